Context: an optimization exercise on an open-source flow, tuned for small area, a short achievable clock period and few clock cycles. The choices shown serve that exercise and are no tape-out recipe. Function was checked by simulation only, so behaviour that the tests miss may differ from the original. The runs stand in the order in which they began. Some may have run side by side, so a run need not build on the results above it, and the first need not be the original design. The series may have gaps, and a smaller design here may also do less where the tests do not look.

## flow/design.v

```verilog
package dfdi_pkg;
   localparam int FracBits = 16;
   localparam int DtBits   = 16;
   localparam int RootSteps = 32;
   localparam logic [2:0] REG_DRAG_COEFF   = 3'd0;
   localparam logic [2:0] REG_LIFT_COEFF   = 3'd1;
   localparam logic [2:0] REG_FRONTAL_AREA = 3'd2;
   localparam logic [2:0] REG_INV_MASS     = 3'd3;
   localparam logic [2:0] REG_LIFT_PRODUCT = 3'd4;
   localparam logic [2:0] REG_WIND_X       = 3'd5;
   localparam logic [2:0] REG_WIND_Y       = 3'd6;
   localparam logic [2:0] REG_WIND_Z       = 3'd7;
   localparam logic REQ_TICK   = 1'b0;
   localparam logic REQ_LAUNCH = 1'b1;
   typedef enum logic [9:0] {
      ST_IDLE  = 10'b0000000001,
      ST_SQSUM = 10'b0000000010,
      ST_ROOT  = 10'b0000000100,
      ST_COEF  = 10'b0000001000,
      ST_AXIS  = 10'b0000010000,
      ST_LIFT  = 10'b0000100000,
      ST_DONE  = 10'b0001000000,
      ST_OUT   = 10'b0010000000,
      ST_SPARE = 10'b0100000000,
      ST_HOLD  = 10'b1000000000
   } state_type;
   function automatic logic signed [31:0] clip32(input logic signed [65:0] v,
                                                 output logic sat);
      begin
         sat = 1'b0;
         if (v > 66'sd2147483647) begin
            sat = 1'b1;
            clip32 = 32'sh7fffffff;
         end else if (v < -66'sd2147483648) begin
            sat = 1'b1;
            clip32 = 32'sh80000000;
         end else begin
            clip32 = v[31:0];
         end
      end
   endfunction
endpackage
module disc_flight_drag_integrator_core (
   input  logic                clock,
   input  logic                reset,
   input  logic                csr_write,
   input  logic [2:0]          csr_index,
   input  logic [31:0]         csr_data,
   input  logic                req_valid,
   output logic                req_stall,
   input  logic                req_type,
   input  logic [15:0]         req_time_step,
   input  logic signed [31:0]  req_load_pos_x,
   input  logic signed [31:0]  req_load_pos_y,
   input  logic signed [31:0]  req_load_pos_z,
   input  logic signed [31:0]  req_load_vel_x,
   input  logic signed [31:0]  req_load_vel_y,
   input  logic signed [31:0]  req_load_vel_z,
   output logic                rsp_valid,
   input  logic                rsp_stall,
   output logic signed [31:0]  rsp_out_pos_x,
   output logic signed [31:0]  rsp_out_pos_y,
   output logic signed [31:0]  rsp_out_pos_z,
   output logic signed [31:0]  rsp_out_vel_x,
   output logic signed [31:0]  rsp_out_vel_y,
   output logic signed [31:0]  rsp_out_vel_z,
   output logic                rsp_saturated
);
   dfdi_pkg::state_type state_ff, state_in;
   logic [30:0] drag_ff, lift_ff, area_ff, imass_ff;
   logic signed [31:0] lprod_ff;
   logic [2:0][31:0] wind_ff;
   logic [2:0][31:0] pos_ff, pos_in;
   logic [2:0][31:0] vel_ff, vel_in;
   logic [2:0][31:0] vnew_ff, vnew_in;
   logic [15:0] dt_ff, dt_in;
   logic sat_ff, sat_in;
   logic [63:0] rem_ff, rem_in;
   logic [31:0] root_ff, root_in;
   logic [5:0] cnt_ff, cnt_in;
   logic [1:0] axis_ff, axis_in;
   logic signed [31:0] ks_ff, ks_in, acc_ff, acc_in;
   logic signed [32:0] ma_ff, ma_in, mb_ff, mb_in;
   logic signed [65:0] prod_ff;
   logic rsp_valid_ff, rsp_valid_in;
   logic signed [65:0] pshift, sum;
   logic signed [31:0] cv, cs;
   logic s1, s2;
   always_ff @(posedge clock) begin
      prod_ff <= ma_ff * mb_ff;
   end
   always_ff @(posedge clock) begin
      if (reset) begin
         drag_ff <= '0; lift_ff <= '0; area_ff <= '0; imass_ff <= 31'd65536;
         lprod_ff <= '0;
         wind_ff[0] <= '0; wind_ff[1] <= '0; wind_ff[2] <= '0;
      end else if (csr_write) begin
         case (csr_index)
            dfdi_pkg::REG_DRAG_COEFF:   drag_ff  <= csr_data[30:0];
            dfdi_pkg::REG_LIFT_COEFF:   lift_ff  <= csr_data[30:0];
            dfdi_pkg::REG_FRONTAL_AREA: area_ff  <= csr_data[30:0];
            dfdi_pkg::REG_INV_MASS:     imass_ff <= csr_data[30:0];
            dfdi_pkg::REG_LIFT_PRODUCT: lprod_ff <= csr_data;
            dfdi_pkg::REG_WIND_X:       wind_ff[0] <= csr_data;
            dfdi_pkg::REG_WIND_Y:       wind_ff[1] <= csr_data;
            dfdi_pkg::REG_WIND_Z:       wind_ff[2] <= csr_data;
            default: ;
         endcase
      end
   end
   always_ff @(posedge clock) begin
      if (reset) begin
         state_ff <= dfdi_pkg::ST_IDLE;
         rsp_valid_ff <= 1'b0;
         for (int i = 0; i < 3; i++) begin
            pos_ff[i] <= '0;
            vel_ff[i] <= '0;
         end
      end else begin
         state_ff <= state_in;
         rsp_valid_ff <= rsp_valid_in;
         pos_ff <= pos_in;
         vel_ff <= vel_in;
      end
      vnew_ff <= vnew_in; dt_ff <= dt_in; sat_ff <= sat_in;
      rem_ff <= rem_in; root_ff <= root_in; cnt_ff <= cnt_in;
      axis_ff <= axis_in; ks_ff <= ks_in; acc_ff <= acc_in;
      ma_ff <= ma_in; mb_ff <= mb_in;
   end
   assign pshift = prod_ff >>> dfdi_pkg::FracBits;
   always_comb begin
      logic [63:0] sq;
      state_in = state_ff; rsp_valid_in = rsp_valid_ff;
      pos_in = pos_ff; vel_in = vel_ff; vnew_in = vnew_ff;
      dt_in = dt_ff; sat_in = sat_ff; rem_in = rem_ff; root_in = root_ff;
      cnt_in = cnt_ff; axis_in = axis_ff;
      ks_in = ks_ff; acc_in = acc_ff; ma_in = ma_ff; mb_in = mb_ff;
      sum = '0; cv = '0; cs = '0; s1 = 1'b0; s2 = 1'b0; sq = '0;
      case (state_ff)
         dfdi_pkg::ST_IDLE: begin
            if (req_valid) begin
               if (req_type == dfdi_pkg::REQ_LAUNCH) begin
                  pos_in[0] = req_load_pos_x; pos_in[1] = req_load_pos_y;
                  pos_in[2] = req_load_pos_z;
                  vel_in[0] = req_load_vel_x; vel_in[1] = req_load_vel_y;
                  vel_in[2] = req_load_vel_z;
                  sat_in = 1'b0;
                  rsp_valid_in = 1'b1;
                  state_in = dfdi_pkg::ST_OUT;
               end else begin
                  dt_in = req_time_step;
                  sat_in = 1'b0;
                  rem_in = '0;
                  cnt_in = '0;
                  ma_in = 33'($signed(vel_ff[0])); mb_in = 33'($signed(vel_ff[0]));
                  state_in = dfdi_pkg::ST_SQSUM;
               end
            end
         end
         dfdi_pkg::ST_SQSUM: begin
            if (cnt_ff != 6'd0) rem_in = rem_ff + prod_ff[63:0];
            if (cnt_ff == 6'd0) begin ma_in = 33'($signed(vel_ff[1])); mb_in = 33'($signed(vel_ff[1])); end
            if (cnt_ff == 6'd1) begin ma_in = 33'($signed(vel_ff[2])); mb_in = 33'($signed(vel_ff[2])); end
            if (cnt_ff == 6'd0) rem_in = '0;
            if (cnt_ff == 6'd0) begin
               cnt_in = 6'd1;
            end else if (cnt_ff == 6'd3) begin
               cnt_in = '0;
               root_in = '0;
               acc_in = '0;
               state_in = dfdi_pkg::ST_ROOT;
            end else begin
               cnt_in = cnt_ff + 6'd1;
            end
         end
         dfdi_pkg::ST_ROOT: begin
            sq = rem_ff;
            begin
               logic [33:0] r2;
               logic [33:0] tr;
               r2 = {acc_ff[31:0], sq[63:62]};
               tr = r2 - {root_ff[31:0], 2'b01};
               if (!tr[33]) begin
                  acc_in = tr[31:0];
                  root_in = {root_ff[30:0], 1'b1};
               end else begin
                  acc_in = r2[31:0];
                  root_in = {root_ff[30:0], 1'b0};
               end
               if (!tr[33] && tr[33:32] != 2'b00) acc_in = tr[31:0];
               ks_in = ks_ff;
            end
            rem_in = {rem_ff[61:0], 2'b00};
            if (cnt_ff == 6'(dfdi_pkg::RootSteps - 1)) begin
               cnt_in = '0;
               state_in = dfdi_pkg::ST_COEF;
            end else begin
               cnt_in = cnt_ff + 6'd1;
            end
         end
         dfdi_pkg::ST_COEF: begin
            case (cnt_ff)
               6'd0: begin
                  if (root_ff[31]) begin sat_in = 1'b1; root_in = 32'h7fffffff; end
                  ma_in = 33'(drag_ff); mb_in = 33'(area_ff);
               end
               6'd2: begin
                  sq = prod_ff[63:0] >> (dfdi_pkg::FracBits + 1);
                  if (sq > 64'h7fffffff) begin sat_in = 1'b1; sq = 64'h7fffffff; end
                  ma_in = 33'(sq[31:0]); mb_in = 33'(root_ff);
               end
               6'd4: begin
                  ks_in = dfdi_pkg::clip32(pshift, s1);
                  sat_in = sat_ff | s1;
               end
               default: ;
            endcase
            if (cnt_ff == 6'd4) begin
               cnt_in = '0; axis_in = '0; state_in = dfdi_pkg::ST_AXIS;
            end else begin
               cnt_in = cnt_ff + 6'd1;
            end
         end
         dfdi_pkg::ST_AXIS: begin
            case (cnt_ff)
               6'd0: begin
                  ma_in = -$signed({ks_ff[31], ks_ff}); mb_in = 33'($signed(vel_ff[axis_ff]));
               end
               6'd2: begin
                  cv = dfdi_pkg::clip32(pshift, s1);
                  sum = 66'(cv) + 66'($signed(wind_ff[axis_ff]));
                  cs = dfdi_pkg::clip32(sum, s2);
                  sat_in = sat_ff | s1 | s2;
                  ma_in = 33'(cs); mb_in = 33'(imass_ff);
               end
               6'd4: begin
                  cv = dfdi_pkg::clip32(pshift, s1);
                  sat_in = sat_ff | s1;
                  ma_in = 33'(cv); mb_in = 33'(dt_ff);
               end
               6'd6: begin
                  cv = dfdi_pkg::clip32(prod_ff >>> dfdi_pkg::DtBits, s1);
                  sum = 66'($signed(vel_ff[axis_ff])) + 66'(cv);
                  cs = dfdi_pkg::clip32(sum, s2);
                  sat_in = sat_ff | s1 | s2;
                  vnew_in[axis_ff] = cs;
                  sum = 66'($signed(vel_ff[axis_ff])) + 66'(cs);
                  ma_in = sum[32:0]; mb_in = 33'(dt_ff);
               end
               6'd8: begin
                  sum = 66'($signed(pos_ff[axis_ff])) + (prod_ff >>> (dfdi_pkg::DtBits + 1));
                  cs = dfdi_pkg::clip32(sum, s1);
                  sat_in = sat_ff | s1;
                  pos_in[axis_ff] = cs;
               end
               default: ;
            endcase
            if (cnt_ff == 6'd8) begin
               cnt_in = '0;
               if (axis_ff == 2'd2) state_in = dfdi_pkg::ST_LIFT;
               else axis_in = axis_ff + 2'd1;
            end else begin
               cnt_in = cnt_ff + 6'd1;
            end
         end
         dfdi_pkg::ST_LIFT: begin
            case (cnt_ff)
               6'd0: begin ma_in = 33'(lift_ff); mb_in = 33'(area_ff); end
               6'd2: begin
                  sq = prod_ff[63:0] >> (dfdi_pkg::FracBits + 1);
                  if (sq > 64'h7fffffff) begin sat_in = 1'b1; sq = 64'h7fffffff; end
                  ma_in = 33'(sq[31:0]); mb_in = 33'(lprod_ff);
               end
               6'd4: begin
                  cv = dfdi_pkg::clip32(pshift, s1);
                  sat_in = sat_ff | s1;
                  ma_in = 33'(cv); mb_in = 33'(imass_ff);
               end
               6'd6: begin
                  cv = dfdi_pkg::clip32(pshift, s1);
                  sat_in = sat_ff | s1;
                  ma_in = 33'(cv); mb_in = 33'(dt_ff);
               end
               6'd8: begin
                  cv = dfdi_pkg::clip32(prod_ff >>> dfdi_pkg::DtBits, s1);
                  sum = 66'($signed(vnew_ff[2])) + 66'(cv);
                  cs = dfdi_pkg::clip32(sum, s2);
                  sat_in = sat_ff | s1 | s2;
                  vel_in[0] = vnew_ff[0]; vel_in[1] = vnew_ff[1]; vel_in[2] = cs;
               end
               default: ;
            endcase
            if (cnt_ff == 6'd8) begin
               cnt_in = '0; rsp_valid_in = 1'b1; state_in = dfdi_pkg::ST_OUT;
            end else begin
               cnt_in = cnt_ff + 6'd1;
            end
         end
         dfdi_pkg::ST_OUT: begin
            if (!rsp_stall) begin
               rsp_valid_in = 1'b0;
               state_in = dfdi_pkg::ST_IDLE;
            end
         end
         default: state_in = dfdi_pkg::ST_IDLE;
      endcase
   end
   assign req_stall = (state_ff != dfdi_pkg::ST_IDLE);
   assign rsp_valid = rsp_valid_ff;
   assign rsp_out_pos_x = pos_ff[0];
   assign rsp_out_pos_y = pos_ff[1];
   assign rsp_out_pos_z = pos_ff[2];
   assign rsp_out_vel_x = vel_ff[0];
   assign rsp_out_vel_y = vel_ff[1];
   assign rsp_out_vel_z = vel_ff[2];
   assign rsp_saturated = sat_ff;
endmodule
```

## flow/run.sh

```bash
#!/bin/bash
# synth_recipe.tcl (not shown) runs the flow's synth.tcl, then flattens the netlist and writes it again
# the make line also repeats each setting of config.mk as NAME=value (left out here)
make -C /OpenROAD-flow-scripts/flow DESIGN_CONFIG=/design/flow/config.mk WORK_HOME=/design/flow/orfs CLKGATE_MAP_FILE= SYNTH_SCRIPT=/design/flow/synth_recipe.tcl finish
```

## flow/config.mk

```make
export PLATFORM = sky130hd
export DESIGN_NAME = disc_flight_drag_integrator_core
export DESIGN_NICKNAME = disc_flight_drag_integrator_core
export VERILOG_FILES = /design/flow/design.v
export SDC_FILE = /design/flow/constraint.sdc
export NUM_CORES = 4
export LEC_CHECK = 0
export CAP_MARGIN = 20
export CORE_MARGIN = 2
export CORE_UTILIZATION = 40
export PLACE_DENSITY = 0.6
export SLEW_MARGIN = 20
```

## flow/constraint.sdc

```tcl
create_clock -name core_clock -period 12.0 [get_ports {clock}]
set_input_delay 2.4000 -clock core_clock [delete_from_list [all_inputs] [get_ports {clock}]]
set_output_delay 2.4000 -clock core_clock [all_outputs]
set_load 0.01 [all_outputs]
```

==> results.sh, run 1 <==
export IMPL_reg2reg_from="prod_ff[52]"
export IMPL_vias=83100
export IMPL_grt_pass1_wl_um=561000
export IMPL_drt_iter0_markers=9424
export IMPL_start_util_pct=40.3
export IMPL_slew_headroom_pct=12.3
export IMPL_synth_net_count=12700
export IMPL_cts_resized=0
export IMPL_critical_path_required_ns=12.52
export IMPL_postCtsHoldBufs=0
export IMPL_area_delta_synth_final_pct=12.2
export IMPL_critPathMaxStageDelay_ns=0.80
export IMPL_cts_setup_buffers=0
export IMPL_ff2ff_path_depth=34
export IMPL_timing_rr_end="ma_ff[30]"
export IMPL_fin_util_pct=45.2
export IMPL_crit_type="reg2reg"
export IMPL_period_share_pct=87.7
export IMPL_gp_congestion=1.06
export IMPL_synth_most_common_cell="nand2_1"
export IMPL_row_count=176
export IMPL_clkTransAtPathRegs_ns=0.06
export IMPL_ys_seq_area_share_pct=22.4
export IMPL_yosys_most_used_dff="dfxtp_1"
export IMPL_routed_top_layer="met5"
export IMPL_worst_clock_skew_ns=0.113
export IMPL_cp_num_cells=34
export IMPL_finalSetupViolCount=0
export IMPL_num_io_pins=444
export IMPL_synth_area_top_cells="fa_1 25%, edfxtp_1 11%, dfxtp_1 11%"
export IMPL_hold_path_depth=2
export IMPL_min_period_ns=10.52
export IMPL_synthDistinctLibCells=97
export IMPL_overflow=0
export IMPL_met2WireLength_um=170000
export IMPL_dp_hpwl_um=297000
export IMPL_root_buffer="clkbuf_16"
export IMPL_grt_total_usage_pct=32.1
export IMPL_reg2reg_slack_ns=1.48
export IMPL_placed_area_um2=101000
export IMPL_die_w_um=485
export IMPL_path_buf_inv=4
export IMPL_synth_avg_cell_area_um2=8.59
export IMPL_grt_pass1_vias=83600
export IMPL_syn_area_um2=92700
export IMPL_dr_pass1_iters=10
export IMPL_critPathArrivalTime_ns=11.05
export IMPL_place_ws_ns=1.76
export IMPL_tns_ns=0
export IMPL_drive_gt1_share_pct=4.71
export IMPL_crit_path_max_fanout=21
export IMPL_layout_setup_ws_ns=1.48
export IMPL_antenna_found_initial=25
export IMPL_start_kind="flip-flop"
export IMPL_io_buffers=443
export IMPL_cts_path_max_buffers=3
export IMPL_cpMaxStageDelayCell="xnor2_1"
export IMPL_synth_async_reset_ratio_pct=0
export IMPL_yosysWarnings=1
export IMPL_finalWirelength_um=384000
export IMPL_drt_wirelength_per_cell_um=27.3
export IMPL_critical_path_endpoint_type="flip-flop"
export IMPL_ys_ff_latch=865
export IMPL_drtAntennaViolNets=0
export IMPL_slew_violations=0
export IMPL_die_y_um=485
export IMPL_cp_startpoint="prod_ff[52]"
export IMPL_worstHoldPathType="reg2reg"
export IMPL_endpoint="ma_ff[30]"
export IMPL_netlist_top_cell_by_area="fa_1"
export IMPL_design_area_um2=104000
export IMPL_nets=12800
export IMPL_cts_sinks=865
export IMPL_hold_viol=0
export IMPL_core_area_um2=230000
export IMPL_status="finished clean"
export IMPL_h_tree_depth=3
export IMPL_die_area_um2=236000
export IMPL_synth_top_area_share_pct=24.9
export IMPL_wl_met1_um=149000
export IMPL_max_cap_violations=0
export IMPL_cts_tree="built"
export IMPL_synth_edf_count=347
export IMPL_ys_top_cells_by_count="1,900 x nand2_1, 1,267 x inv_1, 1,151 x fa_1, 798 x a21oi_1, 629 x o21ai_0"
export IMPL_numCtsBuffers=103
export IMPL_path_delay_family="compound AO/OA/AOI/OAI gates"
export IMPL_drc_errors=0
export IMPL_clk_latency_ns=0.80
export IMPL_via_per_inst=5.90
export IMPL_grt_max_degree=105
export IMPL_rsz0062_at_grt="false"
export IMPL_synthCells=10800
export IMPL_crit_top_cell="o21ai_0"
export IMPL_wl_met3_um=36300
export IMPL_max_freq_ghz=0.0950
export IMPL_worstMarginPinSlew_ns=1.32
cell usage in the layout, fill, tap and decap left out, types with 32 or more instances in the layout:
cell type,synthesis,routed
o21ai_0,629,617
mux2i_1,181,181
clkbuf_16,0,107
inv_1,1267,1266
nand3_1,88,86
o211ai_1,58,58
fa_1,1151,1151
edfxtp_1,347,347
o21a_1,50,50
dfxtp_1,518,518
a221oi_1,41,41
buf_4,7,248
or3_1,34,34
a22oi_1,49,49
and2_1,337,336
o22ai_1,112,112
nor2_1,467,449
nor3_1,121,117
ha_1,499,496
a21o_1,214,214
nand2_1,1900,1897
nor4_1,32,32
a222oi_1,33,33
o221ai_1,48,48
o21bai_1,41,41
nand2b_1,91,91
xnor2_1,204,204
xor2_1,134,133
o21ai_1,27,34
a211oi_1,109,109
a21oi_1,798,796
nor2b_1,57,57
nand4_1,50,50
and3_1,60,58
clkdlybuf4s50_1,0,442
cells by family after synthesis:
family	after synthesis	share of synthesized area, %
AOI/OAI and AO/OA	2496	16.8
buffers and inverters	1916	7.86
DFF	865	22.4
adders and majority gates	1664	31.7
muxes	186	2.02
xor gates and xnor gates	338	3.19
and+or+nand+nor	3333	16.0
how the worst min path moves through the flow:
| stage | from | endpoint | slack (ns) |
|---|---|---|---|
| 6_report | wind_ff[68] | wind_ff[68] | 0.45 |
| 5_1_grt | wind_ff[93] | wind_ff[93] | 0.47 |
| 4_1_cts | wind_ff[31] | wind_ff[31] | 0.46 |
| 3_5_place_dp | wind_ff[78] | wind_ff[78] | 0.45 |
| 3_3_place_gp | lprod_ff[7] | lprod_ff[7] | 0.44 |
| 2_1_floorplan | wind_ff[0] | wind_ff[0] | 0.44 |
through the flow:
stage / instances / hold WS (ns)
global route: 14100 / 0.470
floorplan: 10800 / 0.436
finish: 14100 / 0.454
global placement: 13900 / 0.441
detailed placement: 13900 / 0.447
CTS: 14100 / 0.456
registers in the layout, summed over array words and instances, names as in the netlist, 16 cells and up:
name / cells
ma_ff: 33
wind_ff: 96
imass_ff: 31
area_ff: 31
dt_ff: 16
root_ff: 32
vnew_ff: 96
mb_ff: 33
drag_ff: 31
vel_ff: 96
prod_ff: 66
rem_ff: 64
pos_ff: 96
ks_ff: 32
acc_ff: 32
lift_ff: 31
lprod_ff: 32
per-layer routing:
| layer | GRT usage [%] | up-vias |
|---|---|---|
| met3 | 7.29 | 1048 |
| met5 | 0 | - |
| met2 | 49.6 | 4272 |
| li1 | - | 36300 |
| met4 | 19.9 | 14 |
| met1 | 40.6 | 41500 |
worst min-delay path, stage by stage (launching register included):
cell and delay [ns]:
dfxtp_1 0.31, nand2_1 0.05, a21oi_1 0.05
layout make-up:
type	count	area [um^2]
clock buffer	148	2960
antenna	11	27.5
clock inverter	48	514
inverter	1268	4760
timing repair buffer	691	6300
fill	22400	126000
multi-input combinational	8017	64900
tap	3026	3790
sequential	865	20800
Testbench counts, summed over its fixed seeds: cycles 75,888.
Power of run 1 is not shown: default switching activity piles up to over one toggle a cycle in this logic, so the estimate is an artifact.
==> run 2, diff against run 1 <==
==> flow/design.v (replaced) <==
package dfdi_pkg;
   localparam int FracBits = 16;
   localparam int DtBits   = 16;
   localparam logic [2:0] REG_DRAG_COEFF   = 3'd0;
   localparam logic [2:0] REG_LIFT_COEFF   = 3'd1;
   localparam logic [2:0] REG_FRONTAL_AREA = 3'd2;
   localparam logic [2:0] REG_INV_MASS     = 3'd3;
   localparam logic [2:0] REG_LIFT_PRODUCT = 3'd4;
   localparam logic [2:0] REG_WIND_X       = 3'd5;
   localparam logic [2:0] REG_WIND_Y       = 3'd6;
   localparam logic [2:0] REG_WIND_Z       = 3'd7;
   localparam logic REQ_TICK   = 1'b0;
   localparam logic REQ_LAUNCH = 1'b1;
   function automatic logic [32:0] sat50(input logic signed [49:0] v);
      logic hi_ok;
      begin
         hi_ok = (v[49:31] == {19{v[49]}});
         if (hi_ok) sat50 = {1'b0, v[31:0]};
         else if (v[49]) sat50 = {1'b1, 32'h80000000};
         else sat50 = {1'b1, 32'h7fffffff};
      end
   endfunction
   function automatic logic [32:0] sat33(input logic signed [32:0] v);
      begin
         if (v[32] == v[31]) sat33 = {1'b0, v[31:0]};
         else if (v[32]) sat33 = {1'b1, 32'h80000000};
         else sat33 = {1'b1, 32'h7fffffff};
      end
   endfunction
endpackage
module disc_flight_drag_integrator_core (
   input  logic                clock,
   input  logic                reset,
   input  logic                csr_write,
   input  logic [2:0]          csr_index,
   input  logic [31:0]         csr_data,
   input  logic                req_valid,
   output logic                req_stall,
   input  logic                req_type,
   input  logic [15:0]         req_time_step,
   input  logic signed [31:0]  req_load_pos_x,
   input  logic signed [31:0]  req_load_pos_y,
   input  logic signed [31:0]  req_load_pos_z,
   input  logic signed [31:0]  req_load_vel_x,
   input  logic signed [31:0]  req_load_vel_y,
   input  logic signed [31:0]  req_load_vel_z,
   output logic                rsp_valid,
   input  logic                rsp_stall,
   output logic signed [31:0]  rsp_out_pos_x,
   output logic signed [31:0]  rsp_out_pos_y,
   output logic signed [31:0]  rsp_out_pos_z,
   output logic signed [31:0]  rsp_out_vel_x,
   output logic signed [31:0]  rsp_out_vel_y,
   output logic signed [31:0]  rsp_out_vel_z,
   output logic                rsp_saturated
);
   localparam logic [3:0] F_IDLE = 4'd0, F_SQ0 = 4'd1, F_SQ1 = 4'd2, F_SQ2 = 4'd3,
                          F_RT = 4'd4, F_P0 = 4'd5, F_P1 = 4'd6, F_P2 = 4'd7,
                          F_P3 = 4'd8, F_P4 = 4'd9, F_P5 = 4'd10, F_P6 = 4'd11,
                          F_C0 = 4'd12, F_C1 = 4'd13, F_C2 = 4'd14, F_C3 = 4'd15;
   localparam logic [2:0] T_IDLE = 3'd0, T_Z = 3'd1, T_X = 3'd2, T_Y = 3'd3,
                          T_P = 3'd4;
   logic [30:0] drag_ff, lift_ff, area_ff, imass_ff;
   logic [31:0] lprod_ff;
   logic [2:0][31:0] wind_ff;
   logic        dirty_ff;
   logic [30:0] kd_ff;
   logic [31:0] lacc_ff;
   logic        csat_ff;
   logic [2:0][31:0] pos_ff, vel_ff, vnew_ff;
   logic        sat_ff, rsp_valid_ff;
   logic [3:0]  fst_ff;
   logic [15:0] dtf_ff;
   logic        flagf_ff;
   logic signed [31:0] ma_ff, mb_ff;
   logic [63:0] s2_ff;
   logic [33:0] rem_ff;
   logic [31:0] root_ff;
   logic [3:0]  rcnt_ff;
   logic        ssat_ff;
   logic [31:0] ks_ff, drag_ff2, fsum_ff, dvl_ff;
   logic [2:0]  tst_ff;
   logic        flagt_ff;
   logic        lift_ff2;    
   logic [31:0] vzpre_ff;    
   logic signed [32:0] sa_ff;
   logic [15:0] sb_ff;
   logic [31:0] sc_ff;       
   logic        scsh_ff;
   logic rsp_free, tick_ok, launch_ok, acc_tick, acc_launch, f_hold, f_pre;
   logic csr_dep;
   assign rsp_free  = !rsp_valid_ff || !rsp_stall;
   assign f_pre     = (fst_ff[3:2] == 2'b11);
   assign f_hold    = (fst_ff == F_P1) && (tst_ff != T_IDLE);
   assign tick_ok   = ((fst_ff == F_IDLE) || (fst_ff == F_P6)) && !dirty_ff;
   assign launch_ok = ((fst_ff == F_IDLE) || f_pre) && (tst_ff == T_IDLE) && rsp_free;
   assign req_stall = (req_type == dfdi_pkg::REQ_LAUNCH) ? !launch_ok : !tick_ok;
   assign acc_tick   = req_valid && (req_type == dfdi_pkg::REQ_TICK) && tick_ok;
   assign acc_launch = req_valid && (req_type == dfdi_pkg::REQ_LAUNCH) && launch_ok;
   assign csr_dep = csr_write && (csr_index <= dfdi_pkg::REG_LIFT_PRODUCT);
   logic signed [65:0] mp;
   logic signed [65:0] maddend;
   always_comb begin
      case (fst_ff)
         F_SQ1, F_SQ2:     maddend = {2'b00, s2_ff};
         F_P1, F_P2, F_P4: maddend = 66'(mb_ff);
         default:          maddend = '0;
      endcase
   end
   assign mp = ma_ff * mb_ff + maddend;
   logic [32:0] mq;          
   logic [31:0] mclamp;      
   logic        mclamp_s;
   always_comb begin
      if (mp[65:47] == {19{mp[65]}}) mq = {1'b0, mp[47:16]};
      else if (mp[65]) mq = {1'b1, 32'h80000000};
      else mq = {1'b1, 32'h7fffffff};
      mclamp_s = (mp[63:48] != 16'd0);
      mclamp = mclamp_s ? 32'h7fffffff : {1'b0, mp[47:17]};
   end
   logic [32:0] fs;
   logic [31:0] wsel;
   always_comb begin
      case (fst_ff)
         F_P3:    wsel = wind_ff[1];
         F_P5:    wsel = wind_ff[2];
         default: wsel = wind_ff[0];
      endcase
      fs = dfdi_pkg::sat33({drag_ff2[31], drag_ff2} + {wsel[31], wsel});
   end
   logic [2:0] lzg;
   always_comb begin
      logic [31:0] m;
      logic [7:0] okxy, okz;
      m = vnew_ff[2] ^ {32{vnew_ff[2][31]}};
      okxy[0] = !s2_ff[63]; okz[0] = 1'b1;
      for (int i = 1; i < 8; i++) begin
         okxy[i] = okxy[i-1] && (s2_ff[70 - 8*i -: 8] == 8'd0);
         okz[i] = okz[i-1] && (m[34 - 4*i -: 4] == 4'd0);
      end
      lzg = 3'd0;
      for (int i = 1; i < 8; i++) if (okxy[i] && okz[i]) lzg = 3'(i);
   end
   logic [33:0] rem_nx;
   logic [31:0] root_nx;
   always_comb begin
      logic [38:0] x, t1, t2, t3;
      logic [33:0] r;
      logic [31:0] q;
      r = rem_ff; q = root_ff;
      for (int j = 0; j < 2; j++) begin
         x = {1'b0, r, s2_ff[63 - 4*j -: 4]};
         t1 = x - {4'd0, q, 3'b001};
         t2 = x - {3'd0, q, 4'b0100};
         t3 = x - ({3'd0, q, 4'b0000} + {4'd0, q, 3'b000} + 39'd9);
         if (!t3[38]) begin r = t3[33:0]; q = {q[29:0], 2'b11}; end
         else if (!t2[38]) begin r = t2[33:0]; q = {q[29:0], 2'b10}; end
         else if (!t1[38]) begin r = t1[33:0]; q = {q[29:0], 2'b01}; end
         else begin r = x[33:0]; q = {q[29:0], 2'b00}; end
      end
      rem_nx = r; root_nx = q;
   end
   logic signed [32:0] sa;
   logic signed [16:0] sb;
   logic signed [49:0] sp;
   logic        t_dp;
   assign t_dp = (tst_ff == T_X) || (tst_ff == T_Y) || (tst_ff == T_P);
   always_comb begin
      sa = sa_ff;
      sb = {1'b0, sb_ff};
   end
   assign sp = sa * sb + (scsh_ff ? $signed({{1{sc_ff[31]}}, sc_ff, 17'd0})
                                  : $signed({{2{sc_ff[31]}}, sc_ff, 16'd0}));
   logic [32:0] sv;          
   logic [32:0] svl;         
   logic [32:0] spos;        
   always_comb begin
      sv = dfdi_pkg::sat50(sp >>> 16);
      svl = dfdi_pkg::sat33({vzpre_ff[31], vzpre_ff} + {dvl_ff[31], dvl_ff});
      spos = dfdi_pkg::sat50(sp >>> 17);
   end
   logic [31:0] vz_now;
   assign vz_now = lift_ff2 ? svl[31:0] : vnew_ff[2];
   always_ff @(posedge clock) begin
      if (reset) begin
         drag_ff <= '0; lift_ff <= '0; area_ff <= '0; imass_ff <= 31'd65536;
         lprod_ff <= '0;
         wind_ff[0] <= '0; wind_ff[1] <= '0; wind_ff[2] <= '0;
      end else if (csr_write) begin
         case (csr_index)
            dfdi_pkg::REG_DRAG_COEFF:   drag_ff  <= csr_data[30:0];
            dfdi_pkg::REG_LIFT_COEFF:   lift_ff  <= csr_data[30:0];
            dfdi_pkg::REG_FRONTAL_AREA: area_ff  <= csr_data[30:0];
            dfdi_pkg::REG_INV_MASS:     imass_ff <= csr_data[30:0];
            dfdi_pkg::REG_LIFT_PRODUCT: lprod_ff <= csr_data;
            dfdi_pkg::REG_WIND_X:       wind_ff[0] <= csr_data;
            dfdi_pkg::REG_WIND_Y:       wind_ff[1] <= csr_data;
            dfdi_pkg::REG_WIND_Z:       wind_ff[2] <= csr_data;
            default: ;
         endcase
      end
   end
   always_ff @(posedge clock) begin
      if (reset) begin
         fst_ff <= F_IDLE;
         dirty_ff <= 1'b1;
      end else begin
         if (csr_dep) dirty_ff <= 1'b1;
         case (fst_ff)
            F_IDLE: begin
               if (acc_tick) fst_ff <= F_SQ0;
               else if (dirty_ff && !csr_dep) fst_ff <= F_C0;
            end
            F_SQ0: fst_ff <= F_SQ1;
            F_SQ1: fst_ff <= F_SQ2;
            F_SQ2: fst_ff <= F_RT;
            F_RT: if (rcnt_ff == 4'd1) fst_ff <= F_P0;
            F_P1: if (!f_hold) fst_ff <= F_P2;
            F_P6: fst_ff <= acc_tick ? F_SQ0 : F_IDLE;
            F_C3: begin
               fst_ff <= F_IDLE;
               if (!csr_dep) dirty_ff <= 1'b0;
            end
            default: fst_ff <= fst_ff + 4'd1;
         endcase
         if (f_pre && csr_dep) fst_ff <= F_IDLE;
      end
   end
   always_ff @(posedge clock) begin
      case (fst_ff)
         F_IDLE, F_P6: begin
            if (dirty_ff) begin
               ma_ff <= {1'b0, drag_ff}; mb_ff <= {1'b0, area_ff};
            end else begin
               ma_ff <= $signed(vnew_ff[0]); mb_ff <= $signed(vnew_ff[0]);
            end
         end
         F_SQ0: begin ma_ff <= $signed(vnew_ff[1]); mb_ff <= $signed(vnew_ff[1]); end
         F_SQ1: begin ma_ff <= $signed(vz_now); mb_ff <= $signed(vz_now); end
         F_SQ2: begin ma_ff <= $signed(lacc_ff); mb_ff <= {16'd0, dtf_ff}; end
         F_RT: begin
            ma_ff <= {1'b0, kd_ff};
            mb_ff <= ssat_ff ? 32'sh7fffffff : root_nx;
         end
         F_P0: begin ma_ff <= ~mq[31:0]; mb_ff <= vnew_ff[0]; end
         F_P1: if (!f_hold) begin ma_ff <= ~ks_ff; mb_ff <= vnew_ff[1]; end
         F_P2, F_P5: begin ma_ff <= fs[31:0]; mb_ff <= {1'b0, imass_ff}; end
         F_P3: begin ma_ff <= ~ks_ff; mb_ff <= vnew_ff[2]; end
         F_P4: begin ma_ff <= fsum_ff; mb_ff <= {1'b0, imass_ff}; end
         F_C0: begin ma_ff <= {1'b0, lift_ff}; mb_ff <= {1'b0, area_ff}; end
         F_C1: begin ma_ff <= mclamp; mb_ff <= lprod_ff; end
         F_C2: begin ma_ff <= mq[31:0]; mb_ff <= {1'b0, imass_ff}; end
         default: ;
      endcase
   end
   always_ff @(posedge clock) begin
      if (acc_tick) dtf_ff <= req_time_step;
      case (fst_ff)
         F_SQ0, F_SQ1: s2_ff <= mp[63:0];
         F_SQ2: begin
            s2_ff <= mp[63:0] << {lzg, 3'b000};
            rcnt_ff <= 4'd8 - {1'b0, lzg};
            rem_ff <= '0; root_ff <= '0;
            ssat_ff <= 1'b0;
         end
         F_RT: begin
            if (rcnt_ff == 4'd8 && s2_ff[63:62] != 2'd0) ssat_ff <= 1'b1;
            rcnt_ff <= rcnt_ff - 4'd1;
            s2_ff <= {s2_ff[55:0], 8'd0};
            rem_ff <= rem_nx; root_ff <= root_nx;
         end
         default: ;
      endcase
      case (fst_ff)
         F_P0: ks_ff <= mq[31:0];
         F_P1: if (!f_hold) drag_ff2 <= mq[31:0];
         F_P2, F_P4: drag_ff2 <= mq[31:0];
         default: ;
      endcase
      if (fst_ff == F_P3) fsum_ff <= fs[31:0];
      if (fst_ff == F_C0) kd_ff <= mclamp[30:0];
      if (fst_ff == F_C3) lacc_ff <= mq[31:0];
      case (fst_ff)
         F_C0: csat_ff <= mclamp_s;
         F_C1: csat_ff <= csat_ff | mclamp_s;
         F_C2, F_C3: csat_ff <= csat_ff | mq[32];
         default: ;
      endcase
   end
   logic rt_first;
   always_ff @(posedge clock) begin
      rt_first <= (fst_ff == F_SQ2);
      if (rt_first) dvl_ff <= mq[31:0];
   end
   always_ff @(posedge clock) begin
      if (acc_tick) flagf_ff <= 1'b0;
      else begin
         case (fst_ff)
            F_RT: if (rt_first) flagf_ff <= flagf_ff | mq[32];
            F_P0: flagf_ff <= flagf_ff | csat_ff | ssat_ff | mq[32];
            F_P1: if (!f_hold) flagf_ff <= flagf_ff | mq[32];
            F_P2: flagf_ff <= flagf_ff | mq[32] | fs[32];
            F_P3: flagf_ff <= flagf_ff | mq[32] | fs[32];
            F_P4: flagf_ff <= flagf_ff | mq[32] | sv[32];
            F_P5: flagf_ff <= flagf_ff | mq[32] | fs[32];
            default: ;
         endcase
      end
   end
   always_ff @(posedge clock) begin
      if (reset) begin
         tst_ff <= T_IDLE;
         lift_ff2 <= 1'b0;
      end else begin
         lift_ff2 <= (tst_ff == T_Z);
         case (tst_ff)
            T_IDLE: if (fst_ff == F_P6) tst_ff <= T_Z;
            T_Z: tst_ff <= T_X;
            T_X: if (rsp_free) tst_ff <= T_Y;
            T_Y: tst_ff <= T_P;
            default: tst_ff <= T_IDLE;
         endcase
      end
   end
   always_ff @(posedge clock) begin
      if (fst_ff == F_P6) begin
         flagt_ff <= flagf_ff | mq[32] | sv[32];
      end else begin
         flagt_ff <= flagt_ff | (lift_ff2 & svl[32]) |
                     (tst_ff == T_Z ? sv[32] : 1'b0) |
                     (((tst_ff == T_X && rsp_free) || tst_ff == T_Y) ? spos[32] : 1'b0);
      end
      if (tst_ff == T_Z) vzpre_ff <= sv[31:0];
      if (fst_ff == F_P3 || fst_ff == F_P5 || fst_ff == F_P6) begin
         sa_ff <= {mq[31], mq[31:0]};
         sb_ff <= dtf_ff;
         scsh_ff <= 1'b0;
         case (fst_ff)
            F_P3:    sc_ff <= vnew_ff[0];
            F_P5:    sc_ff <= vnew_ff[1];
            default: sc_ff <= vnew_ff[2];
         endcase
      end else begin
         case (tst_ff)
            T_Z: begin
               sa_ff <= {vel_ff[0][31], vel_ff[0]} + {vnew_ff[0][31], vnew_ff[0]};
               sc_ff <= pos_ff[0]; scsh_ff <= 1'b1;
            end
            T_X: if (rsp_free) begin
               sa_ff <= {vel_ff[1][31], vel_ff[1]} + {vnew_ff[1][31], vnew_ff[1]};
               sc_ff <= pos_ff[1];
            end
            T_Y: begin
               sa_ff <= {vel_ff[2][31], vel_ff[2]} + {vzpre_ff[31], vzpre_ff};
               sc_ff <= pos_ff[2];
            end
            default: ;
         endcase
      end
   end
   always_ff @(posedge clock) begin
      if (reset) begin
         rsp_valid_ff <= 1'b0;
         for (int i = 0; i < 3; i++) begin
            pos_ff[i] <= '0;
            vel_ff[i] <= '0;
            vnew_ff[i] <= '0;
         end
      end else begin
         if (acc_launch || tst_ff == T_P) rsp_valid_ff <= 1'b1;
         else if (!rsp_stall) rsp_valid_ff <= 1'b0;
         if (acc_launch) begin
            pos_ff[0] <= req_load_pos_x; pos_ff[1] <= req_load_pos_y;
            pos_ff[2] <= req_load_pos_z;
            vel_ff[0] <= req_load_vel_x; vel_ff[1] <= req_load_vel_y;
            vel_ff[2] <= req_load_vel_z;
            vnew_ff[0] <= req_load_vel_x; vnew_ff[1] <= req_load_vel_y;
            vnew_ff[2] <= req_load_vel_z;
         end
         if (fst_ff == F_P4) vnew_ff[0] <= sv[31:0];
         if (fst_ff == F_P6) vnew_ff[1] <= sv[31:0];
         if (lift_ff2) vnew_ff[2] <= svl[31:0];
         if (tst_ff == T_X && rsp_free) pos_ff[0] <= spos[31:0];
         if (tst_ff == T_Y) pos_ff[1] <= spos[31:0];
         if (tst_ff == T_P) begin
            pos_ff[2] <= spos[31:0];
            vel_ff[0] <= vnew_ff[0]; vel_ff[1] <= vnew_ff[1]; vel_ff[2] <= vnew_ff[2];
         end
      end
   end
   always_ff @(posedge clock) begin
      if (reset) sat_ff <= 1'b0;
      else if (acc_launch) sat_ff <= 1'b0;
      else if (tst_ff == T_P) sat_ff <= flagt_ff | spos[32];
   end
   assign rsp_valid = rsp_valid_ff;
   assign rsp_out_pos_x = pos_ff[0];
   assign rsp_out_pos_y = pos_ff[1];
   assign rsp_out_pos_z = pos_ff[2];
   assign rsp_out_vel_x = vel_ff[0];
   assign rsp_out_vel_y = vel_ff[1];
   assign rsp_out_vel_z = vel_ff[2];
   assign rsp_saturated = sat_ff;
endmodule
==> run 2 against run 1 <==
Net effect:
- still clean on timing, DRC and antenna
- area after synthesis is 40% higher
- flip-flop and latch count rose by 210
- count of clock-buffer cells in the layout rose by 35
- non-clock buffer count grew 131
- critical path depth did not move
- setup slack got worse by 1.2 ns
- core utilization fell by 0.57 points
- critical path type unchanged
- largest cell class unchanged
- highest routed layer unchanged
==> results.sh, run 2 <==
export IMPL_status="finished clean"
export IMPL_clk_latency_ns=0.82
export IMPL_num_io_pins=444
export IMPL_synth_top_area_share_pct=28.4
export IMPL_crit_type="reg2reg"
export IMPL_yosysWarnings=1
export IMPL_worstHoldPathType="reg2reg"
export IMPL_final_common_cell="inv_1"
export IMPL_drc_errors=0
export IMPL_critPathMaxStageDelay_ns=0.57
export IMPL_cts_path_max_buffers=3
export IMPL_numCtsBuffers=132
export IMPL_vias=114000
export IMPL_synth_most_common_cell="inv_1"
export IMPL_worstMarginPinSlew_ns=1.29
export IMPL_critical_path_required_ns=12.69
export IMPL_drtAntennaViolNets=0
export IMPL_drt_iter0_markers=14400
export IMPL_netlist_top_cell_by_area="fa_1"
export IMPL_final_cell_mix="2,142 x inv_1, 1,999 x nand2_1, 1,847 x fa_1, 961 x a21oi_1, 775 x nor2_1"
export IMPL_met1_usage_pct=43.3
export IMPL_tns_ns=0
export IMPL_die_y_um=575
export IMPL_cpMaxStageDelayCell="fa_1"
export IMPL_num_fill_cells=31900
export IMPL_hold_path_depth=2
export IMPL_ys_ff_latch=1075
export IMPL_fin_util_pct=44.6
export IMPL_gp_congestion=1.04
export IMPL_row_count=209
export IMPL_finalWirelength_um=538000
export IMPL_slew_headroom_pct=13.1
export IMPL_synthDistinctLibCells=102
export IMPL_synth_avg_cell_area_um2=8.86
export IMPL_dr_pass1_iters=14
export IMPL_ys_seq_area_share_pct=20.5
export IMPL_crit_top_cell="fa_1"
export IMPL_crit_path_max_fanout=20
export IMPL_ys_top_cells_by_count="2,144 x inv_1, 2,009 x nand2_1, 1,847 x fa_1, 968 x a21oi_1, 795 x nor2_1"
export IMPL_syn_area_um2=130000
export IMPL_hold_viol=0
export IMPL_grt_max_degree=190
export IMPL_synth_net_count=17600
export IMPL_h_tree_depth=4
export IMPL_io_buffers=443
export IMPL_busiest_layer="met2"
export IMPL_ff2ff_path_depth=34
export IMPL_die_area_um2=330000
export IMPL_holdWs_ns=0.454
export IMPL_clkTransAtPathRegs_ns=0.06
export IMPL_area_delta_synth_final_pct=11.0
export IMPL_overflow=0
export IMPL_synthCells=14700
export IMPL_critPathArrivalTime_ns=12.43
export IMPL_min_period_ns=11.74
export IMPL_finalSetupViolCount=0
export IMPL_via_per_inst=5.89
export IMPL_synth_async_reset_ratio_pct=0
export IMPL_nets=17700
export IMPL_die_w_um=575
export IMPL_dp_hpwl_um=425000
export IMPL_cts_tree="built"
export IMPL_rsz0062_at_grt="false"
export IMPL_grt_pass1_vias=110000
export IMPL_synth_edf_count=520
export IMPL_gr_usage_met3_pct=8.01
export IMPL_max_cap_violations=0
export IMPL_use_met2_pct=47.5
export IMPL_multi_input_area_um2=92500
export IMPL_max_freq_ghz=0.0852
export IMPL_drive_gt1_share_pct=5.32
export IMPL_postCtsHoldBufs=0
export IMPL_synth_area_top_cells="fa_1 28%, edfxtp_1 12%, dfxtp_1 8.5%"
export IMPL_worst_clock_skew_ns=0.0458
export IMPL_grt_total_usage_pct=32.0
export IMPL_drt_wirelength_per_cell_um=27.9
export IMPL_core_area_um2=324000
export IMPL_yosys_most_used_dff="dfxtp_1"
export IMPL_period_share_pct=97.8
export IMPL_start_kind="flip-flop"
export IMPL_grt_pass1_wl_um=777000
export IMPL_regArea_um2=26700
export IMPL_cts_sinks=1075
export IMPL_root_buffer="clkbuf_16"
export IMPL_slew_violations=0
export IMPL_start_util_pct=40.2
export IMPL_antenna_found_initial=63
export IMPL_critical_path_endpoint_type="flip-flop"
-- run 2: cell types whose count changed after synthesis, sizes merged, moves of 173 or more --
cell    previous run  this run
and2             337       730
fa              1151      1847
ha               499       767
a22oi             49       318
clkbuf           592       768
o21ai            657       475
inv             1267      2146
nor2             467       795
edfxtp           347       520
-- run 2: path summary, 6_finish.rpt --
| kind | start | to | slack, ns |
|---|---|---|---|
| hold reg to reg | lprod_ff[28] | lprod_ff[28] | 0.45 |
| setup reg to reg | fst_ff[0] | flagt_ff | 0.26 |
| setup / recovery | fst_ff[0] | flagt_ff | 0.26 |
| hold / removal | lprod_ff[28] | lprod_ff[28] | 0.45 |
-- run 2: routing by layer --
layer,wire length [um],vias to the layer above
met1,215000,56900
met2,230000,6331
li1,-,49000
met3,60200,1298
met4,32400,60
met5,396,-
-- run 2: area by class of cell --
cell class	count	area share, %
multi-input cells	10600	64.0
flip-flops and latches	1075	18.5
inverters	2153	5.59
repair buffers	822	5.16
well taps	4325	3.74
clock buffers	183	2.62
clock inverters	58	0.385
diodes	23	0.0398
-- run 2: metrics by stage --
step                      setup slack, ns  instance area, um^2  cells
after CTS                           0.349               144000  19200
after detailed placement            0.357               140000  19000
final                               0.261               145000  19300
after global placement              0.359               140000  19000
after floorplan                      1.64               130000  14700
after global routing               0.0661               145000  19300
-- run 2: logic make-up (layout without fill, tap and decap cells) --
kind of cell,after synthesis,after routing,synth area share (%)
mux,124,124,0.994
simple gates,4275,4275,15.1
flops,1075,1075,20.5
other cells,0,23,0
fa+ha+maj,2643,2643,36.0
buf+inv,2996,3216,8.71
xor+xnor,410,410,2.76
compound gates,3181,3181,16.0
-- run 2: timing repair --
action | CTS | global route
setup endpoints to repair | 0 | 170
resized for setup | 0 | 9
setup buffers | 0 | 2
-- run 2: worst max-delay path, delay by kind of cell (launching register included) --
kind / cells / cell delay [ns]
fa+ha+maj: 10 / 4.71
simple gates: 8 / 2.84
flops: 1 / 0.43
mux: 1 / 0.35
compound gates: 7 / 1.90
buf+inv: 8 / 1.32
Testbench counts for the RTL of run 2, summed over its fixed seeds: cycles 15,129.
Power of run 2 is left out for the same reason.
==> run 3, diff against run 2 <==
--- a/flow/design.v
+++ b/flow/design.v
@@ -58,8 +58,8 @@
                           F_RT = 4'd4, F_P0 = 4'd5, F_P1 = 4'd6, F_P2 = 4'd7,
                           F_P3 = 4'd8, F_P4 = 4'd9, F_P5 = 4'd10, F_P6 = 4'd11,
                           F_C0 = 4'd12, F_C1 = 4'd13, F_C2 = 4'd14, F_C3 = 4'd15;
-   localparam logic [2:0] T_IDLE = 3'd0, T_Z = 3'd1, T_X = 3'd2, T_Y = 3'd3,
-                          T_P = 3'd4;
+   localparam logic [2:0] T_IDLE = 3'd0, T_Z = 3'd1, T_L = 3'd5, T_X = 3'd2,
+                          T_Y = 3'd3, T_P = 3'd4;
    logic [30:0] drag_ff, lift_ff, area_ff, imass_ff;
    logic [31:0] lprod_ff;
    logic [2:0][31:0] wind_ff;
@@ -78,10 +78,9 @@
    logic [31:0] root_ff;
    logic [3:0]  rcnt_ff;
    logic        ssat_ff;
-   logic [31:0] ks_ff, drag_ff2, fsum_ff, dvl_ff;
+   logic [31:0] ks_ff, drag_ff2, fsum_ff;
    logic [2:0]  tst_ff;
    logic        flagt_ff;
-   logic        lift_ff2;    
    logic [31:0] vzpre_ff;    
    logic signed [32:0] sa_ff;
    logic [15:0] sb_ff;
@@ -107,7 +106,28 @@
          default:          maddend = '0;
       endcase
    end
-   assign mp = ma_ff * mb_ff + maddend;
+   always_comb begin
+      logic [32:0] bx;
+      logic [2:0]  g;
+      logic [33:0] m;
+      logic [65:0] acc;
+      bx = {mb_ff, 1'b0};
+      acc = maddend;
+      for (int i = 0; i < 16; i++) acc = acc - (66'd1 << (33 + 2*i));
+      for (int i = 0; i < 16; i++) begin
+         g = bx[2*i +: 3];
+         case (g)
+            3'b001, 3'b010: m = {{2{ma_ff[31]}}, ma_ff};
+            3'b011:         m = {ma_ff[31], ma_ff, 1'b0};
+            3'b100:         m = ~{ma_ff[31], ma_ff, 1'b0};
+            3'b101, 3'b110: m = ~{{2{ma_ff[31]}}, ma_ff};
+            default:        m = 34'd0;
+         endcase
+         acc = acc + (66'({~m[33], m[32:0]}) << (2*i))
+                   + (66'(g[2] & ~(g[1] & g[0])) << (2*i));
+      end
+      mp = acc;
+   end
    logic [32:0] mq;          
    logic [31:0] mclamp;      
    logic        mclamp_s;
@@ -160,27 +180,37 @@
       end
       rem_nx = r; root_nx = q;
    end
-   logic signed [32:0] sa;
-   logic signed [16:0] sb;
    logic signed [49:0] sp;
-   logic        t_dp;
-   assign t_dp = (tst_ff == T_X) || (tst_ff == T_Y) || (tst_ff == T_P);
    always_comb begin
-      sa = sa_ff;
-      sb = {1'b0, sb_ff};
+      logic [18:0] bx;
+      logic [2:0]  g;
+      logic [34:0] m;
+      logic [49:0] acc;
+      bx = {2'b00, sb_ff, 1'b0};
+      acc = scsh_ff ? {{1{sc_ff[31]}}, sc_ff, 17'd0} : {{2{sc_ff[31]}}, sc_ff, 16'd0};
+      for (int i = 0; i < 9; i++) acc = acc - (50'd1 << (34 + 2*i));
+      for (int i = 0; i < 9; i++) begin
+         g = bx[2*i +: 3];
+         case (g)
+            3'b001, 3'b010: m = {{2{sa_ff[32]}}, sa_ff};
+            3'b011:         m = {sa_ff[32], sa_ff, 1'b0};
+            3'b100:         m = ~{sa_ff[32], sa_ff, 1'b0};
+            3'b101, 3'b110: m = ~{{2{sa_ff[32]}}, sa_ff};
+            default:        m = 35'd0;
+         endcase
+         acc = acc + (50'({~m[34], m[33:0]}) << (2*i))
+                   + (50'(g[2] & ~(g[1] & g[0])) << (2*i));
+      end
+      sp = acc;
    end
-   assign sp = sa * sb + (scsh_ff ? $signed({{1{sc_ff[31]}}, sc_ff, 17'd0})
-                                  : $signed({{2{sc_ff[31]}}, sc_ff, 16'd0}));
    logic [32:0] sv;          
-   logic [32:0] svl;         
    logic [32:0] spos;        
    always_comb begin
       sv = dfdi_pkg::sat50(sp >>> 16);
-      svl = dfdi_pkg::sat33({vzpre_ff[31], vzpre_ff} + {dvl_ff[31], dvl_ff});
       spos = dfdi_pkg::sat50(sp >>> 17);
    end
    logic [31:0] vz_now;
-   assign vz_now = lift_ff2 ? svl[31:0] : vnew_ff[2];
+   assign vz_now = (tst_ff == T_L) ? sv[31:0] : vnew_ff[2];
    always_ff @(posedge clock) begin
       if (reset) begin
          drag_ff <= '0; lift_ff <= '0; area_ff <= '0; imass_ff <= 31'd65536;
@@ -237,7 +267,6 @@
          end
          F_SQ0: begin ma_ff <= $signed(vnew_ff[1]); mb_ff <= $signed(vnew_ff[1]); end
          F_SQ1: begin ma_ff <= $signed(vz_now); mb_ff <= $signed(vz_now); end
-         F_SQ2: begin ma_ff <= $signed(lacc_ff); mb_ff <= {16'd0, dtf_ff}; end
          F_RT: begin
             ma_ff <= {1'b0, kd_ff};
             mb_ff <= ssat_ff ? 32'sh7fffffff : root_nx;
@@ -287,16 +316,10 @@
          default: ;
       endcase
    end
-   logic rt_first;
-   always_ff @(posedge clock) begin
-      rt_first <= (fst_ff == F_SQ2);
-      if (rt_first) dvl_ff <= mq[31:0];
-   end
    always_ff @(posedge clock) begin
       if (acc_tick) flagf_ff <= 1'b0;
       else begin
          case (fst_ff)
-            F_RT: if (rt_first) flagf_ff <= flagf_ff | mq[32];
             F_P0: flagf_ff <= flagf_ff | csat_ff | ssat_ff | mq[32];
             F_P1: if (!f_hold) flagf_ff <= flagf_ff | mq[32];
             F_P2: flagf_ff <= flagf_ff | mq[32] | fs[32];
@@ -310,12 +333,11 @@
    always_ff @(posedge clock) begin
       if (reset) begin
          tst_ff <= T_IDLE;
-         lift_ff2 <= 1'b0;
       end else begin
-         lift_ff2 <= (tst_ff == T_Z);
          case (tst_ff)
             T_IDLE: if (fst_ff == F_P6) tst_ff <= T_Z;
-            T_Z: tst_ff <= T_X;
+            T_Z: tst_ff <= T_L;
+            T_L: tst_ff <= T_X;
             T_X: if (rsp_free) tst_ff <= T_Y;
             T_Y: tst_ff <= T_P;
             default: tst_ff <= T_IDLE;
@@ -326,8 +348,8 @@
       if (fst_ff == F_P6) begin
          flagt_ff <= flagf_ff | mq[32] | sv[32];
       end else begin
-         flagt_ff <= flagt_ff | (lift_ff2 & svl[32]) |
-                     (tst_ff == T_Z ? sv[32] : 1'b0) |
+         flagt_ff <= flagt_ff |
+                     ((tst_ff == T_Z || tst_ff == T_L) ? sv[32] : 1'b0) |
                      (((tst_ff == T_X && rsp_free) || tst_ff == T_Y) ? spos[32] : 1'b0);
       end
       if (tst_ff == T_Z) vzpre_ff <= sv[31:0];
@@ -343,6 +365,10 @@
       end else begin
          case (tst_ff)
             T_Z: begin
+               sa_ff <= {lacc_ff[31], lacc_ff};
+               sc_ff <= sv[31:0];
+            end
+            T_L: begin
                sa_ff <= {vel_ff[0][31], vel_ff[0]} + {vnew_ff[0][31], vnew_ff[0]};
                sc_ff <= pos_ff[0]; scsh_ff <= 1'b1;
             end
@@ -379,7 +405,7 @@
          end
          if (fst_ff == F_P4) vnew_ff[0] <= sv[31:0];
          if (fst_ff == F_P6) vnew_ff[1] <= sv[31:0];
-         if (lift_ff2) vnew_ff[2] <= svl[31:0];
+         if (tst_ff == T_L) vnew_ff[2] <= sv[31:0];
          if (tst_ff == T_X && rsp_free) pos_ff[0] <= spos[31:0];
          if (tst_ff == T_Y) pos_ff[1] <= spos[31:0];
          if (tst_ff == T_P) begin
==> run 3 against run 2 <==
Net effect:
- still clean on timing, DRC and antenna
- cell count down 6.8%
- synthesized cell count down 3.5%
- first-iteration DRC count up 17%
- hold slack worse by 0.035 ns
- die area down 11%
- clock skew up 0.061 ns
- register-to-register slack about the same
- setup slack worse by 0.014 ns
- flip-flop and latch count down 34
- via count up 1.3%
- wire length up 4.9%
- non-clock buffer count up 80
- critical path type unchanged
==> results.sh, run 3 <==
export IMPL_antenna_found_initial=64
export IMPL_finalSetupViolCount=0
export IMPL_tns_ns=0
export IMPL_hold_viol=0
export IMPL_synth_top_area_share_pct=14.3
export IMPL_die_w_um=541
export IMPL_ys_ff_latch=1041
export IMPL_cts_setup_buffers=0
export IMPL_worst_clock_skew_ns=0.107
export IMPL_cts_sinks=1041
export IMPL_overflow=0
export IMPL_critical_path_required_ns=12.48
export IMPL_dp_hpwl_um=430000
export IMPL_core_area_um2=287000
export IMPL_synthCells=14200
export IMPL_drc_errors=0
export IMPL_die_area_um2=293000
export IMPL_crit_type="reg2reg"
export IMPL_h_tree_depth=3
export IMPL_ff2ff_path_depth=31
export IMPL_final_common_cell="nand2_1"
export IMPL_cts_tree="built"
export IMPL_ys_top_cells_by_count="1,794 x nand2_1, 1,409 x nor2_1, 1,123 x inv_1, 1,099 x a21oi_1, 947 x clkbuf_1"
export IMPL_holdPathEnd="sb_ff[8]"
export IMPL_grt_max_degree=176
export IMPL_period_share_pct=97.9
export IMPL_status="finished clean"
export IMPL_max_freq_ghz=0.0851
export IMPL_synth_area_top_cells="fa_1 14%, edfxtp_1 13%, dfxtp_1 9.6%"
export IMPL_crit_path_max_fanout=17
export IMPL_yosysWarnings=1
export IMPL_worstHoldPathType="reg2reg"
export IMPL_critPathArrivalTime_ns=12.23
export IMPL_timing_rr_end="mb_ff[1]"
export IMPL_dr_pass1_iters=10
export IMPL_num_io_pins=444
export IMPL_reg2reg_from="root_ff[3]"
export IMPL_netlist_top_cell_by_area="fa_1"
export IMPL_grt_total_usage_pct=37.1
export IMPL_synth_most_common_cell="nand2_1"
export IMPL_clkTransAtPathRegs_ns=0.07
export IMPL_drt_iter0_markers=16900
export IMPL_synth_avg_cell_area_um2=8.13
export IMPL_numCtsBuffers=115
export IMPL_nets=15900
export IMPL_reg2reg_slack_ns=0.25
export IMPL_final_cell_mix="1,783 x nand2_1, 1,370 x nor2_1, 1,119 x inv_1, 1,094 x a21oi_1, 824 x fa_1"
export IMPL_grt_pass1_vias=106000
export IMPL_slew_headroom_pct=13.1
export IMPL_cts_path_max_buffers=3
export IMPL_cpMaxStageDelayCell="o311ai_1"
export IMPL_start_kind="flip-flop"
export IMPL_area_delta_synth_final_pct=11.3
export IMPL_finalWirelength_um=564000
export IMPL_slew_violations=0
export IMPL_synth_edf_count=488
export IMPL_gp_congestion=1.07
export IMPL_syn_area_um2=115000
export IMPL_via_per_inst=6.40
export IMPL_rsz0062_at_grt="false"
export IMPL_yosys_most_used_dff="dfxtp_1"
export IMPL_max_cap_violations=0
export IMPL_row_count=197
export IMPL_drtAntennaViolNets=0
export IMPL_io_buffers=443
export IMPL_hold_start="dtf_ff[8]"
export IMPL_worstMarginPinSlew_ns=1.29
export IMPL_synth_net_count=16000
export IMPL_synthDistinctLibCells=111
export IMPL_die_y_um=541
export IMPL_postCtsHoldBufs=0
export IMPL_vias=115000
export IMPL_synth_async_reset_ratio_pct=0
export IMPL_critical_path_endpoint_type="flip-flop"
export IMPL_clk_latency_ns=0.82
export IMPL_critPathMaxStageDelay_ns=0.81
export IMPL_hold_path_depth=0
export IMPL_start_util_pct=40.1
export IMPL_root_buffer="clkbuf_16"
export IMPL_drt_wirelength_per_cell_um=31.4
export IMPL_min_period_ns=11.75
export IMPL_drive_gt1_share_pct=6.28
export IMPL_grt_pass1_wl_um=792000
export IMPL_ys_seq_area_share_pct=22.3
==> run 3: changes by cell type after synthesis, sizes merged, moves of 134 or more <==
cell and delta:
o221ai +175, and2 -660, a211oi +292, o21ai +141, xor2 +270, fa -1023
xnor2 +399, a221oi +134, nor2 +614, clkbuf +210, inv -1020, nand2 -215
a21oi +135
==> run 3: worst max path at each step <==
stage,start,to,slack [ns],cells after the start
floorplan,fst_ff[0],ma_ff[15],2.89,34
global placement,root_ff[3],mb_ff[1],0.64,31
detailed placement,root_ff[3],mb_ff[1],0.45,31
CTS,root_ff[3],mb_ff[1],0.41,31
global route,root_ff[3],mb_ff[1],0.03,31
finish,root_ff[3],mb_ff[1],0.25,31
==> run 3: through the flow <==
stage | hold WS [ns] | cells | area [um^2] | util [%] | worst slack, ns
2_1_floorplan | 0.400 | 14200 | 115000 | - | 2.89
6_report | 0.419 | 18000 | 128000 | 44.7 | 0.247
3_5_place_dp | 0.409 | 17700 | 124000 | 43.3 | 0.453
4_1_cts | 0.420 | 17900 | 128000 | 44.6 | 0.405
5_1_grt | 0.425 | 17900 | 128000 | 44.7 | 0.0317
3_3_place_gp | 0.403 | 17700 | 124000 | 43.2 | 0.643
==> run 3: layout make-up <==
cell class	instances	area [um^2]
fill	28800	159000
multi-input combinational	10900	81600
sequential	1041	25700
timing repair buffer	902	8070
tap	3781	4730
inverter	1128	4240
clock buffer	162	3340
clock inverter	57	583
antenna	43	108
==> run 3: cell families after synthesis <==
| logic type | Yosys count | share of synthesized area, % |
|---|---|---|
| buffers and inverters | 2287 | 7.53 |
| adder cells (fa/ha/maj) | 1568 | 22.4 |
| flip-flops | 1041 | 22.3 |
| XOR/XNOR | 1079 | 8.22 |
| AND/OR/NAND/NOR | 3940 | 14.3 |
| AO/OA/AOI/OAI | 4116 | 23.9 |
| multiplexers | 153 | 1.40 |
==> run 3: worst max-delay path: cells and delay by family (launching register included) <==
kind / cells / cell delay (ns)
flip-flops: 1 / 0.43
AND/OR/NAND/NOR: 9 / 2.71
buffers and inverters: 4 / 0.60
adder cells (fa/ha/maj): 5 / 1.90
AO/OA/AOI/OAI: 13 / 5.76
==> run 3: metal layers <==
metal  vias up  track usage (%)  share of wire (%)
met2      7941             54.4                 42
met3      1749             11.8                 13
met1     55900             47.3                 38
met4        42             22.9                7.6
li1      49400                -                  -
met5         -           0.0329              0.057
==> run 3: what timing repair did <==
action | 4_1_cts | 5_1_grt
setup endpoints to repair | 0 | 1
hold endpoints to repair | 0 | 0
gates resized for setup | 0 | 1
Testbench counts for the RTL of run 3, summed over its fixed seeds: cycles 15,153.
Power of run 3 is left out for the same reason.
==> run 4, diff against run 3 <==
--- a/flow/design.v
+++ b/flow/design.v
@@ -76,6 +76,7 @@
    logic [63:0] s2_ff;
    logic [33:0] rem_ff;
    logic [31:0] root_ff;
+   logic [33:0] root3_ff;    
    logic [3:0]  rcnt_ff;
    logic        ssat_ff;
    logic [31:0] ks_ff, drag_ff2, fsum_ff;
@@ -99,12 +100,11 @@
    assign csr_dep = csr_write && (csr_index <= dfdi_pkg::REG_LIFT_PRODUCT);
    logic signed [65:0] mp;
    logic signed [65:0] maddend;
+   logic        add_s2_ff, add_v_ff;    
    always_comb begin
-      case (fst_ff)
-         F_SQ1, F_SQ2:     maddend = {2'b00, s2_ff};
-         F_P1, F_P2, F_P4: maddend = 66'(mb_ff);
-         default:          maddend = '0;
-      endcase
+      maddend = '0;
+      if (add_s2_ff) maddend = {2'b00, s2_ff};
+      if (add_v_ff) maddend = 66'(mb_ff);
    end
    always_comb begin
       logic [32:0] bx;
@@ -163,22 +163,28 @@
    end
    logic [33:0] rem_nx;
    logic [31:0] root_nx;
+   logic [33:0] root3_nx;
    always_comb begin
       logic [38:0] x, t1, t2, t3;
-      logic [33:0] r;
+      logic [33:0] r, q3;
       logic [31:0] q;
-      r = rem_ff; q = root_ff;
+      r = rem_ff; q = root_ff; q3 = root3_ff;
       for (int j = 0; j < 2; j++) begin
          x = {1'b0, r, s2_ff[63 - 4*j -: 4]};
          t1 = x - {4'd0, q, 3'b001};
          t2 = x - {3'd0, q, 4'b0100};
-         t3 = x - ({3'd0, q, 4'b0000} + {4'd0, q, 3'b000} + 39'd9);
-         if (!t3[38]) begin r = t3[33:0]; q = {q[29:0], 2'b11}; end
-         else if (!t2[38]) begin r = t2[33:0]; q = {q[29:0], 2'b10}; end
-         else if (!t1[38]) begin r = t1[33:0]; q = {q[29:0], 2'b01}; end
-         else begin r = x[33:0]; q = {q[29:0], 2'b00}; end
+         t3 = x - {2'd0, q3, 3'b000} - 39'd9;
+         if (!t3[38]) begin
+            r = t3[33:0]; q = {q[29:0], 2'b11}; q3 = {q3[31:0], 2'b00} + 34'd9;
+         end else if (!t2[38]) begin
+            r = t2[33:0]; q = {q[29:0], 2'b10}; q3 = {q3[31:0], 2'b00} + 34'd6;
+         end else if (!t1[38]) begin
+            r = t1[33:0]; q = {q[29:0], 2'b01}; q3 = {q3[31:0], 2'b00} + 34'd3;
+         end else begin
+            r = x[33:0]; q = {q[29:0], 2'b00}; q3 = {q3[31:0], 2'b00};
+         end
       end
-      rem_nx = r; root_nx = q;
+      rem_nx = r; root_nx = q; root3_nx = q3;
    end
    logic signed [49:0] sp;
    always_comb begin
@@ -257,6 +263,8 @@
       end
    end
    always_ff @(posedge clock) begin
+      add_s2_ff <= (fst_ff == F_SQ0) || (fst_ff == F_SQ1);
+      add_v_ff <= (fst_ff == F_P0) || (fst_ff == F_P1) || (fst_ff == F_P3);
       case (fst_ff)
          F_IDLE, F_P6: begin
             if (dirty_ff) begin
@@ -289,14 +297,14 @@
          F_SQ2: begin
             s2_ff <= mp[63:0] << {lzg, 3'b000};
             rcnt_ff <= 4'd8 - {1'b0, lzg};
-            rem_ff <= '0; root_ff <= '0;
+            rem_ff <= '0; root_ff <= '0; root3_ff <= '0;
             ssat_ff <= 1'b0;
          end
          F_RT: begin
             if (rcnt_ff == 4'd8 && s2_ff[63:62] != 2'd0) ssat_ff <= 1'b1;
             rcnt_ff <= rcnt_ff - 4'd1;
             s2_ff <= {s2_ff[55:0], 8'd0};
-            rem_ff <= rem_nx; root_ff <= root_nx;
+            rem_ff <= rem_nx; root_ff <= root_nx; root3_ff <= root3_nx;
          end
          default: ;
       endcase
==> run 4 against run 3 <==
Net effect:
- still clean on timing, DRC and antenna
- wire length increased by 4.8%
- sequential share of layout area increased by 0.20 points
- final area up 3.0%
- maximum frequency up 4.4%
- synthesized cell count up 3.3%
- non-clock buffer count increased by 13
- setup slack gained 0.49 ns
- global-route usage is 0.77 points higher
- flip-flop and latch count is 35 higher
- critical endpoint is now lacc_ff[8]
==> results.sh, run 4 <==
export IMPL_status="finished clean"
export IMPL_finalWirelength_um=592000
export IMPL_vias=118000
export IMPL_min_period_ns=11.26
export IMPL_critPathArrivalTime_ns=11.78
export IMPL_grt_total_usage_pct=37.9
export IMPL_via_per_inst=6.38
export IMPL_ff2ff_path_depth=28
export IMPL_crit_path_max_fanout=38
export IMPL_grt_pass1_vias=110000
export IMPL_crit_top_cell="fa_1"
export IMPL_clk_latency_ns=0.88
export IMPL_dp_hpwl_um=454000
export IMPL_synth_net_count=16400
export IMPL_dr_pass1_iters=9
export IMPL_synth_top_area_share_pct=13.2
export IMPL_cts_setup_buffers=0
export IMPL_yosysWarnings=1
export IMPL_num_io_pins=444
export IMPL_period_share_pct=93.9
export IMPL_yosys_most_used_dff="dfxtp_1"
export IMPL_overflow=0
export IMPL_row_count=199
export IMPL_netlist_top_cell_by_area="edfxtp_1"
export IMPL_io_buffers=443
export IMPL_drt_wirelength_per_cell_um=31.8
export IMPL_final_cell_mix="1,775 x nand2_1, 1,394 x nor2_1, 1,116 x inv_1, 1,073 x a21oi_1, 769 x ha_1"
export IMPL_finalSetupViolCount=0
export IMPL_rsz0062_at_grt="false"
export IMPL_cts_resized=0
export IMPL_synth_async_reset_ratio_pct=0
export IMPL_worstHoldPathType="reg2reg"
export IMPL_syn_area_um2=119000
export IMPL_numCtsBuffers=141
export IMPL_grt_max_degree=172
export IMPL_path_buf_inv=6
export IMPL_synthDistinctLibCells=109
export IMPL_critical_path_required_ns=12.52
export IMPL_timing_rr_end="lacc_ff[8]"
export IMPL_critical_path_endpoint_type="flip-flop"
export IMPL_reg2reg_from="mb_ff[23]"
export IMPL_slew_violations=0
export IMPL_drc_errors=0
export IMPL_holdPathEnd="sb_ff[14]"
export IMPL_hold_path_depth=0
export IMPL_ys_top_cells_by_count="1,788 x nand2_1, 1,434 x nor2_1, 1,119 x inv_1, 1,079 x a21oi_1, 994 x clkbuf_1"
export IMPL_cp_startpoint="mb_ff[23]"
export IMPL_final_common_cell="nand2_1"
export IMPL_reg2reg_slack_ns=0.74
export IMPL_synthCells=14700
export IMPL_postCtsHoldBufs=0
export IMPL_worstMarginPinSlew_ns=1.40
export IMPL_grt_pass1_wl_um=829000
export IMPL_hold_viol=0
export IMPL_cpMaxStageDelayCell="nand2_1"
export IMPL_synth_most_common_cell="nand2_1"
export IMPL_drive_gt1_share_pct=6.39
export IMPL_path_delay_family="adder cells"
export IMPL_start_kind="flip-flop"
export IMPL_worst_clock_skew_ns=0.101
export IMPL_tns_ns=0
export IMPL_max_freq_ghz=0.0888
export IMPL_cts_tree="built"
export IMPL_cts_path_max_buffers=4
export IMPL_h_tree_depth=4
export IMPL_critPathMaxStageDelay_ns=0.65
export IMPL_ys_seq_area_share_pct=22.6
export IMPL_area_delta_synth_final_pct=11.6
export IMPL_antenna_found_initial=78
export IMPL_synth_area_top_cells="edfxtp_1 13%, fa_1 13%, dfxtp_1 9.4%"
export IMPL_cts_sinks=1076
export IMPL_ys_ff_latch=1076
export IMPL_die_area_um2=301000
export IMPL_clkTransAtPathRegs_ns=0.07
export IMPL_slew_headroom_pct=6.39
export IMPL_synth_avg_cell_area_um2=8.09
export IMPL_crit_type="reg2reg"
export IMPL_nets=16300
export IMPL_core_area_um2=294000
export IMPL_die_w_um=548
export IMPL_die_y_um=548
export IMPL_root_buffer="clkbuf_16"
export IMPL_gp_congestion=1.06
export IMPL_drt_iter0_markers=17300
export IMPL_synth_edf_count=521
export IMPL_max_cap_violations=0
export IMPL_drtAntennaViolNets=0
export IMPL_start_util_pct=40.3
export IMPL_hold_start="dtf_ff[14]"
[run 4: final cells by class]
| cell class | instances | area [um^2] |
|---|---|---|
| clock inverter | 50 | 467 |
| antenna | 56 | 140 |
| sequential | 1076 | 26800 |
| tap | 3919 | 4900 |
| timing repair buffer | 915 | 8180 |
| fill | 29600 | 162000 |
| multi-input combinational | 11200 | 83600 |
| clock buffer | 197 | 4000 |
| inverter | 1125 | 4230 |
[run 4: per-layer routing]
layer,part of all wire (%),global-route usage [%],wire [um],up-vias
li1,-,-,-,51200
met1,39,48.8,229000,58100
met2,42,55.8,249000,7482
met3,12,11.3,71200,1627
met4,7.2,22.9,42400,68
met5,0.085,0.206,503,-
[run 4: how the worst max path moves through the flow]
| stage | to | slack [ns] | cells past startpoint |
|---|---|---|---|
| 2_1_floorplan | sa_ff[24] | 3.23 | 30 |
| 3_3_place_gp | drag_ff2[18] | 1.17 | 28 |
| 3_5_place_dp | drag_ff2[8] | 1.10 | 25 |
| 4_1_cts | lacc_ff[8] | 1.09 | 25 |
| 5_1_grt | lacc_ff[8] | 0.31 | 28 |
| 6_report | lacc_ff[8] | 0.74 | 28 |
[run 4: through the flow]
| step | utilization (%) | instance area [um^2] | hold WS (ns) | instances | setup slack [ns] |
|---|---|---|---|---|---|
| 3_3_place_gp | 43.3 | 128000 | 0.403 | 18300 | 1.17 |
| 6_report | 44.9 | 132000 | 0.422 | 18600 | 0.737 |
| 3_5_place_dp | 43.4 | 128000 | 0.406 | 18300 | 1.10 |
| 4_1_cts | 44.9 | 132000 | 0.415 | 18500 | 1.09 |
| 2_1_floorplan | - | 119000 | 0.400 | 14700 | 3.23 |
| 5_1_grt | 44.9 | 132000 | 0.432 | 18500 | 0.314 |
[run 4: logic make-up (layout without fill, tap and decap cells)]
group                      Yosys count  count (layout)  synth area share [%]
adders and majority gates         1555            1555                  21.2
AOI/OAI and AO/OA                 4281            4281                  24.1
other                                0              56                     0
muxes                              170             170                  1.47
DFF                               1076            1076                  22.6
and+or+nand+nor                   4103            4103                  14.8
buffers and inverters             2332            2287                  7.46
xor gates and xnor gates          1135            1135                  8.39
[run 4: worst reg2reg max path: cells and delay by family (launching register included)]
| family | cells | cell delay (ns) |
|---|---|---|
| adder cells (fa/ha/maj) | 7 | 3.32 |
| AO/OA/AOI/OAI | 8 | 2.81 |
| flip-flops | 1 | 0.46 |
| XOR/XNOR | 1 | 0.19 |
| buffers and inverters | 6 | 1.26 |
| AND/OR/NAND/NOR | 6 | 2.88 |
Testbench counts for the RTL of run 4, summed over its fixed seeds: cycles 15,153.
Power of run 4 is left out for the same reason.
==> run 5, diff against run 4 <==
--- a/flow/config.mk
+++ b/flow/config.mk
@@ -9,4 +9,5 @@
 export CORE_MARGIN = 2
 export CORE_UTILIZATION = 40
 export PLACE_DENSITY = 0.6
+export SETUP_SLACK_MARGIN = 2.5
 export SLEW_MARGIN = 20
==> run 5 against run 4 <==
Net effect:
- final area increased by 2.2%
- synthesized cell count unchanged
- hold slack about the same
- clock skew increased by 0.0078 ns
- via count increased by 1.2%
- register-to-register slack improved by 1.8 ns
==> results.sh, run 5 <==
export IMPL_h_tree_depth=4
export IMPL_stdcell_count=18700
export IMPL_yosysWarnings=1
export IMPL_grt_max_degree=172
export IMPL_dp_hpwl_um=454000
export IMPL_drt_iter0_markers=17700
export IMPL_slew_headroom_pct=13.4
export IMPL_area_delta_synth_final_pct=14.0
export IMPL_cts_tree="built"
export IMPL_cts_path_max_buffers=4
export IMPL_ys_ff_latch=1076
export IMPL_synth_top_area_share_pct=13.2
export IMPL_worstMarginPinSlew_ns=1.29
export IMPL_yosys_most_used_dff="dfxtp_1"
export IMPL_vias=120000
export IMPL_cpMaxStageDelayCell="a211oi_1"
export IMPL_rsz0062_at_grt="true"
export IMPL_final_cell_mix="1,758 x nand2_1, 1,385 x nor2_1, 1,116 x inv_1, 1,053 x a21oi_1, 758 x fa_1"
export IMPL_critical_path_required_ns=12.56
export IMPL_synthCells=14700
export IMPL_netlist_top_cell_by_area="edfxtp_1"
export IMPL_numCtsBuffers=141
export IMPL_dr_pass1_iters=14
export IMPL_die_y_um=548
export IMPL_critPathArrivalTime_ns=9.99
export IMPL_nets=16400
export IMPL_antenna_found_initial=80
export IMPL_max_cap_violations=0
export IMPL_critical_path_endpoint_type="flip-flop"
export IMPL_overflow=0
export IMPL_reg2reg_from="mb_ff[11]"
export IMPL_drc_errors=0
export IMPL_grt_total_usage_pct=38.1
export IMPL_synth_async_reset_ratio_pct=0
export IMPL_crit_path_max_fanout=31
export IMPL_hold_viol=0
export IMPL_period_share_pct=78.6
export IMPL_core_area_um2=294000
export IMPL_drive_gt1_share_pct=8.35
export IMPL_synthDistinctLibCells=109
export IMPL_slew_violations=0
export IMPL_clkTransAtPathRegs_ns=0.07
export IMPL_min_period_ns=9.44
export IMPL_final_common_cell="nand2_1"
export IMPL_tns_ns=0
export IMPL_drtAntennaViolNets=0
export IMPL_start_kind="flip-flop"
export IMPL_postCtsHoldBufs=0
export IMPL_synth_avg_cell_area_um2=8.09
export IMPL_hold_start="dtf_ff[14]"
export IMPL_finalSetupViolCount=0
export IMPL_ff2ff_path_depth=29
export IMPL_io_buffers=443
export IMPL_worst_clock_skew_ns=0.108
export IMPL_die_area_um2=301000
export IMPL_holdPathEnd="sb_ff[14]"
export IMPL_synth_edf_count=521
export IMPL_num_io_pins=444
export IMPL_gp_congestion=1.06
export IMPL_grt_pass1_vias=110000
export IMPL_grt_pass1_wl_um=833000
export IMPL_synth_net_count=16400
export IMPL_via_per_inst=6.40
export IMPL_timing_rr_end="sa_ff[16]"
export IMPL_crit_type="reg2reg"
export IMPL_ys_seq_area_share_pct=22.6
export IMPL_syn_area_um2=119000
export IMPL_max_freq_ghz=0.106
export IMPL_root_buffer="clkbuf_16"
export IMPL_start_util_pct=40.3
export IMPL_synth_area_top_cells="edfxtp_1 13%, fa_1 13%, dfxtp_1 9.4%"
export IMPL_critPathMaxStageDelay_ns=0.73
export IMPL_row_count=199
export IMPL_worstHoldPathType="reg2reg"
export IMPL_ys_top_cells_by_count="1,788 x nand2_1, 1,434 x nor2_1, 1,119 x inv_1, 1,079 x a21oi_1, 994 x clkbuf_1"
export IMPL_synth_most_common_cell="nand2_1"
export IMPL_hold_path_depth=0
export IMPL_reg2reg_slack_ns=2.56
export IMPL_clk_latency_ns=0.90
export IMPL_die_w_um=548
export IMPL_placed_cells=18300
export IMPL_cts_sinks=1076
export IMPL_finalWirelength_um=598000
export IMPL_drt_wirelength_per_cell_um=31.9
export IMPL_status="finished clean"
export IMPL_crit_top_cell="fa_1"
==> run 5: how the worst max path moves through the flow <==
stage,startpoint,endpoint,slack (ns),cells after the start
final,mb_ff[11],sa_ff[16],2.56,29
after global routing,root_ff[0],root3_ff[19],2.45,29
after CTS,mb_ff[25],sa_ff[29],2.51,30
after detailed placement,mb_ff[23],drag_ff2[8],1.10,25
after global placement,mb_ff[13],drag_ff2[18],1.17,28
after floorplan,mb_ff[27],sa_ff[24],3.23,30
==> run 5: cell type report <==
type | instances | area [um^2]
Fill cell | 29500 | 159000
Multi-Input combinational cell | 11200 | 84800
Sequential cell | 1076 | 26800
Timing Repair Buffer | 1052 | 9890
Tap cell | 3919 | 4900
Inverter | 1125 | 4230
Clock buffer | 197 | 4000
Clock inverter | 50 | 467
Antenna cell | 56 | 140
==> run 5: logic make-up after synthesis <==
group / after synthesis / share of synthesized area [%]
AO/OA/AOI/OAI: 4281 / 24.1
AND/OR/NAND/NOR: 4103 / 14.8
buffers and inverters: 2332 / 7.46
adder cells (fa/ha/maj): 1555 / 21.2
XOR/XNOR: 1135 / 8.39
flip-flops: 1076 / 22.6
multiplexers: 170 / 1.47
==> run 5: through the flow <==
step	hold slack (ns)	cell area [um^2]	util [%]	worst slack, ns
detailed placement	0.406	128000	43.4	1.10
global route	0.432	135000	45.9	2.45
finish	0.421	135000	45.9	2.56
global placement	0.403	128000	43.3	1.17
CTS	0.415	134000	45.4	2.51
floorplan	0.400	119000	-	3.23
==> run 5: timing repair <==
action	in CTS	in global routing
resized for setup	139	198
setup buffers	97	39
cloned	1	5
setup endpoints to repair	220	277
pin swaps	13	28
==> run 5: layer usage <==
metal	track usage, %	share of wire (%)	vias up
met2	56.2	42	7895
li1	-	-	51500
met3	11.5	12	1758
met5	0.0633	0.071	-
met1	48.9	38	58700
met4	22.8	7.5	68
==> run 5: worst max-delay path: cells and delay by family, from the launching register on <==
kind | cells | cell delay, ns
flops | 1 | 0.49
buf+inv | 6 | 0.84
simple gates | 9 | 2.43
xor+xnor | 1 | 0.15
fa+ha+maj | 7 | 3.09
compound gates | 6 | 2.13
Power of run 5 is left out for the same reason.
==> run 6, diff against run 5 <==
--- a/flow/config.mk
+++ b/flow/config.mk
@@ -5,6 +5,7 @@
 export SDC_FILE = /design/flow/constraint.sdc
 export NUM_CORES = 4
 export LEC_CHECK = 0
+export ABC_AREA = 1
 export CAP_MARGIN = 20
 export CORE_MARGIN = 2
 export CORE_UTILIZATION = 40
==> run 6 against run 5 <==
Net effect:
- die area is 1.0% higher
- still clean
- core utilization down 0.84 points
- critical path depth increased by 3
- cell count rose by 11%
- register-to-register slack is essentially flat
- highest routed layer unchanged
- final area down 0.84%
- sequential share of layout area grew 0.17 points
- count of clock-buffer cells in the layout unchanged
- via count increased by 11%
- clock skew shrank 0.012 ns
- hold slack gained 0.0027 ns
==> results.sh, run 6 <==
export IMPL_path_delay_family="adder cells"
export IMPL_tns_ns=0
export IMPL_vias=133000
export IMPL_max_cap_violations=0
export IMPL_cts_tree="built"
export IMPL_cts_path_max_buffers=4
export IMPL_cts_sinks=1076
export IMPL_period_share_pct=78.6
export IMPL_grt_max_degree=131
export IMPL_drt_wirelength_per_cell_um=32.6
export IMPL_ys_ff_latch=1076
export IMPL_ff2ff_path_depth=32
export IMPL_drc_errors=0
export IMPL_die_area_um2=304000
export IMPL_fin_util_pct=45.1
export IMPL_rsz0062_at_grt="true"
export IMPL_h_tree_depth=4
export IMPL_io_buffers=443
export IMPL_ys_top_cells_by_count="3,465 x nand2_1, 2,145 x inv_1, 1,735 x nor2_1, 1,092 x o21ai_0, 914 x clkbuf_1"
export IMPL_drt_iter0_markers=20600
export IMPL_root_buffer="clkbuf_16"
export IMPL_timing_rr_end="ma_ff[23]"
export IMPL_final_common_cell="nand2_1"
export IMPL_critical_path_required_ns=12.57
export IMPL_routed_top_layer="met5"
export IMPL_hold_start="dtf_ff[2]"
export IMPL_slew_violations=0
export IMPL_start_util_pct=40.3
export IMPL_overflow=0
export IMPL_path_buf_inv=7
export IMPL_core_area_um2=297000
export IMPL_synth_top_area_share_pct=13.1
export IMPL_syn_area_um2=120000
export IMPL_wl_met3_um=95800
export IMPL_cp_num_cells=32
export IMPL_die_w_um=551
export IMPL_synth_area_top_cells="edfxtp_1 13%, fa_1 13%, nand2_1 11%"
export IMPL_dr_pass1_iters=8
export IMPL_clk_latency_ns=0.87
export IMPL_grt_pass1_wl_um=938000
export IMPL_critical_path_endpoint_type="flip-flop"
export IMPL_met2WireLength_um=274000
export IMPL_synth_avg_cell_area_um2=7.14
export IMPL_finalWirelength_um=678000
export IMPL_row_count=200
export IMPL_critPathMaxStageDelay_ns=0.66
export IMPL_reg2reg_from="ma_ff[17]"
export IMPL_antenna_found_initial=98
export IMPL_ys_seq_area_share_pct=22.3
export IMPL_reg2reg_slack_ns=2.57
export IMPL_wl_met1_um=245000
export IMPL_worstMarginPinSlew_ns=1.39
export IMPL_worstHoldPathType="reg2reg"
export IMPL_synth_net_count=18500
export IMPL_final_cell_mix="3,439 x nand2_1, 2,121 x inv_1, 1,669 x nor2_1, 1,063 x o21ai_0, 892 x a21oi_1"
export IMPL_crit_path_max_fanout=18
export IMPL_area_delta_synth_final_pct=11.9
export IMPL_slew_headroom_pct=7.32
export IMPL_endpoint="ma_ff[23]"
export IMPL_synthDistinctLibCells=76
export IMPL_via_per_inst=6.40
export IMPL_netlist_top_cell_by_area="edfxtp_1"
export IMPL_grt_pass1_vias=121000
export IMPL_finalSetupViolCount=0
export IMPL_max_freq_ghz=0.106
export IMPL_grt_total_usage_pct=43.2
export IMPL_num_fill_cells=31100
export IMPL_yosys_most_used_dff="dfxtp_1"
export IMPL_crit_top_cell="nand2_1"
export IMPL_critPathArrivalTime_ns=10.01
export IMPL_synth_async_reset_ratio_pct=0
export IMPL_synth_most_common_cell="nand2_1"
export IMPL_drive_gt1_share_pct=5.99
export IMPL_start_kind="flip-flop"
export IMPL_yosysWarnings=1
export IMPL_synthCells=16800
export IMPL_cp_startpoint="ma_ff[17]"
export IMPL_worst_clock_skew_ns=0.0966
export IMPL_hold_viol=0
export IMPL_synth_edf_count=521
export IMPL_cpMaxStageDelayCell="fa_1"
export IMPL_drtAntennaViolNets=0
export IMPL_min_period_ns=9.43
export IMPL_numCtsBuffers=142
export IMPL_hold_path_depth=0
export IMPL_num_io_pins=444
export IMPL_crit_type="reg2reg"
export IMPL_die_y_um=551
export IMPL_nets=18500
export IMPL_status="finished clean"
export IMPL_clkTransAtPathRegs_ns=0.07
export IMPL_dp_hpwl_um=527000
export IMPL_gp_congestion=1.12
## run 6: layout make-up
cell class,instances,area [um^2],area share (%)
Tap cell,3939,4930,3.68
Antenna cell,56,140,0.105
Inverter,2228,8490,6.33
Sequential cell,1076,26800,20.0
Clock buffer,197,4130,3.08
Multi-Input combinational cell,12400,81000,60.4
Timing Repair inverter,2,15.0,0.0112
Clock inverter,51,566,0.422
Timing Repair Buffer,861,7990,5.96
## run 6: worst min path at each step
stage          endpoint
2_1_floorplan  sb_ff[0]
3_3_place_gp   sb_ff[4]
3_5_place_dp   sb_ff[9]
4_1_cts        sb_ff[2]
5_1_grt        sb_ff[2]
6_report       sb_ff[2]
## run 6: logic make-up after synthesis
family,Yosys count,share of synthesized area (%)
flip-flops,1076,22.3
multiplexers,2,0.0167
buffers and inverters,3330,10.6
AND/OR/NAND/NOR,6277,21.4
adder cells (fa/ha/maj),1533,20.8
AO/OA/AOI/OAI,4233,22.5
XOR/XNOR,314,2.30
## run 6: worst reg2reg max path, delay by kind of cell (launching register included)
| family | cells | cell delay, ns |
|---|---|---|
| flip-flops | 1 | 0.53 |
| buffers and inverters | 7 | 1.66 |
| adder cells (fa/ha/maj) | 7 | 3.51 |
| AO/OA/AOI/OAI | 1 | 0.35 |
| AND/OR/NAND/NOR | 17 | 3.12 |
## run 6: repair_timing
action | 4_1_cts | 5_1_grt
endpoints found under the setup margin | 223 | 200
setup buffers | 21 | 35
cloned | 2 | 0
hold buffers | 0 | 0
resized for setup | 33 | 84
pin swaps | 1 | 4
## run 6: per-layer routing
metal  vias to the layer above  track usage (%)
met5                         -           0.0782
met4                        82             31.5
met3                      2240             16.2
met2                      9856             61.8
met1                     63700             52.9
li1                      57000                -
## run 6: stage by stage
| step | cells | cell area [um^2] | hold slack [ns] | setup WS (ns) |
|---|---|---|---|---|
| global placement | 20400 | 128000 | 0.406 | 0.831 |
| floorplan | 16800 | 120000 | 0.400 | 4.66 |
| CTS | 20700 | 133000 | 0.429 | 2.36 |
| global route | 20700 | 134000 | 0.437 | 2.47 |
| detailed placement | 20400 | 128000 | 0.407 | 0.918 |
| finish | 20800 | 134000 | 0.424 | 2.57 |
Power of run 6 is left out for the same reason.
==> run 7, diff against run 6 <==
--- a/flow/design.v
+++ b/flow/design.v
@@ -78,6 +78,9 @@
    logic [31:0] root_ff;
    logic [33:0] root3_ff;    
    logic [3:0]  rcnt_ff;
+   logic        rt_first_ff;   
+   logic        rskip;         
+   logic [7:0]  rbits;         
    logic        ssat_ff;
    logic [31:0] ks_ff, drag_ff2, fsum_ff;
    logic [2:0]  tst_ff;
@@ -85,8 +88,9 @@
    logic [31:0] vzpre_ff;    
    logic signed [32:0] sa_ff;
    logic [15:0] sb_ff;
-   logic [31:0] sc_ff;       
-   logic        scsh_ff;
+   logic [6:0]  scs_ff;
+   logic [31:0] sc;
+   logic        scsh;
    logic rsp_free, tick_ok, launch_ok, acc_tick, acc_launch, f_hold, f_pre;
    logic csr_dep;
    assign rsp_free  = !rsp_valid_ff || !rsp_stall;
@@ -164,13 +168,15 @@
    logic [33:0] rem_nx;
    logic [31:0] root_nx;
    logic [33:0] root3_nx;
+   assign rskip = rt_first_ff && (s2_ff[63:56] == 8'd0) && (rcnt_ff != 4'd1);
+   assign rbits = rskip ? s2_ff[55:48] : s2_ff[63:56];
    always_comb begin
       logic [38:0] x, t1, t2, t3;
       logic [33:0] r, q3;
       logic [31:0] q;
       r = rem_ff; q = root_ff; q3 = root3_ff;
       for (int j = 0; j < 2; j++) begin
-         x = {1'b0, r, s2_ff[63 - 4*j -: 4]};
+         x = {1'b0, r, rbits[7 - 4*j -: 4]};
          t1 = x - {4'd0, q, 3'b001};
          t2 = x - {3'd0, q, 4'b0100};
          t3 = x - {2'd0, q3, 3'b000} - 39'd9;
@@ -193,7 +199,12 @@
       logic [34:0] m;
       logic [49:0] acc;
       bx = {2'b00, sb_ff, 1'b0};
-      acc = scsh_ff ? {{1{sc_ff[31]}}, sc_ff, 17'd0} : {{2{sc_ff[31]}}, sc_ff, 16'd0};
+      sc = ({32{scs_ff[0]}} & vnew_ff[0]) | ({32{scs_ff[1]}} & vnew_ff[1]) |
+           ({32{scs_ff[2]}} & vnew_ff[2]) | ({32{scs_ff[3]}} & vzpre_ff) |
+           ({32{scs_ff[4]}} & pos_ff[0]) | ({32{scs_ff[5]}} & pos_ff[1]) |
+           ({32{scs_ff[6]}} & pos_ff[2]);
+      scsh = |scs_ff[6:4];
+      acc = scsh ? {{1{sc[31]}}, sc, 17'd0} : {{2{sc[31]}}, sc, 16'd0};
       for (int i = 0; i < 9; i++) acc = acc - (50'd1 << (34 + 2*i));
       for (int i = 0; i < 9; i++) begin
          g = bx[2*i +: 3];
@@ -250,7 +261,7 @@
             F_SQ0: fst_ff <= F_SQ1;
             F_SQ1: fst_ff <= F_SQ2;
             F_SQ2: fst_ff <= F_RT;
-            F_RT: if (rcnt_ff == 4'd1) fst_ff <= F_P0;
+            F_RT: if (rcnt_ff == 4'd1 || (rskip && rcnt_ff == 4'd2)) fst_ff <= F_P0;
             F_P1: if (!f_hold) fst_ff <= F_P2;
             F_P6: fst_ff <= acc_tick ? F_SQ0 : F_IDLE;
             F_C3: begin
@@ -291,6 +302,7 @@
       endcase
    end
    always_ff @(posedge clock) begin
+      rt_first_ff <= (fst_ff == F_SQ2);
       if (acc_tick) dtf_ff <= req_time_step;
       case (fst_ff)
          F_SQ0, F_SQ1: s2_ff <= mp[63:0];
@@ -302,8 +314,8 @@
          end
          F_RT: begin
             if (rcnt_ff == 4'd8 && s2_ff[63:62] != 2'd0) ssat_ff <= 1'b1;
-            rcnt_ff <= rcnt_ff - 4'd1;
-            s2_ff <= {s2_ff[55:0], 8'd0};
+            rcnt_ff <= rcnt_ff - (rskip ? 4'd2 : 4'd1);
+            s2_ff <= rskip ? {s2_ff[47:0], 16'd0} : {s2_ff[55:0], 8'd0};
             rem_ff <= rem_nx; root_ff <= root_nx; root3_ff <= root3_nx;
          end
          default: ;
@@ -364,29 +376,28 @@
       if (fst_ff == F_P3 || fst_ff == F_P5 || fst_ff == F_P6) begin
          sa_ff <= {mq[31], mq[31:0]};
          sb_ff <= dtf_ff;
-         scsh_ff <= 1'b0;
          case (fst_ff)
-            F_P3:    sc_ff <= vnew_ff[0];
-            F_P5:    sc_ff <= vnew_ff[1];
-            default: sc_ff <= vnew_ff[2];
+            F_P3:    scs_ff <= 7'b0000001;
+            F_P5:    scs_ff <= 7'b0000010;
+            default: scs_ff <= 7'b0000100;
          endcase
       end else begin
          case (tst_ff)
             T_Z: begin
                sa_ff <= {lacc_ff[31], lacc_ff};
-               sc_ff <= sv[31:0];
+               scs_ff <= 7'b0001000;
             end
             T_L: begin
                sa_ff <= {vel_ff[0][31], vel_ff[0]} + {vnew_ff[0][31], vnew_ff[0]};
-               sc_ff <= pos_ff[0]; scsh_ff <= 1'b1;
+               scs_ff <= 7'b0010000;
             end
             T_X: if (rsp_free) begin
                sa_ff <= {vel_ff[1][31], vel_ff[1]} + {vnew_ff[1][31], vnew_ff[1]};
-               sc_ff <= pos_ff[1];
+               scs_ff <= 7'b0100000;
             end
             T_Y: begin
                sa_ff <= {vel_ff[2][31], vel_ff[2]} + {vzpre_ff[31], vzpre_ff};
-               sc_ff <= pos_ff[2];
+               scs_ff <= 7'b1000000;
             end
             default: ;
          endcase
--- a/flow/config.mk
+++ b/flow/config.mk
@@ -6,7 +6,7 @@
 export NUM_CORES = 4
 export LEC_CHECK = 0
 export ABC_AREA = 1
-export CAP_MARGIN = 20
+export CAP_MARGIN = 35
 export CORE_MARGIN = 2
 export CORE_UTILIZATION = 40
 export PLACE_DENSITY = 0.6
==> run 7 against run 6 <==
Net effect:
- still clean
- die area is 1.5% lower
- cell count is 0.96% lower
- non-clock buffer count is 175 higher
- maximum frequency is 2.2% lower
- register-to-register slack worse by 0.21 ns
- via count is 0.24% lower
- highest routed layer unchanged
==> results.sh, run 7 <==
export IMPL_overflow=0
export IMPL_crit_type="reg2reg"
export IMPL_synth_top_area_share_pct=13.0
export IMPL_synth_edf_count=496
export IMPL_antenna_found_initial=66
export IMPL_placed_cells=20200
export IMPL_yosys_most_used_dff="dfxtp_1"
export IMPL_num_io_pins=444
export IMPL_h_tree_depth=4
export IMPL_io_buffers=443
export IMPL_min_period_ns=9.64
export IMPL_synthCells=16400
export IMPL_dp_hpwl_um=544000
export IMPL_clkTransAtPathRegs_ns=0.07
export IMPL_dr_pass1_iters=9
export IMPL_numCtsBuffers=143
export IMPL_synth_net_count=18200
export IMPL_max_freq_ghz=0.104
export IMPL_start_kind="flip-flop"
export IMPL_worst_clock_skew_ns=0.0971
export IMPL_cts_path_max_buffers=4
export IMPL_critPathArrivalTime_ns=9.99
export IMPL_final_cell_mix="3,243 x nand2_1, 2,013 x inv_1, 1,601 x nor2_1, 1,191 x o21ai_0, 936 x a21oi_1"
export IMPL_final_common_cell="nand2_1"
export IMPL_status="finished clean"
export IMPL_gp_congestion=1.11
export IMPL_grt_total_usage_pct=44.8
export IMPL_nets=18300
export IMPL_drtAntennaViolNets=0
export IMPL_vias=133000
export IMPL_slew_violations=0
export IMPL_num_fill_cells=29900
export IMPL_tns_ns=0
export IMPL_drt_iter0_markers=22600
export IMPL_yosysWarnings=1
export IMPL_area_delta_synth_final_pct=13.5
export IMPL_worstMarginPinSlew_ns=1.12
export IMPL_cts_tree="built"
export IMPL_drt_wirelength_per_cell_um=33.8
export IMPL_ys_top_cells_by_count="3,270 x nand2_1, 2,049 x inv_1, 1,672 x nor2_1, 1,212 x o21ai_0, 952 x a21oi_1"
export IMPL_cts_sinks=1051
export IMPL_grt_pass1_vias=120000
export IMPL_netlist_top_cell_by_area="fa_1"
export IMPL_synth_most_common_cell="nand2_1"
export IMPL_stdcell_count=20600
export IMPL_critPathMaxStageDelay_ns=0.75
export IMPL_worstHoldPathType="reg2reg"
export IMPL_finalSetupViolCount=0
export IMPL_grt_pass1_wl_um=957000
export IMPL_holdWs_ns=0.409
export IMPL_place_ws_ns=1.19
export IMPL_synth_area_top_cells="fa_1 13%, edfxtp_1 13%, nand2_1 10%"
export IMPL_critical_path_required_ns=12.34
export IMPL_postCtsHoldBufs=0
export IMPL_period_share_pct=80.4
export IMPL_hold_viol=0
export IMPL_root_buffer="clkbuf_16"
export IMPL_row_count=199
export IMPL_crit_path_max_fanout=21
export IMPL_core_area_um2=294000
export IMPL_die_y_um=547
export IMPL_ys_seq_area_share_pct=22.1
export IMPL_clk_latency_ns=0.89
export IMPL_start_util_pct=40.2
export IMPL_synth_async_reset_ratio_pct=0
export IMPL_crit_top_cell="nand2_1"
export IMPL_synth_avg_cell_area_um2=7.17
export IMPL_critical_path_endpoint_type="flip-flop"
export IMPL_drive_gt1_share_pct=7.20
export IMPL_die_area_um2=299000
export IMPL_syn_area_um2=118000
export IMPL_path_delay_family="compound AO/OA/AOI/OAI gates"
export IMPL_ys_ff_latch=1051
export IMPL_cpMaxStageDelayCell="nand3b_1"
export IMPL_grt_max_degree=128
export IMPL_die_w_um=547
export IMPL_path_buf_inv=6
export IMPL_drc_errors=0
export IMPL_max_cap_violations=0
export IMPL_slew_headroom_pct=25.3
export IMPL_finalWirelength_um=696000
export IMPL_via_per_inst=6.45
export IMPL_layout_setup_ws_ns=2.36
export IMPL_rsz0062_at_grt="false"
export IMPL_synthDistinctLibCells=75
-- run 7: cell count changes after synthesis, moves of 37 or more --
cell,previous run,this run
inv_1,2145,2049
nand4_1,157,108
o21ai_0,1092,1212
o211ai_1,77,130
nand2_1,3465,3270
nor2_1,1735,1672
xor2_1,204,252
a21oi_1,894,952
inv_2,57,20
nand3_1,588,542
-- run 7: logic make-up after synthesis --
kind of cell	count (synthesis)	share of synthesized area [%]
simple gates	5887	20.1
buf+inv	3215	10.4
flops	1051	22.1
xor+xnor	355	2.64
compound gates	4399	23.6
fa+ha+maj	1531	21.1
mux	2	0.0170
-- run 7: worst reg2reg max path: cells and delay by family, from the launching register on --
kind / cells / cell delay, ns
fa+ha+maj: 6 / 2.34
compound gates: 9 / 2.80
simple gates: 12 / 2.52
buf+inv: 6 / 0.99
flops: 1 / 0.45
-- run 7: final cells by class --
type	instances	area (um^2)	area share, %
multi-input combinational	12200	80700	60.3
sequential	1051	26000	19.4
timing repair buffer	1036	9550	7.14
inverter	2096	8010	5.99
tap	3919	4900	3.66
clock buffer	198	3960	2.96
clock inverter	53	549	0.410
antenna	34	85.1	0.0636
timing repair inverter	5	32.5	0.0243
-- run 7: timing repair --
| action | in CTS | in global routing |
|---|---|---|
| pin swaps | 3 | 10 |
| endpoints found under the setup margin | 195 | 232 |
| gates resized for setup | 64 | 172 |
| gates cloned | 6 | 3 |
| setup buffers | 28 | 58 |
-- run 7: routing by layer --
metal | wire (um) | part of all wire, % | vias to the layer above | global-route usage, %
met5 | 713 | 0.10 | - | 0.823
met1 | 263000 | 38 | 63300 | 58.1
met4 | 58800 | 8.4 | 60 | 29.6
li1 | - | - | 56500 | -
met3 | 105000 | 15 | 2147 | 17.0
met2 | 269000 | 39 | 10600 | 61.2
-- run 7: path summary, 6_finish.rpt --
path	slack, ns	start	end	depth (start not counted)
hold / removal	0.41	dtf_ff[15]	sb_ff[15]	0
hold reg to reg	0.41	dtf_ff[15]	sb_ff[15]	0
setup reg to reg	2.36	scs_ff[0]	mb_ff[15]	33
setup / recovery	2.36	scs_ff[0]	mb_ff[15]	33
-- run 7: per-stage QoR --
stage / area [um^2] / utilization (%)
floorplan: 118000 / -
global placement: 127000 / 43.1
detailed placement: 127000 / 43.4
CTS: 132000 / 45.1
global route: 134000 / 45.6
finish: 134000 / 45.6
Testbench counts for the RTL of run 7, summed over its fixed seeds: cycles 14,754.
Power of run 7 is left out for the same reason.
==> run 8, diff against run 7 <==
--- a/flow/config.mk
+++ b/flow/config.mk
@@ -10,5 +10,5 @@
 export CORE_MARGIN = 2
 export CORE_UTILIZATION = 40
 export PLACE_DENSITY = 0.6
-export SETUP_SLACK_MARGIN = 2.5
+export SETUP_SLACK_MARGIN = 3.25
 export SLEW_MARGIN = 20
==> run 8 against run 7 <==
Net effect:
- still clean
- final area is 3.8% higher
- sequential share of layout area decreased by 0.71 points
- non-clock buffer count up 183
- critical path type unchanged
- highest routed layer unchanged
==> results.sh, run 8 <==
export IMPL_status="finished clean"
export IMPL_slew_violations=0
export IMPL_cpMaxStageDelayCell="dfxtp_1"
export IMPL_area_delta_synth_final_pct=17.8
export IMPL_synth_edf_count=496
export IMPL_ff2ff_path_depth=35
export IMPL_final_cell_mix="3,171 x nand2_1, 1,972 x inv_1, 1,535 x nor2_1, 1,096 x o21ai_0, 874 x a21oi_1"
export IMPL_dp_hpwl_um=544000
export IMPL_grt_max_degree=128
export IMPL_synthDistinctLibCells=75
export IMPL_yosysWarnings=1
export IMPL_busiest_layer="met2"
export IMPL_hold_path_depth=0
export IMPL_tns_ns=0
export IMPL_start_util_pct=40.2
export IMPL_grt_pass1_vias=121000
export IMPL_synth_top_area_share_pct=13.0
export IMPL_grt_pass1_wl_um=963000
export IMPL_num_fill_cells=29500
export IMPL_path_buf_inv=5
export IMPL_ys_ff_latch=1051
export IMPL_die_y_um=547
export IMPL_path_delay_family="adder cells"
export IMPL_row_count=199
export IMPL_crit_path_max_fanout=14
export IMPL_grt_total_usage_pct=45.1
export IMPL_reg2reg_slack_ns=3.04
export IMPL_critical_path_required_ns=12.59
export IMPL_worstMarginPinSlew_ns=1.16
export IMPL_hold_start="dtf_ff[15]"
export IMPL_netlist_top_cell_by_area="fa_1"
export IMPL_drc_errors=0
export IMPL_antenna_found_initial=71
export IMPL_h_tree_depth=4
export IMPL_met1_usage_pct=58.1
export IMPL_die_area_um2=299000
export IMPL_synthCells=16400
export IMPL_max_cap_violations=0
export IMPL_worstHoldPathType="reg2reg"
export IMPL_min_period_ns=8.96
export IMPL_synth_async_reset_ratio_pct=0
export IMPL_drt_iter0_markers=22400
export IMPL_clkTransAtPathRegs_ns=0.07
export IMPL_overflow=0
export IMPL_ys_seq_area_share_pct=22.1
export IMPL_root_buffer="clkbuf_16"
export IMPL_num_io_pins=444
export IMPL_numCtsBuffers=143
export IMPL_start_kind="flip-flop"
export IMPL_gp_congestion=1.11
export IMPL_vias=135000
export IMPL_core_area_um2=294000
export IMPL_drive_gt1_share_pct=11.2
export IMPL_cts_tree="built"
export IMPL_drt_wirelength_per_cell_um=34.0
export IMPL_slew_headroom_pct=22.8
export IMPL_drtAntennaViolNets=0
export IMPL_hold_viol=0
export IMPL_synth_most_common_cell="nand2_1"
export IMPL_cts_path_max_buffers=4
export IMPL_dr_pass1_iters=9
export IMPL_final_common_cell="nand2_1"
export IMPL_crit_type="reg2reg"
export IMPL_via_per_inst=6.48
export IMPL_crit_top_cell="nand2_1"
export IMPL_rsz0062_at_grt="true"
export IMPL_ys_top_cells_by_count="3,270 x nand2_1, 2,049 x inv_1, 1,672 x nor2_1, 1,212 x o21ai_0, 952 x a21oi_1"
export IMPL_critPathMaxStageDelay_ns=0.62
export IMPL_holdPathEnd="sb_ff[15]"
export IMPL_timing_rr_end="ma_ff[25]"
export IMPL_io_buffers=443
export IMPL_critPathArrivalTime_ns=9.56
export IMPL_max_freq_ghz=0.112
export IMPL_finalWirelength_um=706000
export IMPL_die_w_um=547
export IMPL_syn_area_um2=118000
export IMPL_yosys_most_used_dff="dfxtp_1"
export IMPL_synth_area_top_cells="fa_1 13%, edfxtp_1 13%, nand2_1 10%"
export IMPL_nets=18500
export IMPL_cts_sinks=1051
export IMPL_clk_latency_ns=0.88
export IMPL_use_met2_pct=61.6
export IMPL_synth_avg_cell_area_um2=7.17
export IMPL_holdWs_ns=0.408
export IMPL_period_share_pct=74.7
export IMPL_gr_usage_met3_pct=18.3
export IMPL_reg2reg_from="vnew_ff[58]"
export IMPL_synth_net_count=18200
export IMPL_multi_input_area_um2=83500
export IMPL_finalSetupViolCount=0
export IMPL_regArea_um2=26000
export IMPL_critical_path_endpoint_type="flip-flop"
export IMPL_worst_clock_skew_ns=0.103
-- run 8: cell types whose count changed in the layout (fill, tap and decap cells not counted), moves of 62 or more --
cell / change
a21oi_1: -62
a221oi_1: -112
a221oi_2: +102
buf_4: +108
nand2_1: -72
nor2_1: -66
o21ai_0: -95
o21ai_1: +68
-- run 8: what timing repair did --
| item | 4_1_cts | 5_1_grt |
|---|---|---|
| pin swaps | 22 | 111 |
| cloned | 15 | 12 |
| hold buffers | 0 | 0 |
| endpoints found under the setup margin | 490 | 299 |
| resized for setup | 314 | 737 |
| setup buffers | 113 | 154 |
-- run 8: final cells by class --
class                   count  area share [%]
diodes                     45          0.0811
repair buffers           1219            8.40
clock inverters            53           0.395
flip-flops and latches   1051            18.7
inverters                2096            5.87
repair inverters           12          0.0622
multi-input cells       12200            60.1
well taps                3919            3.53
clock buffers             198            2.85
-- run 8: how the worst max path moves through the flow --
stage | startpoint | to | cells after the start
floorplan | mb_ff[7] | ma_ff[21] | 41
global placement | scs_ff[1] | mb_ff[13] | 32
detailed placement | scs_ff[1] | mb_ff[25] | 31
CTS | mb_ff[21] | ma_ff[25] | 44
global route | mb_ff[23] | ma_ff[13] | 41
finish | vnew_ff[58] | ma_ff[25] | 35
-- run 8: cells by family after synthesis --
| group | count (synthesis) | share of synthesized area, % |
|---|---|---|
| buf+inv | 3215 | 10.4 |
| flops | 1051 | 22.1 |
| fa+ha+maj | 1531 | 21.1 |
| mux | 2 | 0.0170 |
| compound gates | 4399 | 23.6 |
| xor+xnor | 355 | 2.64 |
| simple gates | 5887 | 20.1 |
-- run 8: worst reg2reg max path: cells and delay by family, from the launching register on --
| family | cells | cell delay, ns |
|---|---|---|
| simple gates | 15 | 2.39 |
| flops | 1 | 0.62 |
| compound gates | 9 | 1.93 |
| buf+inv | 5 | 1.20 |
| fa+ha+maj | 6 | 2.57 |
-- run 8: metrics by stage --
step | setup slack (ns) | std cells | instance area [um^2] | utilization [%]
global route | 3.12 | 20700 | 139000 | 47.3
finish | 3.04 | 20800 | 139000 | 47.3
CTS | 3.23 | 20600 | 134000 | 45.7
detailed placement | 1.19 | 20200 | 127000 | 43.4
floorplan | 4.53 | 16400 | 118000 | -
global placement | 0.480 | 20100 | 127000 | 43.1
-- run 8: layer usage --
metal	share of wire, %	wire, um
met1	37	263000
met2	39	273000
met4	8.6	60400
met3	15	109000
met5	0.084	590
Power of run 8 is left out for the same reason.
==> run 9, diff against run 8 <==
--- a/flow/config.mk
+++ b/flow/config.mk
@@ -8,7 +8,7 @@
 export ABC_AREA = 1
 export CAP_MARGIN = 35
 export CORE_MARGIN = 2
-export CORE_UTILIZATION = 40
-export PLACE_DENSITY = 0.6
-export SETUP_SLACK_MARGIN = 3.25
+export CORE_UTILIZATION = 50
+export PLACE_DENSITY = 0.65
+export SETUP_SLACK_MARGIN = 2.5
 export SLEW_MARGIN = 20
==> run 9 against run 8 <==
Net effect:
- cell count fell by 4.5%
- first-iteration DRC count rose by 19%
- count of clock-buffer cells in the layout fell by 39
- area after synthesis did not move
- synthesized cell count did not move
- critical path depth fell by 5
- global-route usage rose by 11 points
- setup slack got worse by 0.60 ns
- register-to-register slack got worse by 0.60 ns
- sequential share of layout area rose by 0.85 points
- maximum frequency fell by 6.2%
- via count rose by 2.2%
- still clean
==> results.sh, run 9 <==
export IMPL_vias=137000
export IMPL_start_util_pct=50.2
export IMPL_synth_net_count=18200
export IMPL_ys_top_cells_by_count="3,270 x nand2_1, 2,049 x inv_1, 1,672 x nor2_1, 1,212 x o21ai_0, 952 x a21oi_1"
export IMPL_row_count=178
export IMPL_cp_num_cells=30
export IMPL_core_area_um2=235000
export IMPL_synth_top_area_share_pct=13.0
export IMPL_cts_path_max_buffers=3
export IMPL_final_common_cell="nand2_1"
export IMPL_start_kind="flip-flop"
export IMPL_via_per_inst=6.93
export IMPL_area_delta_synth_final_pct=12.7
export IMPL_grt_total_usage_pct=56.5
export IMPL_path_buf_inv=5
export IMPL_ys_ff_latch=1051
export IMPL_cts_sinks=1051
export IMPL_dp_hpwl_um=550000
export IMPL_ys_seq_area_share_pct=22.1
export IMPL_synthDistinctLibCells=75
export IMPL_antenna_found_initial=81
export IMPL_worstMarginPinSlew_ns=1.31
export IMPL_io_buffers=443
export IMPL_overflow=0
export IMPL_status="finished clean"
export IMPL_grt_max_degree=102
export IMPL_grt_pass1_vias=122000
export IMPL_reg2reg_from="vnew_ff[5]"
export IMPL_rsz0062_at_grt="true"
export IMPL_crit_top_cell="fa_1"
export IMPL_critical_path_required_ns=12.24
export IMPL_reg2reg_slack_ns=2.44
export IMPL_drt_wirelength_per_cell_um=35.5
export IMPL_h_tree_depth=3
export IMPL_die_y_um=490
export IMPL_cp_startpoint="vnew_ff[5]"
export IMPL_drc_errors=0
export IMPL_num_fill_cells=22500
export IMPL_synthCells=16400
export IMPL_finalSetupViolCount=0
export IMPL_syn_area_um2=118000
export IMPL_path_delay_family="adder cells"
export IMPL_die_area_um2=240000
export IMPL_max_freq_ghz=0.105
export IMPL_crit_path_max_fanout=19
export IMPL_clkTransAtPathRegs_ns=0.08
export IMPL_finalWirelength_um=704000
export IMPL_postCtsHoldBufs=0
export IMPL_endpoint="mb_ff[7]"
export IMPL_root_buffer="clkbuf_16"
export IMPL_slew_violations=0
export IMPL_grt_pass1_wl_um=953000
export IMPL_synth_area_top_cells="fa_1 13%, edfxtp_1 13%, nand2_1 10%"
export IMPL_min_period_ns=9.56
export IMPL_worstHoldPathType="reg2reg"
export IMPL_max_cap_violations=0
export IMPL_dr_pass1_iters=17
export IMPL_netlist_top_cell_by_area="fa_1"
export IMPL_yosysWarnings=1
export IMPL_timing_rr_end="mb_ff[7]"
export IMPL_critPathMaxStageDelay_ns=0.84
export IMPL_die_w_um=490
export IMPL_cts_tree="built"
export IMPL_synth_edf_count=496
export IMPL_yosys_most_used_dff="dfxtp_1"
export IMPL_clk_latency_ns=0.88
export IMPL_critPathArrivalTime_ns=9.80
export IMPL_crit_type="reg2reg"
export IMPL_drt_iter0_markers=26700
export IMPL_drtAntennaViolNets=0
export IMPL_synth_async_reset_ratio_pct=0
export IMPL_numCtsBuffers=112
export IMPL_ff2ff_path_depth=30
export IMPL_drive_gt1_share_pct=7.48
export IMPL_tns_ns=0
export IMPL_worst_clock_skew_ns=0.110
export IMPL_cpMaxStageDelayCell="nand4_1"
export IMPL_synth_most_common_cell="nand2_1"
export IMPL_final_cell_mix="3,234 x nand2_1, 2,000 x inv_1, 1,604 x nor2_1, 1,175 x o21ai_0, 934 x a21oi_1"
export IMPL_critical_path_endpoint_type="flip-flop"
export IMPL_nets=18300
export IMPL_slew_headroom_pct=12.7
export IMPL_num_io_pins=444
export IMPL_hold_viol=0
export IMPL_synth_avg_cell_area_um2=7.17
export IMPL_period_share_pct=79.7
export IMPL_gp_congestion=1.17
-- run 9: final cells by class --
cell class                 instances  area [um^2]  area share (%)
multi-input combinational      12200        80900            60.9
antenna                           67          168           0.126
timing repair inverter             9         65.1          0.0490
sequential                      1051        26000            19.6
clock buffer                     159         3340            2.51
tap                             3150         3940            2.97
clock inverter                    54          646           0.486
timing repair buffer            1079         9770            7.35
inverter                        2096         8060            6.06
-- run 9: worst min-delay path by stage --
stage                     depth (start not counted)  slack [ns]    startpoint      endpoint
after floorplan                                   0        0.40     dtf_ff[0]      sb_ff[0]
after global placement                            2        0.44  imass_ff[16]  imass_ff[16]
after detailed placement                          2        0.44  imass_ff[16]  imass_ff[16]
after CTS                                         2        0.46  imass_ff[16]  imass_ff[16]
after global routing                              2        0.50    vnew_ff[8]     vel_ff[8]
final                                             2        0.45    vnew_ff[8]     vel_ff[8]
-- run 9: per-layer routing --
| metal | share of wire (%) | wire, um | global-route usage (%) |
|---|---|---|---|
| met4 | 9.9 | 69500 | 42.1 |
| met2 | 37 | 258000 | 72.7 |
| met1 | 35 | 243000 | 69.0 |
| met3 | 19 | 132000 | 31.5 |
| met5 | 0.13 | 899 | 2.13 |
-- run 9: timing repair --
item / in CTS / in global routing
gates resized for setup: 90 / 177
endpoints found under the setup margin: 346 / 260
pin swaps: 10 / 15
cloned: 7 / 4
setup buffers: 28 / 76
-- run 9: cell families (layout without fill, tap and decap cells) --
logic type                 after synthesis  after routing  share of synthesized area, %
and+or+nand+nor                       5887           5889                          20.1
adders and majority gates             1531           1531                          21.1
xor gates and xnor gates               355            355                          2.64
AOI/OAI and AO/OA                     4399           4399                          23.6
DFF                                   1051           1051                          22.1
other                                    0             67                             0
buffers and inverters                 3215           3397                          10.4
muxes                                    2              2                        0.0170
-- run 9: tightest hold or removal path: stages, from the launching register on --
cell,delay (ns)
dfxtp_1,0.33
nand2_1,0.07
a31oi_1,0.07
-- run 9: stage by stage --
step | hold slack [ns] | cell area (um^2) | utilization (%) | instances | setup WS, ns
final | 0.453 | 133000 | 56.6 | 19800 | 2.44
after detailed placement | 0.444 | 126000 | 53.7 | 19400 | 0.919
after global placement | 0.444 | 126000 | 53.4 | 19300 | 0.384
after global routing | 0.496 | 133000 | 56.5 | 19800 | 2.38
after CTS | 0.461 | 131000 | 55.7 | 19700 | 2.50
after floorplan | 0.400 | 118000 | - | 16400 | 4.53
Power of run 9 is left out for the same reason.
==> run 10, diff against run 9 <==
--- a/flow/design.v
+++ b/flow/design.v
@@ -58,8 +58,8 @@
                           F_RT = 4'd4, F_P0 = 4'd5, F_P1 = 4'd6, F_P2 = 4'd7,
                           F_P3 = 4'd8, F_P4 = 4'd9, F_P5 = 4'd10, F_P6 = 4'd11,
                           F_C0 = 4'd12, F_C1 = 4'd13, F_C2 = 4'd14, F_C3 = 4'd15;
-   localparam logic [2:0] T_IDLE = 3'd0, T_Z = 3'd1, T_L = 3'd5, T_X = 3'd2,
-                          T_Y = 3'd3, T_P = 3'd4;
+   localparam logic [2:0] T_IDLE = 3'd0, T_Z = 3'd1, T_L = 3'd5, T_PZ = 3'd2,
+                          T_PX = 3'd3, T_PY = 3'd4;
    logic [30:0] drag_ff, lift_ff, area_ff, imass_ff;
    logic [31:0] lprod_ff;
    logic [2:0][31:0] wind_ff;
@@ -85,10 +85,9 @@
    logic [31:0] ks_ff, drag_ff2, fsum_ff;
    logic [2:0]  tst_ff;
    logic        flagt_ff;
-   logic [31:0] vzpre_ff;    
    logic signed [32:0] sa_ff;
    logic [15:0] sb_ff;
-   logic [6:0]  scs_ff;
+   logic [5:0]  scs_ff;
    logic [31:0] sc;
    logic        scsh;
    logic rsp_free, tick_ok, launch_ok, acc_tick, acc_launch, f_hold, f_pre;
@@ -200,10 +199,10 @@
       logic [49:0] acc;
       bx = {2'b00, sb_ff, 1'b0};
       sc = ({32{scs_ff[0]}} & vnew_ff[0]) | ({32{scs_ff[1]}} & vnew_ff[1]) |
-           ({32{scs_ff[2]}} & vnew_ff[2]) | ({32{scs_ff[3]}} & vzpre_ff) |
-           ({32{scs_ff[4]}} & pos_ff[0]) | ({32{scs_ff[5]}} & pos_ff[1]) |
-           ({32{scs_ff[6]}} & pos_ff[2]);
-      scsh = |scs_ff[6:4];
+           ({32{scs_ff[2]}} & vnew_ff[2]) |
+           ({32{scs_ff[3]}} & pos_ff[0]) | ({32{scs_ff[4]}} & pos_ff[1]) |
+           ({32{scs_ff[5]}} & pos_ff[2]);
+      scsh = |scs_ff[5:3];
       acc = scsh ? {{1{sc[31]}}, sc, 17'd0} : {{2{sc[31]}}, sc, 16'd0};
       for (int i = 0; i < 9; i++) acc = acc - (50'd1 << (34 + 2*i));
       for (int i = 0; i < 9; i++) begin
@@ -357,9 +356,9 @@
          case (tst_ff)
             T_IDLE: if (fst_ff == F_P6) tst_ff <= T_Z;
             T_Z: tst_ff <= T_L;
-            T_L: tst_ff <= T_X;
-            T_X: if (rsp_free) tst_ff <= T_Y;
-            T_Y: tst_ff <= T_P;
+            T_L: tst_ff <= T_PZ;
+            T_PZ: if (rsp_free) tst_ff <= T_PX;
+            T_PX: tst_ff <= T_PY;
             default: tst_ff <= T_IDLE;
          endcase
       end
@@ -370,34 +369,33 @@
       end else begin
          flagt_ff <= flagt_ff |
                      ((tst_ff == T_Z || tst_ff == T_L) ? sv[32] : 1'b0) |
-                     (((tst_ff == T_X && rsp_free) || tst_ff == T_Y) ? spos[32] : 1'b0);
+                     (((tst_ff == T_PZ && rsp_free) || tst_ff == T_PX) ? spos[32] : 1'b0);
       end
-      if (tst_ff == T_Z) vzpre_ff <= sv[31:0];
       if (fst_ff == F_P3 || fst_ff == F_P5 || fst_ff == F_P6) begin
          sa_ff <= {mq[31], mq[31:0]};
          sb_ff <= dtf_ff;
          case (fst_ff)
-            F_P3:    scs_ff <= 7'b0000001;
-            F_P5:    scs_ff <= 7'b0000010;
-            default: scs_ff <= 7'b0000100;
+            F_P3:    scs_ff <= 6'b000001;
+            F_P5:    scs_ff <= 6'b000010;
+            default: scs_ff <= 6'b000100;
          endcase
       end else begin
          case (tst_ff)
             T_Z: begin
                sa_ff <= {lacc_ff[31], lacc_ff};
-               scs_ff <= 7'b0001000;
+               scs_ff <= 6'b000100;
             end
             T_L: begin
+               sa_ff <= {vel_ff[2][31], vel_ff[2]} + {vnew_ff[2][31], vnew_ff[2]};
+               scs_ff <= 6'b100000;
+            end
+            T_PZ: if (rsp_free) begin
                sa_ff <= {vel_ff[0][31], vel_ff[0]} + {vnew_ff[0][31], vnew_ff[0]};
-               scs_ff <= 7'b0010000;
+               scs_ff <= 6'b001000;
             end
-            T_X: if (rsp_free) begin
+            T_PX: begin
                sa_ff <= {vel_ff[1][31], vel_ff[1]} + {vnew_ff[1][31], vnew_ff[1]};
-               scs_ff <= 7'b0100000;
-            end
-            T_Y: begin
-               sa_ff <= {vel_ff[2][31], vel_ff[2]} + {vzpre_ff[31], vzpre_ff};
-               scs_ff <= 7'b1000000;
+               scs_ff <= 6'b010000;
             end
             default: ;
          endcase
@@ -412,7 +410,7 @@
             vnew_ff[i] <= '0;
          end
       end else begin
-         if (acc_launch || tst_ff == T_P) rsp_valid_ff <= 1'b1;
+         if (acc_launch || tst_ff == T_PY) rsp_valid_ff <= 1'b1;
          else if (!rsp_stall) rsp_valid_ff <= 1'b0;
          if (acc_launch) begin
             pos_ff[0] <= req_load_pos_x; pos_ff[1] <= req_load_pos_y;
@@ -424,11 +422,11 @@
          end
          if (fst_ff == F_P4) vnew_ff[0] <= sv[31:0];
          if (fst_ff == F_P6) vnew_ff[1] <= sv[31:0];
-         if (tst_ff == T_L) vnew_ff[2] <= sv[31:0];
-         if (tst_ff == T_X && rsp_free) pos_ff[0] <= spos[31:0];
-         if (tst_ff == T_Y) pos_ff[1] <= spos[31:0];
-         if (tst_ff == T_P) begin
-            pos_ff[2] <= spos[31:0];
+         if (tst_ff == T_Z || tst_ff == T_L) vnew_ff[2] <= sv[31:0];
+         if (tst_ff == T_PZ && rsp_free) pos_ff[2] <= spos[31:0];
+         if (tst_ff == T_PX) pos_ff[0] <= spos[31:0];
+         if (tst_ff == T_PY) begin
+            pos_ff[1] <= spos[31:0];
             vel_ff[0] <= vnew_ff[0]; vel_ff[1] <= vnew_ff[1]; vel_ff[2] <= vnew_ff[2];
          end
       end
@@ -436,7 +434,7 @@
    always_ff @(posedge clock) begin
       if (reset) sat_ff <= 1'b0;
       else if (acc_launch) sat_ff <= 1'b0;
-      else if (tst_ff == T_P) sat_ff <= flagt_ff | spos[32];
+      else if (tst_ff == T_PY) sat_ff <= flagt_ff | spos[32];
    end
    assign rsp_valid = rsp_valid_ff;
    assign rsp_out_pos_x = pos_ff[0];
--- a/flow/config.mk
+++ b/flow/config.mk
@@ -8,7 +8,7 @@
 export ABC_AREA = 1
 export CAP_MARGIN = 35
 export CORE_MARGIN = 2
-export CORE_UTILIZATION = 50
-export PLACE_DENSITY = 0.65
-export SETUP_SLACK_MARGIN = 2.5
+export CORE_UTILIZATION = 40
+export PLACE_DENSITY = 0.6
+export SETUP_SLACK_MARGIN = 3.25
 export SLEW_MARGIN = 20
==> run 10 against run 9 <==
Net effect:
- still clean on timing, DRC and antenna
- sequential share of layout area is 1.1 points lower
- critical path depth is 3 lower
- count of clock-buffer cells in the layout is 1 lower
- hold slack better by 0.0081 ns
- core utilization is 9.9 points lower
- synthesized cell count is 1.1% lower
- non-clock buffer count is 57 higher
- register-to-register slack better by 0.62 ns
- wire length is 0.96% lower
- flip-flop and latch count is 33 lower
- setup slack better by 0.62 ns
- highest routed layer unchanged
==> results.sh, run 10 <==
export IMPL_ys_seq_area_share_pct=21.5
export IMPL_final_cell_mix="3,053 x nand2_1, 1,877 x inv_1, 1,593 x nor2_1, 1,152 x o21ai_0, 939 x a21oi_1"
export IMPL_synthCells=16300
export IMPL_drive_gt1_share_pct=10.0
export IMPL_root_buffer="clkbuf_16"
export IMPL_slew_headroom_pct=26.8
export IMPL_numCtsBuffers=119
export IMPL_dr_pass1_iters=9
export IMPL_ff2ff_path_depth=27
export IMPL_max_freq_ghz=0.112
export IMPL_grt_max_degree=99
export IMPL_status="finished clean"
export IMPL_worst_clock_skew_ns=0.124
export IMPL_reg2reg_from="add_v_ff"
export IMPL_grt_total_usage_pct=45.5
export IMPL_syn_area_um2=116000
export IMPL_synthDistinctLibCells=73
export IMPL_netlist_top_cell_by_area="fa_1"
export IMPL_h_tree_depth=3
export IMPL_die_w_um=544
export IMPL_via_per_inst=6.53
export IMPL_yosysWarnings=1
export IMPL_critPathArrivalTime_ns=9.49
export IMPL_yosys_most_used_dff="dfxtp_1"
export IMPL_row_count=198
export IMPL_start_util_pct=40.1
export IMPL_io_buffers=443
export IMPL_num_io_pins=444
export IMPL_crit_type="reg2reg"
export IMPL_cts_path_max_buffers=3
export IMPL_clk_latency_ns=0.88
export IMPL_rsz0062_at_grt="true"
export IMPL_layout_setup_ws_ns=3.06
export IMPL_synth_edf_count=463
export IMPL_drtAntennaViolNets=0
export IMPL_cts_tree="built"
export IMPL_cts_sinks=1018
export IMPL_cp_startpoint="add_v_ff"
export IMPL_drt_iter0_markers=22600
export IMPL_overflow=0
export IMPL_reg2reg_slack_ns=3.06
export IMPL_worstMarginPinSlew_ns=1.09
export IMPL_grt_pass1_wl_um=954000
export IMPL_crit_path_max_fanout=29
export IMPL_nets=18200
export IMPL_max_cap_violations=0
export IMPL_ys_top_cells_by_count="3,164 x nand2_1, 1,937 x inv_1, 1,726 x nor2_1, 1,227 x o21ai_0, 997 x a21oi_1"
export IMPL_finalSetupViolCount=0
export IMPL_endpoint="s2_ff[58]"
export IMPL_synth_net_count=18000
export IMPL_core_area_um2=290000
export IMPL_ys_ff_latch=1018
export IMPL_tns_ns=0
export IMPL_holdWs_ns=0.461
export IMPL_drt_wirelength_per_cell_um=34.1
export IMPL_finalWirelength_um=697000
export IMPL_area_delta_synth_final_pct=16.2
export IMPL_antenna_found_initial=78
export IMPL_synth_most_common_cell="nand2_1"
export IMPL_timing_rr_end="s2_ff[58]"
export IMPL_slew_violations=0
export IMPL_synth_avg_cell_area_um2=7.17
export IMPL_synth_top_area_share_pct=13.1
export IMPL_dp_hpwl_um=541000
export IMPL_die_y_um=544
export IMPL_critical_path_endpoint_type="flip-flop"
export IMPL_gp_congestion=1.14
export IMPL_hold_viol=0
export IMPL_synth_area_top_cells="fa_1 13%, edfxtp_1 12%, nand2_1 10%"
export IMPL_postCtsHoldBufs=0
export IMPL_die_area_um2=296000
export IMPL_synth_async_reset_ratio_pct=0
export IMPL_critical_path_required_ns=12.55
export IMPL_grt_pass1_vias=120000
export IMPL_vias=134000
export IMPL_final_common_cell="nand2_1"
export IMPL_worstHoldPathType="reg2reg"
export IMPL_period_share_pct=74.5
export IMPL_drc_errors=0
export IMPL_place_ws_ns=1.55
export IMPL_min_period_ns=8.94
export IMPL_start_kind="flip-flop"
export IMPL_clkTransAtPathRegs_ns=0.07
## run 10: cell count changes in the layout (fill, tap and decap cells not counted), sizes merged, moves of 30 or more
cell / change
nand2: -116
nor2: +61
inv: -98
a21oi: +44
o221ai: +55
nand3: -51
edfxtp: -33
diode: -30
o211ai: -39
buf: +57
## run 10: worst max-delay path, cell delays in order (launching register included)
cell      delay, ns
dfxtp_1        0.32
inv_1          0.47
nand2_1        0.18
buf_4          0.31
o21ai_0        0.68
fa_1           0.60
fa_1           0.42
fa_1           0.53
fa_1           0.44
fa_1           0.59
inv_1          0.09
fa_1           0.48
inv_1          0.08
ha_4           0.25
a21oi_2        0.18
o21ai_1        0.14
a21oi_2        0.36
nand2_1        0.14
a21oi_1        0.58
o21ai_0        0.20
xor2_1         0.18
buf_4          0.18
inv_1          0.20
o21ai_0        0.24
nor2_1         0.20
o21ai_0        0.11
o211ai_1       0.17
o221ai_1       0.24
## run 10: worst min-delay path by stage
stage | start | to | slack [ns] | cells past startpoint
2_1_floorplan | dtf_ff[0] | sb_ff[0] | 0.40 | 0
3_3_place_gp | imass_ff[16] | imass_ff[16] | 0.44 | 2
3_5_place_dp | imass_ff[16] | imass_ff[16] | 0.44 | 2
4_1_cts | imass_ff[16] | imass_ff[16] | 0.46 | 2
5_1_grt | lift_ff[3] | lift_ff[3] | 0.48 | 2
6_report | lift_ff[3] | lift_ff[3] | 0.46 | 2
## run 10: per-stage QoR
stage / cells / utilization, % / instance area, um^2
6_report: 20400 / 46.6 / 135000
3_5_place_dp: 20000 / 43.4 / 126000
3_3_place_gp: 19900 / 43.1 / 125000
5_1_grt: 20400 / 46.6 / 135000
2_1_floorplan: 16300 / - / 116000
4_1_cts: 20300 / 45.4 / 132000
## run 10: layer usage
metal,track usage (%),share of wire (%),up-vias
li1,-,-,56200
met1,58.1,37,64200
met2,62.4,39,10800
met3,20.0,16,2250
met4,27.0,7.7,86
met5,1.90,0.23,-
## run 10: logic make-up (layout without fill, tap and decap cells)
kind of cell | Yosys count | after routing | share of synthesized area, %
AOI/OAI and AO/OA | 4475 | 4475 | 24.3
xor gates and xnor gates | 353 | 353 | 2.66
adders and majority gates | 1531 | 1531 | 21.4
buffers and inverters | 3115 | 3351 | 10.3
DFF | 1018 | 1018 | 21.5
other | 0 | 37 | 0
and+or+nand+nor | 5759 | 5767 | 19.9
## run 10: area by class of cell
type / instances / area (um^2)
fillers: 29900 / 155000
multi-input cells: 12100 / 82700
flip-flops and latches: 1018 / 25000
repair buffers: 1136 / 10700
inverters: 1986 / 7630
well taps: 3900 / 4880
clock buffers: 158 / 3380
clock inverters: 69 / 951
diodes: 37 / 92.6
repair inverters: 2 / 15.0
## run 10: timing repair
item | 4_1_cts | 5_1_grt
setup endpoints to repair | 409 | 377
gates cloned | 9 | 4
pin swaps | 18 | 57
gates resized for setup | 254 | 576
setup buffers | 69 | 89
Testbench counts for the RTL of run 10, summed over its fixed seeds: cycles 14,754.
Power of run 10 is left out for the same reason.
==> run 11, diff against run 10 <==
--- a/flow/config.mk
+++ b/flow/config.mk
@@ -6,9 +6,9 @@
 export NUM_CORES = 4
 export LEC_CHECK = 0
 export ABC_AREA = 1
-export CAP_MARGIN = 35
+export CAP_MARGIN = 40
 export CORE_MARGIN = 2
 export CORE_UTILIZATION = 40
 export PLACE_DENSITY = 0.6
-export SETUP_SLACK_MARGIN = 3.25
+export SETUP_SLACK_MARGIN = 3.75
 export SLEW_MARGIN = 20
==> run 11 against run 10 <==
Net effect:
- still clean on timing, DRC and antenna
- global-route usage rose by 0.32 points
- wire length increased by 1.5%
- final area grew 4.4%
- hold slack better by 0.0048 ns
- flip-flop and latch count is the same
- setup slack improved by 0.43 ns
- register-to-register slack improved by 0.43 ns
- critical endpoint is now mb_ff[19]
==> results.sh, run 11 <==
export IMPL_ff2ff_path_depth=31
export IMPL_final_cell_mix="2,974 x nand2_1, 1,825 x inv_1, 1,558 x nor2_1, 1,080 x o21ai_0, 914 x a21oi_1"
export IMPL_postCtsHoldBufs=0
export IMPL_critical_path_required_ns=12.53
export IMPL_grt_pass1_wl_um=961000
export IMPL_clk_latency_ns=0.88
export IMPL_core_area_um2=290000
export IMPL_overflow=0
export IMPL_drtAntennaViolNets=0
export IMPL_h_tree_depth=3
export IMPL_crit_path_max_fanout=11
export IMPL_critPathArrivalTime_ns=9.04
export IMPL_start_util_pct=40.1
export IMPL_via_per_inst=6.56
export IMPL_synth_async_reset_ratio_pct=0
export IMPL_nets=18400
export IMPL_vias=136000
export IMPL_slew_violations=0
export IMPL_hold_start="imass_ff[16]"
export IMPL_synth_edf_count=463
export IMPL_clkTransAtPathRegs_ns=0.07
export IMPL_dr_pass1_iters=12
export IMPL_start_kind="flip-flop"
export IMPL_grt_total_usage_pct=45.8
export IMPL_tns_ns=0
export IMPL_min_period_ns=8.51
export IMPL_area_delta_synth_final_pct=21.3
export IMPL_drc_errors=0
export IMPL_finalWirelength_um=708000
export IMPL_yosys_most_used_dff="dfxtp_1"
export IMPL_timing_rr_end="mb_ff[19]"
export IMPL_slew_headroom_pct=23.9
export IMPL_numCtsBuffers=119
export IMPL_crit_type="reg2reg"
export IMPL_drive_gt1_share_pct=13.9
export IMPL_cts_path_max_buffers=3
export IMPL_layout_setup_ws_ns=3.49
export IMPL_gp_congestion=1.14
export IMPL_finalSetupViolCount=0
export IMPL_die_area_um2=296000
export IMPL_synthDistinctLibCells=73
export IMPL_ys_seq_area_share_pct=21.5
export IMPL_reg2reg_slack_ns=3.49
export IMPL_syn_area_um2=116000
export IMPL_status="finished clean"
export IMPL_hold_viol=0
export IMPL_synth_net_count=18000
export IMPL_netlist_top_cell_by_area="fa_1"
export IMPL_num_fill_cells=29300
export IMPL_synth_avg_cell_area_um2=7.17
export IMPL_worstMarginPinSlew_ns=1.14
export IMPL_cpMaxStageDelayCell="a22oi_2"
export IMPL_die_y_um=544
export IMPL_place_ws_ns=1.58
export IMPL_root_buffer="clkbuf_16"
export IMPL_holdWs_ns=0.466
export IMPL_io_buffers=443
export IMPL_final_common_cell="nand2_1"
export IMPL_cts_tree="built"
export IMPL_hold_path_depth=2
export IMPL_critPathMaxStageDelay_ns=0.57
export IMPL_grt_pass1_vias=121000
export IMPL_ys_top_cells_by_count="3,164 x nand2_1, 1,937 x inv_1, 1,726 x nor2_1, 1,227 x o21ai_0, 997 x a21oi_1"
export IMPL_synth_most_common_cell="nand2_1"
export IMPL_dp_hpwl_um=542000
export IMPL_drt_iter0_markers=22900
export IMPL_synthCells=16300
export IMPL_rsz0062_at_grt="true"
export IMPL_max_freq_ghz=0.118
export IMPL_row_count=198
export IMPL_holdPathEnd="imass_ff[16]"
export IMPL_worst_clock_skew_ns=0.120
export IMPL_antenna_found_initial=66
export IMPL_crit_top_cell="fa_1"
export IMPL_synth_top_area_share_pct=13.1
export IMPL_drt_wirelength_per_cell_um=34.2
export IMPL_reg2reg_from="vnew_ff[47]"
export IMPL_critical_path_endpoint_type="flip-flop"
export IMPL_worstHoldPathType="reg2reg"
export IMPL_cts_sinks=1018
export IMPL_max_cap_violations=0
export IMPL_yosysWarnings=1
export IMPL_synth_area_top_cells="fa_1 13%, edfxtp_1 12%, nand2_1 10%"
export IMPL_num_io_pins=444
export IMPL_grt_max_degree=99
export IMPL_period_share_pct=70.9
export IMPL_die_w_um=544
export IMPL_ys_ff_latch=1018
==> run 11: cell counts after synthesis <==
Identical to the previous run, type by type.
==> run 11: layout make-up <==
| cell class | count | area, um^2 | area share [%] |
|---|---|---|---|
| multi-input combinational | 12100 | 85500 | 60.5 |
| sequential | 1018 | 25000 | 17.7 |
| timing repair buffer | 1406 | 13900 | 9.83 |
| inverter | 1986 | 7710 | 5.45 |
| tap | 3900 | 4880 | 3.45 |
| clock buffer | 176 | 3620 | 2.56 |
| clock inverter | 51 | 554 | 0.392 |
| antenna | 39 | 97.6 | 0.0691 |
| timing repair inverter | 4 | 27.5 | 0.0195 |
==> run 11: logic make-up after synthesis <==
| family | count (synthesis) | synth area share, % |
|---|---|---|
| flops | 1018 | 21.5 |
| compound gates | 4475 | 24.3 |
| simple gates | 5759 | 19.9 |
| fa+ha+maj | 1531 | 21.4 |
| buf+inv | 3115 | 10.3 |
| xor+xnor | 353 | 2.66 |
==> run 11: worst max-delay path: cells and delay by family, from the launching register on <==
family	cells	cell delay [ns]
flip-flops	1	0.35
adder cells (fa/ha/maj)	6	2.80
buffers and inverters	6	1.27
AND/OR/NAND/NOR	9	1.01
AO/OA/AOI/OAI	10	2.74
==> run 11: metrics by stage <==
stage / instance area, um^2 / instances / util (%)
floorplan: 116000 / 16300 / -
global placement: 125000 / 19900 / 43.1
detailed placement: 126000 / 20000 / 43.5
CTS: 135000 / 20400 / 46.7
global route: 141000 / 20700 / 48.6
finish: 141000 / 20700 / 48.7
==> run 11: repair_timing <==
item                       CTS  global route
pin swaps                   84           255
resized for setup          816           803
gates cloned                14            15
setup buffers              171           207
hold endpoints to repair     0             0
setup endpoints to repair  494           371
==> run 11: worst max-delay path by stage <==
stage                start   endpoint  slack, ns  cells after the start
2_1_floorplan    mb_ff[27]  ma_ff[26]       4.45                     40
3_5_place_dp     mb_ff[25]  ma_ff[18]       1.58                     40
4_1_cts          ma_ff[18]   ma_ff[1]       3.68                     39
3_3_place_gp     mb_ff[25]  ma_ff[18]       1.49                     40
5_1_grt          mb_ff[18]   ma_ff[5]       3.35                     41
6_report       vnew_ff[47]  mb_ff[19]       3.49                     31
==> run 11: metal layers <==
metal | wire (um) | vias to the layer above | global-route usage, % | part of all wire, %
li1 | - | 56800 | - | -
met1 | 261000 | 65400 | 58.6 | 37
met2 | 274000 | 11100 | 62.5 | 39
met3 | 114000 | 2500 | 19.8 | 16
met4 | 58300 | 58 | 28.4 | 8.2
met5 | 802 | - | 0.990 | 0.11
Power of run 11 is left out for the same reason.
==> run 12, diff against run 11 <==
--- a/flow/config.mk
+++ b/flow/config.mk
@@ -6,9 +6,9 @@
 export NUM_CORES = 4
 export LEC_CHECK = 0
 export ABC_AREA = 1
-export CAP_MARGIN = 40
+export CAP_MARGIN = 35
 export CORE_MARGIN = 2
-export CORE_UTILIZATION = 40
+export CORE_UTILIZATION = 45
 export PLACE_DENSITY = 0.6
-export SETUP_SLACK_MARGIN = 3.75
+export SETUP_SLACK_MARGIN = 3.25
 export SLEW_MARGIN = 20
==> run 12 against run 11 <==
Net effect:
- still clean on timing, DRC and antenna
- core utilization grew 3.9 points
- setup slack worse by 0.31 ns
- wire length up 0.15%
- flip-flop and latch count is the same
==> results.sh, run 12 <==
export IMPL_nets=18200
export IMPL_core_area_um2=257000
export IMPL_ys_ff_latch=1018
export IMPL_synthAdderAreaFrac_pct=21.4
export IMPL_rsz0062_at_grt="true"
export IMPL_slew_violations=0
export IMPL_start_util_pct=45.3
export IMPL_ys_seq_area_share_pct=21.5
export IMPL_slew_headroom_pct=14.8
export IMPL_yosysWarnings=1
export IMPL_synth_net_count=18000
export IMPL_grt_pass1_wl_um=970000
export IMPL_synth_mux_area_share_pct=0
export IMPL_worst_clock_skew_ns=0.105
export IMPL_area_delta_synth_final_pct=16.1
export IMPL_grt_max_degree=143
export IMPL_root_buffer="clkbuf_16"
export IMPL_via_per_inst=6.74
export IMPL_max_freq_ghz=0.113
export IMPL_tns_ns=0
export IMPL_clkTransAtPathRegs_ns=0.07
export IMPL_hold_path_depth=0
export IMPL_drt_iter0_markers=22500
export IMPL_gp_congestion=1.13
export IMPL_critPathMaxStageDelay_ns=1.12
export IMPL_finalWirelength_um=709000
export IMPL_synth_area_top_cells="fa_1 13%, edfxtp_1 12%, nand2_1 10%"
export IMPL_crit_top_cell="nand2_1"
export IMPL_crit_path_max_fanout=12
export IMPL_antenna_found_initial=51
export IMPL_path_buf_inv=4
export IMPL_hold_viol=0
export IMPL_vias=135000
export IMPL_max_cap_violations=0
export IMPL_worstHoldPathType="reg2reg"
export IMPL_die_area_um2=263000
export IMPL_synth_top_area_share_pct=13.1
export IMPL_synth_avg_cell_area_um2=7.17
export IMPL_layout_setup_ws_ns=3.18
export IMPL_place_ws_ns=1.31
export IMPL_status="finished clean"
export IMPL_synth_async_reset_ratio_pct=0
export IMPL_yosys_area_share_simple_pct=19.9
export IMPL_drt_wirelength_per_cell_um=35.4
export IMPL_synth_compound_gate_area_share_pct=24.3
export IMPL_cp_num_cells=29
export IMPL_cts_sinks=1018
export IMPL_yosys_most_used_dff="dfxtp_1"
export IMPL_grt_total_usage_pct=52.0
export IMPL_min_period_ns=8.82
export IMPL_finalSetupViolCount=0
export IMPL_overflow=0
export IMPL_syn_area_um2=116000
export IMPL_cpMaxStageDelayCell="a221oi_1"
export IMPL_dr_pass1_iters=11
export IMPL_ys_top_cells_by_count="3,164 x nand2_1, 1,937 x inv_1, 1,726 x nor2_1, 1,227 x o21ai_0, 997 x a21oi_1"
export IMPL_h_tree_depth=3
export IMPL_synth_most_common_cell="nand2_1"
export IMPL_synthDistinctLibCells=73
export IMPL_critPathArrivalTime_ns=9.49
export IMPL_clk_latency_ns=0.90
export IMPL_die_w_um=513
export IMPL_synth_edf_count=463
export IMPL_num_fill_cells=26100
export IMPL_io_buffers=443
export IMPL_path_delay_family="compound AO/OA/AOI/OAI gates"
export IMPL_worstMarginPinSlew_ns=1.28
export IMPL_grt_pass1_vias=122000
export IMPL_die_y_um=513
export IMPL_netlist_top_cell_by_area="fa_1"
export IMPL_synth_comb_area_leader="compound AO/OA/AOI/OAI gates"
export IMPL_numCtsBuffers=113
export IMPL_drive_gt1_share_pct=10.7
export IMPL_critical_path_endpoint_type="flip-flop"
export IMPL_crit_type="reg2reg"
export IMPL_drc_errors=0
export IMPL_synthCells=16300
export IMPL_final_cell_mix="3,048 x nand2_1, 1,867 x inv_1, 1,595 x nor2_1, 1,144 x o21ai_0, 932 x a21oi_1"
export IMPL_row_count=186
export IMPL_cts_tree="built"
export IMPL_drtAntennaViolNets=0
export IMPL_start_kind="flip-flop"
export IMPL_postCtsHoldBufs=0
export IMPL_final_common_cell="nand2_1"
export IMPL_cts_path_max_buffers=3
export IMPL_period_share_pct=73.5
export IMPL_num_io_pins=444
export IMPL_dp_hpwl_um=550000
export IMPL_synth_xor_area_share_pct=2.66
export IMPL_ff2ff_path_depth=29
export IMPL_critical_path_required_ns=12.67
run 12: kinds of logic after synthesis:
kind of cell	Yosys count
compound gates	4475
xor+xnor	353
fa+ha+maj	1531
buf+inv	3115
flops	1018
simple gates	5759
run 12: final timing paths:
kind                                start   endpoint  slack, ns
worst max register to register  scs_ff[0]  mb_ff[30]       3.18
worst max-delay path            scs_ff[0]  mb_ff[30]       3.18
worst min register to register  dtf_ff[3]   sb_ff[3]       0.42
worst min-delay path            dtf_ff[3]   sb_ff[3]       0.42
run 12: final cells by class:
type / instances / area, um^2 / area share (%)
clock buffers: 156 / 3200 / 2.37
repair inverters: 4 / 27.5 / 0.0204
clock inverters: 55 / 688 / 0.509
well taps: 3384 / 4230 / 3.13
inverters: 1986 / 7650 / 5.66
multi-input cells: 12100 / 82800 / 61.3
repair buffers: 1223 / 11400 / 8.44
flip-flops and latches: 1018 / 25000 / 18.5
diodes: 62 / 155 / 0.115
run 12: per-layer routing:
layer  up-vias  track usage (%)  routed length [um]
li1      56400                -                   -
met1     64600             66.0              260000
met2     11300             70.3              271000
met3      2574             22.0              112000
met4        37             36.2               64900
met5         -             1.10                 617
run 12: what timing repair did:
item | CTS | global route
gates resized for setup | 298 | 561
pin swaps | 16 | 85
setup buffers | 110 | 112
setup endpoints to repair | 497 | 386
cloned | 6 | 6
run 12: through the flow:
stage / util [%] / hold slack, ns / std cells / instance area, um^2
after floorplan: - / 0.400 / 16300 / 116000
after global placement: 48.5 / 0.401 / 19400 / 125000
after detailed placement: 48.8 / 0.405 / 19500 / 126000
after CTS: 51.2 / 0.418 / 19800 / 132000
after global routing: 52.5 / 0.424 / 20000 / 135000
final: 52.6 / 0.420 / 20000 / 135000
Power of run 12 is left out for the same reason.
==> run 13, diff against run 12 <==
--- a/flow/config.mk
+++ b/flow/config.mk
@@ -6,9 +6,9 @@
 export NUM_CORES = 4
 export LEC_CHECK = 0
 export ABC_AREA = 1
-export CAP_MARGIN = 35
+export CAP_MARGIN = 45
 export CORE_MARGIN = 2
-export CORE_UTILIZATION = 45
+export CORE_UTILIZATION = 40
 export PLACE_DENSITY = 0.6
-export SETUP_SLACK_MARGIN = 3.25
+export SETUP_SLACK_MARGIN = 4.25
 export SLEW_MARGIN = 20
==> run 13 against run 12 <==
Net effect:
- sequential share of layout area fell by 1.7 points
- register-to-register slack better by 0.40 ns
- synthesized cell count unchanged
- area after synthesis stayed put
- highest routed layer unchanged
- cell count is 5.2% higher
- non-clock buffer count rose by 516
- final area increased by 9.9%
- setup slack improved by 0.40 ns
- still clean on timing, DRC and antenna
- global-route usage down 5.3 points
- critical path depth grew 12
- count of clock-buffer cells in the layout fell by 9
- first-iteration DRC count rose by 6.1%
==> results.sh, run 13 <==
export IMPL_critPathMaxStageDelay_ns=0.71
export IMPL_placed_cells=20100
export IMPL_crit_type="reg2reg"
export IMPL_worstHoldPathType="reg2reg"
export IMPL_drt_wirelength_per_cell_um=34.3
export IMPL_finalSetupViolCount=0
export IMPL_crit_path_max_fanout=7
export IMPL_hold_viol=0
export IMPL_yosysWarnings=1
export IMPL_min_period_ns=8.42
export IMPL_core_area_um2=290000
export IMPL_slew_headroom_pct=32.4
export IMPL_critical_path_endpoint_type="flip-flop"
export IMPL_cpMaxStageDelayCell="fa_2"
export IMPL_grt_max_degree=99
export IMPL_final_cell_mix="2,877 x nand2_1, 1,775 x inv_1, 1,513 x nor2_1, 1,011 x o21ai_0, 883 x a21oi_1"
export IMPL_nets=18800
export IMPL_rsz0062_at_grt="true"
export IMPL_synth_area_top_cells="fa_1 13%, edfxtp_1 12%, nand2_1 10%"
export IMPL_die_area_um2=296000
export IMPL_cts_tree="built"
export IMPL_area_delta_synth_final_pct=27.5
export IMPL_path_buf_inv=10
export IMPL_h_tree_depth=3
export IMPL_gp_congestion=1.14
export IMPL_grt_pass1_vias=124000
export IMPL_num_io_pins=444
export IMPL_die_w_um=544
export IMPL_clkTransAtPathRegs_ns=0.07
export IMPL_crit_top_cell="nand2_2"
export IMPL_reg2reg_from="mb_ff[18]"
export IMPL_reg2reg_slack_ns=3.58
export IMPL_final_common_cell="nand2_1"
export IMPL_status="finished clean"
export IMPL_critPathArrivalTime_ns=8.99
export IMPL_period_share_pct=70.2
export IMPL_cts_sinks=1018
export IMPL_hold_path_depth=2
export IMPL_synth_edf_count=463
export IMPL_max_freq_ghz=0.119
export IMPL_met1_usage_pct=58.7
export IMPL_drtAntennaViolNets=0
export IMPL_start_util_pct=40.1
export IMPL_ys_seq_area_share_pct=21.5
export IMPL_finalWirelength_um=722000
export IMPL_cts_path_max_buffers=3
export IMPL_die_y_um=544
export IMPL_cp_num_cells=41
export IMPL_cp_startpoint="mb_ff[18]"
export IMPL_drt_iter0_markers=23900
export IMPL_critical_path_required_ns=12.57
export IMPL_holdWs_ns=0.461
export IMPL_ys_ff_latch=1018
export IMPL_drive_gt1_share_pct=18.2
export IMPL_dr_pass1_iters=12
export IMPL_path_delay_family="adder cells"
export IMPL_netlist_top_cell_by_area="fa_1"
export IMPL_tns_ns=0
export IMPL_placed_area_um2=127000
export IMPL_synth_top_area_share_pct=13.1
export IMPL_drc_errors=0
export IMPL_via_per_inst=6.60
export IMPL_clk_latency_ns=0.90
export IMPL_ys_top_cells_by_count="3,164 x nand2_1, 1,937 x inv_1, 1,726 x nor2_1, 1,227 x o21ai_0, 997 x a21oi_1"
export IMPL_syn_area_um2=116000
export IMPL_io_buffers=443
export IMPL_busiest_layer="met2"
export IMPL_row_count=198
export IMPL_antenna_found_initial=73
export IMPL_numCtsBuffers=118
export IMPL_synth_net_count=18000
export IMPL_dp_hpwl_um=543000
export IMPL_synth_avg_cell_area_um2=7.17
export IMPL_worst_clock_skew_ns=0.136
export IMPL_grt_total_usage_pct=46.7
export IMPL_timing_rr_end="ma_ff[1]"
export IMPL_postCtsHoldBufs=0
export IMPL_ff2ff_path_depth=41
export IMPL_endpoint="ma_ff[1]"
export IMPL_max_cap_violations=0
export IMPL_yosys_most_used_dff="dfxtp_1"
export IMPL_grt_pass1_wl_um=980000
export IMPL_gr_usage_met3_pct=21.6
export IMPL_worstMarginPinSlew_ns=1.01
export IMPL_root_buffer="clkbuf_16"
export IMPL_overflow=0
export IMPL_vias=139000
export IMPL_start_kind="flip-flop"
export IMPL_synthCells=16300
export IMPL_synth_async_reset_ratio_pct=0
export IMPL_synthDistinctLibCells=73
export IMPL_stdcell_count=21000
export IMPL_use_met2_pct=63.9
export IMPL_design_area_um2=149000
export IMPL_num_fill_cells=28400
export IMPL_slew_violations=0
export IMPL_synth_most_common_cell="nand2_1"
[run 13: cell counts after synthesis]
No cell type changed its count.
[run 13: kinds of logic (layout without fill, tap and decap cells)]
group                    after synthesis  after routing  synth area share [%]
AO/OA/AOI/OAI                       4475           4475                  24.3
XOR/XNOR                             353            353                  2.66
adder cells (fa/ha/maj)             1531           1531                  21.4
buffers and inverters               3115           3954                  10.3
flip-flops                          1018           1018                  21.5
other                                  0             43                     0
AND/OR/NAND/NOR                     5759           5775                  19.9
[run 13: timing repair]
action	4_1_cts	5_1_grt
pin swaps	321	363
gates resized for setup	1575	974
setup endpoints to repair	529	465
endpoints found under the hold margin	0	0
gates cloned	35	15
setup buffers	390	260
[run 13: routing by layer]
layer | wire [um] | up-vias | share of wire, %
li1 | - | 57500 | -
met1 | 263000 | 66900 | 36
met2 | 279000 | 11600 | 39
met3 | 118000 | 2811 | 16
met4 | 60700 | 60 | 8.4
met5 | 822 | - | 0.11
[run 13: worst min path at each step]
stage                 start           end  slack (ns)
2_1_floorplan     dtf_ff[0]      sb_ff[0]        0.40
3_3_place_gp   imass_ff[16]  imass_ff[16]        0.44
3_5_place_dp   imass_ff[16]  imass_ff[16]        0.44
4_1_cts        imass_ff[16]  imass_ff[16]        0.46
5_1_grt        imass_ff[16]  imass_ff[16]        0.48
6_report       imass_ff[16]  imass_ff[16]        0.46
[run 13: tightest hold or removal path, cell delays in order, from the launching register on]
cell and delay [ns]:
dfxtp_1 0.33, nand2_1 0.05, nand3_1 0.05
[run 13: area by class of cell]
class                           instances  area (um^2)  area share, %
Multi-Input combinational cell      12100        88700           59.7
Clock inverter                         76          932          0.627
Tap cell                             3900         4880           3.28
Clock buffer                          147         3140           2.12
Sequential cell                      1018        25000           16.8
Timing Repair Buffer                 1739        17900           12.1
Inverter                             1986         7800           5.25
Antenna cell                           43          108         0.0724
Timing Repair inverter                  6         48.8         0.0328
[run 13: stage by stage]
stage / setup WS, ns / utilization (%)
floorplan: 4.45 / -
global placement: 1.49 / 43.1
detailed placement: 1.59 / 43.7
CTS: 3.85 / 48.8
global route: 3.46 / 51.1
finish: 3.58 / 51.2
Power of run 13 is left out for the same reason.

[port drivers added, routing unchanged]
Ports are ideal in the flow. The routed layouts listed here were re-timed in OpenROAD. Step 1 sets driving cells, clkbuf_16 on the clock port and buf_2 on the other inputs (assumed; they add their load-dependent delay and slew). Step 2 times the ports against the registers' clock, not the clock port: input delays grow and output delays shrink by t, the midpoint of the rising clock arrivals with the driver on. a / b / c = ideal ports / drivers / drivers and shift; a / b = the first two.
run	t (ns)	slack for setup (ns)	worst setup path after step 2	slew at the worst register clock pin (ns)
run 1	0.845	1.476 / 1.476 / 1.476	register to register	0.07 / 0.07
run 2	0.913	0.261 / 0.261 / 0.261	register to register	0.07 / 0.07
run 3	0.875	0.247 / 0.247 / 0.247	register to register	0.08 / 0.08
run 4	0.938	0.737 / 0.737 / 0.737	register to register	0.07 / 0.07
run 5	0.943	2.565 / 2.565 / 2.565	register to register	0.07 / 0.07
run 6	0.932	2.566 / 2.566 / 2.566	register to register	0.08 / 0.08
run 7	0.940	2.356 / 2.356 / 2.356	register to register	0.07 / 0.07
run 8	0.943	3.035 / 3.035 / 3.035	register to register	0.07 / 0.07
run 9	0.933	2.440 / 2.440 / 2.440	register to register	0.08 / 0.08
run 10	0.932	3.062 / 3.062 / 3.062	register to register	0.09 / 0.09
run 11	0.934	3.494 / 3.494 / 3.494	register to register	0.08 / 0.08
run 12	0.950	3.182 / 3.182 / 3.182	register to register	0.08 / 0.08
run 13	0.940	3.579 / 3.579 / 3.579	register to register	0.07 / 0.07
After both steps every run listed still meets setup and hold.
